What follows belongs to an exercise in optimizing a design on an open flow for small area, a short achievable clock period and few clock cycles per item; a production flow would make more cautious choices.
At most, simulation tests tie the RTL to the original design; equivalence was not proved.
Runs are listed by start time; runs that overlapped did not see each other's results, and the first one shown may already differ from the original design.
Not every run is shown, and edits may drop behaviour that the tests do not exercise.
For runs 1 to 3, 7 to 9, 11 to 13, 16, 17 and 24, only the layout was checked, not whether the RTL still works.
Power and IR drop assume default switching activity.

[flow/config.mk]
export PLATFORM = sky130hd
export DESIGN_NAME = servo_pulse_pwm_two_channel
export DESIGN_NICKNAME = servo_pulse_pwm_two_channel
export VERILOG_FILES = /design/flow/design.v
export SDC_FILE = /design/flow/constraint.sdc
export NUM_CORES = 4
export LEC_CHECK = 0
export CAP_MARGIN = 20
export CORE_MARGIN = 2
export CORE_UTILIZATION = 40
export SLEW_MARGIN = 20
[flow/constraint.sdc]
create_clock -name core_clock -period 7.0 [get_ports {clk}]
set_input_delay 1.4000 -clock core_clock [delete_from_list [all_inputs] [get_ports {clk}]]
set_output_delay 1.4000 -clock core_clock [all_outputs]
set_load 0.01 [all_outputs]
[flow/design.v]
package spp_pkg;
  localparam int US_W  = 12;
  localparam int VAL_W = 16;
  localparam int CNT_W = 16;
  localparam int IDX_W = 3;
  typedef enum logic [1:0] {
    CMD_TICK = 2'd0,
    CMD_AUTO = 2'd1,
    CMD_US   = 2'd2
  } cmd_t;
  typedef enum logic [1:0] {
    CH_A    = 2'd0,
    CH_B    = 2'd1,
    CH_BOTH = 2'd2
  } chan_t;
  localparam logic [IDX_W-1:0] REG_MIN_A = 3'd0;
  localparam logic [IDX_W-1:0] REG_MAX_A = 3'd1;
  localparam logic [IDX_W-1:0] REG_MIN_B = 3'd2;
  localparam logic [IDX_W-1:0] REG_MAX_B = 3'd3;
  localparam logic [IDX_W-1:0] REG_EN_A  = 3'd4;
  localparam logic [IDX_W-1:0] REG_EN_B  = 3'd5;
  localparam logic [US_W-1:0] MIN_RESET = 12'd544;
  localparam logic [US_W-1:0] MAX_RESET = 12'd2400;
  typedef struct packed {
    logic s2;
    logic s3;
  } stage_en_t;
  typedef struct packed {
    logic       load;
    logic [1:0] cmd;
    logic [1:0] channel;
  } upd_ctl_t;
endpackage
module servo_pulse_pwm_two_channel #(
  parameter int TICKS_PER_US = 16,
  parameter int MAX_ANGLE    = 180
) (
  input  logic         clk,
  input  logic         rst,
  input  logic         cfg_valid,
  output logic         cfg_ready,
  input  logic [2:0]   cfg_index,
  input  logic [11:0]  cfg_data,
  input  logic         item_valid,
  output logic         item_ready,
  input  logic [1:0]   item_cmd,
  input  logic [1:0]   item_channel,
  input  logic [15:0]  item_value,
  output logic         result_valid,
  input  logic         result_ready,
  output logic         result_pwm_a,
  output logic         result_pwm_b,
  output logic [15:0]  result_count
);
  logic [11:0] min_a, max_a, min_b, max_b;
  logic        enable_a, enable_b;
  logic [15:0] counter;
  logic [11:0] act_a, act_b;      
  logic        le_a, le_b;        
  logic [13:0] pend_a, pend_b;    
  logic        need_a, need_b;    
  logic        busy, cur, negf;
  logic [4:0]  step;
  logic [19:0] x;
  logic [1:0]  n;
  logic        hu;                
  logic        e1, e2;
  logic        irdy;
  assign cfg_ready = 1'b1;
  always_ff @(posedge clk) begin
    if (rst) begin
      min_a    <= spp_pkg::MIN_RESET;
      max_a    <= spp_pkg::MAX_RESET;
      min_b    <= spp_pkg::MIN_RESET;
      max_b    <= spp_pkg::MAX_RESET;
      enable_a <= 1'b0;
      enable_b <= 1'b0;
    end else if (cfg_valid) begin
      case (cfg_index)
        spp_pkg::REG_MIN_A: min_a    <= cfg_data;
        spp_pkg::REG_MAX_A: max_a    <= cfg_data;
        spp_pkg::REG_MIN_B: min_b    <= cfg_data;
        spp_pkg::REG_MAX_B: max_b    <= cfg_data;
        spp_pkg::REG_EN_A:  enable_a <= cfg_data[0];
        spp_pkg::REG_EN_B:  enable_b <= cfg_data[0];
        default: ;
      endcase
    end
  end
  logic        sel;
  logic [11:0] lo, hi, v;
  logic [13:0] pv;
  logic        below, above, angle, neg;
  logic [7:0]  ang;
  logic [11:0] addb;
  logic [12:0] sum;
  logic [11:0] w_simple, w_angle, q;
  logic [8:0]  macc;
  logic [6:0]  dt;
  logic        dge;
  logic [6:0]  dsub;
  logic        busy_any;
  assign busy_any = busy | need_a | need_b;
  assign sel = busy ? cur : !need_a;
  assign lo  = sel ? min_b  : min_a;
  assign hi  = sel ? max_b  : max_a;
  assign pv  = sel ? pend_b : pend_a;
  assign v   = pv[11:0];
  always_comb begin
    below    = !pv[12] && (v < lo);
    above    = pv[12] || (v > hi);
    angle    = pv[13] && below;
    ang      = (v > 12'(MAX_ANGLE)) ? 8'(MAX_ANGLE) : v[7:0];
    q        = x[13:2];
    addb     = busy ? q : ~hi;
    sum      = {1'b0, lo} + {1'b0, addb};
    neg      = sum[12];                        
    w_simple = below ? lo : (above ? hi : v);
    w_angle  = negf ? ((q == 12'd0) ? hi : lo) : sum[11:0];
    macc     = {1'b0, x[19:12]} + (x[0] ? {1'b0, ang} : 9'd0);
    dt       = {x[19:14], x[13]};
    dge      = dt >= 7'd45;
    dsub     = dt - 7'd45;
  end
  logic acc, take, rv, is_tick, is_wr, wr_a, wr_b;
  assign acc     = item_valid && irdy;
  assign is_tick = item_cmd == 2'd0;
  assign is_wr   = item_cmd == 2'd1 || item_cmd == 2'd2;
  assign wr_a    = acc && is_wr && (item_channel == 2'd0 || item_channel == 2'd2);
  assign wr_b    = acc && is_wr && (item_channel != 2'd0);
  logic        abort;
  logic        fin;
  assign abort = sel ? wr_b : wr_a;
  assign fin   = busy && step == 5'd24;
  logic [13:0] raw;
  assign raw = {item_cmd == 2'd1, |item_value[15:12], item_value[11:0]};
  always_ff @(posedge clk) begin
    if (rst) begin
      busy   <= 1'b0;
      need_a <= 1'b0;
      need_b <= 1'b0;
      pend_a <= '0;
      pend_b <= '0;
    end else begin
      if (!busy) begin
        if (need_a || need_b) begin
          if (sel) need_b <= 1'b0; else need_a <= 1'b0;
          if (angle) begin
            busy <= !abort;
          end else begin
            if (sel) pend_b <= {2'b00, w_simple};
            else     pend_a <= {2'b00, w_simple};
          end
        end
      end else begin
        if (fin) begin
          busy <= 1'b0;
          if (cur) pend_b <= {2'b00, w_angle};
          else     pend_a <= {2'b00, w_angle};
        end
        if (abort) busy <= 1'b0;
      end
      if (wr_a) begin
        pend_a <= raw;
        need_a <= 1'b1;
      end
      if (wr_b) begin
        pend_b <= raw;
        need_b <= 1'b1;
      end
    end
  end
  always_ff @(posedge clk) begin
    if (!busy) begin
      cur  <= sel;
      negf <= neg;
      step <= '0;
      x    <= {neg ? ang : 8'd0, neg ? sum[11:0] : ~sum[11:0]};
    end else begin
      step <= step + 5'd1;
      if (step < 5'd12) begin
        x <= {macc, x[11:1]};
      end else begin
        x <= {dge ? dsub[5:0] : dt[5:0], x[12:2], dge, x[1:0]};
      end
    end
  end
  assign rv   = (n != 2'd0) && !hu && (n[1] || !busy_any);
  assign take = rv && result_ready;
  logic [1:0] n1, n2;
  logic       hu1, e11, e21, hu2, e12, e22;
  logic       ap, wrap;
  logic [15:0] cnt_next;
  always_comb begin
    n1  = n - {1'b0, take};
    hu1 = take ? e1 : hu;
    e11 = take ? e2 : e1;
    e21 = e2;
    hu2 = hu1;
    e12 = e11;
    e22 = e21;
    if (acc) begin
      case (n1)
        2'd0:    hu2 = is_tick;
        2'd1:    e12 = is_tick;
        default: e22 = is_tick;
      endcase
    end
    n2   = n1 + {1'b0, acc};
    wrap = counter == 16'hFFFF;
    ap   = (n2 != 2'd0) && hu2 && !(wrap && busy_any);
    cnt_next = ap ? counter + 16'd1 : counter;
  end
  always_ff @(posedge clk) begin
    if (rst) begin
      n       <= '0;
      hu      <= 1'b0;
      e1      <= 1'b0;
      e2      <= 1'b0;
      irdy    <= 1'b1;
      counter <= '0;
      act_a   <= '0;
      act_b   <= '0;
      le_a    <= 1'b1;
      le_b    <= 1'b1;
    end else begin
      n    <= n2;
      hu   <= hu2 && !ap;
      e1   <= e12;
      e2   <= e22;
      irdy <= (n2 != 2'd3) &&
              !((cnt_next[15:2] == 14'h3FFF) &&
                (((n2 != 2'd0) && hu2 && !ap) || (n2[1] && e12)));
      counter <= cnt_next;
      if (ap) begin
        if (wrap) begin
          act_a <= pend_a[11:0];
          act_b <= pend_b[11:0];
          le_a  <= 1'b1;
          le_b  <= 1'b1;
        end else begin
          if (counter == {act_a, 4'b0000}) le_a <= 1'b0;
          if (counter == {act_b, 4'b0000}) le_b <= 1'b0;
        end
      end
    end
  end
  assign item_ready   = irdy;
  assign result_valid = rv;
  assign result_count = counter;
  assign result_pwm_a = enable_a && le_a;
  assign result_pwm_b = enable_b && le_b;
endmodule
[flow/run.sh]
#!/bin/bash
# synth_recipe.tcl (not shown) runs the flow's synth.tcl, then flattens the netlist and writes it again
# the make line also repeats each setting of config.mk as NAME=value (left out here)
make -C /OpenROAD-flow-scripts/flow DESIGN_CONFIG=/design/flow/config.mk WORK_HOME=/design/flow/orfs CLKGATE_MAP_FILE= SYNTH_SCRIPT=/design/flow/synth_recipe.tcl finish
==> impl_metrics.toml, run 1 <==
[die]
design.die.area_um2 = 26300
io_pins = 61
die_w_um = 162
start_util = 0.409
core-area_um2 = 24500
die_y_um = 162
num_rows = 57

[drt]
avgRoutedWirePerCell_um = 18.4
routed_wl_mm = 30.5
drt_first_iter_violations = 892
drc = 0
antenna_left = 0
firstDrtPassIters = 7
viasPerCell = 5.66
via_count = 9364

[clock_tree]
htreeDepth = 4
hold_buffers = 0
cts_resized = 0
cts_tree = "done"
clk_latency_ns = 0.44
clockBufferDepth = 2
cts-buffers-inserted = 17
clkSinkCount = 156
post_cts_buffers = 0
root_buffer = "clkbuf_16"
clk_pin_slew_worst_paths_ns = 0.07

[critical_path]
crit_path_start_kind = "register"
crit_required_ns = 7.35
endpoint_kind = "register"
path_class = "reg2reg"
critical_path.max_stage_delay_ns = 0.88
r2r_slack_ns = 1.76
worstPathArrival_ns = 5.60
path_cells = "nor2_2, nor2_4, inv_2, mux2i_1, ha_1, a21oi_1, o21ai_0, nand4_1, o21ai_0, o31ai_4, nand3_1, o21ai_1, nand3_1, a21oi_1"
crit_path_top_delay_cell = "o21ai_1"
worstRegToRegCells = 14
crit_fanout = 34

[placed_design]
gp_congestion = 0.939
hpwl_mm = 22.4
place_inst = 1621
dpl_cell_area_um2 = 10700
port_buffers = 59
pre_cts_ws_ns = 1.86

[grt]
first_global_vias = 8433
grt_pass1_wl_mm = 48.0
grt-ovfl-total = 0
grtUsageTotal = 0.233
use_met1 = 0.336
grt_max_degree = 91
grt_use_met2 = 0.345
grtUsageMet3 = 0.0442
busiest_layer = "met2"
antenna_found_initial = 0

[sta]
rsz0062_at_grt = "false"
final-setup-viol-count = 0
tns_ns = 0
worstMarginPinSlew_ns = 1.00
finalCritPeriodShare = 0.749
slew-limit-headroom = 0.329
min_period_ns = 5.24
fin_skew_ns = 0.0190
slew_violations = 0
fin_ws_ns = 1.76
max_freq_mhz = 191
hold_viol = 0

[synth]
async_reset_ff_frac = 0
synth.avg_cell_area_um2 = 7.64
synth_edf_count = 4
synth_fp_nets = 1401
yosysWarnings = 1
ys_seq_area_frac = 0.316
synthCells = 1311
syn_area_um2 = 10000
synth-main-ff-cell = "dfxtp_1"
synth_cell_types = 81
yosys_register_bits = 156

[status]
status = "timing/DRC/antenna clean"

[job]
maxCapViolCount = 0

[pwr]
p_leak_nw = 4.62
ir_drop_uv = 173
power_density_nw_per_um2 = 250

[finish]
fin_cells = 1653
final_nets = 1406
antenna_cells = 0
mostFrequentLayoutCells = "247 x nand2_1, 151 x dfxtp_1, 142 x nor2_1, 86 x a21oi_1, 58 x clkdlybuf4s50_1"
fin_area_um2 = 11400
final_common_cell = "nand2_1"
final_layout_size_suffix_gt1_frac = 0.0640
area.growth.synth_to_final_pct = 13.6

[worst_hold_path]
hold_path.class = "reg2reg"
whs_path_depth = 2
[sequential cells by signal (all words and copies together) (netlist names), 2 cells and up]
name and flops:
max_b 12, n 2, min_b 12, act_a 12
min_a 12, pend_b 14, step 5, counter 16
pend_a 14, max_a 12, act_b 12, x 20
[cells by family after synthesis]
logic type | synth area share
flip-flops | 0.316
AO/OA/AOI/OAI | 0.177
adder cells (fa/ha/maj) | 0.0689
other | 0.000374
XOR/XNOR | 0.0731
buffers and inverters | 0.0560
AND/OR/NAND/NOR | 0.241
multiplexers | 0.0676
[cell usage after synthesis (10+ instances only)]
cell,count,share of area
xnor2_1,53,0.046
and3_1,12,0.0075
dfxtp_1,152,0.30
nor2b_1,15,0.0094
nand4_1,15,0.0094
nand3_1,40,0.020
ha_1,48,0.060
o32ai_1,10,0.0087
o22ai_1,13,0.0081
mux2_2,11,0.012
buf_2,13,0.0065
nand2_1,247,0.093
nor3_1,24,0.012
a31oi_1,17,0.011
a21oi_1,87,0.043
mux2i_1,53,0.053
inv_1,52,0.019
o21ai_0,51,0.025
clkbuf_1,54,0.020
a21o_1,11,0.0082
xor2_1,28,0.024
nor2_1,142,0.053
[stage by stage]
stage / hold WS, ns / total power, mW / utilization
6_report: 0.455 / 2.85 / 0.465
5_1_grt: 0.473 / 2.98 / 0.465
4_1_cts: 0.454 / 2.85 / 0.465
3_5_place_dp: 0.439 / 1.81 / 0.438
3_3_place_gp: 0.428 / 1.80 / 0.438
2_1_floorplan: 0.414 / 1.58 / -
[per-layer routing]
layer / routed length, µm / up-vias
li1: - / 4534
met1: 14600 / 4459
met2: 13300 / 312
met3: 1810 / 59
met4: 791 / 0
met5: 0 / -
[path summary, 6_finish.rpt]
path	end	from
worst min-delay path	le_a$_SDFFE_PP1P_	le_a$_SDFFE_PP1P_
worst min register to register	le_a$_SDFFE_PP1P_	le_a$_SDFFE_PP1P_
worst max-delay path	pend_b[13]$_SDFFE_PP0P_	need_a$_SDFFE_PP0P_
worst max register to register	pend_b[13]$_SDFFE_PP0P_	need_a$_SDFFE_PP0P_
[worst max-delay path, delay by kind of cell, from the launching register on]
kind / cells / cell delay, ns
flops: 1 / 0.51
simple gates: 5 / 1.24
buf+inv: 1 / 0.44
mux: 1 / 0.46
compound gates: 6 / 2.18
fa+ha+maj: 1 / 0.31
[where the power goes]
group / internal, mW / switching [mW] / total, mW
registers: 0.962 / 0.0817 / 1.04
logic: 0.300 / 0.460 / 0.759
clock network: 0.612 / 0.434 / 1.05
total: 1.87 / 0.976 / 2.85
[final cells by class]
class                      count  area [µm²]
inverter                      55         206
fill                        2451       13100
timing repair buffer          66         638
sequential                   156        3160
tap                          324         405
clock inverter                15         229
multi-input combinational   1020        6310
clock buffer                  17         425
==> inputs of run 2 (changes only) <==
--- a/flow/design.v
+++ b/flow/design.v
@@ -57,15 +57,16 @@
   logic [15:0] counter;
   logic [11:0] act_a, act_b;      
   logic        le_a, le_b;        
-  logic [13:0] pend_a, pend_b;    
+  logic [12:0] pend_a, pend_b;    
   logic        need_a, need_b;    
-  logic        busy, cur, negf;
+  logic        busy, cur;
+  logic        bel, abv, angf, gtf, negf;
   logic [4:0]  step;
   logic [19:0] x;
   logic [1:0]  n;
   logic        hu;                
   logic        e1, e2;
-  logic        irdy;
+  logic        irdy, rv;
   assign cfg_ready = 1'b1;
   always_ff @(posedge clk) begin
     if (rst) begin
@@ -87,53 +88,83 @@
       endcase
     end
   end
-  logic        sel;
-  logic [11:0] lo, hi, v;
-  logic [13:0] pv;
-  logic        below, above, angle, neg;
-  logic [7:0]  ang;
-  logic [11:0] addb;
-  logic [12:0] sum;
-  logic [11:0] w_simple, w_angle, q;
-  logic [8:0]  macc;
-  logic [6:0]  dt;
-  logic        dge;
-  logic [6:0]  dsub;
-  logic        busy_any;
-  assign busy_any = busy | need_a | need_b;
-  assign sel = busy ? cur : !need_a;
-  assign lo  = sel ? min_b  : min_a;
-  assign hi  = sel ? max_b  : max_a;
-  assign pv  = sel ? pend_b : pend_a;
-  assign v   = pv[11:0];
-  always_comb begin
-    below    = !pv[12] && (v < lo);
-    above    = pv[12] || (v > hi);
-    angle    = pv[13] && below;
-    ang      = (v > 12'(MAX_ANGLE)) ? 8'(MAX_ANGLE) : v[7:0];
-    q        = x[13:2];
-    addb     = busy ? q : ~hi;
-    sum      = {1'b0, lo} + {1'b0, addb};
-    neg      = sum[12];                        
-    w_simple = below ? lo : (above ? hi : v);
-    w_angle  = negf ? ((q == 12'd0) ? hi : lo) : sum[11:0];
-    macc     = {1'b0, x[19:12]} + (x[0] ? {1'b0, ang} : 9'd0);
-    dt       = {x[19:14], x[13]};
-    dge      = dt >= 7'd45;
-    dsub     = dt - 7'd45;
-  end
-  logic acc, take, rv, is_tick, is_wr, wr_a, wr_b;
+  logic acc, take, is_tick, is_wr, wr_a, wr_b;
+  logic [12:0] raw;
   assign acc     = item_valid && irdy;
+  assign take    = rv && result_ready;
   assign is_tick = item_cmd == 2'd0;
   assign is_wr   = item_cmd == 2'd1 || item_cmd == 2'd2;
   assign wr_a    = acc && is_wr && (item_channel == 2'd0 || item_channel == 2'd2);
   assign wr_b    = acc && is_wr && (item_channel != 2'd0);
-  logic        abort;
-  logic        fin;
-  assign abort = sel ? wr_b : wr_a;
-  assign fin   = busy && step == 5'd24;
-  logic [13:0] raw;
-  assign raw = {item_cmd == 2'd1, |item_value[15:12], item_value[11:0]};
+  assign raw     = {item_cmd == 2'd1, item_value[11:0] | {12{|item_value[15:12]}}};
+  logic [11:0] lo, hi, v;
+  logic        pauto;
+  logic [11:0] q;
+  logic [12:0] sum;
+  logic [7:0]  acc_in;
+  logic        mbit;
+  logic [8:0]  macc;
+  logic [6:0]  dt, dsub;
+  logic        dge;
+  logic        s_cmp, s_first, s_mul, s_add, s_fin;
+  logic [11:0] w_simple, w_angle;
+  assign lo    = cur ? min_b  : min_a;
+  assign hi    = cur ? max_b  : max_a;
+  assign v     = cur ? pend_b[11:0] : pend_a[11:0];
+  assign pauto = cur ? pend_b[12]   : pend_a[12];
+  assign q     = x[13:2];
+  assign s_cmp   = busy && step == 5'd0;
+  assign s_first = busy && step == 5'd1;
+  assign s_mul   = step >= 5'd1 && step <= 5'd12;
+  assign s_add   = step == 5'd25;
+  assign s_fin   = busy && step == 5'd26;
+  always_comb begin
+    sum      = {1'b0, lo} + {1'b0, (step == 5'd0) ? ~hi : q};
+    acc_in   = (step == 5'd1 && !negf) ? 8'd0 : x[19:12];
+    mbit     = x[0] ^ !negf;
+    macc     = {1'b0, acc_in} + (mbit ? {1'b0, v[7:0]} : 9'd0);
+    dt       = {x[19:14], x[13]};
+    dge      = dt >= 7'd45;
+    dsub     = dt - 7'd45;
+    if (angf && gtf) w_simple = negf ? lo : hi;
+    else if (bel)    w_simple = lo;
+    else if (abv)    w_simple = hi;
+    else             w_simple = v;
+    w_angle  = negf ? (x[12] ? hi : lo) : x[11:0];
+  end
+  logic        busy_n, cur_n, need_a_n, need_b_n;
+  logic [12:0] pend_a_n, pend_b_n;
+  logic        conv_wr;
+  logic [11:0] conv_w;
+  always_comb begin
+    busy_n   = busy;
+    cur_n    = cur;
+    need_a_n = need_a;
+    need_b_n = need_b;
+    conv_wr  = 1'b0;
+    conv_w   = s_fin ? w_angle : w_simple;
+    if (!busy) begin
+      if (need_a || need_b) begin
+        busy_n = 1'b1;
+        cur_n  = !need_a;
+        if (need_a) need_a_n = 1'b0; else need_b_n = 1'b0;
+      end
+    end else if (s_fin || (s_first && !(angf && !gtf))) begin
+      busy_n  = 1'b0;
+      conv_wr = 1'b1;
+    end
+    pend_a_n = (conv_wr && !cur) ? {1'b0, conv_w} : pend_a;
+    pend_b_n = (conv_wr &&  cur) ? {1'b0, conv_w} : pend_b;
+    if (busy && (cur ? wr_b : wr_a)) busy_n = 1'b0;
+    if (wr_a) begin
+      pend_a_n = raw;
+      need_a_n = 1'b1;
+    end
+    if (wr_b) begin
+      pend_b_n = raw;
+      need_b_n = 1'b1;
+    end
+  end
   always_ff @(posedge clk) begin
     if (rst) begin
       busy   <= 1'b0;
@@ -142,63 +173,43 @@
       pend_a <= '0;
       pend_b <= '0;
     end else begin
-      if (!busy) begin
-        if (need_a || need_b) begin
-          if (sel) need_b <= 1'b0; else need_a <= 1'b0;
-          if (angle) begin
-            busy <= !abort;
-          end else begin
-            if (sel) pend_b <= {2'b00, w_simple};
-            else     pend_a <= {2'b00, w_simple};
-          end
-        end
-      end else begin
-        if (fin) begin
-          busy <= 1'b0;
-          if (cur) pend_b <= {2'b00, w_angle};
-          else     pend_a <= {2'b00, w_angle};
-        end
-        if (abort) busy <= 1'b0;
-      end
-      if (wr_a) begin
-        pend_a <= raw;
-        need_a <= 1'b1;
-      end
-      if (wr_b) begin
-        pend_b <= raw;
-        need_b <= 1'b1;
-      end
-    end
-  end
-  always_ff @(posedge clk) begin
-    if (!busy) begin
-      cur  <= sel;
-      negf <= neg;
-      step <= '0;
-      x    <= {neg ? ang : 8'd0, neg ? sum[11:0] : ~sum[11:0]};
+      busy   <= busy_n;
+      need_a <= need_a_n;
+      need_b <= need_b_n;
+      pend_a <= pend_a_n;
+      pend_b <= pend_b_n;
+    end
+  end
+  always_ff @(posedge clk) begin
+    cur  <= cur_n;
+    step <= busy ? step + 5'd1 : 5'd0;
+    if (s_cmp) begin
+      bel  <= v < lo;
+      abv  <= v > hi;
+      angf <= pauto && (v < lo);
+      gtf  <= v > 12'(MAX_ANGLE);
+      negf <= sum[12];
+      x    <= {v[7:0], sum[11:0]};
+    end else if (s_mul) begin
+      x <= {macc, x[11:1]};
+    end else if (s_add) begin
+      x[12:0] <= {q == 12'd0, sum[11:0]};
     end else begin
-      step <= step + 5'd1;
-      if (step < 5'd12) begin
-        x <= {macc, x[11:1]};
-      end else begin
-        x <= {dge ? dsub[5:0] : dt[5:0], x[12:2], dge, x[1:0]};
-      end
-    end
-  end
-  assign rv   = (n != 2'd0) && !hu && (n[1] || !busy_any);
-  assign take = rv && result_ready;
-  logic [1:0] n1, n2;
-  logic       hu1, e11, e21, hu2, e12, e22;
-  logic       ap, wrap;
+      x <= {dge ? dsub[5:0] : dt[5:0], x[12:2], dge, x[1:0]};
+    end
+  end
+  logic [1:0]  n1, n2;
+  logic        hu1, e11, hu2, e12, e22;
+  logic        ap, wrap, busy_any;
   logic [15:0] cnt_next;
+  assign busy_any = busy | need_a | need_b;
   always_comb begin
     n1  = n - {1'b0, take};
     hu1 = take ? e1 : hu;
     e11 = take ? e2 : e1;
-    e21 = e2;
     hu2 = hu1;
     e12 = e11;
-    e22 = e21;
+    e22 = e2;
     if (acc) begin
       case (n1)
         2'd0:    hu2 = is_tick;
@@ -218,6 +229,7 @@
       e1      <= 1'b0;
       e2      <= 1'b0;
       irdy    <= 1'b1;
+      rv      <= 1'b0;
       counter <= '0;
       act_a   <= '0;
       act_b   <= '0;
@@ -231,6 +243,8 @@
       irdy <= (n2 != 2'd3) &&
               !((cnt_next[15:2] == 14'h3FFF) &&
                 (((n2 != 2'd0) && hu2 && !ap) || (n2[1] && e12)));
+      rv   <= (n2 != 2'd0) && !(hu2 && !ap) &&
+              (n2[1] || !(busy_n || need_a_n || need_b_n));
       counter <= cnt_next;
       if (ap) begin
         if (wrap) begin
==> run 2 against run 1 <==
Via count decreased by 7.2%. Largest power group is now sequential cells. Combinational power up 24%. Cell count is 6.2% lower. Critical path type is now in2reg.
==> impl_metrics.toml, run 2 <==
[grt]
antenna_found_initial = 0
grt-ovfl-total = 0
first_global_vias = 7990
grt_pass1_wl_mm = 44.1
grt_max_degree = 83
grtUsageTotal = 0.213

[clock_tree]
htreeDepth = 4
cts-buffers-inserted = 17
post_cts_buffers = 0
clk_latency_ns = 0.44
clkSinkCount = 159
cts_resized = 0
root_buffer = "clkbuf_16"
cts_tree = "done"
hold_buffers = 0
clk_pin_slew_worst_paths_ns = 0.07
clockBufferDepth = 2

[sta]
slew_violations = 0
max_freq_mhz = 225
final-setup-viol-count = 0
finalCritPeriodShare = 0.634
rsz0062_at_grt = "false"
fin_skew_ns = 0.0134
tns_ns = 0
worstMarginPinSlew_ns = 1.06
slew-limit-headroom = 0.295
hold_viol = 0
min_period_ns = 4.44

[finish]
area.growth.synth_to_final_pct = 14.0
largest_reg_flops = 20
fillers = 2426
postLayoutCoreUtil = 0.462
final_layout_size_suffix_gt1_frac = 0.0636
fin_cells = 1550
antenna_cells = 0
mostFrequentLayoutCells = "205 x nand2_1, 144 x dfxtp_1, 104 x a21oi_1, 84 x nor2_1, 72 x mux2i_1"
top_regs = "x x20, counter x16"
final_common_cell = "nand2_1"
final_nets = 1310
fin_area_um2 = 11200
top_register = "x"

[placed_design]
port_buffers = 59
dpl_cell_area_um2 = 10600
place_inst = 1518
hpwl_mm = 20.0
gp_congestion = 0.899

[drt]
firstDrtPassIters = 7
drc = 0
drt_first_iter_violations = 657
via_count = 8690
viasPerCell = 5.61
avgRoutedWirePerCell_um = 17.8
routed_wl_mm = 27.7
antenna_left = 0

[critical_path]
path_class = "in2reg"
path_cells = "clkdlybuf4s50_1, nand2_1, inv_1, ha_1, inv_1, ha_1, xnor2_2, o221ai_2, nor3_1, nand2b_1, mux2i_1, nor2_1"
worstRegToRegCells = 11
crit_path_top_delay_cell = "nand2b_1"
r2r_end = "negf$_DFFE_PP_"
crit_path_start_kind = "input pin"
critical_path.max_stage_delay_ns = 0.68
crit_fanout = 24
endpoint_kind = "register"
crit_required_ns = 7.29
r2r-start = "cur$_DFFE_PP_"
worstPathArrival_ns = 4.73
r2r_slack_ns = 2.74

[pwr]
seqPwrFrac = 0.379
power_density_nw_per_um2 = 282
p_comb_frac = 0.298
ir_drop_uv = 149
power_switching_share = 0.346
p_sw_mw = 1.09
power.internal_mw = 2.06
p_clk_frac = 0.323
p_leak_nw = 4.49

[die]
design.die.area_um2 = 25800
core-area_um2 = 24200
start_util = 0.405
io_pins = 61
die_y_um = 161
num_rows = 57
die_w_um = 161

[status]
status = "timing/DRC/antenna clean"

[synth]
synthCells = 1201
yosys_register_bits = 159
yosys.area.top_type = "dfxtp_1"
synth-main-ff-cell = "dfxtp_1"
synth_common_cells = "205 x nand2_1, 144 x dfxtp_1, 104 x a21oi_1"
yosysWarnings = 1
async_reset_ff_frac = 0
yosys-top-cells-area = "dfxtp_1 29%, nand2_1 7.8%, mux2i_1 7.4%, ha_1 7.0%, a21oi_1 5.3%"
synth.avg_cell_area_um2 = 8.18
synth.most_common_cell = "nand2_1"
synth_cell_types = 74
synth_edf_count = 15
synth_fp_nets = 1298
yosys.area.top_type_share = 0.293
syn_area_um2 = 9830
ys_seq_area_frac = 0.339

[worst_hold_path]
hold_end = "max_b[2]$_SDFFE_PP0P_"
whs_path_depth = 2
hold_path.class = "reg2reg"
hold_start = "max_b[2]$_SDFFE_PP0P_"

[job]
maxCapViolCount = 0
[run 2: cell type report]
class | instances | area (µm²) | area share
Clock inverter | 14 | 204 | 0.0182
Inverter | 40 | 150 | 0.0134
Sequential cell | 159 | 3330 | 0.298
Multi-Input combinational cell | 926 | 6020 | 0.537
Timing Repair Buffer | 69 | 663 | 0.0592
Tap cell | 324 | 405 | 0.0362
Clock buffer | 18 | 429 | 0.0383
[run 2: routing by layer]
metal  vias to the layer above  wire length, µm  global-route usage
met5                         -                0                   0
met4                         0              743              0.0800
met3                        48             1320              0.0333
met2                       254            12500               0.335
met1                      4102            13100               0.297
li1                       4286                -                   -
[run 2: power by group through the flow]
| stage | Combinational [mW] | Sequential [mW] | Clock, mW |
|---|---|---|---|
| after floorplan | 0.737 | 1.14 | 0 |
| after global placement | 0.912 | 1.21 | 0 |
| after detailed placement | 0.923 | 1.21 | 0 |
| after CTS | 0.930 | 1.19 | 1.03 |
| after global routing | 1.04 | 1.21 | 1.07 |
| final | 0.940 | 1.20 | 1.02 |
[run 2: cells by family (layout without fill, tap and decap cells)]
logic type / count (synthesis) / in the layout / synth area share
mux: 94 / 94 / 0.0984
compound gates: 255 / 255 / 0.165
buf+inv: 116 / 141 / 0.0502
other cells: 1 / 1 / 0.000382
simple gates: 456 / 456 / 0.215
xor+xnor: 63 / 63 / 0.0577
flops: 159 / 159 / 0.339
fa+ha+maj: 57 / 57 / 0.0741
[run 2: worst max path at each step]
stage	endpoint	startpoint
floorplan	negf$_DFFE_PP_	step[0]$_SDFF_PN0_
global placement	act_b[1]$_SDFFE_PP0P_	result_ready
detailed placement	act_b[1]$_SDFFE_PP0P_	result_ready
CTS	act_b[1]$_SDFFE_PP0P_	result_ready
global route	act_b[4]$_SDFFE_PP0P_	result_ready
finish	act_b[1]$_SDFFE_PP0P_	result_ready
[run 2: worst max-delay path, delay by kind of cell]
kind                     cells  cell delay (ns)
AO/OA/AOI/OAI                1             0.30
AND/OR/NAND/NOR              4             1.34
buffers and inverters        3             0.51
XOR/XNOR                     1             0.27
multiplexers                 1             0.34
adder cells (fa/ha/maj)      2             0.55
[run 2: metrics by stage]
| stage | total power [mW] | worst slack, ns | hold WS (ns) |
|---|---|---|---|
| floorplan | 1.88 | 3.36 | 0.424 |
| CTS | 3.15 | 2.59 | 0.457 |
| global placement | 2.12 | 2.24 | 0.441 |
| finish | 3.15 | 2.56 | 0.451 |
| global route | 3.33 | 2.25 | 0.473 |
| detailed placement | 2.13 | 2.14 | 0.448 |
==> inputs of run 3 (changes only) <==
--- a/flow/config.mk
+++ b/flow/config.mk
@@ -8,4 +8,5 @@
 export CAP_MARGIN = 20
 export CORE_MARGIN = 2
 export CORE_UTILIZATION = 40
+export SETUP_SLACK_MARGIN = 4.2
 export SLEW_MARGIN = 20
==> run 3 against run 2 <==
Still clean. Register-to-register slack gained 1.0 ns. Critical path depth unchanged. Combinational power grew 49%. Hold slack gained 0.0086 ns. Sequential power hardly changed. Utilization is 7.3 points higher. Maximum frequency grew 38%. Clock skew down 0.0030 ns. Sequential share of layout area decreased by 3.5 points. Cell count grew 4.6%. Non-clock buffer count up 67. Via count is 5.4% higher.
==> impl_metrics.toml, run 3 <==
[status]
status = "timing/DRC/antenna clean"

[sta]
max_freq_mhz = 312
finalCritPeriodShare = 0.459
hold_ws_ns = 0.460
tns_ns = 0
slew-limit-headroom = 0.348
worstMarginPinSlew_ns = 0.972
final-setup-viol-count = 0
min_period_ns = 3.21
hold_viol = 0
fin_skew_ns = 0.0104
rsz0062_at_grt = "true"
slew_violations = 0

[pwr]
power_mw = 3.56
p_leak_nw = 5.17
ir_drop_uv = 166
power_density_nw_per_um2 = 274

[grt]
antenna_found_initial = 0
grt_max_degree = 73
first_global_vias = 8508
grt-ovfl-total = 0
grt_pass1_wl_mm = 47.3
grtUsageTotal = 0.229

[finish]
antenna_cells = 0
final_nets = 1381
area.growth.synth_to_final_pct = 31.9
mostFrequentLayoutCells = "177 x nand2_1, 119 x dfxtp_1, 76 x nor2_1, 76 x a21oi_1, 51 x buf_4"
top_register = "x"
final_layout_size_suffix_gt1_frac = 0.246
top_regs = "x x20, counter x16"
final_common_cell = "nand2_1"
largest_reg_flops = 20

[clock_tree]
cts_tree = "done"
clk_latency_ns = 0.43
root_buffer = "clkbuf_16"
htreeDepth = 4
cts-buffers-inserted = 17
clk_pin_slew_worst_paths_ns = 0.07
hold_buffers = 0
clockBufferDepth = 2
clkSinkCount = 159

[critical_path]
path_class = "reg2reg"
crit_end = "negf$_DFFE_PP_"
r2r_end = "negf$_DFFE_PP_"
crit_path_start_kind = "register"
endpoint_kind = "register"
worstRegToRegCells = 12
r2r_slack_ns = 3.79
cp-startpoint = "cur$_DFFE_PP_"
crit_required_ns = 7.17
path_cells = "buf_4, buf_12, mux2i_4, mux2_4, fa_2, a21o_1, a21o_1, a211o_1, a21oi_2, o21ai_2, a2111oi_2, nor3_1"
r2r-start = "cur$_DFFE_PP_"
cpMostUsedCell = "a21o_1"
crit_fanout = 16
crit_path_top_delay_cell = "edfxtp_1"
worstPathArrival_ns = 3.38
critical_path.max_stage_delay_ns = 0.45

[drt]
drc = 0
viasPerCell = 5.65
avgRoutedWirePerCell_um = 18.7
firstDrtPassIters = 5
drt_first_iter_violations = 772
antenna_left = 0
routed_wl_mm = 30.3
via_count = 9156

[synth]
yosys.area.top_type = "dfxtp_1"
yosys_register_bits = 159
synth.avg_cell_area_um2 = 8.18
synth_fp_nets = 1298
synth_common_cells = "205 x nand2_1, 144 x dfxtp_1, 104 x a21oi_1"
yosys.area.top_type_share = 0.293
async_reset_ff_frac = 0
synth_edf_count = 15
ys_seq_area_frac = 0.339
yosysWarnings = 1
synth_cell_types = 74
synth-main-ff-cell = "dfxtp_1"
synth.most_common_cell = "nand2_1"
synthCells = 1201
syn_area_um2 = 9830
yosys-top-cells-area = "dfxtp_1 29%, nand2_1 7.8%, mux2i_1 7.4%, ha_1 7.0%, a21oi_1 5.3%"

[worst_hold_path]
hold_path.class = "reg2reg"

[placed_design]
hpwl_mm = 20.2
gp_congestion = 0.901
port_buffers = 59

[die]
die_y_um = 161
design.die.area_um2 = 25800
num_rows = 57
io_pins = 61
start_util = 0.405
die_w_um = 161
core-area_um2 = 24200

[job]
maxCapViolCount = 0
==> run 3: critical path: cells and delay by family, from the launching register on <==
family | cells | cell delay (ns)
buf+inv | 2 | 0.33
simple gates | 1 | 0.09
mux | 2 | 0.51
fa+ha+maj | 1 | 0.35
compound gates | 6 | 1.22
flops | 1 | 0.45
==> run 3: how the worst min path moves through the flow <==
| stage | start | endpoint | slack (ns) | cells after the start |
|---|---|---|---|---|
| after floorplan | le_a$_SDFFE_PP1P_ | le_a$_SDFFE_PP1P_ | 0.42 | 2 |
| after global placement | min_b[8]$_SDFFE_PP0P_ | min_b[8]$_SDFFE_PP0P_ | 0.44 | 2 |
| after detailed placement | max_b[2]$_SDFFE_PP0P_ | max_b[2]$_SDFFE_PP0P_ | 0.45 | 2 |
| after CTS | max_b[3]$_SDFFE_PP0P_ | max_b[3]$_SDFFE_PP0P_ | 0.46 | 2 |
| after global routing | max_a[0]$_SDFFE_PP0P_ | max_a[0]$_SDFFE_PP0P_ | 0.47 | 2 |
| final | max_a[4]$_SDFFE_PP0P_ | max_a[4]$_SDFFE_PP0P_ | 0.46 | 2 |
==> run 3: metrics by stage <==
step	cell area [µm²]	cells	worst slack, ns	utilization
6_report	13000	1621	3.79	0.535
5_1_grt	13000	1621	3.69	0.535
4_1_cts	12300	1587	3.80	0.508
3_5_place_dp	10800	1519	2.49	0.445
3_3_place_gp	10800	1518	2.56	0.445
2_1_floorplan	10100	1201	3.75	-
==> run 3: final cells by class <==
class | instances | area, µm²
Clock buffer | 21 | 470
Inverter | 40 | 155
Timing Repair Buffer | 136 | 1370
Clock inverter | 11 | 120
Fill cell | 2223 | 11300
Multi-Input combinational cell | 930 | 7040
Tap cell | 324 | 405
Sequential cell | 159 | 3400
==> run 3: cells by family after synthesis <==
| group | after synthesis | synth area share |
|---|---|---|
| and+or+nand+nor | 456 | 0.215 |
| AOI/OAI and AO/OA | 255 | 0.165 |
| DFF | 159 | 0.339 |
| buffers and inverters | 116 | 0.0502 |
| muxes | 94 | 0.0984 |
| xor gates and xnor gates | 63 | 0.0577 |
| adders and majority gates | 57 | 0.0741 |
| other | 1 | 0.000382 |
==> run 3: routing by layer <==
layer  up-vias  GRT usage  part of all wire
met5         -          0                 0
met1      4395      0.313              0.45
met4         0     0.0767             0.024
li1       4439          -                 -
met3        50     0.0431             0.058
met2       272      0.365              0.47
==> run 3: where the power goes <==
group          leakage, nW  total [mW]  switching [mW]  internal, mW
sequential            1.33        1.21           0.163          1.04
combinational         3.55        1.40           0.706         0.691
clock                0.290       0.951           0.420         0.530
==> run 3: repair_timing <==
action / 4_1_cts / 5_1_grt
setup endpoints to repair: 97 / 92
resized for setup: 189 / 86
setup buffers: 27 / 33
pin swaps: 61 / 38
cloned: 9 / 1
==> inputs of run 4 (changes only) <==
--- a/flow/design.v
+++ b/flow/design.v
@@ -63,7 +63,7 @@
   logic        bel, abv, angf, gtf, negf;
   logic [4:0]  step;
   logic [19:0] x;
-  logic [1:0]  n;
+  logic        t1, t2, t3;
   logic        hu;                
   logic        e1, e2;
   logic        irdy, rv;
@@ -106,8 +106,9 @@
   logic [8:0]  macc;
   logic [6:0]  dt, dsub;
   logic        dge;
-  logic        s_cmp, s_first, s_mul, s_add, s_fin;
-  logic [11:0] w_simple, w_angle;
+  logic        s_cmp, s_first, s_mul, s_fin;
+  logic        qz, sfull, s_lo, s_hi, s_sum;
+  logic [11:0] conv_w;
   assign lo    = cur ? min_b  : min_a;
   assign hi    = cur ? max_b  : max_a;
   assign v     = cur ? pend_b[11:0] : pend_a[11:0];
@@ -116,33 +117,40 @@
   assign s_cmp   = busy && step == 5'd0;
   assign s_first = busy && step == 5'd1;
   assign s_mul   = step >= 5'd1 && step <= 5'd12;
-  assign s_add   = step == 5'd25;
-  assign s_fin   = busy && step == 5'd26;
+  assign s_fin   = busy && step == 5'd25;
   always_comb begin
-    sum      = {1'b0, lo} + {1'b0, (step == 5'd0) ? ~hi : q};
+    sum      = {1'b0, lo} + {1'b0, s_cmp ? ~hi : q};
     acc_in   = (step == 5'd1 && !negf) ? 8'd0 : x[19:12];
     mbit     = x[0] ^ !negf;
     macc     = {1'b0, acc_in} + (mbit ? {1'b0, v[7:0]} : 9'd0);
     dt       = {x[19:14], x[13]};
     dge      = dt >= 7'd45;
     dsub     = dt - 7'd45;
-    if (angf && gtf) w_simple = negf ? lo : hi;
-    else if (bel)    w_simple = lo;
-    else if (abv)    w_simple = hi;
-    else             w_simple = v;
-    w_angle  = negf ? (x[12] ? hi : lo) : x[11:0];
+    qz    = q == 12'd0;
+    sfull = angf && gtf;
+    if (s_fin) begin
+      s_lo  = negf && !qz;
+      s_hi  = negf && qz;
+      s_sum = !negf;
+    end else begin
+      s_lo  = sfull ? negf : bel;
+      s_hi  = sfull ? !negf : (!bel && abv);
+      s_sum = 1'b0;
+    end
+    if (s_lo)       conv_w = lo;
+    else if (s_hi)  conv_w = hi;
+    else if (s_sum) conv_w = sum[11:0];
+    else            conv_w = v;
   end
   logic        busy_n, cur_n, need_a_n, need_b_n;
   logic [12:0] pend_a_n, pend_b_n;
   logic        conv_wr;
-  logic [11:0] conv_w;
   always_comb begin
     busy_n   = busy;
     cur_n    = cur;
     need_a_n = need_a;
     need_b_n = need_b;
     conv_wr  = 1'b0;
-    conv_w   = s_fin ? w_angle : w_simple;
     if (!busy) begin
       if (need_a || need_b) begin
         busy_n = 1'b1;
@@ -192,39 +200,39 @@
       x    <= {v[7:0], sum[11:0]};
     end else if (s_mul) begin
       x <= {macc, x[11:1]};
-    end else if (s_add) begin
-      x[12:0] <= {q == 12'd0, sum[11:0]};
     end else begin
       x <= {dge ? dsub[5:0] : dt[5:0], x[12:2], dge, x[1:0]};
     end
   end
-  logic [1:0]  n1, n2;
-  logic        hu1, e11, hu2, e12, e22;
-  logic        ap, wrap, busy_any;
-  logic [15:0] cnt_next;
-  assign busy_any = busy | need_a | need_b;
+  logic        t1_n, t2_n, t3_n, hu_n, e1_n, e2_n;
+  logic        ap_raw, ap, wrap, nearwrap, busy_any, busy_any_n;
+  assign busy_any   = busy | need_a | need_b;
+  assign busy_any_n = busy_n | need_a_n | need_b_n;
+  assign wrap       = counter == 16'hFFFF;
+  assign nearwrap   = counter[15:3] == 13'h1FFF;
   always_comb begin
-    n1  = n - {1'b0, take};
-    hu1 = take ? e1 : hu;
-    e11 = take ? e2 : e1;
-    hu2 = hu1;
-    e12 = e11;
-    e22 = e2;
-    if (acc) begin
-      case (n1)
-        2'd0:    hu2 = is_tick;
-        2'd1:    e12 = is_tick;
-        default: e22 = is_tick;
-      endcase
-    end
-    n2   = n1 + {1'b0, acc};
-    wrap = counter == 16'hFFFF;
-    ap   = (n2 != 2'd0) && hu2 && !(wrap && busy_any);
-    cnt_next = ap ? counter + 16'd1 : counter;
+    if (take) begin
+      t1_n = acc | t2;
+      t2_n = acc ? t2 : t3;
+      t3_n = 1'b0;
+    end else begin
+      t1_n = acc | t1;
+      t2_n = acc ? t1 : t2;
+      t3_n = acc ? t2 : t3;
+    end
+    if (take) ap_raw = t2 ? e1 : (acc & is_tick);
+    else      ap_raw = t1 ? hu : (acc & is_tick);
+    ap   = ap_raw & !(wrap & busy_any);
+    hu_n = ap_raw & wrap & busy_any;
+    if (take) e1_n = t3 ? e2 : is_tick;
+    else      e1_n = (t1 & !t2) ? is_tick : e1;
+    e2_n = (!take & t2 & !t3) ? is_tick : e2;
   end
   always_ff @(posedge clk) begin
     if (rst) begin
-      n       <= '0;
+      t1      <= 1'b0;
+      t2      <= 1'b0;
+      t3      <= 1'b0;
       hu      <= 1'b0;
       e1      <= 1'b0;
       e2      <= 1'b0;
@@ -236,17 +244,16 @@
       le_a    <= 1'b1;
       le_b    <= 1'b1;
     end else begin
-      n    <= n2;
-      hu   <= hu2 && !ap;
-      e1   <= e12;
-      e2   <= e22;
-      irdy <= (n2 != 2'd3) &&
-              !((cnt_next[15:2] == 14'h3FFF) &&
-                (((n2 != 2'd0) && hu2 && !ap) || (n2[1] && e12)));
-      rv   <= (n2 != 2'd0) && !(hu2 && !ap) &&
-              (n2[1] || !(busy_n || need_a_n || need_b_n));
-      counter <= cnt_next;
+      t1   <= t1_n;
+      t2   <= t2_n;
+      t3   <= t3_n;
+      hu   <= hu_n;
+      e1   <= e1_n;
+      e2   <= e2_n;
+      irdy <= !t3_n && !(nearwrap && (hu_n || (t2_n && e1_n)));
+      rv   <= t1_n && !hu_n && (t2_n || !busy_any_n);
       if (ap) begin
+        counter <= counter + 16'd1;
         if (wrap) begin
           act_a <= pend_a[11:0];
           act_b <= pend_b[11:0];
--- a/flow/config.mk
+++ b/flow/config.mk
@@ -8,5 +8,5 @@
 export CAP_MARGIN = 20
 export CORE_MARGIN = 2
 export CORE_UTILIZATION = 40
-export SETUP_SLACK_MARGIN = 4.2
+export SETUP_SLACK_MARGIN = 4.3
 export SLEW_MARGIN = 20
==> run 4 against run 3 <==
Via count up 2.9%. Combinational power shrank 5%. Maximum frequency is 5.3% lower. Sequential share of layout area fell by 0.48 points. Synthesized area down 2.8%. Cell count rose by 3.8%. Register-to-register slack got worse by 0.18 ns. Sequential power is 9% lower. Critical path depth grew 3. Die area down 2.7%. Non-clock buffer count increased by 42. Largest power group unchanged. Synthesized cell count grew 1.9%.
==> impl_metrics.toml, run 4 <==
[drt]
avgRoutedWirePerCell_um = 18.9
routed_wl_mm = 31.9
firstDrtPassIters = 6
antenna_left = 0
drt_first_iter_violations = 953
drc = 0
via_count = 9425
viasPerCell = 5.60

[placed_design]
dpl_cell_area_um2 = 10500
pre_cts_ws_ns = 2.96
gp_congestion = 0.979
port_buffers = 59
place_inst = 1540
hpwl_mm = 20.2

[clock_tree]
clk_latency_ns = 0.44
cts-buffers-inserted = 17
cts_tree = "done"
clockBufferDepth = 2
root_buffer = "clkbuf_16"
clk_pin_slew_worst_paths_ns = 0.07
htreeDepth = 4
clkSinkCount = 160

[critical_path]
path_cells = "inv_2, ha_4, nand2_2, or3_4, buf_12, buf_12, o21ai_4, ha_4, o211ai_1, o211ai_1, nand2_2, xnor2_4, a2111oi_4, a2111o_1, a221oi_2"
worstPathArrival_ns = 3.74
crit_path_top_delay_cell = "a2111o_1"
crit_family = "compound AO/OA/AOI/OAI gates"
critical_path.max_stage_delay_ns = 0.43
path_class = "reg2reg"
crit_required_ns = 7.35
endpoint_kind = "register"
crit_buf_inv = 3
crit_fanout = 7
crit_path_start_kind = "register"

[die]
core-area_um2 = 23500
num_rows = 56
start_util = 0.407
io_pins = 61
design.die.area_um2 = 25100
die_y_um = 159
die_w_um = 159

[finish]
top_register = "x"
fin_cells = 1683
antenna_cells = 0
mostFrequentLayoutCells = "236 x nand2_1, 131 x dfxtp_1, 99 x a21oi_1, 95 x buf_4, 90 x nor2_1"
postLayoutCoreUtil = 0.553
multi_input_area_um2 = 6840
largest_reg_flops = 20
fillers = 2085
final_layout_size_suffix_gt1_frac = 0.272
top_regs = "x x20, counter x16"
final_nets = 1446
final_common_cell = "nand2_1"
regArea_um2 = 3340
area.growth.synth_to_final_pct = 35.8
fin_area_um2 = 13000

[pwr]
p_comb_frac = 0.397
p_sw_mw = 1.21
power_mw = 3.34
power_switching_share = 0.362
p_leak_nw = 5.40
power_density_nw_per_um2 = 258
power.internal_mw = 2.13
seqPwrFrac = 0.331
p_clk_frac = 0.272
ir_drop_uv = 140

[sta]
worstMarginPinSlew_ns = 1.11
hold_viol = 0
max_freq_mhz = 295
min_period_ns = 3.39
slew_violations = 0
hold_ws_ns = 0.455
slew-limit-headroom = 0.259
fin_ws_ns = 3.61
finalCritPeriodShare = 0.484
rsz0062_at_grt = "true"
final-setup-viol-count = 0
tns_ns = 0
fin_skew_ns = 0.0150

[grt]
grt-ovfl-total = 0
first_global_vias = 8907
grt_pass1_wl_mm = 48.5
antenna_found_initial = 0
grt_max_degree = 101
grtUsageTotal = 0.251

[synth]
synthAdderAreaFrac = 0.0723
synth.most_common_cell = "nand2_1"
synth_comb_area_leader = "simple AND/OR/NAND/NOR gates"
yosys-top-cells-area = "dfxtp_1 32%, nand2_1 9.9%, ha_1 6.8%, a21oi_1 5.9%, nor2_1 4.0%"
async_reset_ff_frac = 0
synth_fp_nets = 1318
synthCells = 1224
synth_xor_area_frac = 0.0550
synthMuxAreaShare = 0.0553
synth_compound_area_frac = 0.179
yosysWarnings = 1
synth_common_cells = "251 x nand2_1, 152 x dfxtp_1, 113 x a21oi_1"
yosys_register_bits = 160
ys_seq_area_frac = 0.344
yosys.area.top_type = "dfxtp_1"
syn_area_um2 = 9550
synth-main-ff-cell = "dfxtp_1"
yosys.area_share.simple = 0.241
yosys.area.top_type_share = 0.318
synth.avg_cell_area_um2 = 7.81
synth_cell_types = 78
synth_edf_count = 8

[worst_hold_path]
hold_path.class = "reg2reg"

[job]
maxCapViolCount = 0

[status]
status = "timing/DRC/antenna clean"
[run 4: layout make-up]
class | instances | share of cell area
multi-input combinational | 953 | 0.527
sequential | 160 | 0.258
timing repair buffer | 178 | 0.127
clock buffer | 17 | 0.0328
tap | 319 | 0.0308
inverter | 41 | 0.0135
clock inverter | 14 | 0.0103
timing repair inverter | 1 | 0.000386
[run 4: worst paths after layout]
kind	start	endpoint	slack (ns)	cells after the start
setup / recovery	step[0]$_SDFF_PN0_	pend_a[7]$_SDFFE_PP0P_	3.61	15
hold / removal	min_b[8]$_SDFFE_PP0P_	min_b[8]$_SDFFE_PP0P_	0.45	2
setup reg to reg	step[0]$_SDFF_PN0_	pend_a[7]$_SDFFE_PP0P_	3.61	15
hold reg to reg	min_b[8]$_SDFFE_PP0P_	min_b[8]$_SDFFE_PP0P_	0.45	2
[run 4: cell families (layout without fill, tap and decap cells)]
| family | count (synthesis) | count (layout) |
|---|---|---|
| AOI/OAI and AO/OA | 274 | 274 |
| xor gates and xnor gates | 60 | 60 |
| adders and majority gates | 54 | 54 |
| buffers and inverters | 115 | 251 |
| DFF | 160 | 160 |
| muxes | 50 | 50 |
| other | 1 | 1 |
| and+or+nand+nor | 510 | 514 |
[run 4: routing by layer]
layer	share of wire	up-vias	track usage
met2	0.47	363	0.416
li1	-	4526	-
met4	0.042	0	0.107
met5	0	-	0
met1	0.43	4448	0.315
met3	0.059	88	0.0555
[run 4: worst min-delay path, delay by kind of cell (launching register included)]
kind               cells  cell delay, ns
AOI/OAI and AO/OA      1            0.05
DFF                    1            0.31
and+or+nand+nor        1            0.05
[run 4: power groups by stage]
stage	Clock [mW]	Sequential (mW)	Combinational (mW)
floorplan	0	1.08	0.657
global placement	0	1.12	0.842
detailed placement	0	1.12	0.845
CTS	0.920	1.10	1.12
global route	0.956	1.12	1.43
finish	0.910	1.10	1.33
[run 4: what timing repair did]
action                                  4_1_cts  5_1_grt
resized for setup                           191       78
hold buffers                                  0        0
setup buffers                                67       38
gates cloned                                  7        0
pin swaps                                    76       72
endpoints found under the setup margin      116       96
Testbench counts for the RTL of run 4, summed over its fixed seeds: cycles 1,049,202, items 1,048,576.
==> inputs of run 5 (changes only) <==
--- a/flow/design.v
+++ b/flow/design.v
@@ -106,9 +106,8 @@
   logic [8:0]  macc;
   logic [6:0]  dt, dsub;
   logic        dge;
-  logic        s_cmp, s_first, s_mul, s_fin;
-  logic        qz, sfull, s_lo, s_hi, s_sum;
-  logic [11:0] conv_w;
+  logic        s_cmp, s_first, s_mul, s_add, s_fin;
+  logic [11:0] w_simple, w_angle;
   assign lo    = cur ? min_b  : min_a;
   assign hi    = cur ? max_b  : max_a;
   assign v     = cur ? pend_b[11:0] : pend_a[11:0];
@@ -117,40 +116,33 @@
   assign s_cmp   = busy && step == 5'd0;
   assign s_first = busy && step == 5'd1;
   assign s_mul   = step >= 5'd1 && step <= 5'd12;
-  assign s_fin   = busy && step == 5'd25;
+  assign s_add   = step == 5'd25;
+  assign s_fin   = busy && step == 5'd26;
   always_comb begin
-    sum      = {1'b0, lo} + {1'b0, s_cmp ? ~hi : q};
+    sum      = {1'b0, lo} + {1'b0, (step == 5'd0) ? ~hi : q};
     acc_in   = (step == 5'd1 && !negf) ? 8'd0 : x[19:12];
     mbit     = x[0] ^ !negf;
     macc     = {1'b0, acc_in} + (mbit ? {1'b0, v[7:0]} : 9'd0);
     dt       = {x[19:14], x[13]};
     dge      = dt >= 7'd45;
     dsub     = dt - 7'd45;
-    qz    = q == 12'd0;
-    sfull = angf && gtf;
-    if (s_fin) begin
-      s_lo  = negf && !qz;
-      s_hi  = negf && qz;
-      s_sum = !negf;
-    end else begin
-      s_lo  = sfull ? negf : bel;
-      s_hi  = sfull ? !negf : (!bel && abv);
-      s_sum = 1'b0;
-    end
-    if (s_lo)       conv_w = lo;
-    else if (s_hi)  conv_w = hi;
-    else if (s_sum) conv_w = sum[11:0];
-    else            conv_w = v;
+    if (angf && gtf) w_simple = negf ? lo : hi;
+    else if (bel)    w_simple = lo;
+    else if (abv)    w_simple = hi;
+    else             w_simple = v;
+    w_angle  = negf ? (x[12] ? hi : lo) : x[11:0];
   end
   logic        busy_n, cur_n, need_a_n, need_b_n;
   logic [12:0] pend_a_n, pend_b_n;
   logic        conv_wr;
+  logic [11:0] conv_w;
   always_comb begin
     busy_n   = busy;
     cur_n    = cur;
     need_a_n = need_a;
     need_b_n = need_b;
     conv_wr  = 1'b0;
+    conv_w   = s_fin ? w_angle : w_simple;
     if (!busy) begin
       if (need_a || need_b) begin
         busy_n = 1'b1;
@@ -200,6 +192,8 @@
       x    <= {v[7:0], sum[11:0]};
     end else if (s_mul) begin
       x <= {macc, x[11:1]};
+    end else if (s_add) begin
+      x[12:0] <= {q == 12'd0, sum[11:0]};
     end else begin
       x <= {dge ? dsub[5:0] : dt[5:0], x[12:2], dge, x[1:0]};
     end
--- a/flow/config.mk
+++ b/flow/config.mk
@@ -8,5 +8,5 @@
 export CAP_MARGIN = 20
 export CORE_MARGIN = 2
 export CORE_UTILIZATION = 40
-export SETUP_SLACK_MARGIN = 4.3
+export SETUP_SLACK_MARGIN = 4.0
 export SLEW_MARGIN = 20
==> run 5 against run 4 <==
Die area is 4.5% higher. Sequential share of layout area is 2.8 points higher. First-iteration DRC count is 24% lower. Synthesized cell count is 2.5% lower. Total power is 14% lower. Sequential cell count stayed put. Utilization is 7.0 points lower. Routed wire length is 6.4% lower. Cell count is 6.9% lower. Hold slack hardly changed. Sequential power is 4% higher. Worst setup slack better by 0.41 ns.
==> impl_metrics.toml, run 5 <==
[status]
status = "timing/DRC/antenna clean"

[sta]
worstMarginPinSlew_ns = 1.01
rsz0062_at_grt = "true"
tns_ns = 0
fin_ws_ns = 4.02
slew_violations = 0
hold_ws_ns = 0.455
fin_skew_ns = 0.00874
min_period_ns = 2.98
hold_viol = 0
final-setup-viol-count = 0
slew-limit-headroom = 0.329
max_freq_mhz = 335
finalCritPeriodShare = 0.426

[placed_design]
gp_congestion = 0.844
pre_cts_ws_ns = 2.64
port_buffers = 59
hpwl_mm = 21.0

[die]
die_w_um = 162
start_util = 0.409
num_rows = 57
die_y_um = 162
core-area_um2 = 24500
io_pins = 61
design.die.area_um2 = 26300

[clock_tree]
clkSinkCount = 160
cts_tree = "done"
htreeDepth = 4
cts-buffers-inserted = 17
clk_latency_ns = 0.44
root_buffer = "clkbuf_16"
clockBufferDepth = 2
hold_buffers = 0
clk_pin_slew_worst_paths_ns = 0.06

[grt]
antenna_found_initial = 0
grt_pass1_wl_mm = 47.3
first_global_vias = 8497
grtUsageTotal = 0.229
grt-ovfl-total = 0
grt_max_degree = 75

[critical_path]
path_cells = "clkdlybuf4s50_1, nand2_2, mux2i_4, a21oi_4, buf_4, nand4_1, buf_6, nand2_1, a21oi_1"
crit_family = "buffers and inverters"
crit_fanout = 6
crit_path_top_delay_cell = "clkdlybuf4s50_1"
crit_path_start_kind = "input pin"
endpoint_kind = "register"
worstPathArrival_ns = 3.26
worstRegToRegCells = 13
path_class = "in2reg"
cp.depth = 9
crit_buf_inv = 3
crit_required_ns = 7.28
critical_path.max_stage_delay_ns = 0.52

[drt]
viasPerCell = 5.72
routed_wl_mm = 29.9
avgRoutedWirePerCell_um = 19.1
firstDrtPassIters = 5
via_count = 8956
drc = 0
antenna_left = 0
drt_first_iter_violations = 729

[finish]
top_regs = "x x20, counter x16"
largest_reg_flops = 20
regArea_um2 = 3380
final_layout_size_suffix_gt1_frac = 0.134
area.growth.synth_to_final_pct = 18.0
top_register = "x"
multi_input_area_um2 = 6390
postLayoutCoreUtil = 0.482
final_nets = 1325
antenna_cells = 0
final_common_cell = "nand2_1"
mostFrequentLayoutCells = "186 x nand2_1, 127 x dfxtp_1, 107 x a21oi_1, 65 x nor2_1, 62 x mux2i_1"
fillers = 2365

[synth]
yosys.area.top_type_share = 0.290
synth_fp_nets = 1288
synth_cell_types = 72
syn_area_um2 = 10000
yosys.area.top_type = "dfxtp_1"
yosys.area_share.simple = 0.214
synth.avg_cell_area_um2 = 8.38
yosysWarnings = 1
synth.most_common_cell = "nand2_1"
yosys-top-cells-area = "dfxtp_1 29%, mux2i_1 7.1%, nand2_1 7.1%, ha_1 6.6%, a21oi_1 5.6%"
yosys_register_bits = 160
synth-main-ff-cell = "dfxtp_1"
synthMuxAreaShare = 0.120
synth_xor_area_frac = 0.0473
synth_comb_area_leader = "simple AND/OR/NAND/NOR gates"
ys_seq_area_frac = 0.335
synth_common_cells = "188 x nand2_1, 145 x dfxtp_1, 111 x a21oi_1"
synth_compound_area_frac = 0.163
async_reset_ff_frac = 0
synthCells = 1193
synth_edf_count = 15
synthAdderAreaFrac = 0.0703

[job]
maxCapViolCount = 0

[pwr]
power_switching_share = 0.330
p_sw_uw = 943
ir_drop_uv = 146
seqPwrFrac = 0.401
power_mw = 2.86
p_clk_frac = 0.338
power_density_nw_per_um2 = 242
p_comb_frac = 0.261
p_leak_nw = 4.75
power.internal_mw = 1.92

[worst_hold_path]
whs_path_depth = 2
hold_path.class = "reg2reg"
## run 5: cells by family after synthesis
kind of cell / after synthesis
AND/OR/NAND/NOR: 444
adder cells (fa/ha/maj): 55
other: 1
buffers and inverters: 115
AO/OA/AOI/OAI: 261
flip-flops: 160
multiplexers: 103
XOR/XNOR: 54
## run 5: area by class of cell
cell class,count,share of cell area
clock inverter,14,0.0144
clock buffer,18,0.0364
multi-input combinational,921,0.542
tap,324,0.0344
inverter,37,0.0118
sequential,160,0.286
timing repair buffer,93,0.0755
## run 5: layer usage
layer	track usage	routed length [µm]	share of wire
met1	0.322	13800	0.46
met2	0.359	13500	0.45
met3	0.0434	1880	0.063
met4	0.0660	635	0.021
met5	0	0	0
## run 5: final timing paths
check,startpoint,to,slack (ns)
worst min-delay path,min_b[10]$_SDFFE_PP0P_,min_b[10]$_SDFFE_PP0P_,0.45
worst max register to register,step[1]$_SDFF_PN0_,x[18]$_DFFE_PP_,4.16
worst max-delay path,result_ready,act_b[0]$_SDFFE_PP0P_,4.02
worst min register to register,min_b[10]$_SDFFE_PP0P_,min_b[10]$_SDFFE_PP0P_,0.45
## run 5: what timing repair did
item	4_1_cts	5_1_grt
cloned	1	3
endpoints found under the setup margin	67	58
setup buffers	14	8
pin swaps	2	11
gates resized for setup	32	53
endpoints found under the hold margin	0	0
## run 5: worst reg2reg max path: cells and delay by family (launching register included)
kind / cells / cell delay [ns]
AOI/OAI and AO/OA: 4 / 0.77
adders and majority gates: 2 / 0.46
buffers and inverters: 2 / 0.26
xor gates and xnor gates: 1 / 0.18
DFF: 1 / 0.35
and+or+nand+nor: 4 / 0.54
## run 5: power by group through the flow
stage / clock network, mW / registers (mW) / logic, mW
after detailed placement: 0 / 1.16 / 0.690
after global routing: 1.03 / 1.16 / 0.831
final: 0.967 / 1.14 / 0.746
after floorplan: 0 / 1.11 / 0.538
after global placement: 0 / 1.16 / 0.680
after CTS: 0.984 / 1.14 / 0.713
## run 5: metrics by stage
| step | area, µm² | cells |
|---|---|---|
| 5_1_grt | 11800 | 1567 |
| 3_3_place_gp | 10700 | 1508 |
| 6_report | 11800 | 1567 |
| 4_1_cts | 11500 | 1555 |
| 3_5_place_dp | 10700 | 1508 |
| 2_1_floorplan | 10000 | 1193 |
Testbench counts for the RTL of run 5, summed over its fixed seeds: cycles 1,049,224, items 1,048,576.
==> inputs of run 6 (changes only) <==
--- a/flow/config.mk
+++ b/flow/config.mk
@@ -8,5 +8,5 @@
 export CAP_MARGIN = 20
 export CORE_MARGIN = 2
 export CORE_UTILIZATION = 40
-export SETUP_SLACK_MARGIN = 4.0
+export SETUP_SLACK_MARGIN = 4.4
 export SLEW_MARGIN = 20
==> run 6 against run 5 <==
Largest cell class unchanged. Sequential share of layout area fell by 2.4 points. Global-route usage rose by 1.2 points. Die area did not move. Highest routed layer unchanged. Critical path depth rose by 4. Register-to-register slack improved by 0.02 ns. Sequential cell count did not move. Sequential power barely moved. Maximum frequency rose by 5.8%. Cell area rose by 10%.
==> impl_metrics.toml, run 6 <==
[die]
design.die.area_um2 = 26300
core-area_um2 = 24500
start_util = 0.409
num_rows = 57
io_pins = 61
die_y_um = 162
die_w_um = 162

[grt]
grtUsageMet3 = 0.0396
grtUsageTotal = 0.241
antenna_found_initial = 0
grt_pass1_wl_mm = 49.5
grt-ovfl-total = 0
first_global_vias = 8704
use_met1 = 0.352
busiest_layer = "met2"
grt_use_met2 = 0.366
grt_max_degree = 72

[clock_tree]
clockBufferDepth = 2
cts_tree = "done"
htreeDepth = 4
cts-buffers-inserted = 17
hold_buffers = 0
clk_latency_ns = 0.44
clkSinkCount = 160
clk_pin_slew_worst_paths_ns = 0.07
root_buffer = "clkbuf_16"

[finish]
largest_reg_flops = 20
mostFrequentLayoutCells = "185 x nand2_1, 122 x dfxtp_1, 100 x a21oi_1, 59 x nor2_1, 57 x buf_4"
fin_cells = 1616
final_layout_size_suffix_gt1_frac = 0.244
top_register = "x"
final_common_cell = "nand2_1"
fillers = 2216
fin_area_um2 = 13000
top_regs = "x x20, counter x16"
antenna_cells = 0
final_nets = 1374
area.growth.synth_to_final_pct = 30.3

[critical_path]
crit_fanout = 4
crit_path_start_kind = "register"
endpoint_kind = "register"
path_class = "reg2reg"
worstPathArrival_ns = 2.99
crit_required_ns = 7.17
r2r_slack_ns = 4.18

[sta]
worstMarginPinSlew_ns = 0.973
slew-limit-headroom = 0.351
hold_viol = 0
slew_violations = 0
max_freq_mhz = 355
rsz0062_at_grt = "true"
fin_skew_ns = 0.00854
hold_ws_ns = 0.463
final-setup-viol-count = 0
tns_ns = 0
min_period_ns = 2.82
finalCritPeriodShare = 0.403

[synth]
yosys.area.top_type = "dfxtp_1"
synth_common_cells = "188 x nand2_1, 145 x dfxtp_1, 111 x a21oi_1"
synth.most_common_cell = "nand2_1"
synth_fp_nets = 1288
synth_cell_types = 72
syn_area_um2 = 10000
ys_seq_area_frac = 0.335
yosys-top-cells-area = "dfxtp_1 29%, mux2i_1 7.1%, nand2_1 7.1%, ha_1 6.6%, a21oi_1 5.6%"
async_reset_ff_frac = 0
synth_edf_count = 15
yosys.area.top_type_share = 0.290
yosys_register_bits = 160
synthCells = 1193
synth-main-ff-cell = "dfxtp_1"
yosysWarnings = 1
synth.avg_cell_area_um2 = 8.38

[placed_design]
gp_congestion = 0.867
place_inst = 1505
port_buffers = 59
hpwl_mm = 20.8
dpl_cell_area_um2 = 10900

[pwr]
p_sw_mw = 1.04
power_switching_share = 0.347
power_density_nw_per_um2 = 230
p_leak_nw = 5.13
seqPwrFrac = 0.383
p_clk_frac = 0.307
power.internal_mw = 1.96
p_comb_frac = 0.310
ir_drop_uv = 129

[drt]
avgRoutedWirePerCell_um = 19.9
via_count = 9305
drc = 0
routed_wl_mm = 32.1
viasPerCell = 5.76
firstDrtPassIters = 7
drt_first_iter_violations = 830
antenna_left = 0

[worst_hold_path]
hold_path.class = "reg2reg"

[status]
status = "timing/DRC/antenna clean"

[job]
maxCapViolCount = 0
==> run 6: cell counts after synthesis <==
Identical to the previous run, type by type.
==> run 6: worst paths after layout <==
check / from / to / cells after the start
worst max register to register: step[0]$_SDFF_PN0_ / x[18]$_DFFE_PP_ / 13
worst min register to register: max_b[0]$_SDFFE_PP0P_ / max_b[0]$_SDFFE_PP0P_ / 2
worst max-delay path: step[0]$_SDFF_PN0_ / x[18]$_DFFE_PP_ / 13
worst min-delay path: max_b[0]$_SDFFE_PP0P_ / max_b[0]$_SDFFE_PP0P_ / 2
==> run 6: power by group through the flow <==
stage	registers [mW]	logic, mW	clock network [mW]
2_1_floorplan	1.11	0.561	0
3_3_place_gp	1.16	0.705	0
3_5_place_dp	1.16	0.713	0
4_1_cts	1.14	0.821	0.931
5_1_grt	1.16	1.01	0.978
6_report	1.15	0.931	0.922
==> run 6: cells by family after synthesis <==
family,count (synthesis),share of synthesized area
compound gates,261,0.163
buf+inv,115,0.0496
simple gates,444,0.214
xor+xnor,54,0.0473
other cells,1,0.000375
mux,103,0.120
flops,160,0.335
fa+ha+maj,55,0.0703
==> run 6: per-stage QoR <==
stage	setup slack, ns	utilization	power [mW]
after CTS	4.22	0.517	2.90
after detailed placement	2.83	0.446	1.88
after floorplan	4.32	-	1.67
final	4.18	0.532	3.00
after global routing	4.09	0.532	3.15
after global placement	2.90	0.446	1.87
==> run 6: critical path, cell delays in order, from the launching register on <==
cell and delay, ns:
dfxtp_4 0.37, buf_6 0.10, ha_4 0.11, nor4b_4 0.19
and2_4 0.23, buf_6 0.10, buf_6 0.09, buf_4 0.12
nor2b_1 0.05, ha_1 0.32, o21a_1 0.14, o41ai_2 0.42
xor2_1 0.21, a221oi_1 0.09
==> run 6: final cells by class <==
type                       instances  area [µm²]  share of cell area
multi-input combinational        923        7100               0.545
sequential                       160        3410               0.262
timing repair buffer             140        1370               0.105
clock buffer                      19         443              0.0340
tap                              324         405              0.0311
inverter                          37         165              0.0127
clock inverter                    13         125             0.00961
==> run 6: routing by layer <==
metal  part of all wire  routed length, µm  up-vias
met5                  0                  0        -
met4              0.019                625        0
met3              0.064               2040       52
met2               0.45              14300      346
met1               0.47              15100     4448
li1                   -                  -     4459
==> run 6: what timing repair did <==
item | in CTS | in global routing
resized for setup | 196 | 46
cloned | 7 | 1
setup buffers | 48 | 23
endpoints found under the setup margin | 129 | 70
pin swaps | 40 | 49
==> inputs of run 7 (changes only) <==
--- a/flow/design.v
+++ b/flow/design.v
@@ -57,6 +57,7 @@
   logic [15:0] counter;
   logic [11:0] act_a, act_b;      
   logic        le_a, le_b;        
+  logic        wrapped;           
   logic [12:0] pend_a, pend_b;    
   logic        need_a, need_b;    
   logic        busy, cur;
@@ -68,25 +69,25 @@
   logic        e1, e2;
   logic        irdy, rv;
   assign cfg_ready = 1'b1;
-  always_ff @(posedge clk) begin
-    if (rst) begin
-      min_a    <= spp_pkg::MIN_RESET;
-      max_a    <= spp_pkg::MAX_RESET;
-      min_b    <= spp_pkg::MIN_RESET;
-      max_b    <= spp_pkg::MAX_RESET;
-      enable_a <= 1'b0;
-      enable_b <= 1'b0;
-    end else if (cfg_valid) begin
-      case (cfg_index)
-        spp_pkg::REG_MIN_A: min_a    <= cfg_data;
-        spp_pkg::REG_MAX_A: max_a    <= cfg_data;
-        spp_pkg::REG_MIN_B: min_b    <= cfg_data;
-        spp_pkg::REG_MAX_B: max_b    <= cfg_data;
-        spp_pkg::REG_EN_A:  enable_a <= cfg_data[0];
-        spp_pkg::REG_EN_B:  enable_b <= cfg_data[0];
-        default: ;
-      endcase
-    end
+  logic [11:0] d_min, d_max;
+  logic        d_en;
+  logic        we_min_a, we_max_a, we_min_b, we_max_b, we_en_a, we_en_b;
+  assign d_min    = rst ? spp_pkg::MIN_RESET : cfg_data;
+  assign d_max    = rst ? spp_pkg::MAX_RESET : cfg_data;
+  assign d_en     = !rst && cfg_data[0];
+  assign we_min_a = rst || (cfg_valid && cfg_index == spp_pkg::REG_MIN_A);
+  assign we_max_a = rst || (cfg_valid && cfg_index == spp_pkg::REG_MAX_A);
+  assign we_min_b = rst || (cfg_valid && cfg_index == spp_pkg::REG_MIN_B);
+  assign we_max_b = rst || (cfg_valid && cfg_index == spp_pkg::REG_MAX_B);
+  assign we_en_a  = rst || (cfg_valid && cfg_index == spp_pkg::REG_EN_A);
+  assign we_en_b  = rst || (cfg_valid && cfg_index == spp_pkg::REG_EN_B);
+  always_ff @(posedge clk) begin
+    if (we_min_a) min_a    <= d_min;
+    if (we_max_a) max_a    <= d_max;
+    if (we_min_b) min_b    <= d_min;
+    if (we_max_b) max_b    <= d_max;
+    if (we_en_a)  enable_a <= d_en;
+    if (we_en_b)  enable_b <= d_en;
   end
   logic acc, take, is_tick, is_wr, wr_a, wr_b;
   logic [12:0] raw;
@@ -216,8 +217,8 @@
     end
     if (take) ap_raw = t2 ? e1 : (acc & is_tick);
     else      ap_raw = t1 ? hu : (acc & is_tick);
-    ap   = ap_raw & !(wrap & busy_any);
-    hu_n = ap_raw & wrap & busy_any;
+    ap   = ap_raw & !((wrap & busy_any) | wrapped);
+    hu_n = ap_raw & ((wrap & busy_any) | wrapped);
     if (take) e1_n = t3 ? e2 : is_tick;
     else      e1_n = (t1 & !t2) ? is_tick : e1;
     e2_n = (!take & t2 & !t3) ? is_tick : e2;
@@ -237,6 +238,7 @@
       act_b   <= '0;
       le_a    <= 1'b1;
       le_b    <= 1'b1;
+      wrapped <= 1'b0;
     end else begin
       t1   <= t1_n;
       t2   <= t2_n;
@@ -246,11 +248,14 @@
       e2   <= e2_n;
       irdy <= !t3_n && !(nearwrap && (hu_n || (t2_n && e1_n)));
       rv   <= t1_n && !hu_n && (t2_n || !busy_any_n);
+      wrapped <= ap && wrap;
+      if (wrapped) begin
+        act_a <= pend_a[11:0];
+        act_b <= pend_b[11:0];
+      end
       if (ap) begin
         counter <= counter + 16'd1;
         if (wrap) begin
-          act_a <= pend_a[11:0];
-          act_b <= pend_b[11:0];
           le_a  <= 1'b1;
           le_b  <= 1'b1;
         end else begin
--- a/flow/config.mk
+++ b/flow/config.mk
@@ -8,5 +8,5 @@
 export CAP_MARGIN = 20
 export CORE_MARGIN = 2
 export CORE_UTILIZATION = 40
-export SETUP_SLACK_MARGIN = 4.4
+export SETUP_SLACK_MARGIN = 4.0
 export SLEW_MARGIN = 20
==> run 7 against run 6 <==
Clock power is 4.3% higher. Total power up 2.3%. Cell area down 8.7%. Routed wire length is 11% lower. Still clean on timing, DRC and antenna. Register-to-register slack lost 0.21 ns. Non-clock buffer count decreased by 52. Largest cell class unchanged. Synthesized area is 0.49% higher. Largest power group unchanged. Utilization decreased by 5.5 points. Clock skew is 0.016 ns higher. Maximum frequency down 6.8%. Sequential power up 7%. Synthesized cell count is 14% lower.
==> impl_metrics.toml, run 7 <==
[critical_path]
worstPathArrival_ns = 3.21
crit_buf_inv = 1
crit_path_start_kind = "register"
r2r-start = "step[1]$_SDFF_PN0_"
crit_path_top_delay_cell = "fa_2"
path_class = "reg2reg"
crit_family = "compound AO/OA/AOI/OAI gates"
crit_fanout = 5
path_cells = "inv_2, ha_2, nor4b_4, nor2b_4, nor2b_1, ha_2, fa_2, a211oi_2, o21bai_1, a21oi_2, o21bai_1, a21o_1, a221o_1"
critical_path.max_stage_delay_ns = 0.39
crit_required_ns = 7.18
endpoint_kind = "register"
cp-startpoint = "step[1]$_SDFF_PN0_"
r2r_slack_ns = 3.98

[drt]
drt_first_iter_violations = 711
drc = 0
antenna_left = 0
via_count = 8154
firstDrtPassIters = 5
viasPerCell = 5.73
routed_wl_mm = 28.7
avgRoutedWirePerCell_um = 20.2

[grt]
grt_pass1_wl_mm = 43.7
grtUsageTotal = 0.216
grt-ovfl-total = 0
first_global_vias = 7588
antenna_found_initial = 1
grt_max_degree = 42

[placed_design]
hpwl_mm = 20.4
gp_congestion = 0.941
place_inst = 1373
dpl_cell_area_um2 = 10900
pre_cts_ws_ns = 3.11
port_buffers = 59

[synth]
yosys.area.top_type = "edfxtp_1"
synth_edf_count = 65
ys_seq_area_frac = 0.386
synthAdderAreaFrac = 0.0700
yosysWarnings = 1
synth-main-ff-cell = "dfxtp_1"
synth_xor_area_frac = 0.0462
synth.avg_cell_area_um2 = 9.75
yosys.area_share.simple = 0.167
synth_common_cells = "96 x dfxtp_1, 81 x nor2_1, 65 x edfxtp_1"
synthMuxAreaShare = 0.113
synth_comb_area_leader = "compound AO/OA/AOI/OAI gates"
synth_fp_nets = 1125
synth_compound_area_frac = 0.170
syn_area_um2 = 10000
yosys-top-cells-area = "edfxtp_1 19%, dfxtp_1 19%, ha_1 6.6%, mux2i_1 6.2%, xor2_1 3.7%"
synth_cell_types = 74
synthCells = 1030
synth.most_common_cell = "dfxtp_1"
yosys.area.top_type_share = 0.194
yosys_register_bits = 161
async_reset_ff_frac = 0

[sta]
slew_violations = 0
min_period_ns = 3.02
rsz0062_at_grt = "true"
finalCritPeriodShare = 0.432
hold_viol = 0
fin_skew_ns = 0.0241
final-setup-viol-count = 0
tns_ns = 0
worstMarginPinSlew_ns = 1.05
max_freq_mhz = 331
fin_ws_ns = 3.98
slew-limit-headroom = 0.299

[clock_tree]
clk_pin_slew_worst_paths_ns = 0.07
cts_tree = "done"
htreeDepth = 4
clk_latency_ns = 0.44
clkSinkCount = 161
root_buffer = "clkbuf_16"
clockBufferDepth = 2
cts-buffers-inserted = 17

[finish]
largest_reg_flops = 20
final_common_cell = "dfxtp_1"
top_register = "x"
top_regs = "x x20, counter x16"
area.growth.synth_to_final_pct = 18.3
fin_area_um2 = 11900
fin_cells = 1424
final_layout_size_suffix_gt1_frac = 0.168
mostFrequentLayoutCells = "84 x dfxtp_1, 80 x nor2_1, 65 x edfxtp_1, 57 x clkdlybuf4s50_1, 54 x nor3_1"
antenna_cells = 0
final_nets = 1176

[worst_hold_path]
hold_start = "step[0]$_SDFF_PN0_"
hold_path.class = "reg2reg"

[die]
core-area_um2 = 24900
start_util = 0.404
die_w_um = 162
design.die.area_um2 = 26400
num_rows = 58
io_pins = 61
die_y_um = 162

[job]
maxCapViolCount = 0

[pwr]
power_density_nw_per_um2 = 258
power_mw = 3.07
p_leak_nw = 4.75
ir_drop_uv = 145

[status]
status = "timing/DRC/antenna clean"
[run 7: cell types whose count changed after synthesis, sizes merged, moves of 6 or more]
cell,previous run,this run
nand2,188,48
nor3,42,55
or2,6,15
edfxtp,15,65
a311oi,0,6
nand3b,16,2
inv,37,49
dfxtp,145,96
clkbuf,49,27
mux2i,71,62
a21oi,112,53
o21ai,34,44
a21o,11,18
nor2,66,82
[run 7: report_power, final]
group	internal [mW]	switching (mW)
registers	1.09	0.131
logic	0.405	0.478
clock network	0.486	0.476
[run 7: kinds of logic (layout without fill, tap and decap cells)]
logic type	count (synthesis)	after routing
AO/OA/AOI/OAI	233	234
XOR/XNOR	53	53
adder cells (fa/ha/maj)	55	55
buffers and inverters	106	169
flip-flops	161	161
multiplexers	95	95
other	1	1
AND/OR/NAND/NOR	326	326
[run 7: per-layer routing]
metal,routed length [µm],global-route usage,up-vias,share of wire
met5,0,0,-,0
met4,569,0.0668,0,0.020
met3,1470,0.0300,36,0.051
met2,13600,0.351,245,0.47
met1,13100,0.298,3974,0.46
li1,-,-,3899,-
[run 7: path summary, 6_finish.rpt]
path	end	cells past startpoint
hold / removal	step[0]$_SDFF_PN0_	1
setup reg to reg	x[19]$_DFFE_PP_	13
setup / recovery	x[19]$_DFFE_PP_	13
hold reg to reg	step[0]$_SDFF_PN0_	1
[run 7: metrics by stage]
step	hold WS (ns)	utilization
after floorplan	0.430	-
after global placement	0.460	0.436
after detailed placement	0.467	0.436
after CTS	0.460	0.470
after global routing	0.466	0.478
final	0.452	0.478
[run 7: cell type report]
type | count | area [µm²]
fillers | 2312 | 13000
multi-input cells | 764 | 5910
repair buffers | 88 | 872
well taps | 330 | 413
clock buffers | 17 | 425
flip-flops and latches | 161 | 3890
clock inverters | 15 | 190
inverters | 49 | 184
[run 7: repair_timing]
item                                    in CTS  in global routing
endpoints found under the setup margin      48                 24
resized for setup                           22                 48
pin swaps                                    2                 16
cloned                                       2                  1
hold buffers                                 0                  0
setup buffers                               10                  6
==> inputs of run 8 (changes only) <==
--- a/flow/design.v
+++ b/flow/design.v
@@ -114,14 +114,10 @@
   assign v     = cur ? pend_b[11:0] : pend_a[11:0];
   assign pauto = cur ? pend_b[12]   : pend_a[12];
   assign q     = x[13:2];
-  assign s_cmp   = busy && step == 5'd0;
-  assign s_first = busy && step == 5'd1;
   assign s_mul   = step >= 5'd1 && step <= 5'd12;
-  assign s_add   = step == 5'd25;
-  assign s_fin   = busy && step == 5'd26;
   always_comb begin
-    sum      = {1'b0, lo} + {1'b0, (step == 5'd0) ? ~hi : q};
-    acc_in   = (step == 5'd1 && !negf) ? 8'd0 : x[19:12];
+    sum      = {1'b0, lo} + {1'b0, s_cmp ? ~hi : q};
+    acc_in   = (s_first && !negf) ? 8'd0 : x[19:12];
     mbit     = x[0] ^ !negf;
     macc     = {1'b0, acc_in} + (mbit ? {1'b0, v[7:0]} : 9'd0);
     dt       = {x[19:14], x[13]};
@@ -184,6 +180,10 @@
   always_ff @(posedge clk) begin
     cur  <= cur_n;
     step <= busy ? step + 5'd1 : 5'd0;
+    s_cmp   <= !rst && !busy && busy_n;
+    s_first <= !rst && s_cmp && busy_n;
+    s_add   <= !rst && busy && step == 5'd24 && busy_n;
+    s_fin   <= !rst && s_add && busy_n;
     if (s_cmp) begin
       bel  <= v < lo;
       abv  <= v > hi;
==> run 8 against run 7 <==
Worst setup slack better by 0.038 ns. Cell area grew 3.7%. Routed wire length rose by 8.5%. Utilization about the same. Sequential share of layout area is 0.56 points lower. Synthesized area grew 3.7%. Sequential power increased by 3%. First-iteration DRC count up 2.5%. Non-clock buffer count down 1. Die area is 3.6% higher. Critical endpoint is now result_pwm_a.
==> impl_metrics.toml, run 8 <==
[finish]
area.growth.synth_to_final_pct = 18.4
final_layout_size_suffix_gt1_frac = 0.177
top_regs = "x x20, counter x16"
top_register = "x"
fillers = 2413
largest_reg_flops = 20
final_nets = 1199
multi_input_area_um2 = 6270
antenna_cells = 0
final_common_cell = "nor2_1"
mostFrequentLayoutCells = "117 x nor2_1, 91 x dfxtp_1, 65 x edfxtp_1, 57 x nor3_1, 55 x clkdlybuf4s50_1"
regArea_um2 = 3970
fin_cells = 1455

[critical_path]
path_class = "reg2out"
path_cells = "and2_1, clkdlybuf4s50_1"
crit_path_start_kind = "register"
crit_required_ns = 5.60
worstPathArrival_ns = 1.59
crit_fanout = 2
endpoint_kind = "output port"
critical_path.max_stage_delay_ns = 0.54
crit_path_top_delay_cell = "clkdlybuf4s50_1"

[clock_tree]
cts-buffers-inserted = 17
clkSinkCount = 165
clk_pin_slew_worst_paths_ns = 0.08
htreeDepth = 4
clk_latency_ns = 0.45
clockBufferDepth = 2
root_buffer = "clkbuf_16"
cts_tree = "done"

[synth]
yosys.area.top_type = "dfxtp_1"
synth.most_common_cell = "nor2_1"
synth_edf_count = 65
yosys-top-cells-area = "dfxtp_1 19%, edfxtp_1 19%, mux2i_1 6.3%, ha_1 6.0%, nor2_1 4.3%"
synth-main-ff-cell = "dfxtp_1"
synth_fp_nets = 1155
syn_area_um2 = 10400
synthMuxAreaShare = 0.132
synth_xor_area_frac = 0.0462
synthAdderAreaFrac = 0.0674
synthCells = 1063
yosys.area_share.simple = 0.182
synth_compound_area_frac = 0.145
synth_cell_types = 88
ys_seq_area_frac = 0.379
yosysWarnings = 1
synth_common_cells = "118 x nor2_1, 100 x dfxtp_1, 66 x mux2i_1"
async_reset_ff_frac = 0
yosys_register_bits = 165
synth_comb_area_leader = "simple AND/OR/NAND/NOR gates"
synth.avg_cell_area_um2 = 9.80
yosys.area.top_type_share = 0.192

[drt]
drc = 0
drt_first_iter_violations = 729
avgRoutedWirePerCell_um = 21.4
via_count = 8521
firstDrtPassIters = 5
antenna_left = 0
viasPerCell = 5.86
routed_wl_mm = 31.2

[grt]
grt-ovfl-total = 0
grtUsageTotal = 0.233
grt_pass1_wl_mm = 47.6
first_global_vias = 8147
antenna_found_initial = 2
grt_max_degree = 54

[placed_design]
hpwl_mm = 21.8
place_inst = 1404
pre_cts_ws_ns = 3.17
port_buffers = 59
gp_congestion = 0.863

[sta]
worstMarginPinSlew_ns = 0.855
min_period_ns = 2.99
rsz0062_at_grt = "true"
hold_viol = 0
final-setup-viol-count = 0
tns_ns = 0
slew_violations = 0
max_freq_mhz = 335
fin_skew_ns = 0.0118
finalCritPeriodShare = 0.427
fin_ws_ns = 4.01
slew-limit-headroom = 0.430

[die]
die_w_um = 165
start_util = 0.403
num_rows = 59
core-area_um2 = 25800
die_y_um = 165
design.die.area_um2 = 27400
io_pins = 61

[pwr]
power_density_nw_per_um2 = 269
seqPwrFrac = 0.385
p_comb_frac = 0.329
p_sw_mw = 1.19
power.internal_mw = 2.12
power_switching_share = 0.361
p_clk_frac = 0.286
ir_drop_uv = 151
p_leak_nw = 4.63

[worst_hold_path]
hold_path.class = "reg2reg"

[job]
maxCapViolCount = 0

[status]
status = "timing/DRC/antenna clean"
[run 8: cell types whose count changed after synthesis, moves of 13 or more]
cell and change:
xor2_1 -38, xnor2_1 +40, and2_1 +13, nor2_1 +37, a211oi_1 -15, o21ai_0 -16
[run 8: worst max-delay path, delay by kind of cell (launching register included)]
| kind | cells | cell delay (ns) |
|---|---|---|
| buf+inv | 1 | 0.54 |
| flops | 1 | 0.44 |
| simple gates | 1 | 0.17 |
[run 8: logic make-up (layout without fill, tap and decap cells)]
family,Yosys count,after routing
multiplexers,107,107
flip-flops,165,165
AND/OR/NAND/NOR,371,371
XOR/XNOR,55,55
other,1,1
buffers and inverters,105,162
adder cells (fa/ha/maj),55,55
AO/OA/AOI/OAI,204,204
[run 8: metal layers]
layer / GRT usage / vias to the layer above / routed length (µm)
met2: 0.360 / 264 / 14200
li1: - / 4001 / -
met1: 0.333 / 4192 / 14300
met4: 0.0745 / 2 / 740
met3: 0.0382 / 62 / 1880
met5: 0 / - / 13
[run 8: stage by stage]
step                       util  cell area [µm²]  total power [mW]  hold WS, ns
after detailed placement  0.435            11200              2.30        0.461
after CTS                 0.467            12100              3.26        0.471
after floorplan               -            10500              2.00        0.447
after global routing      0.477            12300              3.48        0.494
after global placement    0.435            11200              2.28        0.456
final                     0.477            12300              3.31        0.469
[run 8: repair_timing]
item                                    4_1_cts  5_1_grt
pin swaps                                     8        8
setup buffers                                12        4
gates resized for setup                      28       44
gates cloned                                  2        1
hold buffers                                  0        0
endpoints found under the setup margin       42       59
[run 8: final cells by class]
type	count	area share
clock inverter	15	0.0137
timing repair buffer	87	0.0745
clock buffer	17	0.0345
sequential	165	0.322
multi-input combinational	793	0.509
tap	335	0.0340
inverter	43	0.0131
[run 8: power groups by stage]
stage	Combinational, mW	Sequential (mW)	Clock (mW)
after global routing	1.20	1.28	0.997
after floorplan	0.794	1.21	0
after detailed placement	1.01	1.28	0
final	1.09	1.27	0.948
after global placement	0.999	1.28	0
after CTS	1.04	1.27	0.958
[run 8: path summary, 6_finish.rpt]
kind / start / end / slack [ns] / depth (start not counted)
setup reg to reg: cur$_DFFE_PP_ / negf$_DFFE_PP_ / 4.04 / 10
hold / removal: pend_a[12]$_SDFFE_PP0P_ / pend_a[12]$_SDFFE_PP0P_ / 0.47 / 2
setup / recovery: le_a$_SDFFE_PP1P_ / result_pwm_a / 4.01 / 2
hold reg to reg: pend_a[12]$_SDFFE_PP0P_ / pend_a[12]$_SDFFE_PP0P_ / 0.47 / 2
==> inputs of run 9 (changes only) <==
--- a/flow/config.mk
+++ b/flow/config.mk
@@ -8,5 +8,5 @@
 export CAP_MARGIN = 20
 export CORE_MARGIN = 2
 export CORE_UTILIZATION = 40
-export SETUP_SLACK_MARGIN = 4.0
+export SETUP_SLACK_MARGIN = 4.3
 export SLEW_MARGIN = 20
==> run 9 against run 8 <==
Still clean on timing, DRC and antenna. Combinational power grew 15%. Clock power is essentially flat. Via count grew 0.93%. Routed wire length shrank 1.4%. Utilization grew 2.5 points. Die area is the same. Count of clock-buffer cells in the layout is the same. Synthesized area is the same. Critical path type is now reg2reg.
==> impl_metrics.toml, run 9 <==
[status]
status = "timing/DRC/antenna clean"

[drt]
firstDrtPassIters = 5
via_count = 8600
avgRoutedWirePerCell_um = 20.6
drt_first_iter_violations = 757
antenna_left = 0
routed_wl_mm = 30.7
viasPerCell = 5.76
drc = 0

[die]
start_util = 0.403
core-area_um2 = 25800
num_rows = 59
design.die.area_um2 = 27400
die_y_um = 165
io_pins = 61
die_w_um = 165

[synth]
synth_comb_area_leader = "simple AND/OR/NAND/NOR gates"
yosysWarnings = 1
synth.avg_cell_area_um2 = 9.80
yosys.area.top_type = "dfxtp_1"
synth-main-ff-cell = "dfxtp_1"
synth_xor_area_frac = 0.0462
yosys-top-cells-area = "dfxtp_1 19%, edfxtp_1 19%, mux2i_1 6.3%, ha_1 6.0%, nor2_1 4.3%"
synthMuxAreaShare = 0.132
yosys.area.top_type_share = 0.192
synthAdderAreaFrac = 0.0674
ys_seq_area_frac = 0.379
synth_common_cells = "118 x nor2_1, 100 x dfxtp_1, 66 x mux2i_1"
synth_edf_count = 65
async_reset_ff_frac = 0
synth_compound_area_frac = 0.145
syn_area_um2 = 10400
synthCells = 1063
yosys.area_share.simple = 0.182
yosys_register_bits = 165
synth_fp_nets = 1155
synth.most_common_cell = "nor2_1"
synth_cell_types = 88

[clock_tree]
htreeDepth = 4
clk_latency_ns = 0.45
cts_tree = "done"
root_buffer = "clkbuf_16"
clockBufferDepth = 2
clk_pin_slew_worst_paths_ns = 0.07
clkSinkCount = 165
cts-buffers-inserted = 17

[job]
maxCapViolCount = 0

[placed_design]
hpwl_mm = 21.0
port_buffers = 59
gp_congestion = 0.868
pre_cts_ws_ns = 3.03
place_inst = 1403

[critical_path]
crit_required_ns = 7.20
worstRegToRegCells = 11
critical_path.max_stage_delay_ns = 0.45
crit_path_top_delay_cell = "edfxtp_1"
r2r-start = "cur$_DFFE_PP_"
cp.depth = 11
path_cells = "buf_12, buf_16, mux2i_4, mux2_4, ha_4, fa_2, a21oi_2, maj3_4, o211ai_4, a221o_1, a21o_1"
crit_path_start_kind = "register"
crit_fanout = 7
crit_end = "negf$_DFFE_PP_"
path_class = "reg2reg"
worstPathArrival_ns = 3.17
endpoint_kind = "register"
r2r_slack_ns = 4.03
cp-startpoint = "cur$_DFFE_PP_"
crit_buf_inv = 2
r2r_end = "negf$_DFFE_PP_"
crit_family = "adder cells"

[finish]
final_nets = 1237
final_layout_size_suffix_gt1_frac = 0.231
top_regs = "x x20, counter x16"
largest_reg_flops = 20
antenna_cells = 0
top_register = "x"
area.growth.synth_to_final_pct = 24.6
fin_cells = 1493
final_common_cell = "nor2_1"
mostFrequentLayoutCells = "117 x nor2_1, 81 x dfxtp_1, 65 x edfxtp_1, 62 x nor3_1, 53 x buf_4"

[sta]
fin_skew_ns = 0.0135
worstMarginPinSlew_ns = 0.935
hold_viol = 0
rsz0062_at_grt = "true"
max_freq_mhz = 337
tns_ns = 0
finalCritPeriodShare = 0.424
slew_violations = 0
slew-limit-headroom = 0.377
fin_ws_ns = 4.03
min_period_ns = 2.97
final-setup-viol-count = 0

[grt]
grt_pass1_wl_mm = 47.2
first_global_vias = 8166
grt-ovfl-total = 0
grtUsageTotal = 0.229
grt_max_degree = 74
antenna_found_initial = 0

[pwr]
p_comb_frac = 0.360
seqPwrFrac = 0.366
power_density_nw_per_um2 = 267
p_clk_frac = 0.274
power.internal_mw = 2.21
power_switching_share = 0.361
p_leak_nw = 4.97
ir_drop_uv = 145
p_sw_mw = 1.25

[worst_hold_path]
hold_path.class = "reg2reg"
==> run 9: cell counts after synthesis <==
No cell type changed its count.
==> run 9: area by class of cell <==
type	count	area (µm²)
multi-input combinational	794	6520
sequential	165	4010
clock buffer	17	425
fill	2392	12900
tap	335	419
inverter	43	189
timing repair buffer	124	1240
clock inverter	15	178
==> run 9: through the flow <==
step / cell area, µm² / hold slack [ns] / util / total power, mW
floorplan: 10600 / 0.447 / - / 2.03
global placement: 11300 / 0.462 / 0.438 / 2.31
detailed placement: 11300 / 0.466 / 0.438 / 2.31
CTS: 12600 / 0.476 / 0.487 / 3.37
global route: 13000 / 0.507 / 0.502 / 3.63
finish: 13000 / 0.480 / 0.502 / 3.47
==> run 9: kinds of logic after synthesis <==
| group | Yosys count |
|---|---|
| adders and majority gates | 55 |
| xor gates and xnor gates | 55 |
| other | 1 |
| AOI/OAI and AO/OA | 204 |
| muxes | 107 |
| and+or+nand+nor | 371 |
| DFF | 165 |
| buffers and inverters | 105 |
==> run 9: how the worst min path moves through the flow <==
stage,from,end,cells after the start
floorplan,pend_a[12]$_SDFFE_PP0P_,pend_a[12]$_SDFFE_PP0P_,2
global placement,pend_a[12]$_SDFFE_PP0P_,pend_a[12]$_SDFFE_PP0P_,2
detailed placement,pend_a[12]$_SDFFE_PP0P_,pend_a[12]$_SDFFE_PP0P_,2
CTS,pend_a[12]$_SDFFE_PP0P_,pend_a[12]$_SDFFE_PP0P_,2
global route,pend_a[12]$_SDFFE_PP0P_,pend_a[12]$_SDFFE_PP0P_,2
finish,pend_a[12]$_SDFFE_PP0P_,pend_a[12]$_SDFFE_PP0P_,2
==> run 9: metal layers <==
metal | track usage | routed length, µm | share of wire | up-vias
li1 | - | - | - | 4083
met1 | 0.318 | 14000 | 0.46 | 4188
met2 | 0.359 | 14100 | 0.46 | 273
met3 | 0.0462 | 1880 | 0.061 | 56
met4 | 0.0694 | 764 | 0.025 | 0
met5 | 0 | 0 | 0 | -
==> run 9: power groups by stage <==
stage | combinational, mW | sequential, mW | clock [mW]
after floorplan | 0.816 | 1.21 | 0
after global placement | 1.03 | 1.28 | 0
after detailed placement | 1.03 | 1.28 | 0
after CTS | 1.15 | 1.26 | 0.961
after global routing | 1.36 | 1.28 | 1.00
final | 1.25 | 1.27 | 0.950
==> run 9: worst reg2reg max path, cell delays in order (launching register included) <==
cell,delay (ns)
edfxtp_1,0.45
buf_12,0.18
buf_16,0.15
mux2i_4,0.19
mux2_4,0.28
ha_4,0.17
fa_2,0.36
a21oi_2,0.16
maj3_4,0.22
o211ai_4,0.09
a221o_1,0.33
a21o_1,0.15
==> run 9: timing repair <==
| item | CTS | global route |
|---|---|---|
| cloned | 4 | 0 |
| endpoints found under the setup margin | 96 | 66 |
| hold buffers | 0 | 0 |
| endpoints found under the hold margin | 0 | 0 |
| pin swaps | 19 | 22 |
| gates resized for setup | 115 | 58 |
| setup buffers | 34 | 20 |
==> inputs of run 10 (changes only) <==
==> flow/design.v: back to that of run 5 <==
==> flow/flow/run.sh (new file) <==
#!/bin/bash
# Layout flow: the standard flow (standard.sh, unchanged synthesis and
# steps), with the port buffers inserted as sky130_fd_sc_hd__buf_2 cells
# instead of the default buffer cell that buffer_ports picks.
# Logs in the run folder: standard.log (everything standard.sh runs prints;
# ORFS keeps each tool's own log under orfs/logs/).
set -o pipefail
cp standard.sh standard_sh_copy.txt
export BUFFER_PORTS_ARGS="-buffer_cell sky130_fd_sc_hd__buf_2"
bash standard.sh > standard.log 2>&1
==> flow/standard.sh (new file) <==
#!/bin/bash
# synth_recipe.tcl (not shown) runs the flow's synth.tcl, then flattens the netlist and writes it again
# the make line also repeats each setting of config.mk as NAME=value (left out here)
make -C /OpenROAD-flow-scripts/flow DESIGN_CONFIG=/design/flow/config.mk WORK_HOME=/design/flow/orfs CLKGATE_MAP_FILE= SYNTH_SCRIPT=/design/flow/synth_recipe.tcl "${@:-finish}"
--- a/flow/config.mk
+++ b/flow/config.mk
@@ -8,5 +8,5 @@
 export CAP_MARGIN = 20
 export CORE_MARGIN = 2
 export CORE_UTILIZATION = 40
-export SETUP_SLACK_MARGIN = 4.3
+export SETUP_SLACK_MARGIN = 4.0
 export SLEW_MARGIN = 20
removed: flow/run.sh
==> run 10 against run 9 <==
Via count grew 3.3%. Largest cell class unchanged. Still clean on timing, DRC and antenna. Register-to-register slack gained 0.02 ns. Worst setup slack gained 0.025 ns. Cell area shrank 12%. Die area shrank 3.9%. Count of clock-buffer cells in the layout grew 4.
==> impl_metrics.toml, run 10 <==
[status]
status = "timing/DRC/antenna clean"

[grt]
grtUsageTotal = 0.224
grtUsageMet3 = 0.0347
first_global_vias = 8383
grt_use_met2 = 0.359
grt_pass1_wl_mm = 46.5
use_met1 = 0.320
grt-ovfl-total = 0
grt_max_degree = 89
busiest_layer = "met2"
antenna_found_initial = 1

[finish]
top_register = "x"
fin_area_um2 = 11400
antenna_cells = 0
largest_reg_flops = 20
mostFrequentLayoutCells = "188 x nand2_1, 142 x dfxtp_1, 106 x a21oi_1, 65 x mux2i_1, 64 x nor2_1"
final_nets = 1313
fillers = 2384
final_layout_size_suffix_gt1_frac = 0.153
final_common_cell = "nand2_1"
top_regs = "x x20, counter x16"
fin_cells = 1554
area.growth.synth_to_final_pct = 14.0

[drt]
via_count = 8887
avgRoutedWirePerCell_um = 19.1
routed_wl_mm = 29.7
viasPerCell = 5.72
firstDrtPassIters = 6
drc = 0
antenna_left = 0
drt_first_iter_violations = 731

[placed_design]
port_buffers = 59
place_inst = 1505
pre_cts_ws_ns = 2.94
hpwl_mm = 20.8
gp_congestion = 0.871
dpl_cell_area_um2 = 10400

[synth]
synth.avg_cell_area_um2 = 8.38
yosys.area.top_type = "dfxtp_1"
yosys_register_bits = 160
synthCells = 1193
yosysWarnings = 1
synth-main-ff-cell = "dfxtp_1"
synth_cell_types = 72
yosys-top-cells-area = "dfxtp_1 29%, mux2i_1 7.1%, nand2_1 7.1%, ha_1 6.6%, a21oi_1 5.6%"
async_reset_ff_frac = 0
synth.most_common_cell = "nand2_1"
synth_common_cells = "188 x nand2_1, 145 x dfxtp_1, 111 x a21oi_1"
ys_seq_area_frac = 0.335
yosys.area.top_type_share = 0.290
synth_edf_count = 15
syn_area_um2 = 10000
synth_fp_nets = 1288

[sta]
rsz0062_at_grt = "true"
min_period_ns = 2.94
max_freq_mhz = 340
slew_violations = 0
final-setup-viol-count = 0
slew-limit-headroom = 0.297
tns_ns = 0
finalCritPeriodShare = 0.421
fin_ws_ns = 4.06
fin_skew_ns = 0.00961
hold_viol = 0
worstMarginPinSlew_ns = 1.05

[die]
design.die.area_um2 = 26300
die_y_um = 162
start_util = 0.409
core-area_um2 = 24500
io_pins = 61
num_rows = 57
die_w_um = 162

[critical_path]
worstPathArrival_ns = 3.10
crit_fanout = 14
endpoint_kind = "register"
crit_path_start_kind = "register"
path_class = "reg2reg"
crit_required_ns = 7.15

[clock_tree]
clk_latency_ns = 0.43
root_buffer = "clkbuf_16"
hold_buffers = 0
clockBufferDepth = 2
clkSinkCount = 160
htreeDepth = 4
cts-buffers-inserted = 17
cts_tree = "done"
clk_pin_slew_worst_paths_ns = 0.06

[pwr]
ir_drop_uv = 143
power_density_nw_per_um2 = 251
p_leak_nw = 4.77
power_mw = 2.86

[worst_hold_path]
hold_path.class = "reg2reg"

[job]
maxCapViolCount = 0
==> run 10: path summary, 6_finish.rpt <==
check | startpoint | to | slack, ns | cells after the start
worst max-delay path | cur$_DFFE_PP_ | x[18]$_DFFE_PP_ | 4.06 | 10
worst min-delay path | min_b[8]$_SDFFE_PP0P_ | min_b[8]$_SDFFE_PP0P_ | 0.46 | 2
worst max register to register | cur$_DFFE_PP_ | x[18]$_DFFE_PP_ | 4.06 | 10
worst min register to register | min_b[8]$_SDFFE_PP0P_ | min_b[8]$_SDFFE_PP0P_ | 0.46 | 2
==> run 10: through the flow <==
| stage | hold WS [ns] | util |
|---|---|---|
| 2_1_floorplan | 0.433 | - |
| 5_1_grt | 0.470 | 0.466 |
| 6_report | 0.455 | 0.466 |
| 4_1_cts | 0.455 | 0.457 |
| 3_3_place_gp | 0.441 | 0.425 |
| 3_5_place_dp | 0.447 | 0.425 |
==> run 10: where the power goes <==
part | leakage [nW] | switching [mW] | total, mW | internal, mW
registers | 1.33 | 0.140 | 1.17 | 1.02
clock network | 0.299 | 0.397 | 0.983 | 0.587
logic | 3.14 | 0.377 | 0.708 | 0.331
total | 4.77 | 0.914 | 2.86 | 1.94
==> run 10: cell families after synthesis <==
family,after synthesis,share of synthesized area
fa+ha+maj,55,0.0703
mux,103,0.120
xor+xnor,54,0.0473
buf+inv,115,0.0496
flops,160,0.335
compound gates,261,0.163
other cells,1,0.000375
simple gates,444,0.214
==> run 10: layout make-up <==
class | instances | area [µm²] | area share
multi-input cells | 919 | 6320 | 0.555
repair buffers | 83 | 557 | 0.0489
clock buffers | 21 | 462 | 0.0405
well taps | 324 | 405 | 0.0356
inverters | 37 | 139 | 0.0122
flip-flops and latches | 160 | 3360 | 0.295
clock inverters | 10 | 150 | 0.0132
==> run 10: timing repair <==
action,CTS,global route
endpoints found under the setup margin,49,38
setup buffers,6,8
gates resized for setup,15,35
pin swaps,2,9
gates cloned,3,0
==> run 10: worst max-delay path, stage by stage, from the launching register on <==
cell and delay, ns:
edfxtp_1 0.39, buf_12 0.20, mux2i_2 0.36, nor2_1 0.16, ha_1 0.35, a211oi_2 0.23, nor2_1 0.10, o21a_1 0.22
o41ai_2 0.35, xor2_1 0.21, a221oi_2 0.08
==> run 10: routing by layer <==
metal	part of all wire	wire length [µm]
met1	0.47	13900
met2	0.46	13600
met3	0.055	1640
met4	0.016	482
met5	0	0
Testbench counts for the RTL of run 10, summed over its fixed seeds: cycles 1,049,224, items 1,048,576.
==> inputs of run 11 (changes only) <==
--- a/flow/design.v
+++ b/flow/design.v
@@ -57,6 +57,7 @@
   logic [15:0] counter;
   logic [11:0] act_a, act_b;      
   logic        le_a, le_b;        
+  logic        wrapped;           
   logic [12:0] pend_a, pend_b;    
   logic        need_a, need_b;    
   logic        busy, cur;
@@ -68,25 +69,25 @@
   logic        e1, e2;
   logic        irdy, rv;
   assign cfg_ready = 1'b1;
-  always_ff @(posedge clk) begin
-    if (rst) begin
-      min_a    <= spp_pkg::MIN_RESET;
-      max_a    <= spp_pkg::MAX_RESET;
-      min_b    <= spp_pkg::MIN_RESET;
-      max_b    <= spp_pkg::MAX_RESET;
-      enable_a <= 1'b0;
-      enable_b <= 1'b0;
-    end else if (cfg_valid) begin
-      case (cfg_index)
-        spp_pkg::REG_MIN_A: min_a    <= cfg_data;
-        spp_pkg::REG_MAX_A: max_a    <= cfg_data;
-        spp_pkg::REG_MIN_B: min_b    <= cfg_data;
-        spp_pkg::REG_MAX_B: max_b    <= cfg_data;
-        spp_pkg::REG_EN_A:  enable_a <= cfg_data[0];
-        spp_pkg::REG_EN_B:  enable_b <= cfg_data[0];
-        default: ;
-      endcase
-    end
+  logic [11:0] d_min, d_max;
+  logic        d_en;
+  logic        we_min_a, we_max_a, we_min_b, we_max_b, we_en_a, we_en_b;
+  assign d_min    = rst ? spp_pkg::MIN_RESET : cfg_data;
+  assign d_max    = rst ? spp_pkg::MAX_RESET : cfg_data;
+  assign d_en     = !rst && cfg_data[0];
+  assign we_min_a = rst || (cfg_valid && cfg_index == spp_pkg::REG_MIN_A);
+  assign we_max_a = rst || (cfg_valid && cfg_index == spp_pkg::REG_MAX_A);
+  assign we_min_b = rst || (cfg_valid && cfg_index == spp_pkg::REG_MIN_B);
+  assign we_max_b = rst || (cfg_valid && cfg_index == spp_pkg::REG_MAX_B);
+  assign we_en_a  = rst || (cfg_valid && cfg_index == spp_pkg::REG_EN_A);
+  assign we_en_b  = rst || (cfg_valid && cfg_index == spp_pkg::REG_EN_B);
+  always_ff @(posedge clk) begin
+    if (we_min_a) min_a    <= d_min;
+    if (we_max_a) max_a    <= d_max;
+    if (we_min_b) min_b    <= d_min;
+    if (we_max_b) max_b    <= d_max;
+    if (we_en_a)  enable_a <= d_en;
+    if (we_en_b)  enable_b <= d_en;
   end
   logic acc, take, is_tick, is_wr, wr_a, wr_b;
   logic [12:0] raw;
@@ -107,42 +108,46 @@
   logic [6:0]  dt, dsub;
   logic        dge;
   logic        s_cmp, s_first, s_mul, s_add, s_fin;
-  logic [11:0] w_simple, w_angle;
+  logic [11:0] conv_w;
+  logic        sfull, sel_lo, sel_hi, sel_x;
   assign lo    = cur ? min_b  : min_a;
   assign hi    = cur ? max_b  : max_a;
   assign v     = cur ? pend_b[11:0] : pend_a[11:0];
   assign pauto = cur ? pend_b[12]   : pend_a[12];
   assign q     = x[13:2];
-  assign s_cmp   = busy && step == 5'd0;
-  assign s_first = busy && step == 5'd1;
   assign s_mul   = step >= 5'd1 && step <= 5'd12;
-  assign s_add   = step == 5'd25;
-  assign s_fin   = busy && step == 5'd26;
   always_comb begin
-    sum      = {1'b0, lo} + {1'b0, (step == 5'd0) ? ~hi : q};
-    acc_in   = (step == 5'd1 && !negf) ? 8'd0 : x[19:12];
+    sum      = {1'b0, lo} + {1'b0, s_cmp ? ~hi : q};
+    acc_in   = (s_first && !negf) ? 8'd0 : x[19:12];
     mbit     = x[0] ^ !negf;
     macc     = {1'b0, acc_in} + (mbit ? {1'b0, v[7:0]} : 9'd0);
     dt       = {x[19:14], x[13]};
     dge      = dt >= 7'd45;
     dsub     = dt - 7'd45;
-    if (angf && gtf) w_simple = negf ? lo : hi;
-    else if (bel)    w_simple = lo;
-    else if (abv)    w_simple = hi;
-    else             w_simple = v;
-    w_angle  = negf ? (x[12] ? hi : lo) : x[11:0];
+    sfull = angf && gtf;
+    if (s_fin) begin
+      sel_lo = negf && !x[12];
+      sel_hi = negf && x[12];
+      sel_x  = !negf;
+    end else begin
+      sel_lo = sfull ? negf : bel;
+      sel_hi = sfull ? !negf : (!bel && abv);
+      sel_x  = 1'b0;
+    end
+    if (sel_lo)      conv_w = lo;
+    else if (sel_hi) conv_w = hi;
+    else if (sel_x)  conv_w = x[11:0];
+    else             conv_w = v;
   end
   logic        busy_n, cur_n, need_a_n, need_b_n;
   logic [12:0] pend_a_n, pend_b_n;
   logic        conv_wr;
-  logic [11:0] conv_w;
   always_comb begin
     busy_n   = busy;
     cur_n    = cur;
     need_a_n = need_a;
     need_b_n = need_b;
     conv_wr  = 1'b0;
-    conv_w   = s_fin ? w_angle : w_simple;
     if (!busy) begin
       if (need_a || need_b) begin
         busy_n = 1'b1;
@@ -183,6 +188,10 @@
   always_ff @(posedge clk) begin
     cur  <= cur_n;
     step <= busy ? step + 5'd1 : 5'd0;
+    s_cmp   <= !rst && !busy && busy_n;
+    s_first <= !rst && s_cmp && busy_n;
+    s_add   <= !rst && busy && step == 5'd24 && busy_n;
+    s_fin   <= !rst && s_add && busy_n;
     if (s_cmp) begin
       bel  <= v < lo;
       abv  <= v > hi;
@@ -216,8 +225,8 @@
     end
     if (take) ap_raw = t2 ? e1 : (acc & is_tick);
     else      ap_raw = t1 ? hu : (acc & is_tick);
-    ap   = ap_raw & !(wrap & busy_any);
-    hu_n = ap_raw & wrap & busy_any;
+    ap   = ap_raw & !((wrap & busy_any) | wrapped);
+    hu_n = ap_raw & ((wrap & busy_any) | wrapped);
     if (take) e1_n = t3 ? e2 : is_tick;
     else      e1_n = (t1 & !t2) ? is_tick : e1;
     e2_n = (!take & t2 & !t3) ? is_tick : e2;
@@ -237,6 +246,7 @@
       act_b   <= '0;
       le_a    <= 1'b1;
       le_b    <= 1'b1;
+      wrapped <= 1'b0;
     end else begin
       t1   <= t1_n;
       t2   <= t2_n;
@@ -246,11 +256,14 @@
       e2   <= e2_n;
       irdy <= !t3_n && !(nearwrap && (hu_n || (t2_n && e1_n)));
       rv   <= t1_n && !hu_n && (t2_n || !busy_any_n);
+      wrapped <= ap && wrap;
+      if (wrapped) begin
+        act_a <= pend_a[11:0];
+        act_b <= pend_b[11:0];
+      end
       if (ap) begin
         counter <= counter + 16'd1;
         if (wrap) begin
-          act_a <= pend_a[11:0];
-          act_b <= pend_b[11:0];
           le_a  <= 1'b1;
           le_b  <= 1'b1;
         end else begin
==> flow/run.sh (new file) <==
#!/bin/bash
# synth_recipe.tcl (not shown) runs the flow's synth.tcl, then flattens the netlist and writes it again
# the make line also repeats each setting of config.mk as NAME=value (left out here)
make -C /OpenROAD-flow-scripts/flow DESIGN_CONFIG=/design/flow/config.mk WORK_HOME=/design/flow/orfs CLKGATE_MAP_FILE= SYNTH_SCRIPT=/design/flow/synth_recipe.tcl finish
removed: flow/flow/run.sh
removed: flow/standard.sh
==> run 11 against run 10 <==
Critical path type unchanged. Cell count shrank 10%. Via count shrank 11%. Synthesized area down 2.9%.
==> impl_metrics.toml, run 11 <==
[sta]
min_period_ns = 2.98
slew_violations = 0
hold_ws_ns = 0.473
slew-limit-headroom = 0.273
tns_ns = 0
rsz0062_at_grt = "true"
fin_skew_ns = 0.00996
finalCritPeriodShare = 0.426
worstMarginPinSlew_ns = 1.09
final-setup-viol-count = 0
hold_viol = 0
max_freq_mhz = 336

[critical_path]
cp-startpoint = "cur$_DFFE_PP_"
worstPathArrival_ns = 3.16
crit_path_top_delay_cell = "edfxtp_1"
cpMostUsedCell = "buf_6"
r2r-start = "cur$_DFFE_PP_"
path_class = "reg2reg"
critical_path.max_stage_delay_ns = 0.50
crit_required_ns = 7.18
crit_path_start_kind = "register"
crit_fanout = 6
endpoint_kind = "register"
path_cells = "buf_6, buf_6, buf_8, buf_4, mux2_4, nor2b_1, ha_1, a21o_1, a21boi_2, xor2_1, a221o_1"

[drt]
drt_first_iter_violations = 628
avgRoutedWirePerCell_um = 19.7
firstDrtPassIters = 5
drc = 0
routed_wl_mm = 27.4
via_count = 7884
antenna_left = 0
viasPerCell = 5.66

[pwr]
power_switching_share = 0.333
p_sw_mw = 1.06
p_leak_nw = 4.57
ir_drop_uv = 162
power_mw = 3.17
p_comb_frac = 0.305
seqPwrFrac = 0.394
power.internal_mw = 2.11
p_clk_frac = 0.301
power_density_nw_per_um2 = 274

[synth]
synth.avg_cell_area_um2 = 9.62
syn_area_um2 = 9710
yosys.area.top_type = "dfxtp_1"
synthCells = 1010
yosys_register_bits = 165
synth_cell_types = 72
yosys.area.top_type_share = 0.206
synth.most_common_cell = "dfxtp_1"
synth-main-ff-cell = "dfxtp_1"
yosysWarnings = 1
async_reset_ff_frac = 0
ys_seq_area_frac = 0.407
yosys-top-cells-area = "dfxtp_1 21%, edfxtp_1 20%, ha_1 6.6%, mux2i_1 5.5%, xor2_1 3.8%"
synth_fp_nets = 1103
synth_common_cells = "100 x dfxtp_1, 73 x nor2_1, 65 x edfxtp_1"
synth_edf_count = 65

[clock_tree]
clockBufferDepth = 2
clk_latency_ns = 0.43
hold_buffers = 0
cts_tree = "done"
clkSinkCount = 165
htreeDepth = 4
root_buffer = "clkbuf_16"
cts-buffers-inserted = 17
clk_pin_slew_worst_paths_ns = 0.07

[finish]
regArea_um2 = 3960
top_register = "x"
area.growth.synth_to_final_pct = 19.1
final_nets = 1149
fillers = 2311
top_regs = "x x20, counter x16"
final_common_cell = "dfxtp_1"
largest_reg_flops = 20
multi_input_area_um2 = 5590
final_layout_size_suffix_gt1_frac = 0.148
mostFrequentLayoutCells = "95 x dfxtp_1, 73 x nor2_1, 65 x edfxtp_1, 63 x a21oi_1, 56 x clkdlybuf4s50_1"
antenna_cells = 0

[status]
status = "timing/DRC/antenna clean"

[die]
die_w_um = 160
core-area_um2 = 24100
start_util = 0.403
die_y_um = 160
design.die.area_um2 = 25500
num_rows = 57
io_pins = 61

[job]
maxCapViolCount = 0

[grt]
grt_max_degree = 102
grtUsageTotal = 0.211
grt_pass1_wl_mm = 42.2
antenna_found_initial = 0
grt-ovfl-total = 0
first_global_vias = 7378

[worst_hold_path]
hold_path.class = "reg2reg"
hold_start = "le_b$_SDFFE_PP1P_"

[placed_design]
port_buffers = 59
gp_congestion = 0.960
hpwl_mm = 19.8
-- run 11: layout make-up --
type	instances	share of cell area
Tap cell	324	0.0350
Timing Repair Buffer	90	0.0768
Clock buffer	21	0.0416
Inverter	34	0.0110
Sequential cell	165	0.342
Multi-Input combinational cell	748	0.483
Clock inverter	11	0.00974
-- run 11: critical path: cells and delay by family (launching register included) --
family          cells  cell delay (ns)
compound gates      3             0.67
flops               1             0.50
mux                 1             0.36
xor+xnor            1             0.15
fa+ha+maj           1             0.34
buf+inv             4             0.57
simple gates        1             0.15
-- run 11: worst paths after layout --
kind,endpoint,slack (ns),cells after the start
worst min-delay path,le_b$_SDFFE_PP1P_,0.47,2
worst min register to register,le_b$_SDFFE_PP1P_,0.47,2
worst max-delay path,x[18]$_DFFE_PP_,4.02,11
worst max register to register,x[18]$_DFFE_PP_,4.02,11
-- run 11: timing repair --
action | 4_1_cts | 5_1_grt
setup endpoints to repair | 47 | 39
pin swaps | 6 | 19
setup buffers | 8 | 16
gates cloned | 1 | 1
resized for setup | 22 | 44
-- run 11: power groups by stage --
stage               Sequential, mW  Clock [mW]  Combinational [mW]
floorplan                     1.20           0               0.697
global placement              1.26           0               0.894
detailed placement            1.26           0               0.898
CTS                           1.24       0.965               0.920
global route                  1.26        1.00                1.06
finish                        1.25       0.954               0.965
-- run 11: cells by family (layout without fill, tap and decap cells) --
group                      Yosys count  count (layout)  synth area share
AOI/OAI and AO/OA                  251             251             0.174
and+or+nand+nor                    299             300             0.159
buffers and inverters               98             156            0.0430
muxes                               86              86            0.0944
adders and majority gates           54              54            0.0708
xor gates and xnor gates            56              56            0.0505
DFF                                165             165             0.407
other                                1               1          0.000386
-- run 11: stage by stage --
stage | area (µm²) | setup WS [ns] | cells | utilization
final | 11600 | 4.02 | 1393 | 0.480
after global routing | 11600 | 3.89 | 1393 | 0.480
after CTS | 11200 | 3.90 | 1375 | 0.466
after detailed placement | 10500 | 3.22 | 1334 | 0.434
after global placement | 10500 | 3.25 | 1334 | 0.434
after floorplan | 9710 | 4.04 | 1010 | -
-- run 11: routing by layer --
metal / routed length (µm) / track usage / vias to the layer above / part of all wire
li1: - / - / 3815 / -
met1: 12900 / 0.299 / 3823 / 0.47
met2: 12700 / 0.336 / 221 / 0.46
met3: 1400 / 0.0343 / 25 / 0.051
met4: 339 / 0.0557 / 0 / 0.012
met5: 0 / 0 / - / 0
==> inputs of run 12 (changes only) <==
==> flow/flow/run.sh (new file) <==
#!/bin/bash
# Layout flow: the standard flow (standard.sh, unchanged synthesis and
# steps), with the port buffers inserted as sky130_fd_sc_hd__buf_2 cells
# instead of the default buffer cell that buffer_ports picks.
# Logs in the run folder: standard.log (everything standard.sh runs prints;
# ORFS keeps each tool's own log under orfs/logs/).
set -o pipefail
cp standard.sh standard_sh_copy.txt
export BUFFER_PORTS_ARGS="-buffer_cell sky130_fd_sc_hd__buf_2"
bash standard.sh > standard.log 2>&1
==> flow/standard.sh (new file) <==
#!/bin/bash
# synth_recipe.tcl (not shown) runs the flow's synth.tcl, then flattens the netlist and writes it again
# the make line also repeats each setting of config.mk as NAME=value (left out here)
make -C /OpenROAD-flow-scripts/flow DESIGN_CONFIG=/design/flow/config.mk WORK_HOME=/design/flow/orfs CLKGATE_MAP_FILE= SYNTH_SCRIPT=/design/flow/synth_recipe.tcl "${@:-finish}"
removed: flow/run.sh
==> run 12 against run 11 <==
Routed wire length is 0.58% higher. Total power is 0.49% lower. Utilization is 1.8 points lower. Sequential cell count stayed put. Non-clock buffer count is 6 lower. Maximum frequency is 1.2% higher. Clock skew is 0.0058 ns higher. Count of clock-buffer cells in the layout is 1 lower.
==> impl_metrics.toml, run 12 <==
[critical_path]
crit_path_start_kind = "register"
r2r_slack_ns = 4.06
worstPathArrival_ns = 3.13
path_class = "reg2reg"
endpoint_kind = "register"
crit_fanout = 5
crit_required_ns = 7.18

[grt]
grt_pass1_wl_mm = 42.4
grtUsageTotal = 0.213
first_global_vias = 7418
grt_max_degree = 102
antenna_found_initial = 0
grt-ovfl-total = 0

[pwr]
ir_drop_uv = 215
p_comb_frac = 0.293
seqPwrFrac = 0.400
p_sw_mw = 1.06
p_clk_frac = 0.308
power_density_nw_per_um2 = 283
p_leak_nw = 4.56
power_mw = 3.15
power_switching_share = 0.337
power.internal_mw = 2.09

[drt]
via_count = 7902
routed_wl_mm = 27.5
avgRoutedWirePerCell_um = 19.9
drc = 0
antenna_left = 0
firstDrtPassIters = 7
drt_first_iter_violations = 622
viasPerCell = 5.70

[synth]
yosys-top-cells-area = "dfxtp_1 21%, edfxtp_1 20%, ha_1 6.6%, mux2i_1 5.5%, xor2_1 3.8%"
yosysWarnings = 1
synth_cell_types = 72
synth_fp_nets = 1103
yosys_register_bits = 165
synth.most_common_cell = "dfxtp_1"
synth_edf_count = 65
synth-main-ff-cell = "dfxtp_1"
synth.avg_cell_area_um2 = 9.62
yosys.area.top_type_share = 0.206
async_reset_ff_frac = 0
ys_seq_area_frac = 0.407
syn_area_um2 = 9710
synthCells = 1010
yosys.area.top_type = "dfxtp_1"
synth_common_cells = "100 x dfxtp_1, 73 x nor2_1, 65 x edfxtp_1"

[finish]
mostFrequentLayoutCells = "100 x dfxtp_1, 73 x nor2_1, 65 x edfxtp_1, 63 x a21oi_1, 59 x buf_2"
largest_reg_flops = 20
top_regs = "x x20, counter x16"
area.growth.synth_to_final_pct = 14.5
antenna_cells = 0
final_common_cell = "dfxtp_1"
final_nets = 1142
final_layout_size_suffix_gt1_frac = 0.181
fin_area_um2 = 11100
top_register = "x"

[clock_tree]
cts_tree = "done"
root_buffer = "clkbuf_16"
hold_buffers = 0
clk_pin_slew_worst_paths_ns = 0.07
clockBufferDepth = 2
cts-buffers-inserted = 17
htreeDepth = 4
clkSinkCount = 165
clk_latency_ns = 0.44

[placed_design]
port_buffers = 59
pre_cts_ws_ns = 3.42
hpwl_mm = 19.7
dpl_cell_area_um2 = 10200
gp_congestion = 0.948

[sta]
fin_ws_ns = 4.06
finalCritPeriodShare = 0.421
worstMarginPinSlew_ns = 1.12
hold_viol = 0
rsz0062_at_grt = "true"
fin_skew_ns = 0.0157
tns_ns = 0
slew_violations = 0
min_period_ns = 2.94
slew-limit-headroom = 0.252
final-setup-viol-count = 0
hold_ws_ns = 0.465
max_freq_mhz = 340

[worst_hold_path]
hold_path.class = "reg2reg"

[die]
die_w_um = 160
start_util = 0.403
design.die.area_um2 = 25500
num_rows = 57
core-area_um2 = 24100
die_y_um = 160
io_pins = 61

[status]
status = "timing/DRC/antenna clean"

[job]
maxCapViolCount = 0
==> run 12: cell counts after synthesis <==
No cell type changed its count.
==> run 12: logic make-up after synthesis <==
kind of cell               synth area share
other                              0.000386
muxes                                0.0944
AOI/OAI and AO/OA                     0.174
DFF                                   0.407
adders and majority gates            0.0708
and+or+nand+nor                       0.159
xor gates and xnor gates             0.0505
buffers and inverters                0.0430
==> run 12: through the flow <==
step | util | instances
floorplan | - | 1010
global placement | 0.422 | 1336
detailed placement | 0.422 | 1336
CTS | 0.452 | 1371
global route | 0.461 | 1386
finish | 0.461 | 1386
==> run 12: worst paths after layout <==
check | to | cells after the start | start
setup reg to reg | x[17]$_DFFE_PP_ | 11 | cur$_DFFE_PP_
setup / recovery | x[17]$_DFFE_PP_ | 11 | cur$_DFFE_PP_
hold reg to reg | le_a$_SDFFE_PP1P_ | 2 | le_a$_SDFFE_PP1P_
hold / removal | le_a$_SDFFE_PP1P_ | 2 | le_a$_SDFFE_PP1P_
==> run 12: routing by layer <==
metal	share of wire	vias up	global-route usage
li1	-	3796	-
met1	0.46	3833	0.300
met2	0.46	235	0.326
met3	0.050	38	0.0387
met4	0.028	0	0.0819
met5	0	-	0
==> run 12: repair_timing <==
item / in CTS / in global routing
pin swaps: 1 / 7
setup buffers: 3 / 14
gates resized for setup: 15 / 21
setup endpoints to repair: 15 / 19
endpoints found under the hold margin: 0 / 0
cloned: 0 / 1
==> run 12: final cells by class <==
cell class,count,area (µm²)
clock buffers,20,479
multi-input cells,747,5480
clock inverters,12,135
inverters,34,128
fillers,2348,13000
flip-flops and latches,165,3950
well taps,324,405
repair buffers,84,537
==> run 12: critical path, cell delays in order (launching register included) <==
cell and delay (ns):
edfxtp_1 0.43, buf_6 0.16, mux2i_4 0.32, nor2_1 0.09, ha_2 0.21, fa_2 0.40, a21o_1 0.18, a21oi_2 0.15
nor2b_1 0.08, o31ai_1 0.25, xnor2_1 0.10, a221o_1 0.31
==> run 12: power by group through the flow <==
stage	Clock [mW]	Combinational, mW	Sequential [mW]
4_1_cts	0.982	0.893	1.25
5_1_grt	1.03	1.03	1.27
6_report	0.970	0.923	1.26
3_3_place_gp	0	0.875	1.27
2_1_floorplan	0	0.697	1.20
3_5_place_dp	0	0.881	1.27
==> inputs of run 13 (changes only) <==
--- a/flow/design.v
+++ b/flow/design.v
@@ -103,6 +103,8 @@
   logic [11:0] q;
   logic [12:0] sum;
   logic [7:0]  acc_in;
+  logic [7:0]  ang;                
+  logic [11:0] lo_c;               
   logic        mbit;
   logic [8:0]  macc;
   logic [6:0]  dt, dsub;
@@ -110,17 +112,17 @@
   logic        s_cmp, s_first, s_mul, s_add, s_fin;
   logic [11:0] conv_w;
   logic        sfull, sel_lo, sel_hi, sel_x;
-  assign lo    = cur ? min_b  : min_a;
+  assign lo    = lo_c;
   assign hi    = cur ? max_b  : max_a;
   assign v     = cur ? pend_b[11:0] : pend_a[11:0];
   assign pauto = cur ? pend_b[12]   : pend_a[12];
   assign q     = x[13:2];
   assign s_mul   = step >= 5'd1 && step <= 5'd12;
   always_comb begin
-    sum      = {1'b0, lo} + {1'b0, s_cmp ? ~hi : q};
-    acc_in   = (s_first && !negf) ? 8'd0 : x[19:12];
+    sum      = {1'b0, lo} + {1'b0, q};
+    acc_in   = s_first ? (negf ? ang : 8'd0) : x[19:12];
     mbit     = x[0] ^ !negf;
-    macc     = {1'b0, acc_in} + (mbit ? {1'b0, v[7:0]} : 9'd0);
+    macc     = {1'b0, acc_in} + (mbit ? {1'b0, ang} : 9'd0);
     dt       = {x[19:14], x[13]};
     dge      = dt >= 7'd45;
     dsub     = dt - 7'd45;
@@ -198,7 +200,11 @@
       angf <= pauto && (v < lo);
       gtf  <= v > 12'(MAX_ANGLE);
       negf <= sum[12];
-      x    <= {v[7:0], sum[11:0]};
+      ang  <= v[7:0];
+      x[11:0] <= sum[11:0];
+    end else if (!busy) begin
+      x[13:2] <= ~(need_a ? max_a : max_b);
+      lo_c    <= need_a ? min_a : min_b;
     end else if (s_mul) begin
       x <= {macc, x[11:1]};
     end else if (s_add) begin
==> run 13 against run 12 <==
Global-route usage down 1.7 points. Maximum frequency up 3.3%. Via count up 2.8%. Routed wire length down 1.8%. Largest cell class unchanged. Synthesized area up 7.7%. Cell count up 3.4%. Cell area up 4.3%. First-iteration DRC count down 6.4%.
==> impl_metrics.toml, run 13 <==
[drt]
avgRoutedWirePerCell_um = 18.9
firstDrtPassIters = 5
routed_wl_mm = 27.0
viasPerCell = 5.67
via_count = 8124
drt_first_iter_violations = 582
antenna_left = 0
drc = 0

[placed_design]
pre_cts_ws_ns = 2.83
port_buffers = 59
gp_congestion = 0.880
hpwl_mm = 19.8
dpl_cell_area_um2 = 10900

[sta]
hold_viol = 0
final-setup-viol-count = 0
slew-limit-headroom = 0.325
rsz0062_at_grt = "true"
worstMarginPinSlew_ns = 1.01
max_freq_mhz = 351
fin_ws_ns = 4.15
tns_ns = 0
finalCritPeriodShare = 0.407
fin_skew_ns = 0.0139
min_period_ns = 2.85
slew_violations = 0

[clock_tree]
root_buffer = "clkbuf_16"
htreeDepth = 4
hold_buffers = 0
clk_pin_slew_worst_paths_ns = 0.07
cts-buffers-inserted = 17
clk_latency_ns = 0.43
cts_tree = "done"
clkSinkCount = 185
clockBufferDepth = 2

[critical_path]
endpoint_kind = "register"
path_class = "in2reg"
crit_required_ns = 7.07
crit_fanout = 96
worstPathArrival_ns = 2.92
crit_path_start_kind = "input pin"

[status]
status = "timing/DRC/antenna clean"

[die]
design.die.area_um2 = 27500
die_w_um = 166
core-area_um2 = 25800
num_rows = 59
die_y_um = 166
io_pins = 61
start_util = 0.405

[synth]
ys_seq_area_frac = 0.436
synth_fp_nets = 1150
yosys.area.top_type = "edfxtp_1"
synth.most_common_cell = "dfxtp_1"
synth_common_cells = "99 x dfxtp_1, 86 x edfxtp_1, 77 x nor2_1"
syn_area_um2 = 10500
yosys-top-cells-area = "edfxtp_1 25%, dfxtp_1 19%, ha_1 6.2%, mux2i_1 6.0%, mux2_2 4.3%"
synth_cell_types = 66
synth.avg_cell_area_um2 = 9.91
synth-main-ff-cell = "dfxtp_1"
synth_edf_count = 86
async_reset_ff_frac = 0
yosys_register_bits = 185
synthCells = 1056
yosysWarnings = 1
yosys.area.top_type_share = 0.247

[finish]
final_common_cell = "dfxtp_1"
largest_reg_flops = 20
final_nets = 1179
top_register = "x"
mostFrequentLayoutCells = "98 x dfxtp_1, 86 x edfxtp_1, 77 x nor2_1, 71 x a21oi_1, 63 x mux2i_1"
fin_area_um2 = 11600
final_layout_size_suffix_gt1_frac = 0.152
area.growth.synth_to_final_pct = 10.9
top_regs = "x x20, counter x16"
antenna_cells = 0

[pwr]
power_density_nw_per_um2 = 264
seqPwrFrac = 0.438
p_leak_nw = 4.67
power_switching_share = 0.330
p_comb_frac = 0.237
p_sw_mw = 1.01
p_clk_frac = 0.325
power.internal_mw = 2.06
ir_drop_uv = 135

[grt]
antenna_found_initial = 0
grtUsageTotal = 0.196
first_global_vias = 7769
grt_pass1_wl_mm = 43.2
grt_max_degree = 97
grt-ovfl-total = 0

[job]
maxCapViolCount = 0

[worst_hold_path]
hold_path.class = "reg2reg"
## run 13: path summary, 6_finish.rpt
kind                                               from                      end  slack, ns  cells after the start
worst min-delay path            pend_a[12]$_SDFFE_PP0P_  pend_a[12]$_SDFFE_PP0P_       0.47                      2
worst max-delay path                                rst      min_b[11]$_DFFE_PP_       4.15                      4
worst max register to register           negf$_DFFE_PP_          x[19]$_DFFE_PP_       4.23                     10
worst min register to register  pend_a[12]$_SDFFE_PP0P_  pend_a[12]$_SDFFE_PP0P_       0.47                      2
## run 13: layout make-up
| cell class | count | area (µm²) |
|---|---|---|
| inverter | 37 | 141 |
| clock buffer | 17 | 425 |
| multi-input combinational | 773 | 5490 |
| tap | 335 | 419 |
| timing repair buffer | 71 | 389 |
| fill | 2487 | 14200 |
| clock inverter | 15 | 178 |
| sequential | 185 | 4570 |
## run 13: power groups by stage
stage                     Sequential, mW  Clock [mW]  Combinational [mW]
after floorplan                     1.32           0               0.547
after global placement              1.37           0               0.700
final                               1.34       0.996               0.728
after global routing                1.35        1.05               0.812
after detailed placement            1.37           0               0.708
after CTS                           1.34        1.01               0.721
## run 13: through the flow
stage / hold slack, ns / utilization / cells / power [mW]
after floorplan: 0.439 / - / 1056 / 1.87
after global placement: 0.456 / 0.423 / 1397 / 2.07
after detailed placement: 0.458 / 0.423 / 1397 / 2.07
after CTS: 0.467 / 0.448 / 1433 / 3.07
after global routing: 0.506 / 0.449 / 1433 / 3.22
final: 0.472 / 0.449 / 1433 / 3.07
## run 13: logic make-up after synthesis
logic type | after synthesis | share of synthesized area
fa+ha+maj | 54 | 0.0660
compound gates | 221 | 0.136
mux | 103 | 0.103
other cells | 1 | 0.000358
xor+xnor | 62 | 0.0519
flops | 185 | 0.436
simple gates | 332 | 0.163
buf+inv | 98 | 0.0428
## run 13: repair_timing
action / CTS / global route
setup buffers: 4 / 0
resized for setup: 6 / 6
endpoints found under the setup margin: 68 / 5
## run 13: layer usage
layer / wire length, µm / vias up / GRT usage / share of wire
li1: - / 3943 / - / -
met1: 12800 / 3964 / 0.276 / 0.47
met2: 12500 / 184 / 0.311 / 0.46
met3: 1220 / 33 / 0.0324 / 0.045
met4: 565 / 0 / 0.0601 / 0.021
met5: 0 / - / 0 / 0
## run 13: critical path, cell delays in order
cell,delay (ns)
buf_2,0.08
buf_6,0.54
inv_1,0.34
nand2_1,0.52
==> inputs of run 14 (changes only) <==
--- a/flow/design.v
+++ b/flow/design.v
@@ -104,7 +104,6 @@
   logic [12:0] sum;
   logic [7:0]  acc_in;
   logic [7:0]  ang;                
-  logic [11:0] lo_c;               
   logic        mbit;
   logic [8:0]  macc;
   logic [6:0]  dt, dsub;
@@ -112,7 +111,7 @@
   logic        s_cmp, s_first, s_mul, s_add, s_fin;
   logic [11:0] conv_w;
   logic        sfull, sel_lo, sel_hi, sel_x;
-  assign lo    = lo_c;
+  assign lo    = cur ? min_b  : min_a;
   assign hi    = cur ? max_b  : max_a;
   assign v     = cur ? pend_b[11:0] : pend_a[11:0];
   assign pauto = cur ? pend_b[12]   : pend_a[12];
@@ -204,7 +203,6 @@
       x[11:0] <= sum[11:0];
     end else if (!busy) begin
       x[13:2] <= ~(need_a ? max_a : max_b);
-      lo_c    <= need_a ? min_a : min_b;
     end else if (s_mul) begin
       x <= {macc, x[11:1]};
     end else if (s_add) begin
==> run 14 against run 13 <==
Still clean on timing, DRC and antenna. Register-to-register slack worse by 0.05 ns. Synthesized cell count is 3.4% lower. Count of clock-buffer cells in the layout increased by 5. Via count is 4.4% lower. Maximum frequency is 0.93% higher. Global-route usage decreased by 0.39 points. Combinational power down 27%.
==> impl_metrics.toml, run 14 <==
[sta]
worstMarginPinSlew_ns = 0.978
fin_ws_ns = 4.18
min_period_ns = 2.82
rsz0062_at_grt = "true"
final-setup-viol-count = 0
finalCritPeriodShare = 0.403
hold_viol = 0
slew_violations = 0
tns_ns = 0
max_freq_mhz = 354
fin_skew_ns = 0.0110
slew-limit-headroom = 0.346
hold_ws_ns = 0.478

[critical_path]
path_cells = "buf_12, nand2_1, o21ai_0, ha_1, fa_2, a211oi_1, nor2_1, o21a_1, o41a_1, xnor2_1, o22ai_1"
crit_required_ns = 7.28
critical_path.max_stage_delay_ns = 0.41
path_class = "reg2reg"
crit_path_top_delay_cell = "edfxtp_1"
crit_buf_inv = 1
crit_fanout = 20
worstPathArrival_ns = 3.10
crit_family = "compound AO/OA/AOI/OAI gates"
crit_path_start_kind = "register"
endpoint_kind = "register"

[drt]
antenna_left = 0
avgRoutedWirePerCell_um = 18.1
drt_first_iter_violations = 476
via_count = 7764
drc = 0
firstDrtPassIters = 6
viasPerCell = 5.58
routed_wl_mm = 25.2

[synth]
syn_area_um2 = 9860
async_reset_ff_frac = 0
yosys.area.top_type = "edfxtp_1"
yosysWarnings = 1
synthMuxAreaShare = 0.0949
yosys-top-cells-area = "edfxtp_1 23%, dfxtp_1 20%, ha_1 6.6%, mux2i_1 5.4%, nor2_1 4.2%"
synth-main-ff-cell = "dfxtp_1"
yosys_register_bits = 173
synth_fp_nets = 1114
synth_common_cells = "111 x nor2_1, 99 x dfxtp_1, 74 x edfxtp_1"
synth.avg_cell_area_um2 = 9.67
synth.most_common_cell = "nor2_1"
yosys.area_share.simple = 0.158
synth_xor_area_frac = 0.0506
synth_compound_area_frac = 0.156
synthAdderAreaFrac = 0.0701
synth_edf_count = 74
synth_comb_area_leader = "simple AND/OR/NAND/NOR gates"
synthCells = 1020
ys_seq_area_frac = 0.426
synth_cell_types = 60
yosys.area.top_type_share = 0.225

[clock_tree]
root_buffer = "clkbuf_16"
cts-buffers-inserted = 17
clk_pin_slew_worst_paths_ns = 0.07
cts_tree = "done"
htreeDepth = 4
clkSinkCount = 173
hold_buffers = 0
clk_latency_ns = 0.43
clockBufferDepth = 2

[placed_design]
place_inst = 1354
port_buffers = 59
pre_cts_ws_ns = 3.33
hpwl_mm = 18.7
gp_congestion = 0.940

[status]
status = "timing/DRC/antenna clean"

[finish]
fillers = 2381
mostFrequentLayoutCells = "111 x nor2_1, 99 x dfxtp_1, 74 x edfxtp_1, 71 x a21oi_1, 58 x buf_2"
multi_input_area_um2 = 5270
antenna_cells = 0
final_common_cell = "nor2_1"
largest_reg_flops = 20
final_nets = 1148
fin_cells = 1391
regArea_um2 = 4200
top_regs = "x x20, counter x16"
area.growth.synth_to_final_pct = 12.3
top_register = "x"
final_layout_size_suffix_gt1_frac = 0.149

[pwr]
p_leak_nw = 4.47
ir_drop_uv = 140
power_density_nw_per_um2 = 241

[grt]
grt_pass1_wl_mm = 39.4
first_global_vias = 7084
grt-ovfl-total = 0
antenna_found_initial = 0
grt_max_degree = 54
grtUsageTotal = 0.193

[die]
die_y_um = 161
num_rows = 57
die_w_um = 161
core-area_um2 = 24200
io_pins = 61
design.die.area_um2 = 25900
start_util = 0.407

[worst_hold_path]
hold_path.class = "reg2reg"

[job]
maxCapViolCount = 0
[run 14: changes by cell type after synthesis, moves of 6 or more]
cell | before | now
nand2_1 | 52 | 38
edfxtp_1 | 86 | 74
a211oi_1 | 53 | 27
or3_1 | 2 | 17
o311ai_0 | 0 | 6
nor2_1 | 77 | 111
o21ai_0 | 34 | 46
a221oi_1 | 2 | 15
nor3_1 | 61 | 27
nand3_1 | 26 | 18
a211o_1 | 1 | 13
mux2i_1 | 63 | 53
[run 14: worst min-delay path, cell delays in order (launching register included)]
cell	delay, ns
dfxtp_1	0.32
nand3_1	0.06
a21oi_1	0.06
[run 14: cell type report]
cell class | instances | share of cell area
clock buffer | 22 | 0.0441
clock inverter | 10 | 0.00904
inverter | 41 | 0.0139
multi-input combinational | 749 | 0.476
sequential | 173 | 0.380
tap | 324 | 0.0366
timing repair buffer | 72 | 0.0405
[run 14: per-layer routing]
| layer | share of wire | wire, µm | track usage | vias to the layer above |
|---|---|---|---|---|
| met5 | 0 | 0 | 0 | - |
| met4 | 0.014 | 359 | 0.0503 | 0 |
| li1 | - | - | - | 3794 |
| met3 | 0.046 | 1160 | 0.0285 | 21 |
| met2 | 0.45 | 11400 | 0.299 | 202 |
| met1 | 0.49 | 12200 | 0.282 | 3747 |
[run 14: timing repair]
action	4_1_cts	5_1_grt
pin swaps	0	1
setup buffers	0	4
gates resized for setup	5	11
setup endpoints to repair	13	15
[run 14: kinds of logic (layout without fill, tap and decap cells)]
family                     after synthesis  after routing
xor gates and xnor gates                57             57
other                                    1              1
adders and majority gates               54             54
AOI/OAI and AO/OA                      235            235
and+or+nand+nor                        313            313
muxes                                   89             89
DFF                                    173            173
buffers and inverters                   98            145
[run 14: power breakdown]
part / internal (mW) / switching, mW / total (mW)
combinational: 0.222 / 0.307 / 0.529
clock: 0.540 / 0.415 / 0.955
sequential: 1.13 / 0.0582 / 1.19
total: 1.89 / 0.780 / 2.67
[run 14: per-stage QoR]
step	utilization	area [µm²]	power, mW
after floorplan	-	9860	1.57
after global placement	0.427	10300	1.71
after detailed placement	0.427	10300	1.71
after CTS	0.452	11000	2.67
after global routing	0.456	11100	2.79
final	0.456	11100	2.67
[run 14: worst paths after layout]
| kind | start | to | slack [ns] | depth (start not counted) |
|---|---|---|---|---|
| setup / recovery | cur$_DFFE_PP_ | x[8]$_DFF_P_ | 4.18 | 11 |
| hold / removal | pend_b[12]$_SDFFE_PP0P_ | pend_b[12]$_SDFFE_PP0P_ | 0.48 | 2 |
| setup reg to reg | cur$_DFFE_PP_ | x[8]$_DFF_P_ | 4.18 | 11 |
| hold reg to reg | pend_b[12]$_SDFFE_PP0P_ | pend_b[12]$_SDFFE_PP0P_ | 0.48 | 2 |
Testbench counts for the RTL of run 14, summed over its fixed seeds: cycles 1,049,224, items 1,048,576.
==> inputs of run 15 (changes only) <==
--- a/flow/config.mk
+++ b/flow/config.mk
@@ -8,5 +8,5 @@
 export CAP_MARGIN = 20
 export CORE_MARGIN = 2
 export CORE_UTILIZATION = 40
-export SETUP_SLACK_MARGIN = 4.0
+export SETUP_SLACK_MARGIN = 4.4
 export SLEW_MARGIN = 20
==> run 15 against run 14 <==
Cell area increased by 4.0%. First-iteration DRC count increased by 49%. Combinational power increased by 11%. Total power increased by 2.5%. Non-clock buffer count increased by 17. Sequential share of layout area decreased by 1.5 points. Register-to-register slack improved by 0.15 ns. Sequential cell count unchanged. Count of clock-buffer cells in the layout unchanged. Global-route usage increased by 0.89 points. Critical path type unchanged. Critical path depth decreased by 2.
==> impl_metrics.toml, run 15 <==
[finish]
regArea_um2 = 4210
final_nets = 1166
fillers = 2365
final_common_cell = "nor2_1"
top_register = "x"
multi_input_area_um2 = 5540
final_layout_size_suffix_gt1_frac = 0.201
top_regs = "x x20, counter x16"
area.growth.synth_to_final_pct = 16.8
mostFrequentLayoutCells = "109 x nor2_1, 98 x dfxtp_1, 74 x edfxtp_1, 68 x a21oi_1, 59 x buf_2"
antenna_cells = 0
largest_reg_flops = 20

[worst_hold_path]
hold_path.class = "reg2reg"

[drt]
drc = 0
firstDrtPassIters = 5
via_count = 7901
viasPerCell = 5.61
avgRoutedWirePerCell_um = 18.7
antenna_left = 0
routed_wl_mm = 26.3
drt_first_iter_violations = 707

[synth]
synth_common_cells = "111 x nor2_1, 99 x dfxtp_1, 74 x edfxtp_1"
yosysWarnings = 1
yosys.area.top_type_share = 0.225
synth-main-ff-cell = "dfxtp_1"
synth_xor_area_frac = 0.0506
synthCells = 1020
synth_edf_count = 74
yosys-top-cells-area = "edfxtp_1 23%, dfxtp_1 20%, ha_1 6.6%, mux2i_1 5.4%, nor2_1 4.2%"
synthAdderAreaFrac = 0.0701
ys_seq_area_frac = 0.426
async_reset_ff_frac = 0
synth.avg_cell_area_um2 = 9.67
synth_compound_area_frac = 0.156
synth_cell_types = 60
yosys.area_share.simple = 0.158
synth_fp_nets = 1114
synthMuxAreaShare = 0.0949
synth_comb_area_leader = "simple AND/OR/NAND/NOR gates"
synth.most_common_cell = "nor2_1"
yosys_register_bits = 173
yosys.area.top_type = "edfxtp_1"
syn_area_um2 = 9860

[sta]
fin_skew_ns = 0.0110
worstMarginPinSlew_ns = 1.05
max_freq_mhz = 374
hold_viol = 0
rsz0062_at_grt = "true"
fin_ws_ns = 4.32
final-setup-viol-count = 0
min_period_ns = 2.68
slew-limit-headroom = 0.302
slew_violations = 0
tns_ns = 0
finalCritPeriodShare = 0.382

[die]
design.die.area_um2 = 25900
core-area_um2 = 24200
io_pins = 61
die_y_um = 161
num_rows = 57
die_w_um = 161
start_util = 0.407

[grt]
grtUsageTotal = 0.201
grt-ovfl-total = 0
first_global_vias = 7480
grt_max_degree = 64
antenna_found_initial = 0
grt_pass1_wl_mm = 41.1

[clock_tree]
cts-buffers-inserted = 17
hold_buffers = 0
htreeDepth = 4
root_buffer = "clkbuf_16"
clkSinkCount = 173
cts_tree = "done"
clk_latency_ns = 0.43
clockBufferDepth = 2
clk_pin_slew_worst_paths_ns = 0.07

[placed_design]
gp_congestion = 0.925
port_buffers = 59
hpwl_mm = 18.8
pre_cts_ws_ns = 3.72

[critical_path]
endpoint_kind = "register"
r2r_slack_ns = 4.32
crit_path_start_kind = "register"
crit_required_ns = 7.28
crit_fanout = 7
path_class = "reg2reg"
worstPathArrival_ns = 2.96

[job]
maxCapViolCount = 0

[status]
status = "timing/DRC/antenna clean"

[pwr]
p_leak_nw = 4.63
power_density_nw_per_um2 = 238
ir_drop_uv = 143
==> run 15: cell counts after synthesis <==
Identical to the previous run, type by type.
==> run 15: per-stage QoR <==
| step | utilization | instance area, µm² | total power [mW] | instances | hold WS (ns) |
|---|---|---|---|---|---|
| floorplan | - | 9930 | 1.58 | 1020 | 0.435 |
| global placement | 0.429 | 10400 | 1.72 | 1353 | 0.447 |
| detailed placement | 0.429 | 10400 | 1.72 | 1353 | 0.457 |
| CTS | 0.465 | 11300 | 2.71 | 1400 | 0.474 |
| global route | 0.475 | 11500 | 2.86 | 1409 | 0.488 |
| finish | 0.475 | 11500 | 2.74 | 1409 | 0.474 |
==> run 15: final timing paths <==
path | from | end | cells after the start
worst min-delay path | le_b$_SDFFE_PP1P_ | le_b$_SDFFE_PP1P_ | 2
worst min register to register | le_b$_SDFFE_PP1P_ | le_b$_SDFFE_PP1P_ | 2
worst max register to register | cur$_DFFE_PP_ | x[8]$_DFF_P_ | 9
worst max-delay path | cur$_DFFE_PP_ | x[8]$_DFF_P_ | 9
==> run 15: cell families after synthesis <==
logic type,count (synthesis)
AND/OR/NAND/NOR,313
AO/OA/AOI/OAI,235
flip-flops,173
buffers and inverters,98
multiplexers,89
XOR/XNOR,57
adder cells (fa/ha/maj),54
other,1
==> run 15: area by class of cell <==
type | count | share of cell area
clock buffers | 22 | 0.0450
inverters | 41 | 0.0136
well taps | 324 | 0.0352
multi-input cells | 750 | 0.481
repair buffers | 89 | 0.0522
clock inverters | 10 | 0.00750
flip-flops and latches | 173 | 0.365
==> run 15: where the power goes <==
| group | total [mW] | switching (mW) | leakage (nW) | internal, mW |
|---|---|---|---|---|
| Combinational | 0.587 | 0.329 | 2.81 | 0.258 |
| Clock | 0.960 | 0.422 | 0.294 | 0.538 |
| Sequential | 1.19 | 0.0624 | 1.52 | 1.13 |
==> run 15: what timing repair did <==
item,in CTS,in global routing
endpoints found under the setup margin,45,37
gates cloned,2,1
pin swaps,13,20
gates resized for setup,31,41
hold endpoints to repair,0,0
setup buffers,13,7
==> run 15: metal layers <==
layer	vias to the layer above	GRT usage	wire length, µm
met3	32	0.0282	1390
met1	3812	0.290	12500
met2	221	0.318	11900
met4	0	0.0548	466
met5	-	0	0
li1	3836	-	-
==> run 15: worst max-delay path, stage by stage (launching register included) <==
cell      delay (ns)
edfxtp_1        0.50
buf_12          0.19
mux2_4          0.33
fa_2            0.39
a211oi_2        0.21
nor2_1          0.10
o21a_1          0.24
o41a_1          0.34
xnor2_1         0.14
o22ai_1         0.09
==> inputs of run 16 (changes only) <==
--- a/flow/design.v
+++ b/flow/design.v
@@ -104,6 +104,7 @@
   logic [12:0] sum;
   logic [7:0]  acc_in;
   logic [7:0]  ang;                
+  logic [11:0] lo_c;               
   logic        mbit;
   logic [8:0]  macc;
   logic [6:0]  dt, dsub;
@@ -111,7 +112,7 @@
   logic        s_cmp, s_first, s_mul, s_add, s_fin;
   logic [11:0] conv_w;
   logic        sfull, sel_lo, sel_hi, sel_x;
-  assign lo    = cur ? min_b  : min_a;
+  assign lo    = lo_c;
   assign hi    = cur ? max_b  : max_a;
   assign v     = cur ? pend_b[11:0] : pend_a[11:0];
   assign pauto = cur ? pend_b[12]   : pend_a[12];
@@ -203,6 +204,7 @@
       x[11:0] <= sum[11:0];
     end else if (!busy) begin
       x[13:2] <= ~(need_a ? max_a : max_b);
+      lo_c    <= need_a ? min_a : min_b;
     end else if (s_mul) begin
       x <= {macc, x[11:1]};
     end else if (s_add) begin
==> run 16 against run 15 <==
Still clean on timing, DRC and antenna. Total power is 14% higher. Routed wire length is 2.6% higher. First-iteration DRC count is 8.2% lower. Synthesized cell count is 3.5% higher. Sequential power is 13% higher. Sequential share of layout area is 1.8 points higher. Critical path type is now in2reg.
==> impl_metrics.toml, run 16 <==
[sta]
slew-limit-headroom = 0.272
hold_ws_ns = 0.474
slew_violations = 0
hold_viol = 0
max_freq_mhz = 389
worstMarginPinSlew_ns = 1.09
final-setup-viol-count = 0
min_period_ns = 2.57
rsz0062_at_grt = "true"
tns_ns = 0
finalCritPeriodShare = 0.367
fin_skew_ns = 0.0109

[pwr]
p_sw_mw = 1.03
p_clk_frac = 0.325
power.internal_mw = 2.09
power_switching_share = 0.331
power_density_nw_per_um2 = 262
p_comb_frac = 0.245
p_leak_nw = 4.78
seqPwrFrac = 0.430
ir_drop_uv = 128

[finish]
fillers = 2469
mostFrequentLayoutCells = "96 x dfxtp_1, 86 x edfxtp_1, 76 x nor2_1, 69 x a21oi_1, 63 x mux2i_1"
final_layout_size_suffix_gt1_frac = 0.192
final_common_cell = "dfxtp_1"
antenna_cells = 0
multi_input_area_um2 = 5630
fin_area_um2 = 11900
area.growth.synth_to_final_pct = 13.9
final_nets = 1194
regArea_um2 = 4570
largest_reg_flops = 20
top_register = "x"
top_regs = "x x20, counter x16"

[die]
start_util = 0.405
die_y_um = 166
core-area_um2 = 25800
die_w_um = 166
num_rows = 59
design.die.area_um2 = 27500
io_pins = 61

[synth]
synth_cell_types = 66
yosys.area.top_type = "edfxtp_1"
synth.most_common_cell = "dfxtp_1"
async_reset_ff_frac = 0
yosys-top-cells-area = "edfxtp_1 25%, dfxtp_1 19%, ha_1 6.2%, mux2i_1 6.0%, mux2_2 4.3%"
synth-main-ff-cell = "dfxtp_1"
ys_seq_area_frac = 0.436
synth_common_cells = "99 x dfxtp_1, 86 x edfxtp_1, 77 x nor2_1"
synthCells = 1056
synth_edf_count = 86
yosys_register_bits = 185
synth_fp_nets = 1150
yosys.area.top_type_share = 0.247
syn_area_um2 = 10500
synth.avg_cell_area_um2 = 9.91
yosysWarnings = 1

[clock_tree]
htreeDepth = 4
cts-buffers-inserted = 17
clk_latency_ns = 0.44
clk_pin_slew_worst_paths_ns = 0.08
cts_tree = "done"
clkSinkCount = 185
root_buffer = "clkbuf_16"
clockBufferDepth = 2
hold_buffers = 0

[grt]
first_global_vias = 7763
busiest_layer = "met2"
grt_max_degree = 97
use_met1 = 0.275
grtUsageMet3 = 0.0346
grt_pass1_wl_mm = 42.8
grtUsageTotal = 0.195
grt_use_met2 = 0.302
antenna_found_initial = 0
grt-ovfl-total = 0

[critical_path]
cpMostUsedCell = "a21oi_1"
endpoint_kind = "register"
crit_fanout = 14
crit_path_top_delay_cell = "ha_4"
worstPathArrival_ns = 2.94
crit_path_start_kind = "input pin"
critical_path.max_stage_delay_ns = 0.28
path_cells = "buf_2, inv_12, ha_4, o2111ai_2, buf_6, inv_6, a21oi_1, o21ai_2, o211ai_1, a21oi_1"
crit_required_ns = 7.37
path_class = "in2reg"

[worst_hold_path]
hold_path.class = "reg2reg"

[drt]
avgRoutedWirePerCell_um = 18.6
drt_first_iter_violations = 649
antenna_left = 0
routed_wl_mm = 27.0
drc = 0
firstDrtPassIters = 6
viasPerCell = 5.56
via_count = 8050

[placed_design]
gp_congestion = 0.845
hpwl_mm = 19.7
port_buffers = 59
dpl_cell_area_um2 = 11100

[job]
maxCapViolCount = 0

[status]
status = "timing/DRC/antenna clean"
## run 16: changes by cell type in the layout (fill, tap and decap cells not counted), moves of 13 or more
cell	change
a211oi_1	+31
a221oi_1	-13
or3_1	-15
nor3_1	+26
nor2_1	-33
## run 16: logic make-up (layout without fill, tap and decap cells)
kind of cell | Yosys count | in the layout | synth area share
buf+inv | 98 | 155 | 0.0428
mux | 103 | 103 | 0.103
flops | 185 | 185 | 0.436
compound gates | 221 | 221 | 0.136
other cells | 1 | 1 | 0.000358
simple gates | 332 | 332 | 0.163
fa+ha+maj | 54 | 54 | 0.0660
xor+xnor | 62 | 62 | 0.0519
## run 16: metrics by stage
stage                      util  std cells  worst slack (ns)  total power, mW
after detailed placement  0.428       1399              3.42             2.08
after global placement    0.428       1399              3.47             2.07
after global routing      0.461       1448              4.35             3.28
after floorplan               -       1056              4.39             1.88
final                     0.461       1448              4.43             3.13
after CTS                 0.458       1441              4.41             3.12
## run 16: layout make-up
cell class / count / area share
Clock buffer: 17 / 0.0357
Sequential cell: 185 / 0.383
Clock inverter: 15 / 0.0168
Tap cell: 335 / 0.0352
Timing Repair Buffer: 86 / 0.0434
Inverter: 37 / 0.0137
Multi-Input combinational cell: 773 / 0.472
## run 16: routing by layer
layer,wire (µm),share of wire
met5,0,0
met2,12100,0.45
met3,1080,0.040
met1,13000,0.48
met4,781,0.029
## run 16: path summary, 6_finish.rpt
check | endpoint | cells after the start | startpoint | slack (ns)
worst min-delay path | pend_b[12]$_SDFFE_PP0P_ | 2 | pend_b[12]$_SDFFE_PP0P_ | 0.47
worst max-delay path | rv$_SDFF_PP0_ | 10 | item_cmd[1] | 4.43
worst min register to register | pend_b[12]$_SDFFE_PP0P_ | 2 | pend_b[12]$_SDFFE_PP0P_ | 0.47
worst max register to register | abv$_DFFE_PP_ | 9 | cur$_DFFE_PP_ | 4.43
## run 16: power groups by stage
| stage | logic [mW] | registers, mW | clock network (mW) |
|---|---|---|---|
| 2_1_floorplan | 0.555 | 1.32 | 0 |
| 3_3_place_gp | 0.705 | 1.37 | 0 |
| 3_5_place_dp | 0.712 | 1.37 | 0 |
| 4_1_cts | 0.744 | 1.34 | 1.03 |
| 5_1_grt | 0.850 | 1.35 | 1.08 |
| 6_report | 0.766 | 1.34 | 1.02 |
## run 16: repair_timing
item                       CTS  global route
pin swaps                    6            10
setup endpoints to repair   86            95
hold endpoints to repair     0             0
resized for setup           21            14
gates cloned                 0             0
setup buffers               10             7
## run 16: worst max-delay path, delay by kind of cell
family | cells | cell delay, ns
AO/OA/AOI/OAI | 5 | 0.76
buffers and inverters | 4 | 0.50
adder cells (fa/ha/maj) | 1 | 0.28
==> inputs of run 17 (changes only) <==
--- a/flow/design.v
+++ b/flow/design.v
@@ -61,7 +61,7 @@
   logic [12:0] pend_a, pend_b;    
   logic        need_a, need_b;    
   logic        busy, cur;
-  logic        bel, abv, angf, gtf, negf;
+  logic        bel, abv, angf, negf;
   logic [4:0]  step;
   logic [19:0] x;
   logic        t1, t2, t3;
@@ -104,15 +104,14 @@
   logic [12:0] sum;
   logic [7:0]  acc_in;
   logic [7:0]  ang;                
-  logic [11:0] lo_c;               
   logic        mbit;
   logic [8:0]  macc;
   logic [6:0]  dt, dsub;
   logic        dge;
   logic        s_cmp, s_first, s_mul, s_add, s_fin;
   logic [11:0] conv_w;
-  logic        sfull, sel_lo, sel_hi, sel_x;
-  assign lo    = lo_c;
+  logic        sel_lo, sel_hi;
+  assign lo    = cur ? min_b  : min_a;
   assign hi    = cur ? max_b  : max_a;
   assign v     = cur ? pend_b[11:0] : pend_a[11:0];
   assign pauto = cur ? pend_b[12]   : pend_a[12];
@@ -126,20 +125,16 @@
     dt       = {x[19:14], x[13]};
     dge      = dt >= 7'd45;
     dsub     = dt - 7'd45;
-    sfull = angf && gtf;
     if (s_fin) begin
       sel_lo = negf && !x[12];
       sel_hi = negf && x[12];
-      sel_x  = !negf;
-    end else begin
-      sel_lo = sfull ? negf : bel;
-      sel_hi = sfull ? !negf : (!bel && abv);
-      sel_x  = 1'b0;
+    end else begin
+      sel_lo = bel;
+      sel_hi = !bel && abv;
     end
     if (sel_lo)      conv_w = lo;
     else if (sel_hi) conv_w = hi;
-    else if (sel_x)  conv_w = x[11:0];
-    else             conv_w = v;
+    else             conv_w = x[11:0];
   end
   logic        busy_n, cur_n, need_a_n, need_b_n;
   logic [12:0] pend_a_n, pend_b_n;
@@ -156,9 +151,9 @@
         cur_n  = !need_a;
         if (need_a) need_a_n = 1'b0; else need_b_n = 1'b0;
       end
-    end else if (s_fin || (s_first && !(angf && !gtf))) begin
+    end else if (s_fin || (s_first && !angf)) begin
       busy_n  = 1'b0;
-      conv_wr = 1'b1;
+      conv_wr = s_fin || bel || abv;
     end
     pend_a_n = (conv_wr && !cur) ? {1'b0, conv_w} : pend_a;
     pend_b_n = (conv_wr &&  cur) ? {1'b0, conv_w} : pend_b;
@@ -198,13 +193,11 @@
       bel  <= v < lo;
       abv  <= v > hi;
       angf <= pauto && (v < lo);
-      gtf  <= v > 12'(MAX_ANGLE);
       negf <= sum[12];
-      ang  <= v[7:0];
+      ang  <= (v > 12'(MAX_ANGLE)) ? 8'(MAX_ANGLE) : v[7:0];
       x[11:0] <= sum[11:0];
     end else if (!busy) begin
       x[13:2] <= ~(need_a ? max_a : max_b);
-      lo_c    <= need_a ? min_a : min_b;
     end else if (s_mul) begin
       x <= {macc, x[11:1]};
     end else if (s_add) begin
--- a/flow/config.mk
+++ b/flow/config.mk
@@ -8,5 +8,6 @@
 export CAP_MARGIN = 20
 export CORE_MARGIN = 2
 export CORE_UTILIZATION = 40
+export CTS_BUF_LIST = sky130_fd_sc_hd__clkbuf_8
 export SETUP_SLACK_MARGIN = 4.4
 export SLEW_MARGIN = 20
==> run 17 against run 16 <==
Still clean on timing, DRC and antenna. Die area fell by 7.9%. Critical path depth unchanged. Sequential share of layout area down 2.1 points. Worst setup slack worse by 0.15 ns. Synthesized area is 8.1% lower. Cell area down 3.0%. Clock power decreased by 31%. Via count decreased by 3.5%. Synthesized cell count down 3.4%. Clock skew increased by 0.0081 ns. Maximum frequency shrank 5.7%. Largest power group unchanged.
==> impl_metrics.toml, run 17 <==
[synth]
yosys.area.top_type = "edfxtp_1"
async_reset_ff_frac = 0
synthAdderAreaFrac = 0.0718
synth_compound_area_frac = 0.156
synth_common_cells = "99 x dfxtp_1, 94 x nor2_1, 89 x a21oi_1"
synth-main-ff-cell = "dfxtp_1"
yosys-top-cells-area = "edfxtp_1 23%, dfxtp_1 21%, ha_1 6.8%, mux2i_1 5.7%, a21oi_1 4.6%"
synth_fp_nets = 1114
synth_comb_area_leader = "simple AND/OR/NAND/NOR gates"
yosysWarnings = 1
yosys_register_bits = 172
synth_cell_types = 62
yosys.area_share.simple = 0.161
syn_area_um2 = 9620
synth_xor_area_frac = 0.0528
synthMuxAreaShare = 0.0830
synth.avg_cell_area_um2 = 9.43
ys_seq_area_frac = 0.434
yosys.area.top_type_share = 0.228
synthCells = 1020
synth.most_common_cell = "dfxtp_1"
synth_edf_count = 73

[critical_path]
crit_required_ns = 7.21
worstRegToRegCells = 10
crit_path_start_kind = "register"
worstPathArrival_ns = 2.94
endpoint_kind = "register"
crit_fanout = 8
path_class = "reg2reg"

[clock_tree]
cts_tree = "done"
cts-buffers-inserted = 17
root_buffer = "clkbuf_8"
clkSinkCount = 172
htreeDepth = 4
clk_latency_ns = 0.47
clk_pin_slew_worst_paths_ns = 0.11
clockBufferDepth = 2

[placed_design]
dpl_cell_area_um2 = 10300
gp_congestion = 0.889
hpwl_mm = 17.9
port_buffers = 59

[die]
design.die.area_um2 = 25300
start_util = 0.409
io_pins = 61
core-area_um2 = 23500
die_w_um = 159
die_y_um = 159
num_rows = 56

[drt]
routed_wl_mm = 26.1
topRoutingLayerUsed = "met4"
viasPerCell = 5.44
drt_first_iter_violations = 623
route.met2.wl_mm = 11.8
firstDrtPassIters = 5
antenna_left = 0
drt-met1-wl_mm = 12.6
dr_wl_met3_mm = 1.18
drc = 0
via_count = 7767
avgRoutedWirePerCell_um = 18.3

[finish]
fin_area_um2 = 11600
top_register = "x"
final_layout_size_suffix_gt1_frac = 0.250
final_nets = 1189
top_regs = "x x20, counter x16"
antenna_cells = 0
largest_reg_flops = 20
fillers = 2268
mostFrequentLayoutCells = "91 x nor2_1, 87 x dfxtp_1, 84 x a21oi_1, 73 x edfxtp_1, 65 x nand2_1"
area.growth.synth_to_final_pct = 20.2
final_common_cell = "nor2_1"

[grt]
grt_max_degree = 81
grtUsageTotal = 0.203
first_global_vias = 7269
grt-ovfl-total = 0
antenna_found_initial = 0
grt_pass1_wl_mm = 40.7

[sta]
slew_violations = 0
final-setup-viol-count = 0
worstMarginPinSlew_ns = 0.954
tns_ns = 0
fin_skew_ns = 0.0189
finalCritPeriodShare = 0.389
max_freq_mhz = 367
rsz0062_at_grt = "true"
slew-limit-headroom = 0.363
min_period_ns = 2.72
hold_viol = 0

[worst_hold_path]
whs_path_depth = 1
hold_path.class = "reg2reg"

[job]
maxCapViolCount = 0

[pwr]
ir_drop_uv = 135
power_density_nw_per_um2 = 229
p_leak_nw = 4.64

[status]
status = "timing/DRC/antenna clean"
==> run 17: cell types whose count changed after synthesis, moves of 10 or more <==
cell / before / now
o21ai_0: 34 / 55
a211oi_1: 53 / 5
nand4_1: 19 / 8
nor2_1: 77 / 94
nand2_1: 52 / 68
o211ai_1: 6 / 27
inv_1: 37 / 47
nor3_1: 61 / 27
edfxtp_1: 86 / 73
a21oi_1: 72 / 89
mux2_2: 40 / 22
==> run 17: power by group <==
part | total [mW] | internal (mW) | switching (mW) | leakage [nW]
sequential | 1.21 | 1.13 | 0.0805 | 1.51
clock | 0.703 | 0.278 | 0.424 | 0.200
combinational | 0.731 | 0.341 | 0.390 | 2.93
total | 2.64 | 1.75 | 0.895 | 4.64
==> run 17: per-stage QoR <==
step / worst slack [ns] / utilization / hold slack (ns) / std cells / power (mW)
2_1_floorplan: 4.20 / - / 0.417 / 1020 / 1.62
3_3_place_gp: 3.49 / 0.436 / 0.478 / 1352 / 1.78
3_5_place_dp: 3.46 / 0.436 / 0.487 / 1352 / 1.79
4_1_cts: 4.23 / 0.473 / 0.508 / 1410 / 2.55
5_1_grt: 4.17 / 0.491 / 0.536 / 1427 / 2.78
6_report: 4.28 / 0.491 / 0.498 / 1427 / 2.64
==> run 17: timing repair <==
item,4_1_cts,5_1_grt
gates resized for setup,56,67
hold buffers,0,0
gates cloned,2,0
pin swaps,23,33
endpoints found under the setup margin,49,54
setup buffers,24,17
==> run 17: logic make-up after synthesis <==
| family | Yosys count |
|---|---|
| AOI/OAI and AO/OA | 242 |
| adders and majority gates | 54 |
| and+or+nand+nor | 315 |
| other | 1 |
| buffers and inverters | 101 |
| DFF | 172 |
| xor gates and xnor gates | 58 |
| muxes | 77 |
==> run 17: critical path: stages (launching register included) <==
cell and delay [ns]:
edfxtp_1 0.46, buf_12 0.18, mux2_4 0.32, ha_4 0.22, nor2b_4 0.12, o21ai_2 0.13, a21boi_2 0.08, o311a_1 0.40
o311ai_4 0.26, a21oi_1 0.10, or2_1 0.21
==> run 17: path summary, 6_finish.rpt <==
check                     from           endpoint  slack, ns
min          le_b$_SDFFE_PP1P_  le_b$_SDFFE_PP1P_       0.50
max reg2reg      cur$_DFFE_PP_     negf$_DFFE_PP_       4.28
min reg2reg  le_b$_SDFFE_PP1P_  le_b$_SDFFE_PP1P_       0.50
max              cur$_DFFE_PP_     negf$_DFFE_PP_       4.28
==> run 17: area by class of cell <==
type	count	area [µm²]	share of cell area
multi-input cells	747	5640	0.488
flip-flops and latches	172	4190	0.362
repair buffers	110	748	0.0647
well taps	319	399	0.0345
clock buffers	18	248	0.0214
inverters	47	194	0.0168
clock inverters	14	146	0.0127
==> run 17: metal layers <==
metal	track usage	vias up
met5	0	-
met4	0.0533	0
met3	0.0326	41
met2	0.311	192
met1	0.298	3718
li1	-	3816
==> inputs of run 18 (changes only) <==
--- a/flow/design.v
+++ b/flow/design.v
@@ -61,7 +61,7 @@
   logic [12:0] pend_a, pend_b;    
   logic        need_a, need_b;    
   logic        busy, cur;
-  logic        bel, abv, angf, negf;
+  logic        bel, abv, angf, gtf, negf;
   logic [4:0]  step;
   logic [19:0] x;
   logic        t1, t2, t3;
@@ -110,7 +110,7 @@
   logic        dge;
   logic        s_cmp, s_first, s_mul, s_add, s_fin;
   logic [11:0] conv_w;
-  logic        sel_lo, sel_hi;
+  logic        sfull, sel_lo, sel_hi, sel_x;
   assign lo    = cur ? min_b  : min_a;
   assign hi    = cur ? max_b  : max_a;
   assign v     = cur ? pend_b[11:0] : pend_a[11:0];
@@ -125,16 +125,20 @@
     dt       = {x[19:14], x[13]};
     dge      = dt >= 7'd45;
     dsub     = dt - 7'd45;
+    sfull = angf && gtf;
     if (s_fin) begin
       sel_lo = negf && !x[12];
       sel_hi = negf && x[12];
-    end else begin
-      sel_lo = bel;
-      sel_hi = !bel && abv;
+      sel_x  = !negf;
+    end else begin
+      sel_lo = sfull ? negf : bel;
+      sel_hi = sfull ? !negf : (!bel && abv);
+      sel_x  = 1'b0;
     end
     if (sel_lo)      conv_w = lo;
     else if (sel_hi) conv_w = hi;
-    else             conv_w = x[11:0];
+    else if (sel_x)  conv_w = x[11:0];
+    else             conv_w = v;
   end
   logic        busy_n, cur_n, need_a_n, need_b_n;
   logic [12:0] pend_a_n, pend_b_n;
@@ -151,9 +155,9 @@
         cur_n  = !need_a;
         if (need_a) need_a_n = 1'b0; else need_b_n = 1'b0;
       end
-    end else if (s_fin || (s_first && !angf)) begin
+    end else if (s_fin || (s_first && !(angf && !gtf))) begin
       busy_n  = 1'b0;
-      conv_wr = s_fin || bel || abv;
+      conv_wr = 1'b1;
     end
     pend_a_n = (conv_wr && !cur) ? {1'b0, conv_w} : pend_a;
     pend_b_n = (conv_wr &&  cur) ? {1'b0, conv_w} : pend_b;
@@ -193,8 +197,9 @@
       bel  <= v < lo;
       abv  <= v > hi;
       angf <= pauto && (v < lo);
+      gtf  <= v > 12'(MAX_ANGLE);
       negf <= sum[12];
-      ang  <= (v > 12'(MAX_ANGLE)) ? 8'(MAX_ANGLE) : v[7:0];
+      ang  <= v[7:0];
       x[11:0] <= sum[11:0];
     end else if (!busy) begin
       x[13:2] <= ~(need_a ? max_a : max_b);
==> run 18 against run 17 <==
Still clean on timing, DRC and antenna. Register-to-register slack improved by 0.06 ns. Synthesized area rose by 2.5%. Synthesized cell count did not move. First-iteration DRC count rose by 7.4%. Sequential power barely moved. Clock skew fell by 0.0061 ns. Hold slack got worse by 0.015 ns. Worst setup slack improved by 0.059 ns.
==> impl_metrics.toml, run 18 <==
[sta]
slew-limit-headroom = 0.306
hold_ws_ns = 0.483
min_period_ns = 2.67
max_freq_mhz = 375
hold_viol = 0
tns_ns = 0
finalCritPeriodShare = 0.381
worstMarginPinSlew_ns = 1.04
fin_ws_ns = 4.33
rsz0062_at_grt = "true"
slew_violations = 0
final-setup-viol-count = 0
fin_skew_ns = 0.0128

[synth]
synth.most_common_cell = "nor2_1"
yosys-top-cells-area = "edfxtp_1 23%, dfxtp_1 20%, ha_1 6.6%, mux2i_1 5.4%, nor2_1 4.2%"
syn_area_um2 = 9860
synth.avg_cell_area_um2 = 9.67
yosys.area.top_type_share = 0.225
synth_cell_types = 60
synth_common_cells = "111 x nor2_1, 99 x dfxtp_1, 74 x edfxtp_1"
yosysWarnings = 1
synthCells = 1020
synth_edf_count = 74
yosys.area.top_type = "edfxtp_1"
synth-main-ff-cell = "dfxtp_1"
synth_fp_nets = 1114
yosys_register_bits = 173
async_reset_ff_frac = 0
ys_seq_area_frac = 0.426

[clock_tree]
root_buffer = "clkbuf_8"
clk_pin_slew_worst_paths_ns = 0.10
cts-buffers-inserted = 17
clk_latency_ns = 0.48
clkSinkCount = 173
cts_tree = "done"
clockBufferDepth = 2
htreeDepth = 4

[worst_hold_path]
hold_path.class = "reg2reg"

[drt]
drc = 0
drt_first_iter_violations = 669
avgRoutedWirePerCell_um = 18.5
viasPerCell = 5.56
antenna_left = 0
firstDrtPassIters = 5
via_count = 7829
routed_wl_mm = 26.0

[grt]
busiest_layer = "met2"
grtUsageTotal = 0.201
antenna_found_initial = 0
first_global_vias = 7512
use_met1 = 0.286
grtUsageMet3 = 0.0306
grt-ovfl-total = 0
grt_max_degree = 64
grt_use_met2 = 0.312
grt_pass1_wl_mm = 41.1

[status]
status = "timing/DRC/antenna clean"

[finish]
top_regs = "x x20, counter x16"
final_nets = 1164
final_layout_size_suffix_gt1_frac = 0.203
mostFrequentLayoutCells = "110 x nor2_1, 92 x dfxtp_1, 74 x edfxtp_1, 67 x a21oi_1, 58 x buf_2"
top_register = "x"
largest_reg_flops = 20
final_common_cell = "nor2_1"
antenna_cells = 0
postLayoutCoreUtil = 0.465
area.growth.synth_to_final_pct = 14.5

[placed_design]
gp_congestion = 0.925
pre_cts_ws_ns = 3.72
port_buffers = 59
hpwl_mm = 18.8

[critical_path]
crit_path_top_delay_cell = "edfxtp_1"
path_class = "reg2reg"
r2r_slack_ns = 4.33
endpoint_kind = "register"
worstPathArrival_ns = 3.00
path_cells = "buf_6, buf_12, mux2_4, fa_2, a211oi_2, nor2_1, o21a_1, o41a_1, xnor2_1, o22ai_1"
critical_path.max_stage_delay_ns = 0.42
crit_required_ns = 7.34
crit_path_start_kind = "register"
crit_fanout = 7

[die]
num_rows = 57
start_util = 0.407
die_w_um = 161
core-area_um2 = 24200
die_y_um = 161
design.die.area_um2 = 25900
io_pins = 61

[job]
maxCapViolCount = 0

[pwr]
ir_drop_uv = 122
p_leak_nw = 4.53
power_density_nw_per_um2 = 226
power_mw = 2.55
[run 18: repair_timing]
action | CTS | global route
cloned | 1 | 0
setup endpoints to repair | 38 | 53
hold buffers | 0 | 0
pin swaps | 15 | 13
setup buffers | 14 | 6
resized for setup | 36 | 30
[run 18: critical path, delay by kind of cell (launching register included)]
family / cells / cell delay [ns]
flops: 1 / 0.42
buf+inv: 2 / 0.29
simple gates: 1 / 0.09
compound gates: 4 / 0.87
xor+xnor: 1 / 0.14
fa+ha+maj: 1 / 0.39
mux: 1 / 0.33
[run 18: path summary, 6_finish.rpt]
path                      from                 to  depth (start not counted)
max reg2reg      cur$_DFFE_PP_       x[8]$_DFF_P_                         10
min reg2reg  le_a$_SDFFE_PP1P_  le_a$_SDFFE_PP1P_                          2
max              cur$_DFFE_PP_       x[8]$_DFF_P_                         10
min          le_a$_SDFFE_PP1P_  le_a$_SDFFE_PP1P_                          2
[run 18: kinds of logic after synthesis]
kind of cell,share of synthesized area
AOI/OAI and AO/OA,0.156
other,0.000380
and+or+nand+nor,0.158
buffers and inverters,0.0438
adders and majority gates,0.0701
muxes,0.0949
DFF,0.426
xor gates and xnor gates,0.0506
[run 18: where the power goes]
| group | internal, mW | switching [mW] |
|---|---|---|
| logic | 0.261 | 0.328 |
| clock network | 0.371 | 0.396 |
| registers | 1.13 | 0.0610 |
[run 18: cell type report]
type	count	area (µm²)
fillers	2393	13000
multi-input cells	749	5490
flip-flops and latches	173	4210
repair buffers	88	592
well taps	324	405
clock buffers	18	248
clock inverters	14	180
inverters	41	156
[run 18: routing by layer]
metal	wire [µm]	up-vias
li1	-	3824
met1	12500	3774
met2	11700	190
met3	1230	41
met4	609	0
met5	0	-
[run 18: metrics by stage]
step / cells / instance area, µm²
final: 1407 / 11300
after global routing: 1407 / 11300
after CTS: 1400 / 11100
after detailed placement: 1353 / 10400
after global placement: 1353 / 10400
after floorplan: 1020 / 9930
Testbench counts for the RTL of run 18, summed over its fixed seeds: cycles 1,049,224, items 1,048,576.
==> inputs of run 19 (changes only) <==
--- a/flow/config.mk
+++ b/flow/config.mk
@@ -9,5 +9,5 @@
 export CORE_MARGIN = 2
 export CORE_UTILIZATION = 40
 export CTS_BUF_LIST = sky130_fd_sc_hd__clkbuf_8
-export SETUP_SLACK_MARGIN = 4.4
+export SETUP_SLACK_MARGIN = 4.6
 export SLEW_MARGIN = 20
==> run 19 against run 18 <==
Cell area is 8.5% higher. Clock power is 5.6% lower. Largest power group unchanged. Clock skew is 0.0016 ns higher. Non-clock buffer count is 45 higher. Total power is 1.6% higher. Critical endpoint unchanged. Still clean. Sequential power hardly changed. Worst setup slack better by 0.041 ns.
==> impl_metrics.toml, run 19 <==
[job]
maxCapViolCount = 0

[grt]
grt_max_degree = 61
grtUsageTotal = 0.211
antenna_found_initial = 1
grt-ovfl-total = 0
grt_pass1_wl_mm = 42.7
first_global_vias = 7584

[worst_hold_path]
hold_start = "pend_b[12]$_SDFFE_PP0P_"
whs_path_depth = 2
hold_path.class = "reg2reg"
hold_end = "pend_b[12]$_SDFFE_PP0P_"

[pwr]
ir_drop_uv = 123
p_comb_frac = 0.262
p_sw_uw = 832
p_leak_nw = 4.86
seqPwrFrac = 0.458
power.internal_mw = 1.76
p_clk_frac = 0.280
power_density_nw_per_um2 = 211
power_switching_share = 0.321

[die]
die_w_um = 161
start_util = 0.407
core-area_um2 = 24200
die_y_um = 161
design.die.area_um2 = 25900
num_rows = 57
io_pins = 61

[drt]
avgRoutedWirePerCell_um = 19.1
viasPerCell = 5.61
via_count = 8170
drc = 0
routed_wl_mm = 27.8
firstDrtPassIters = 5
drt_first_iter_violations = 671
antenna_left = 0

[synth]
yosys-top-cells-area = "edfxtp_1 23%, dfxtp_1 20%, ha_1 6.6%, mux2i_1 5.4%, nor2_1 4.2%"
ys_seq_area_frac = 0.426
synth_cell_types = 60
yosys_register_bits = 173
synth-main-ff-cell = "dfxtp_1"
synth.most_common_cell = "nor2_1"
yosysWarnings = 1
yosys.area.top_type_share = 0.225
async_reset_ff_frac = 0
synthCells = 1020
synth_fp_nets = 1114
synth.avg_cell_area_um2 = 9.67
syn_area_um2 = 9860
synth_edf_count = 74
yosys.area.top_type = "edfxtp_1"
synth_common_cells = "111 x nor2_1, 99 x dfxtp_1, 74 x edfxtp_1"

[critical_path]
crit_required_ns = 7.35
worstPathArrival_ns = 2.97
crit_path_top_delay_cell = "edfxtp_1"
r2r-start = "cur$_DFFE_PP_"
crit_fanout = 10
path_class = "reg2reg"
critical_path.max_stage_delay_ns = 0.43
r2r_end = "x[8]$_DFF_P_"
worstRegToRegCells = 10
crit_path_start_kind = "register"
path_cells = "buf_6, buf_12, mux2_4, fa_2, a211oi_2, nor2_1, o21a_2, o41a_1, xnor2_1, o22ai_1"
endpoint_kind = "register"
r2r_slack_ns = 4.38

[placed_design]
gp_congestion = 0.908
port_buffers = 59
hpwl_mm = 18.7
pre_cts_ws_ns = 3.75

[finish]
top_regs = "x x20, counter x16"
mostFrequentLayoutCells = "107 x nor2_1, 79 x dfxtp_1, 74 x edfxtp_1, 63 x buf_4, 62 x a21oi_1"
top_register = "x"
area.growth.synth_to_final_pct = 24.2
final_nets = 1214
final_layout_size_suffix_gt1_frac = 0.300
fillers = 2259
largest_reg_flops = 20
antenna_cells = 0
final_common_cell = "nor2_1"

[clock_tree]
hold_buffers = 0
clkSinkCount = 173
clockBufferDepth = 2
root_buffer = "clkbuf_8"
cts_tree = "done"
clk_pin_slew_worst_paths_ns = 0.10
cts-buffers-inserted = 17
clk_latency_ns = 0.47
htreeDepth = 4

[sta]
slew-limit-headroom = 0.515
slew_violations = 0
max_freq_mhz = 381
final-setup-viol-count = 0
fin_skew_ns = 0.0144
fin_ws_ns = 4.38
min_period_ns = 2.62
hold_viol = 0
tns_ns = 0
rsz0062_at_grt = "true"
finalCritPeriodShare = 0.375
worstMarginPinSlew_ns = 0.726

[status]
status = "timing/DRC/antenna clean"
==> run 19: changes by cell type in the layout (fill, tap and decap cells not counted), sizes merged <==
cell / previous run / this run
buf: 87 / 133
nor2: 111 / 113
or2: 8 / 9
clkinv: 1 / 3
and2: 20 / 21
a211oi: 29 / 30
bufbuf: 1 / 0
bufinv: 3 / 2
clkbuf: 18 / 17
==> run 19: final cells by class <==
cell class              count  area [µm²]  area share
clock buffers              17         234      0.0191
clock inverters            15         160      0.0131
inverters                  41         169      0.0138
multi-input cells         754        5980       0.489
flip-flops and latches    173        4260       0.348
well taps                 324         405      0.0331
repair buffers            133        1020      0.0837
==> run 19: worst max-delay path: cells and delay by family, from the launching register on <==
kind	cells	cell delay (ns)
simple gates	1	0.08
mux	1	0.32
flops	1	0.43
xor+xnor	1	0.14
fa+ha+maj	1	0.38
compound gates	4	0.86
buf+inv	2	0.28
==> run 19: logic make-up after synthesis <==
| kind of cell | Yosys count | share of synthesized area |
|---|---|---|
| AND/OR/NAND/NOR | 313 | 0.158 |
| AO/OA/AOI/OAI | 235 | 0.156 |
| flip-flops | 173 | 0.426 |
| buffers and inverters | 98 | 0.0438 |
| multiplexers | 89 | 0.0949 |
| XOR/XNOR | 57 | 0.0506 |
| adder cells (fa/ha/maj) | 54 | 0.0701 |
| other | 1 | 0.000380 |
==> run 19: worst max path at each step <==
stage / from / end / cells after the start
CTS: cur$_DFFE_PP_ / x[8]$_DFF_P_ / 10
global placement: item_cmd[1] / counter[8]$_SDFFE_PP0P_ / 8
finish: cur$_DFFE_PP_ / x[8]$_DFF_P_ / 10
floorplan: result_ready / counter[8]$_SDFFE_PP0P_ / 6
global route: cur$_DFFE_PP_ / x[8]$_DFF_P_ / 12
detailed placement: item_cmd[1] / counter[8]$_SDFFE_PP0P_ / 8
==> run 19: timing repair <==
item / 4_1_cts / 5_1_grt
endpoints found under the setup margin: 177 / 77
pin swaps: 33 / 39
setup buffers: 43 / 22
resized for setup: 90 / 78
cloned: 5 / 2
==> run 19: power by group through the flow <==
stage | clock, mW | combinational [mW] | sequential (mW)
finish | 0.724 | 0.678 | 1.19
floorplan | 0 | 0.407 | 1.19
global route | 0.783 | 0.739 | 1.19
detailed placement | 0 | 0.528 | 1.21
CTS | 0.740 | 0.603 | 1.18
global placement | 0 | 0.523 | 1.21
==> run 19: per-layer routing <==
| layer | GRT usage | wire, µm |
|---|---|---|
| met5 | 0 | 0 |
| met4 | 0.0519 | 461 |
| met3 | 0.0313 | 1440 |
| met2 | 0.329 | 12800 |
| met1 | 0.310 | 13200 |
==> run 19: per-stage QoR <==
| stage | utilization | std cells | hold slack, ns | power, mW | instance area (µm²) |
|---|---|---|---|---|---|
| 2_1_floorplan | - | 1020 | 0.435 | 1.60 | 10200 |
| 3_3_place_gp | 0.436 | 1353 | 0.462 | 1.73 | 10600 |
| 3_5_place_dp | 0.436 | 1353 | 0.462 | 1.74 | 10600 |
| 4_1_cts | 0.483 | 1433 | 0.476 | 2.52 | 11700 |
| 5_1_grt | 0.505 | 1457 | 0.495 | 2.72 | 12200 |
| 6_report | 0.505 | 1457 | 0.476 | 2.59 | 12200 |
==> inputs of run 20 (changes only) <==
--- a/flow/config.mk
+++ b/flow/config.mk
@@ -7,7 +7,7 @@
 export LEC_CHECK = 0
 export CAP_MARGIN = 20
 export CORE_MARGIN = 2
-export CORE_UTILIZATION = 40
+export CORE_UTILIZATION = 55
 export CTS_BUF_LIST = sky130_fd_sc_hd__clkbuf_8
-export SETUP_SLACK_MARGIN = 4.6
+export SETUP_SLACK_MARGIN = 4.4
 export SLEW_MARGIN = 20
==> run 20 against run 19 <==
Combinational power shrank 12%. Worst setup slack got worse by 0.017 ns. Hold slack got worse by 0.0099 ns. Largest power group unchanged. Still clean. Cell count shrank 9.7%. Register-to-register slack worse by 0.02 ns. Cell area is 7.5% lower. Routed wire length fell by 5.1%. Clock skew is 0.0012 ns higher. Synthesized cell count unchanged. Critical path depth grew 1. Clock power grew 4.4%.
==> impl_metrics.toml, run 20 <==
[status]
status = "timing/DRC/antenna clean"

[synth]
synth_edf_count = 74
synth_fp_nets = 1114
synth-main-ff-cell = "dfxtp_1"
yosysWarnings = 1
syn_area_um2 = 9860
synth.most_common_cell = "nor2_1"
synth.avg_cell_area_um2 = 9.67
yosys_register_bits = 173
yosys.area.top_type = "edfxtp_1"
async_reset_ff_frac = 0
synth_cell_types = 60
synth_common_cells = "111 x nor2_1, 99 x dfxtp_1, 74 x edfxtp_1"
ys_seq_area_frac = 0.426
synthCells = 1020
yosys-top-cells-area = "edfxtp_1 23%, dfxtp_1 20%, ha_1 6.6%, mux2i_1 5.4%, nor2_1 4.2%"
yosys.area.top_type_share = 0.225

[finish]
mostFrequentLayoutCells = "111 x nor2_1, 92 x dfxtp_1, 74 x edfxtp_1, 69 x a21oi_1, 58 x buf_2"
final_common_cell = "nor2_1"
largest_reg_flops = 20
final_layout_size_suffix_gt1_frac = 0.214
fin_area_um2 = 11300
final_nets = 1172
postLayoutCoreUtil = 0.650
area.growth.synth_to_final_pct = 14.8
antenna_cells = 0
fin_cells = 1316
top_register = "x"
top_regs = "x x20, counter x16"

[pwr]
p_sw_uw = 794
ir_drop_uv = 171
p_leak_nw = 4.57
p_clk_frac = 0.296
p_comb_frac = 0.236
power_mw = 2.55
power_density_nw_per_um2 = 225
power_switching_share = 0.312
power.internal_mw = 1.75
seqPwrFrac = 0.468

[sta]
slew_violations = 0
hold_viol = 0
max_freq_mhz = 379
slew-limit-headroom = 0.270
tns_ns = 0
hold_ws_ns = 0.466
rsz0062_at_grt = "true"
fin_ws_ns = 4.36
worstMarginPinSlew_ns = 1.09
min_period_ns = 2.64
finalCritPeriodShare = 0.377
fin_skew_ns = 0.0156
final-setup-viol-count = 0

[drt]
via_count = 8002
drt-met1-wl_mm = 12.4
dr_wl_met3_mm = 1.94
drt_first_iter_violations = 688
viasPerCell = 6.08
topRoutingLayerUsed = "met4"
route.met2.wl_mm = 11.7
firstDrtPassIters = 5
avgRoutedWirePerCell_um = 20.1
routed_wl_mm = 26.4
antenna_left = 0
drc = 0

[critical_path]
worstPathArrival_ns = 2.97
path_class = "reg2reg"
worstRegToRegCells = 11
crit_required_ns = 7.33
crit_path_top_delay_cell = "edfxtp_1"
path_cells = "buf_12, buf_12, buf_4, mux2_4, ha_4, o21ai_0, nor2_1, o21a_1, o41a_1, xnor2_1, o22ai_1"
endpoint_kind = "register"
crit_path_start_kind = "register"
r2r_end = "x[8]$_DFF_P_"
cpMostUsedCell = "buf_12"
crit_buf_inv = 3
crit_family = "compound AO/OA/AOI/OAI gates"
critical_path.max_stage_delay_ns = 0.46
r2r_slack_ns = 4.36
crit_fanout = 5
r2r-start = "cur$_DFFE_PP_"

[clock_tree]
clockBufferDepth = 2
clk_pin_slew_worst_paths_ns = 0.10
root_buffer = "clkbuf_8"
hold_buffers = 0
cts_tree = "done"
clk_latency_ns = 0.47
cts-buffers-inserted = 17
clkSinkCount = 173
htreeDepth = 4

[die]
num_rows = 48
start_util = 0.566
design.die.area_um2 = 19000
die_y_um = 138
core-area_um2 = 17400
die_w_um = 138
io_pins = 61

[worst_hold_path]
hold_start = "le_a$_SDFFE_PP1P_"
hold_end = "le_a$_SDFFE_PP1P_"
hold_path.class = "reg2reg"
whs_path_depth = 2

[grt]
grtUsageTotal = 0.278
grt-ovfl-total = 0
antenna_found_initial = 0
grt_pass1_wl_mm = 39.8
first_global_vias = 7152
grt_max_degree = 58

[placed_design]
place_inst = 1254
gp_congestion = 0.906
pre_cts_ws_ns = 3.73
hpwl_mm = 18.1
dpl_cell_area_um2 = 10300
port_buffers = 59

[job]
maxCapViolCount = 0
## run 20: cell types whose count changed in the layout (fill, tap and decap cells not counted), sizes merged
| cell | change |
|---|---|
| buf | -41 |
| nor2 | -2 |
| and2 | -1 |
| bufbuf | +1 |
| bufinv | +1 |
| clkbuf | +1 |
| clkinv | +1 |
| clkinvlp | -1 |
| inv | -1 |
| nand3b | +1 |
| or2 | -1 |
## run 20: worst max path at each step
| stage | startpoint | slack [ns] | cells after the start | to |
|---|---|---|---|---|
| floorplan | result_ready | 4.35 | 6 | counter[8]$_SDFFE_PP0P_ |
| global placement | item_cmd[1] | 3.76 | 8 | counter[15]$_SDFFE_PP0P_ |
| detailed placement | item_cmd[1] | 3.73 | 8 | counter[15]$_SDFFE_PP0P_ |
| CTS | cur$_DFFE_PP_ | 4.34 | 5 | pend_a[11]$_SDFFE_PP0P_ |
| global route | cur$_DFFE_PP_ | 4.24 | 11 | x[8]$_DFF_P_ |
| finish | cur$_DFFE_PP_ | 4.36 | 11 | x[8]$_DFF_P_ |
## run 20: timing repair
action,in CTS,in global routing
setup buffers,15,10
gates resized for setup,24,54
cloned,2,3
pin swaps,4,19
setup endpoints to repair,29,58
## run 20: worst min-delay path: stages, from the launching register on
cell and delay, ns:
dfxtp_1 0.32, o21ai_0 0.06, nand2_1 0.05
## run 20: cell families (layout without fill, tap and decap cells)
kind of cell,after synthesis,after routing,synth area share
other cells,1,1,0.000380
compound gates,235,236,0.156
fa+ha+maj,54,54,0.0701
flops,173,173,0.426
xor+xnor,57,57,0.0506
buf+inv,98,167,0.0438
simple gates,313,314,0.158
mux,89,89,0.0949
## run 20: layout make-up
class                   instances  area, µm²
repair buffers                 94        676
flip-flops and latches        173       4210
multi-input cells             751       5580
clock inverters                15        185
well taps                     225        282
inverters                      41        156
fillers                      1466       6090
clock buffers                  17        234
## run 20: per-layer routing
layer	vias to the layer above	track usage
li1	3848	-
met1	3853	0.413
met2	272	0.417
met3	29	0.0537
met4	0	0.0652
met5	-	0
## run 20: power groups by stage
stage / logic, mW / clock network, mW / registers (mW)
after floorplan: 0.390 / 0 / 1.19
after global placement: 0.508 / 0 / 1.21
after detailed placement: 0.511 / 0 / 1.21
after CTS: 0.545 / 0.765 / 1.19
after global routing: 0.662 / 0.812 / 1.20
final: 0.600 / 0.756 / 1.19
==> inputs of run 21 (changes only) <==
--- a/flow/config.mk
+++ b/flow/config.mk
@@ -7,7 +7,8 @@
 export LEC_CHECK = 0
 export CAP_MARGIN = 20
 export CORE_MARGIN = 2
-export CORE_UTILIZATION = 55
+export CORE_UTILIZATION = 40
 export CTS_BUF_LIST = sky130_fd_sc_hd__clkbuf_8
-export SETUP_SLACK_MARGIN = 4.4
+export SETUP_SLACK_MARGIN = 4.6
 export SLEW_MARGIN = 20
+export TNS_END_PERCENT = 5
==> run 21 against run 20 <==
Routed wire length is 0.48% higher. Count of clock-buffer cells in the layout rose by 2. Highest routed layer unchanged. Utilization fell by 18 points. Register-to-register slack about the same. Hold slack improved by 0.0059 ns. Global-route usage down 7.3 points. Non-clock buffer count is 2 higher. Synthesized cell count is the same. First-iteration DRC count shrank 29%. Largest cell class unchanged. Die area grew 36%.
==> impl_metrics.toml, run 21 <==
[finish]
final_nets = 1173
top_register = "x"
final_common_cell = "nor2_1"
final_layout_size_suffix_gt1_frac = 0.207
area.growth.synth_to_final_pct = 16.3
top_regs = "x x20, counter x16"
largest_reg_flops = 20
fin_cells = 1416
mostFrequentLayoutCells = "109 x nor2_1, 97 x dfxtp_1, 74 x edfxtp_1, 67 x a21oi_1, 58 x buf_2"
antenna_cells = 0
fillers = 2327

[synth]
yosys-top-cells-area = "edfxtp_1 23%, dfxtp_1 20%, ha_1 6.6%, mux2i_1 5.4%, nor2_1 4.2%"
synth-main-ff-cell = "dfxtp_1"
ys_seq_area_frac = 0.426
synthMuxAreaShare = 0.0949
synth.avg_cell_area_um2 = 9.67
yosysWarnings = 1
yosys_register_bits = 173
synth_common_cells = "111 x nor2_1, 99 x dfxtp_1, 74 x edfxtp_1"
synth_compound_area_frac = 0.156
synth_fp_nets = 1114
synthCells = 1020
synth.most_common_cell = "nor2_1"
yosys.area.top_type_share = 0.225
synth_edf_count = 74
async_reset_ff_frac = 0
yosys.area.top_type = "edfxtp_1"
synth_comb_area_leader = "simple AND/OR/NAND/NOR gates"
synth_cell_types = 60
synth_xor_area_frac = 0.0506
yosys.area_share.simple = 0.158
synthAdderAreaFrac = 0.0701
syn_area_um2 = 9860

[clock_tree]
clk_latency_ns = 0.47
clkSinkCount = 173
clockBufferDepth = 2
hold_buffers = 0
cts-buffers-inserted = 17
clk_pin_slew_worst_paths_ns = 0.10
cts_tree = "done"
root_buffer = "clkbuf_8"
htreeDepth = 4

[grt]
grt_max_degree = 53
first_global_vias = 7390
grt-ovfl-total = 0
grtUsageTotal = 0.205
grt_pass1_wl_mm = 41.3
antenna_found_initial = 0

[placed_design]
place_inst = 1352
hpwl_mm = 18.4
gp_congestion = 0.921
port_buffers = 59

[sta]
hold_viol = 0
tns_ns = 0
slew-limit-headroom = 0.542
worstMarginPinSlew_ns = 0.684
rsz0062_at_grt = "true"
max_freq_mhz = 377
final-setup-viol-count = 0
finalCritPeriodShare = 0.379
fin_skew_ns = 0.0137
min_period_ns = 2.65
slew_violations = 0

[status]
status = "timing/DRC/antenna clean"

[drt]
avgRoutedWirePerCell_um = 18.8
drt_first_iter_violations = 489
antenna_left = 0
viasPerCell = 5.56
firstDrtPassIters = 5
via_count = 7875
routed_wl_mm = 26.6
drc = 0

[pwr]
p_leak_nw = 4.60
ir_drop_uv = 113
power_density_nw_per_um2 = 223
power_mw = 2.56

[critical_path]
critical_path.max_stage_delay_ns = 0.44
r2r_slack_ns = 4.35
crit_fanout = 11
crit_required_ns = 7.23
path_class = "reg2reg"
path_cells = "buf_4, buf_6, buf_16, mux2_4, ha_1, o311a_1, o21ai_0, a211o_1, a21oi_2, nor4_1"
crit_path_top_delay_cell = "edfxtp_1"
crit_path_start_kind = "register"
endpoint_kind = "register"
worstPathArrival_ns = 2.88

[job]
maxCapViolCount = 0

[die]
start_util = 0.407
die_w_um = 161
core-area_um2 = 24200
num_rows = 57
die_y_um = 161
io_pins = 61
design.die.area_um2 = 25900

[worst_hold_path]
hold_path.class = "reg2reg"
## run 21: cell type report
type,instances,area (µm²),share of cell area
clock buffers,19,262,0.0228
flip-flops and latches,173,4210,0.367
multi-input cells,750,5560,0.485
inverters,41,169,0.0147
repair buffers,96,698,0.0609
clock inverters,13,165,0.0144
well taps,324,405,0.0353
## run 21: path summary, 6_finish.rpt
| path | start | to | cells past startpoint |
|---|---|---|---|
| setup / recovery | cur$_DFFE_PP_ | angf$_DFFE_PP_ | 10 |
| hold / removal | le_b$_SDFFE_PP1P_ | le_b$_SDFFE_PP1P_ | 2 |
| setup reg to reg | cur$_DFFE_PP_ | angf$_DFFE_PP_ | 10 |
| hold reg to reg | le_b$_SDFFE_PP1P_ | le_b$_SDFFE_PP1P_ | 2 |
## run 21: kinds of logic (layout without fill, tap and decap cells)
kind of cell	count (synthesis)	after routing
compound gates	235	235
xor+xnor	57	57
fa+ha+maj	54	54
buf+inv	98	169
flops	173	173
mux	89	89
other cells	1	1
simple gates	313	314
## run 21: per-stage QoR
| stage | hold WS, ns | instance area, µm² | worst slack, ns | util |
|---|---|---|---|---|
| finish | 0.472 | 11500 | 4.35 | 0.473 |
| global route | 0.504 | 11500 | 4.27 | 0.473 |
| floorplan | 0.435 | 9980 | 4.35 | - |
| detailed placement | 0.456 | 10400 | 3.64 | 0.430 |
| global placement | 0.454 | 10400 | 3.66 | 0.430 |
| CTS | 0.469 | 11300 | 4.39 | 0.467 |
## run 21: routing by layer
metal | up-vias | GRT usage | share of wire
met2 | 244 | 0.314 | 0.44
met5 | - | 0 | 0
li1 | 3847 | - | -
met4 | 0 | 0.0633 | 0.021
met3 | 43 | 0.0324 | 0.056
met1 | 3741 | 0.298 | 0.48
## run 21: what timing repair did
action | 4_1_cts | 5_1_grt
pin swaps | 18 | 5
setup buffers | 24 | 3
gates cloned | 3 | 1
endpoints found under the setup margin | 101 | 88
endpoints found under the hold margin | 0 | 0
resized for setup | 53 | 17
## run 21: power breakdown
group	total (mW)	switching, mW	internal [mW]
Combinational	0.616	0.343	0.273
Sequential	1.19	0.0564	1.13
Clock	0.760	0.385	0.375
## run 21: critical path: cells and delay by family (launching register included)
kind,cells,cell delay [ns]
adders and majority gates,1,0.29
AOI/OAI and AO/OA,4,0.80
DFF,1,0.44
muxes,1,0.35
buffers and inverters,3,0.45
and+or+nand+nor,1,0.08
==> inputs of run 22 (changes only) <==
--- a/flow/config.mk
+++ b/flow/config.mk
@@ -9,6 +9,6 @@
 export CORE_MARGIN = 2
 export CORE_UTILIZATION = 40
 export CTS_BUF_LIST = sky130_fd_sc_hd__clkbuf_8
-export SETUP_SLACK_MARGIN = 4.6
+export SETUP_SLACK_MARGIN = 4.4
 export SLEW_MARGIN = 20
-export TNS_END_PERCENT = 5
+export TNS_END_PERCENT = 0
==> run 22 against run 21 <==
Cell area shrank 3.3%. Sequential power is essentially flat. Via count shrank 0.50%. Utilization shrank 1.6 points. Hold slack gained 0.0047 ns. Combinational power shrank 9.7%. Sequential cell count is the same. Count of clock-buffer cells in the layout shrank 2. Largest power group unchanged. Maximum frequency shrank 1.7%. Global-route usage shrank 0.37 points. Total power shrank 2.8%.
==> impl_metrics.toml, run 22 <==
[drt]
drt_first_iter_violations = 679
avgRoutedWirePerCell_um = 18.6
antenna_left = 0
via_count = 7836
drc = 0
viasPerCell = 5.59
routed_wl_mm = 26.1
firstDrtPassIters = 5

[finish]
antenna_cells = 0
final_nets = 1158
fillers = 2339
top_register = "x"
mostFrequentLayoutCells = "110 x nor2_1, 98 x dfxtp_1, 74 x edfxtp_1, 70 x a21oi_1, 58 x buf_2"
final_layout_size_suffix_gt1_frac = 0.175
fin_cells = 1401
final_common_cell = "nor2_1"
area.growth.synth_to_final_pct = 12.5
fin_area_um2 = 11100
top_regs = "x x20, counter x16"
largest_reg_flops = 20

[grt]
grtUsageTotal = 0.201
antenna_found_initial = 0
first_global_vias = 7371
grt-ovfl-total = 0
grt_pass1_wl_mm = 40.9
grt_max_degree = 69

[die]
design.die.area_um2 = 25900
die_w_um = 161
io_pins = 61
num_rows = 57
core-area_um2 = 24200
die_y_um = 161
start_util = 0.407

[worst_hold_path]
hold_path.class = "reg2reg"
hold_end = "le_b$_SDFFE_PP1P_"
whs_path_depth = 2
hold_start = "le_b$_SDFFE_PP1P_"

[sta]
tns_ns = 0
fin_skew_ns = 0.0193
max_freq_mhz = 370
finalCritPeriodShare = 0.386
rsz0062_at_grt = "true"
hold_viol = 0
min_period_ns = 2.70
worstMarginPinSlew_ns = 1.03
fin_ws_ns = 4.30
slew_violations = 0
slew-limit-headroom = 0.311
final-setup-viol-count = 0

[critical_path]
worstPathArrival_ns = 2.99
crit_required_ns = 7.29
cpMostUsedCell = "a21o_1"
endpoint_kind = "register"
crit_path_start_kind = "register"
crit_buf_inv = 3
r2r_slack_ns = 4.30
r2r-start = "cur$_DFFE_PP_"
path_class = "reg2reg"
path_cells = "buf_4, clkbuf_16, mux2_2, inv_1, ha_1, a21o_1, a21o_1, a211oi_1, a21oi_1, nor4_1"
critical_path.max_stage_delay_ns = 0.45
crit_path_top_delay_cell = "edfxtp_1"
worstRegToRegCells = 10
r2r_end = "angf$_DFFE_PP_"
crit_fanout = 11
crit_family = "compound AO/OA/AOI/OAI gates"

[pwr]
p_leak_nw = 4.46
power_density_nw_per_um2 = 224
ir_drop_uv = 130

[synth]
synth_edf_count = 74
yosys-top-cells-area = "edfxtp_1 23%, dfxtp_1 20%, ha_1 6.6%, mux2i_1 5.4%, nor2_1 4.2%"
ys_seq_area_frac = 0.426
async_reset_ff_frac = 0
synth_fp_nets = 1114
synth_comb_area_leader = "simple AND/OR/NAND/NOR gates"
synth_compound_area_frac = 0.156
synth_xor_area_frac = 0.0506
yosys_register_bits = 173
synth.avg_cell_area_um2 = 9.67
yosysWarnings = 1
synthMuxAreaShare = 0.0949
synthCells = 1020
synth_common_cells = "111 x nor2_1, 99 x dfxtp_1, 74 x edfxtp_1"
yosys.area_share.simple = 0.158
syn_area_um2 = 9860
synthAdderAreaFrac = 0.0701
yosys.area.top_type_share = 0.225
synth-main-ff-cell = "dfxtp_1"
yosys.area.top_type = "edfxtp_1"
synth_cell_types = 60
synth.most_common_cell = "nor2_1"

[clock_tree]
clkSinkCount = 173
root_buffer = "clkbuf_8"
clockBufferDepth = 2
cts-buffers-inserted = 17
hold_buffers = 0
clk_latency_ns = 0.48
htreeDepth = 4
clk_pin_slew_worst_paths_ns = 0.11
cts_tree = "done"

[placed_design]
port_buffers = 59
dpl_cell_area_um2 = 10400
place_inst = 1353
gp_congestion = 0.922
pre_cts_ws_ns = 3.75
hpwl_mm = 18.5

[status]
status = "timing/DRC/antenna clean"

[job]
maxCapViolCount = 0
run 22: cell counts after synthesis:
Identical to the previous run, type by type.
run 22: tightest hold or removal path, delay by kind of cell, from the launching register on:
family	cells	cell delay, ns
DFF	1	0.32
AOI/OAI and AO/OA	1	0.07
and+or+nand+nor	1	0.06
run 22: cells by family after synthesis:
group                      count (synthesis)
muxes                                     89
xor gates and xnor gates                  57
AOI/OAI and AO/OA                        235
DFF                                      173
buffers and inverters                     98
and+or+nand+nor                          313
adders and majority gates                 54
other                                      1
run 22: cell type report:
cell class | instances | area, µm² | area share
clock buffer | 17 | 234 | 0.0211
clock inverter | 15 | 190 | 0.0171
inverter | 41 | 156 | 0.0141
multi-input combinational | 750 | 5370 | 0.484
sequential | 173 | 4210 | 0.379
tap | 324 | 405 | 0.0366
timing repair buffer | 81 | 531 | 0.0478
run 22: timing repair:
action                     4_1_cts  5_1_grt
pin swaps                        4        1
gates cloned                     1        2
gates resized for setup         11       13
setup buffers                    8        5
setup endpoints to repair       23       63
run 22: where the power goes:
group | switching [mW] | leakage, nW | internal, mW
combinational | 0.320 | 2.73 | 0.236
clock | 0.439 | 0.215 | 0.308
sequential | 0.0571 | 1.52 | 1.13
total | 0.817 | 4.46 | 1.67
run 22: per-stage QoR:
stage,power [mW],hold slack (ns),util
3_5_place_dp,1.72,0.457,0.429
6_report,2.49,0.477,0.457
3_3_place_gp,1.72,0.446,0.429
4_1_cts,2.48,0.477,0.452
5_1_grt,2.61,0.504,0.457
2_1_floorplan,1.58,0.435,-
run 22: worst max path at each step:
stage | start | endpoint | slack (ns) | depth (start not counted)
floorplan | result_ready | counter[8]$_SDFFE_PP0P_ | 4.35 | 6
global placement | item_cmd[0] | pend_b[7]$_SDFFE_PP0P_ | 3.69 | 7
detailed placement | item_cmd[1] | counter[8]$_SDFFE_PP0P_ | 3.75 | 8
CTS | cur$_DFFE_PP_ | x[8]$_DFF_P_ | 4.31 | 9
global route | cur$_DFFE_PP_ | x[8]$_DFF_P_ | 4.24 | 11
finish | cur$_DFFE_PP_ | angf$_DFFE_PP_ | 4.30 | 10
run 22: layer usage:
layer | track usage | wire [µm] | vias up
met1 | 0.293 | 12800 | 3773
met5 | 0 | 0 | -
met4 | 0.0568 | 423 | 0
met2 | 0.313 | 11700 | 217
li1 | - | - | 3818
met3 | 0.0285 | 1190 | 28
==> inputs of run 23 (changes only) <==
--- a/flow/config.mk
+++ b/flow/config.mk
@@ -11,4 +11,4 @@
 export CTS_BUF_LIST = sky130_fd_sc_hd__clkbuf_8
 export SETUP_SLACK_MARGIN = 4.4
 export SLEW_MARGIN = 20
-export TNS_END_PERCENT = 0
+export TNS_END_PERCENT = 5
==> run 23 against run 22 <==
Register-to-register slack barely moved. Sequential cell count is the same. Hold slack improved by 0.0015 ns. Critical path depth is the same. Combinational power barely moved. Count of clock-buffer cells in the layout did not move. Cell count unchanged. Critical endpoint unchanged.
==> impl_metrics.toml, run 23 <==
[status]
status = "timing/DRC/antenna clean"

[clock_tree]
cts_tree = "done"
cts-buffers-inserted = 17
root_buffer = "clkbuf_8"
clockBufferDepth = 2
hold_buffers = 0
clkSinkCount = 173
clk_pin_slew_worst_paths_ns = 0.11
clk_latency_ns = 0.48
htreeDepth = 4

[sta]
min_period_ns = 2.69
rsz0062_at_grt = "true"
worstMarginPinSlew_ns = 1.07
slew-limit-headroom = 0.288
fin_skew_ns = 0.0197
tns_ns = 0
hold_viol = 0
max_freq_mhz = 372
slew_violations = 0
final-setup-viol-count = 0
finalCritPeriodShare = 0.384
hold_ws_ns = 0.478

[placed_design]
hpwl_mm = 18.5
port_buffers = 59
dpl_cell_area_um2 = 10400
gp_congestion = 0.922

[critical_path]
crit_path_start_kind = "register"
worstPathArrival_ns = 2.98
crit_fanout = 11
r2r_slack_ns = 4.31
endpoint_kind = "register"
crit_required_ns = 7.29
path_class = "reg2reg"

[grt]
grt-ovfl-total = 0
first_global_vias = 7371
grt_max_degree = 69
antenna_found_initial = 0
grt_pass1_wl_mm = 40.9
grtUsageTotal = 0.201

[die]
die_y_um = 161
core-area_um2 = 24200
io_pins = 61
num_rows = 57
start_util = 0.407
design.die.area_um2 = 25900
die_w_um = 161

[finish]
fin_area_um2 = 11100
top_regs = "x x20, counter x16"
fillers = 2337
postLayoutCoreUtil = 0.458
final_nets = 1158
final_layout_size_suffix_gt1_frac = 0.175
antenna_cells = 0
top_register = "x"
area.growth.synth_to_final_pct = 12.6
final_common_cell = "nor2_1"
mostFrequentLayoutCells = "110 x nor2_1, 98 x dfxtp_1, 74 x edfxtp_1, 70 x a21oi_1, 58 x buf_2"
largest_reg_flops = 20

[job]
maxCapViolCount = 0

[worst_hold_path]
hold_path.class = "reg2reg"

[pwr]
p_leak_nw = 4.46
power_density_nw_per_um2 = 224
ir_drop_uv = 130
power_mw = 2.49

[drt]
avgRoutedWirePerCell_um = 18.6
route.met2.wl_mm = 11.6
routed_wl_mm = 26.1
dr_wl_met3_mm = 1.07
drc = 0
antenna_left = 0
drt-met1-wl_mm = 12.9
drt_first_iter_violations = 694
firstDrtPassIters = 4
via_count = 7778
viasPerCell = 5.55
topRoutingLayerUsed = "met4"

[synth]
yosys-top-cells-area = "edfxtp_1 23%, dfxtp_1 20%, ha_1 6.6%, mux2i_1 5.4%, nor2_1 4.2%"
synth_common_cells = "111 x nor2_1, 99 x dfxtp_1, 74 x edfxtp_1"
yosysWarnings = 1
synth_edf_count = 74
synth.avg_cell_area_um2 = 9.67
synth_cell_types = 60
yosys.area.top_type_share = 0.225
synth-main-ff-cell = "dfxtp_1"
yosys.area.top_type = "edfxtp_1"
yosys_register_bits = 173
syn_area_um2 = 9860
async_reset_ff_frac = 0
synth_fp_nets = 1114
synthCells = 1020
synth.most_common_cell = "nor2_1"
ys_seq_area_frac = 0.426
-- run 23: cell types whose count changed in the layout (fill, tap and decap cells not counted) --
cell     delta
nand3_2     -1
nand3_4     +1
nor3_1      -1
nor3_2      +1
-- run 23: cell families (layout without fill, tap and decap cells) --
kind of cell | Yosys count | in the layout | share of synthesized area
and+or+nand+nor | 313 | 314 | 0.158
AOI/OAI and AO/OA | 235 | 235 | 0.156
DFF | 173 | 173 | 0.426
buffers and inverters | 98 | 154 | 0.0438
muxes | 89 | 89 | 0.0949
xor gates and xnor gates | 57 | 57 | 0.0506
adders and majority gates | 54 | 54 | 0.0701
other | 1 | 1 | 0.000380
-- run 23: layout make-up --
class / instances / area (µm²) / area share
Clock buffer: 17 / 234 / 0.0211
Clock inverter: 15 / 190 / 0.0171
Inverter: 41 / 156 / 0.0141
Multi-Input combinational cell: 750 / 5380 / 0.485
Sequential cell: 173 / 4210 / 0.379
Tap cell: 324 / 405 / 0.0365
Timing Repair Buffer: 81 / 531 / 0.0478
-- run 23: critical path: stages (launching register included) --
cell and delay [ns]:
edfxtp_1 0.45, buf_4 0.18, clkbuf_16 0.18, mux2_2 0.40, inv_1 0.07, ha_1 0.23
a21o_1 0.18, a21o_1 0.17, a211oi_1 0.22, a21oi_1 0.13, nor4_1 0.28
-- run 23: final timing paths --
kind / end / start / cells after the start
setup reg to reg: angf$_DFFE_PP_ / cur$_DFFE_PP_ / 10
hold reg to reg: le_b$_SDFFE_PP1P_ / le_b$_SDFFE_PP1P_ / 2
hold / removal: le_b$_SDFFE_PP1P_ / le_b$_SDFFE_PP1P_ / 2
setup / recovery: angf$_DFFE_PP_ / cur$_DFFE_PP_ / 10
-- run 23: power by group --
| part | total [mW] | switching (mW) | internal [mW] |
|---|---|---|---|
| clock | 0.746 | 0.438 | 0.308 |
| sequential | 1.19 | 0.0572 | 1.13 |
| combinational | 0.557 | 0.321 | 0.236 |
| total | 2.49 | 0.817 | 1.67 |
-- run 23: metal layers --
metal  vias to the layer above  GRT usage
li1                       3815          -
met2                       196      0.313
met4                         0     0.0568
met3                        32     0.0285
met5                         -          0
met1                      3735      0.293
-- run 23: timing repair --
action                     in CTS  in global routing
gates cloned                    1                  2
setup endpoints to repair      23                 63
setup buffers                   8                  5
resized for setup              11                 15
pin swaps                       4                  1
-- run 23: metrics by stage --
step	instances	setup WS [ns]
finish	1401	4.31
detailed placement	1353	3.75
floorplan	1020	4.35
global placement	1353	3.69
CTS	1394	4.31
global route	1401	4.24
==> inputs of run 24 (changes only) <==
--- a/flow/design.v
+++ b/flow/design.v
@@ -61,7 +61,7 @@
   logic [12:0] pend_a, pend_b;    
   logic        need_a, need_b;    
   logic        busy, cur;
-  logic        bel, abv, angf, gtf, negf;
+  logic        bel, abv, angf, negf;
   logic [4:0]  step;
   logic [19:0] x;
   logic        t1, t2, t3;
@@ -110,7 +110,7 @@
   logic        dge;
   logic        s_cmp, s_first, s_mul, s_add, s_fin;
   logic [11:0] conv_w;
-  logic        sfull, sel_lo, sel_hi, sel_x;
+  logic        sel_lo, sel_hi;
   assign lo    = cur ? min_b  : min_a;
   assign hi    = cur ? max_b  : max_a;
   assign v     = cur ? pend_b[11:0] : pend_a[11:0];
@@ -125,20 +125,16 @@
     dt       = {x[19:14], x[13]};
     dge      = dt >= 7'd45;
     dsub     = dt - 7'd45;
-    sfull = angf && gtf;
     if (s_fin) begin
       sel_lo = negf && !x[12];
       sel_hi = negf && x[12];
-      sel_x  = !negf;
-    end else begin
-      sel_lo = sfull ? negf : bel;
-      sel_hi = sfull ? !negf : (!bel && abv);
-      sel_x  = 1'b0;
+    end else begin
+      sel_lo = bel;
+      sel_hi = !bel && abv;
     end
     if (sel_lo)      conv_w = lo;
     else if (sel_hi) conv_w = hi;
-    else if (sel_x)  conv_w = x[11:0];
-    else             conv_w = v;
+    else             conv_w = x[11:0];
   end
   logic        busy_n, cur_n, need_a_n, need_b_n;
   logic [12:0] pend_a_n, pend_b_n;
@@ -155,9 +151,9 @@
         cur_n  = !need_a;
         if (need_a) need_a_n = 1'b0; else need_b_n = 1'b0;
       end
-    end else if (s_fin || (s_first && !(angf && !gtf))) begin
+    end else if (s_fin || (s_first && !angf)) begin
       busy_n  = 1'b0;
-      conv_wr = 1'b1;
+      conv_wr = s_fin || bel || abv;
     end
     pend_a_n = (conv_wr && !cur) ? {1'b0, conv_w} : pend_a;
     pend_b_n = (conv_wr &&  cur) ? {1'b0, conv_w} : pend_b;
@@ -197,9 +193,8 @@
       bel  <= v < lo;
       abv  <= v > hi;
       angf <= pauto && (v < lo);
-      gtf  <= v > 12'(MAX_ANGLE);
       negf <= sum[12];
-      ang  <= v[7:0];
+      ang  <= (v > 12'(MAX_ANGLE)) ? 8'(MAX_ANGLE) : v[7:0];
       x[11:0] <= sum[11:0];
     end else if (!busy) begin
       x[13:2] <= ~(need_a ? max_a : max_b);
==> run 24 against run 23 <==
Cell area up 1.7%. Routed wire length down 3.2%. Critical path depth unchanged. Sequential cell count down 1. Worst setup slack worse by 0.014 ns. Total power up 6.3%. Via count down 2.3%. Utilization up 2.2 points. Non-clock buffer count up 10. Synthesized area down 2.4%. Critical path type unchanged.
==> impl_metrics.toml, run 24 <==
[placed_design]
gp_congestion = 0.860
hpwl_mm = 17.9
place_inst = 1352
port_buffers = 59

[pwr]
ir_drop_uv = 117
seqPwrFrac = 0.458
power_density_nw_per_um2 = 234
p_sw_uw = 853
p_clk_frac = 0.294
p_leak_nw = 4.55
p_comb_frac = 0.249
power_switching_share = 0.322
power.internal_mw = 1.79

[die]
core-area_um2 = 23500
start_util = 0.409
die_y_um = 159
num_rows = 56
design.die.area_um2 = 25300
io_pins = 61
die_w_um = 159

[drt]
via_count = 7600
drc = 0
antenna_left = 0
drt_first_iter_violations = 699
firstDrtPassIters = 5
routed_wl_mm = 25.2
viasPerCell = 5.40
avgRoutedWirePerCell_um = 17.9

[synth]
synthCells = 1020
synth_cell_types = 62
async_reset_ff_frac = 0
yosys-top-cells-area = "edfxtp_1 23%, dfxtp_1 21%, ha_1 6.8%, mux2i_1 5.7%, a21oi_1 4.6%"
yosysWarnings = 1
synth.avg_cell_area_um2 = 9.43
yosys.area.top_type_share = 0.228
synth.most_common_cell = "dfxtp_1"
synth_fp_nets = 1114
yosys_register_bits = 172
synth_common_cells = "99 x dfxtp_1, 94 x nor2_1, 89 x a21oi_1"
syn_area_um2 = 9620
ys_seq_area_frac = 0.434
yosys.area.top_type = "edfxtp_1"
synth-main-ff-cell = "dfxtp_1"
synth_edf_count = 73

[finish]
fin_cells = 1408
largest_reg_flops = 20
final_layout_size_suffix_gt1_frac = 0.208
top_regs = "x x20, counter x16"
top_register = "x"
antenna_cells = 0
final_nets = 1170
area.growth.synth_to_final_pct = 17.4
final_common_cell = "dfxtp_1"
mostFrequentLayoutCells = "97 x dfxtp_1, 93 x nor2_1, 84 x a21oi_1, 73 x edfxtp_1, 67 x nand2_1"

[critical_path]
critical_path.max_stage_delay_ns = 0.44
crit_path_top_delay_cell = "edfxtp_1"
crit_family = "compound AO/OA/AOI/OAI gates"
r2r-start = "cur$_DFFE_PP_"
r2r_end = "negf$_DFFE_PP_"
crit_buf_inv = 1
r2r_slack_ns = 4.30
worstPathArrival_ns = 2.93
crit_required_ns = 7.23
crit_fanout = 7
crit_path_start_kind = "register"
worstRegToRegCells = 10
path_cells = "buf_12, mux2_4, ha_4, nor2b_1, o21ai_2, a21boi_2, o311a_1, o311ai_4, a21oi_1, or2_1"
path_class = "reg2reg"
endpoint_kind = "register"

[worst_hold_path]
hold_path.class = "reg2reg"
hold_end = "pend_a[12]$_SDFFE_PP0P_"
whs_path_depth = 2
hold_start = "pend_a[12]$_SDFFE_PP0P_"

[sta]
finalCritPeriodShare = 0.386
fin_skew_ns = 0.0159
hold_viol = 0
max_freq_mhz = 370
rsz0062_at_grt = "true"
slew-limit-headroom = 0.297
slew_violations = 0
final-setup-viol-count = 0
tns_ns = 0
min_period_ns = 2.70
worstMarginPinSlew_ns = 1.05

[clock_tree]
cts-buffers-inserted = 17
cts_tree = "done"
clkSinkCount = 172
clk_latency_ns = 0.47
root_buffer = "clkbuf_8"
htreeDepth = 4
clockBufferDepth = 2
clk_pin_slew_worst_paths_ns = 0.10

[status]
status = "timing/DRC/antenna clean"

[job]
maxCapViolCount = 0

[grt]
grt_pass1_wl_mm = 39.9
antenna_found_initial = 0
grt_max_degree = 80
first_global_vias = 7193
grtUsageTotal = 0.198
grt-ovfl-total = 0
-- run 24: logic make-up (layout without fill, tap and decap cells) --
kind of cell               count (synthesis)  after routing  share of synthesized area
buffers and inverters                    101            170                     0.0415
AOI/OAI and AO/OA                        242            242                      0.156
DFF                                      172            172                      0.434
adders and majority gates                 54             54                     0.0718
muxes                                     77             77                     0.0830
xor gates and xnor gates                  58             58                     0.0528
and+or+nand+nor                          315            315                      0.161
other                                      1              1                   0.000390
-- run 24: area by class of cell --
type	count	area, µm²
fill	2279	12200
multi-input combinational	747	5470
sequential	172	4180
timing repair buffer	91	622
tap	319	399
clock buffer	18	248
inverter	47	191
clock inverter	14	189
-- run 24: worst register-to-register path, cell delays in order, from the launching register on --
cell and delay, ns:
edfxtp_1 0.44, buf_12 0.18, mux2_4 0.33, ha_4 0.22, nor2b_1 0.14, o21ai_2 0.14
a21boi_2 0.08, o311a_1 0.39, o311ai_4 0.25, a21oi_1 0.10, or2_1 0.20
-- run 24: power groups by stage --
stage / sequential (mW) / combinational [mW] / clock [mW]
finish: 1.21 / 0.658 / 0.778
global route: 1.22 / 0.731 / 0.833
CTS: 1.20 / 0.586 / 0.791
detailed placement: 1.23 / 0.554 / 0
global placement: 1.22 / 0.551 / 0
floorplan: 1.19 / 0.425 / 0
-- run 24: through the flow --
| step | setup WS (ns) | cell area (µm²) | hold slack, ns | total power, mW | util |
|---|---|---|---|---|---|
| 3_3_place_gp | 3.51 | 10200 | 0.475 | 1.78 | 0.435 |
| 3_5_place_dp | 3.43 | 10200 | 0.488 | 1.78 | 0.435 |
| 5_1_grt | 4.19 | 11300 | 0.537 | 2.78 | 0.480 |
| 2_1_floorplan | 4.20 | 9720 | 0.417 | 1.62 | - |
| 6_report | 4.30 | 11300 | 0.504 | 2.65 | 0.480 |
| 4_1_cts | 4.22 | 10900 | 0.501 | 2.58 | 0.463 |
-- run 24: how the worst max path moves through the flow --
stage | cells past startpoint | start | slack, ns | to
after detailed placement | 9 | item_cmd[0] | 3.43 | s_add$_DFF_P_
after global placement | 9 | item_cmd[0] | 3.51 | s_add$_DFF_P_
after floorplan | 10 | item_cmd[0] | 4.20 | s_add$_DFF_P_
after global routing | 11 | cur$_DFFE_PP_ | 4.19 | abv$_DFFE_PP_
final | 10 | cur$_DFFE_PP_ | 4.30 | negf$_DFFE_PP_
after CTS | 10 | cur$_DFFE_PP_ | 4.22 | abv$_DFFE_PP_
-- run 24: routing by layer --
metal  track usage  vias to the layer above  part of all wire
li1              -                     3777                 -
met1         0.286                     3632              0.48
met2         0.314                      172              0.46
met3        0.0289                       19             0.043
met4        0.0430                        0            0.0099
met5             0                        -                 0
-- run 24: what timing repair did --
item                                    4_1_cts  5_1_grt
pin swaps                                     6       17
gates resized for setup                      20       64
setup buffers                                12       10
endpoints found under the setup margin       59       77
gates cloned                                  2        0
hold buffers                                  0        0
endpoints found under the hold margin         0        0
==> inputs of run 25 (changes only) <==
--- a/flow/design.v
+++ b/flow/design.v
@@ -61,7 +61,7 @@
   logic [12:0] pend_a, pend_b;    
   logic        need_a, need_b;    
   logic        busy, cur;
-  logic        bel, abv, angf, negf;
+  logic        bel, abv, angf, gtf, negf;
   logic [4:0]  step;
   logic [19:0] x;
   logic        t1, t2, t3;
@@ -110,7 +110,7 @@
   logic        dge;
   logic        s_cmp, s_first, s_mul, s_add, s_fin;
   logic [11:0] conv_w;
-  logic        sel_lo, sel_hi;
+  logic        sfull, sel_lo, sel_hi, sel_x;
   assign lo    = cur ? min_b  : min_a;
   assign hi    = cur ? max_b  : max_a;
   assign v     = cur ? pend_b[11:0] : pend_a[11:0];
@@ -125,16 +125,20 @@
     dt       = {x[19:14], x[13]};
     dge      = dt >= 7'd45;
     dsub     = dt - 7'd45;
+    sfull = angf && gtf;
     if (s_fin) begin
       sel_lo = negf && !x[12];
       sel_hi = negf && x[12];
-    end else begin
-      sel_lo = bel;
-      sel_hi = !bel && abv;
+      sel_x  = !negf;
+    end else begin
+      sel_lo = sfull ? negf : bel;
+      sel_hi = sfull ? !negf : (!bel && abv);
+      sel_x  = 1'b0;
     end
     if (sel_lo)      conv_w = lo;
     else if (sel_hi) conv_w = hi;
-    else             conv_w = x[11:0];
+    else if (sel_x)  conv_w = x[11:0];
+    else             conv_w = v;
   end
   logic        busy_n, cur_n, need_a_n, need_b_n;
   logic [12:0] pend_a_n, pend_b_n;
@@ -151,9 +155,9 @@
         cur_n  = !need_a;
         if (need_a) need_a_n = 1'b0; else need_b_n = 1'b0;
       end
-    end else if (s_fin || (s_first && !angf)) begin
+    end else if (s_fin || (s_first && !(angf && !gtf))) begin
       busy_n  = 1'b0;
-      conv_wr = s_fin || bel || abv;
+      conv_wr = 1'b1;
     end
     pend_a_n = (conv_wr && !cur) ? {1'b0, conv_w} : pend_a;
     pend_b_n = (conv_wr &&  cur) ? {1'b0, conv_w} : pend_b;
@@ -193,8 +197,9 @@
       bel  <= v < lo;
       abv  <= v > hi;
       angf <= pauto && (v < lo);
+      gtf  <= v > 12'(MAX_ANGLE);
       negf <= sum[12];
-      ang  <= (v > 12'(MAX_ANGLE)) ? 8'(MAX_ANGLE) : v[7:0];
+      ang  <= v[7:0];
       x[11:0] <= sum[11:0];
     end else if (!busy) begin
       x[13:2] <= ~(need_a ? max_a : max_b);
--- a/flow/config.mk
+++ b/flow/config.mk
@@ -9,6 +9,7 @@
 export CORE_MARGIN = 2
 export CORE_UTILIZATION = 40
 export CTS_BUF_LIST = sky130_fd_sc_hd__clkbuf_8
+export PLACE_DENSITY = 0.8
 export SETUP_SLACK_MARGIN = 4.4
 export SLEW_MARGIN = 20
 export TNS_END_PERCENT = 5
==> run 25 against run 24 <==
Non-clock buffer count is 8 lower. Sequential power hardly changed. Combinational power is 15% lower. Critical path depth fell by 1. Cell count fell by 0.43%. Register-to-register slack hardly changed.
==> impl_metrics.toml, run 25 <==
[clock_tree]
cts-buffers-inserted = 17
root_buffer = "clkbuf_8"
clk_latency_ns = 0.47
clockBufferDepth = 2
clk_pin_slew_worst_paths_ns = 0.09
clkSinkCount = 173
cts_tree = "done"
htreeDepth = 4
hold_buffers = 0

[finish]
postLayoutCoreUtil = 0.455
final_nets = 1159
fillers = 2263
fin_cells = 1402
largest_reg_flops = 20
regArea_um2 = 4210
top_register = "x"
mostFrequentLayoutCells = "110 x nor2_1, 98 x dfxtp_1, 74 x edfxtp_1, 70 x a21oi_1, 58 x buf_2"
area.growth.synth_to_final_pct = 12.0
final_common_cell = "nor2_1"
final_layout_size_suffix_gt1_frac = 0.177
antenna_cells = 0
multi_input_area_um2 = 5350
top_regs = "x x20, counter x16"

[grt]
grt_max_degree = 85
antenna_found_initial = 0
first_global_vias = 7605
grt-ovfl-total = 0
grtUsageTotal = 0.192
grt_pass1_wl_mm = 39.7

[synth]
yosys-top-cells-area = "edfxtp_1 23%, dfxtp_1 20%, ha_1 6.6%, mux2i_1 5.4%, nor2_1 4.2%"
synth_cell_types = 60
synth_common_cells = "111 x nor2_1, 99 x dfxtp_1, 74 x edfxtp_1"
yosys.area.top_type = "edfxtp_1"
synthCells = 1020
yosys.area.top_type_share = 0.225
async_reset_ff_frac = 0
synth.most_common_cell = "nor2_1"
yosysWarnings = 1
yosys_register_bits = 173
synth-main-ff-cell = "dfxtp_1"
ys_seq_area_frac = 0.426
synth_edf_count = 74
synth.avg_cell_area_um2 = 9.67
syn_area_um2 = 9860
synth_fp_nets = 1114

[drt]
antenna_left = 0
routed_wl_mm = 25.2
firstDrtPassIters = 5
drt_first_iter_violations = 745
avgRoutedWirePerCell_um = 18.0
via_count = 8045
drc = 0
viasPerCell = 5.74

[critical_path]
r2r_slack_ns = 4.29
crit_buf_inv = 2
crit_path_start_kind = "register"
path_cells = "buf_4, buf_4, mux2_2, ha_1, a21oi_1, a21boi_2, o21ai_0, a211oi_2, o21ai_0"
worstRegToRegCells = 9
r2r-start = "cur$_DFFE_PP_"
path_class = "reg2reg"
r2r_end = "negf$_DFFE_PP_"
crit_path_top_delay_cell = "mux2_2"
critical_path.max_stage_delay_ns = 0.42
crit_family = "compound AO/OA/AOI/OAI gates"
crit_required_ns = 7.20
worstPathArrival_ns = 2.91
crit_fanout = 5
endpoint_kind = "register"

[sta]
worstMarginPinSlew_ns = 1.07
min_period_ns = 2.71
hold_viol = 0
fin_skew_ns = 0.0110
finalCritPeriodShare = 0.387
max_freq_mhz = 369
slew_violations = 0
final-setup-viol-count = 0
tns_ns = 0
rsz0062_at_grt = "true"
slew-limit-headroom = 0.282

[job]
maxCapViolCount = 0

[placed_design]
port_buffers = 59
place_inst = 1353
hpwl_mm = 18.3
gp_congestion = 1.03

[die]
start_util = 0.407
die_w_um = 161
design.die.area_um2 = 25900
num_rows = 57
io_pins = 61
core-area_um2 = 24200
die_y_um = 161

[status]
status = "timing/DRC/antenna clean"

[pwr]
p_leak_nw = 4.44
power_mw = 2.50
ir_drop_uv = 153
power_density_nw_per_um2 = 226

[worst_hold_path]
hold_path.class = "reg2reg"
whs_path_depth = 2
hold_end = "le_b$_SDFFE_PP1P_"
hold_start = "le_b$_SDFFE_PP1P_"
run 25: how the worst max path moves through the flow:
stage,from,to,slack (ns),cells after the start
4_1_cts,item_cmd[1],s_add$_DFF_P_,4.36,10
3_5_place_dp,cur$_DFFE_PP_,x[10]$_DFF_P_,3.69,9
5_1_grt,cur$_DFFE_PP_,negf$_DFFE_PP_,4.21,9
2_1_floorplan,result_ready,counter[8]$_SDFFE_PP0P_,4.35,6
3_3_place_gp,item_cmd[0],pend_b[5]$_SDFFE_PP0P_,3.69,7
6_report,cur$_DFFE_PP_,negf$_DFFE_PP_,4.29,9
run 25: logic make-up after synthesis:
kind of cell	count (synthesis)	synth area share
fa+ha+maj	54	0.0701
simple gates	313	0.158
xor+xnor	57	0.0506
flops	173	0.426
compound gates	235	0.156
other cells	1	0.000380
mux	89	0.0949
buf+inv	98	0.0438
run 25: layout make-up:
type	instances	area share
Clock buffer	19	0.0237
Timing Repair Buffer	83	0.0453
Clock inverter	13	0.0148
Sequential cell	173	0.381
Inverter	41	0.0142
Multi-Input combinational cell	749	0.484
Tap cell	324	0.0367
run 25: metrics by stage:
stage / cell area (µm²) / worst slack, ns / hold slack (ns)
6_report: 11000 / 4.29 / 0.462
2_1_floorplan: 9930 / 4.35 / 0.435
3_3_place_gp: 10400 / 3.69 / 0.447
5_1_grt: 11000 / 4.21 / 0.499
3_5_place_dp: 10400 / 3.69 / 0.452
4_1_cts: 11000 / 4.36 / 0.466
run 25: worst reg2reg max path, delay by kind of cell, from the launching register on:
kind,cells,cell delay (ns)
compound gates,5,0.94
fa+ha+maj,1,0.35
flops,1,0.40
buf+inv,2,0.34
mux,1,0.42
run 25: what timing repair did:
action | in CTS | in global routing
endpoints found under the setup margin | 51 | 58
setup buffers | 14 | 3
resized for setup | 15 | 13
pin swaps | 9 | 4
run 25: per-layer routing:
metal | track usage | share of wire | vias to the layer above
met1 | 0.259 | 0.44 | 3879
met4 | 0.0702 | 0.025 | 0
met5 | 0 | 0 | -
met3 | 0.0318 | 0.062 | 50
met2 | 0.312 | 0.47 | 296
li1 | - | - | 3820
run 25: where the power goes:
part	internal [mW]	leakage, nW	switching (mW)	total (mW)
logic	0.234	2.70	0.323	0.557
clock network	0.375	0.220	0.380	0.755
registers	1.13	1.52	0.0570	1.19
total	1.74	4.44	0.760	2.50
Testbench counts for the RTL of run 25, summed over its fixed seeds: cycles 1,049,224, items 1,048,576.
==> inputs of run 26 (changes only) <==
--- a/flow/config.mk
+++ b/flow/config.mk
@@ -9,7 +9,7 @@
 export CORE_MARGIN = 2
 export CORE_UTILIZATION = 40
 export CTS_BUF_LIST = sky130_fd_sc_hd__clkbuf_8
-export PLACE_DENSITY = 0.8
+export GPL_ROUTABILITY_DRIVEN = 0
 export SETUP_SLACK_MARGIN = 4.4
 export SLEW_MARGIN = 20
 export TNS_END_PERCENT = 5
==> run 26 against run 25 <==
Maximum frequency increased by 0.91%. Hold slack improved by 0.016 ns. Sequential cell count unchanged. Critical path depth increased by 1. Sequential share of layout area decreased by 0.21 points. Total power decreased by 0.33%. Global-route usage increased by 0.93 points. Utilization increased by 0.25 points. Die area unchanged. Sequential power about the same. First-iteration DRC count decreased by 6.8%.
==> impl_metrics.toml, run 26 <==
[status]
status = "timing/DRC/antenna clean"

[die]
die_y_um = 161
io_pins = 61
design.die.area_um2 = 25900
num_rows = 57
start_util = 0.407
core-area_um2 = 24200
die_w_um = 161

[finish]
top_regs = "x x20, counter x16"
final_layout_size_suffix_gt1_frac = 0.175
mostFrequentLayoutCells = "110 x nor2_1, 98 x dfxtp_1, 74 x edfxtp_1, 70 x a21oi_1, 58 x buf_2"
fillers = 2337
antenna_cells = 0
final_common_cell = "nor2_1"
top_register = "x"
multi_input_area_um2 = 5380
regArea_um2 = 4210
postLayoutCoreUtil = 0.458
area.growth.synth_to_final_pct = 12.6
final_nets = 1158
largest_reg_flops = 20

[synth]
async_reset_ff_frac = 0
synth_cell_types = 60
syn_area_um2 = 9860
synth_comb_area_leader = "simple AND/OR/NAND/NOR gates"
synthCells = 1020
ys_seq_area_frac = 0.426
yosys.area.top_type_share = 0.225
synth_fp_nets = 1114
synth_edf_count = 74
synth.avg_cell_area_um2 = 9.67
synthAdderAreaFrac = 0.0701
synth_xor_area_frac = 0.0506
synth-main-ff-cell = "dfxtp_1"
synth_common_cells = "111 x nor2_1, 99 x dfxtp_1, 74 x edfxtp_1"
yosys-top-cells-area = "edfxtp_1 23%, dfxtp_1 20%, ha_1 6.6%, mux2i_1 5.4%, nor2_1 4.2%"
yosysWarnings = 1
synth.most_common_cell = "nor2_1"
synth_compound_area_frac = 0.156
yosys.area.top_type = "edfxtp_1"
synthMuxAreaShare = 0.0949
yosys.area_share.simple = 0.158
yosys_register_bits = 173

[grt]
grt_max_degree = 69
grtUsageTotal = 0.201
grt-ovfl-total = 0
first_global_vias = 7371
antenna_found_initial = 0
grt_pass1_wl_mm = 40.9

[sta]
final-setup-viol-count = 0
worstMarginPinSlew_ns = 1.07
fin_skew_ns = 0.0197
slew_violations = 0
min_period_ns = 2.69
tns_ns = 0
finalCritPeriodShare = 0.384
max_freq_mhz = 372
rsz0062_at_grt = "true"
slew-limit-headroom = 0.288
hold_viol = 0

[drt]
drc = 0
via_count = 7778
firstDrtPassIters = 4
drt_first_iter_violations = 694
antenna_left = 0
avgRoutedWirePerCell_um = 18.6
viasPerCell = 5.55
routed_wl_mm = 26.1

[critical_path]
worstRegToRegCells = 10
r2r_end = "angf$_DFFE_PP_"
crit_family = "compound AO/OA/AOI/OAI gates"
crit_path_top_delay_cell = "edfxtp_1"
cpMostUsedCell = "a21o_1"
path_class = "reg2reg"
crit_path_start_kind = "register"
crit_buf_inv = 3
crit_fanout = 11
crit_required_ns = 7.29
r2r_slack_ns = 4.31
critical_path.max_stage_delay_ns = 0.45
path_cells = "buf_4, clkbuf_16, mux2_2, inv_1, ha_1, a21o_1, a21o_1, a211oi_1, a21oi_1, nor4_1"
worstPathArrival_ns = 2.98
r2r-start = "cur$_DFFE_PP_"
endpoint_kind = "register"

[worst_hold_path]
hold_start = "le_b$_SDFFE_PP1P_"
whs_path_depth = 2
hold_path.class = "reg2reg"
hold_end = "le_b$_SDFFE_PP1P_"

[clock_tree]
clkSinkCount = 173
hold_buffers = 0
htreeDepth = 4
clk_pin_slew_worst_paths_ns = 0.11
clk_latency_ns = 0.48
clockBufferDepth = 2
root_buffer = "clkbuf_8"
cts-buffers-inserted = 17
cts_tree = "done"

[pwr]
power_density_nw_per_um2 = 224
p_leak_nw = 4.46
ir_drop_uv = 130

[job]
maxCapViolCount = 0

[placed_design]
hpwl_mm = 18.5
port_buffers = 59
## run 26: how the worst max path moves through the flow
| stage | from | to | slack, ns | cells after the start |
|---|---|---|---|---|
| after floorplan | result_ready | counter[8]$_SDFFE_PP0P_ | 4.35 | 6 |
| after global placement | item_cmd[0] | pend_b[7]$_SDFFE_PP0P_ | 3.69 | 7 |
| after detailed placement | item_cmd[1] | counter[8]$_SDFFE_PP0P_ | 3.75 | 8 |
| after CTS | cur$_DFFE_PP_ | x[8]$_DFF_P_ | 4.31 | 9 |
| after global routing | cur$_DFFE_PP_ | x[8]$_DFF_P_ | 4.24 | 11 |
| final | cur$_DFFE_PP_ | angf$_DFFE_PP_ | 4.31 | 10 |
## run 26: stage by stage
stage / total power, mW / cells / hold WS [ns] / worst slack, ns / instance area (µm²)
floorplan: 1.58 / 1020 / 0.435 / 4.35 / 9930
global placement: 1.72 / 1353 / 0.446 / 3.69 / 10400
detailed placement: 1.72 / 1353 / 0.457 / 3.75 / 10400
CTS: 2.48 / 1394 / 0.477 / 4.31 / 11000
global route: 2.61 / 1401 / 0.504 / 4.24 / 11100
finish: 2.49 / 1401 / 0.478 / 4.31 / 11100
## run 26: tightest hold or removal path, cell delays in order (launching register included)
cell and delay, ns:
dfxtp_1 0.32, o21ai_0 0.07, nand2_1 0.06
## run 26: routing by layer
metal | GRT usage | vias to the layer above | routed length (µm)
li1 | - | 3815 | -
met1 | 0.293 | 3735 | 12900
met2 | 0.313 | 196 | 11600
met3 | 0.0285 | 32 | 1070
met4 | 0.0568 | 0 | 462
met5 | 0 | - | 0
## run 26: repair_timing
item                                    in CTS  in global routing
setup buffers                                8                  5
endpoints found under the setup margin      23                 63
pin swaps                                    4                  1
gates cloned                                 1                  2
resized for setup                           11                 15
## run 26: logic make-up after synthesis
group / after synthesis
multiplexers: 89
adder cells (fa/ha/maj): 54
AND/OR/NAND/NOR: 313
other: 1
XOR/XNOR: 57
flip-flops: 173
AO/OA/AOI/OAI: 235
buffers and inverters: 98
## run 26: power breakdown
| group | switching, mW | internal (mW) |
|---|---|---|
| Clock | 0.438 | 0.308 |
| Sequential | 0.0572 | 1.13 |
| Combinational | 0.321 | 0.236 |
## run 26: final cells by class
cell class / instances / share of cell area
Multi-Input combinational cell: 750 / 0.485
Clock buffer: 17 / 0.0211
Sequential cell: 173 / 0.379
Inverter: 41 / 0.0141
Tap cell: 324 / 0.0365
Clock inverter: 15 / 0.0171
Timing Repair Buffer: 81 / 0.0478
==> inputs of run 27 (changes only) <==
--- a/flow/design.v
+++ b/flow/design.v
@@ -164,11 +164,11 @@
     if (busy && (cur ? wr_b : wr_a)) busy_n = 1'b0;
     if (wr_a) begin
       pend_a_n = raw;
-      need_a_n = 1'b1;
+      if (busy || !busy_n || cur_n) need_a_n = 1'b1;
     end
     if (wr_b) begin
       pend_b_n = raw;
-      need_b_n = 1'b1;
+      if (busy || !busy_n || !cur_n) need_b_n = 1'b1;
     end
   end
   always_ff @(posedge clk) begin
--- a/flow/config.mk
+++ b/flow/config.mk
@@ -9,7 +9,6 @@
 export CORE_MARGIN = 2
 export CORE_UTILIZATION = 40
 export CTS_BUF_LIST = sky130_fd_sc_hd__clkbuf_8
-export GPL_ROUTABILITY_DRIVEN = 0
 export SETUP_SLACK_MARGIN = 4.4
 export SLEW_MARGIN = 20
 export TNS_END_PERCENT = 5
==> run 27 against run 26 <==
Routed wire length increased by 5.6%. Non-clock buffer count increased by 4. Count of clock-buffer cells in the layout unchanged. Clock skew increased by 0.0057 ns. Die area increased by 3.3%. Critical endpoint is now result_count[15].
==> impl_metrics.toml, run 27 <==
[status]
status = "timing/DRC/antenna clean"

[drt]
antenna_left = 0
via_count = 8247
avgRoutedWirePerCell_um = 19.3
viasPerCell = 5.79
firstDrtPassIters = 5
drt_first_iter_violations = 528
routed_wl_mm = 27.5
drc = 0

[critical_path]
path_class = "reg2out"
critical_path.max_stage_delay_ns = 0.58
worstPathArrival_ns = 1.28
r2r_end = "x[17]$_DFFE_PP_"
crit_fanout = 6
endpoint_kind = "output port"
worstRegToRegCells = 11
crit_path_start_kind = "register"
r2r_slack_ns = 4.42
crit_buf_inv = 1
crit_required_ns = 5.60
r2r-start = "negf$_DFFE_PP_"
cp.depth = 1
crit_path_top_delay_cell = "dfxtp_1"
cp-startpoint = "counter[15]$_SDFFE_PP0P_"
path_cells = "buf_2"
crit_family = "flip-flops"

[worst_hold_path]
hold_end = "pend_a[12]$_SDFFE_PP0P_"
whs_path_depth = 2
hold_start = "pend_a[12]$_SDFFE_PP0P_"
hold_path.class = "reg2reg"

[sta]
finalCritPeriodShare = 0.383
hold_ws_ns = 0.475
max_freq_mhz = 373
rsz0062_at_grt = "true"
final-setup-viol-count = 0
slew-limit-headroom = 0.287
slew_violations = 0
tns_ns = 0
hold_viol = 0
worstMarginPinSlew_ns = 1.07
min_period_ns = 2.68
fin_skew_ns = 0.0254

[finish]
fillers = 2464
antenna_cells = 0
final_layout_size_suffix_gt1_frac = 0.186
top_register = "x"
final_nets = 1175
largest_reg_flops = 20
mostFrequentLayoutCells = "97 x dfxtp_1, 90 x nor2_1, 73 x edfxtp_1, 69 x a21oi_1, 58 x buf_2"
final_common_cell = "dfxtp_1"
fin_cells = 1424
area.growth.synth_to_final_pct = 12.4
postLayoutCoreUtil = 0.456
top_regs = "x x20, counter x16"

[die]
num_rows = 58
core-area_um2 = 25100
die_y_um = 164
io_pins = 61
design.die.area_um2 = 26800
die_w_um = 164
start_util = 0.406

[synth]
synth.most_common_cell = "dfxtp_1"
yosys_register_bits = 173
synthCells = 1043
syn_area_um2 = 10200
async_reset_ff_frac = 0
synth_cell_types = 76
synth_fp_nets = 1137
synth.avg_cell_area_um2 = 9.77
synth_edf_count = 73
yosys.area.top_type = "edfxtp_1"
synth_common_cells = "100 x dfxtp_1, 91 x nor2_1, 73 x edfxtp_1"
ys_seq_area_frac = 0.412
yosys-top-cells-area = "edfxtp_1 22%, dfxtp_1 20%, ha_1 6.4%, mux2i_1 6.4%, a21oi_1 3.4%"
yosysWarnings = 1
yosys.area.top_type_share = 0.215
synth-main-ff-cell = "dfxtp_1"

[pwr]
seqPwrFrac = 0.421
p_sw_mw = 1.07
p_clk_frac = 0.257
power_switching_share = 0.365
ir_drop_uv = 140
power_density_nw_per_um2 = 255
p_leak_nw = 4.49
power.internal_mw = 1.86
p_comb_frac = 0.322

[clock_tree]
clk_latency_ns = 0.48
clk_pin_slew_worst_paths_ns = 0.11
root_buffer = "clkbuf_8"
clockBufferDepth = 2
cts_tree = "done"
clkSinkCount = 173
htreeDepth = 4
hold_buffers = 0
cts-buffers-inserted = 17

[placed_design]
place_inst = 1376
port_buffers = 59
gp_congestion = 0.862
hpwl_mm = 19.7

[grt]
grt_pass1_wl_mm = 42.5
grt-ovfl-total = 0
grt_max_degree = 58
grtUsageTotal = 0.204
first_global_vias = 7729
antenna_found_initial = 0

[job]
maxCapViolCount = 0
-- run 27: repair_timing --
item / CTS / global route
setup buffers: 6 / 7
resized for setup: 13 / 28
cloned: 0 / 2
setup endpoints to repair: 49 / 63
pin swaps: 2 / 8
-- run 27: kinds of logic (layout without fill, tap and decap cells) --
group / Yosys count / after routing / synth area share
xor+xnor: 42 / 42 / 0.0361
compound gates: 276 / 276 / 0.188
buf+inv: 103 / 154 / 0.0451
other cells: 1 / 1 / 0.000368
mux: 86 / 86 / 0.0885
fa+ha+maj: 54 / 54 / 0.0678
simple gates: 308 / 308 / 0.163
flops: 173 / 173 / 0.412
-- run 27: routing by layer --
metal  vias up  share of wire  track usage
li1       3990              -            -
met1      4002           0.46        0.286
met2       224           0.47        0.332
met3        31          0.054       0.0289
met4         0          0.015       0.0486
met5         -              0            0
-- run 27: area by class of cell --
cell class                      instances  area (µm²)  share of cell area
Multi-Input combinational cell        767        5700               0.498
Clock inverter                         15         196              0.0172
Tap cell                              330         413              0.0361
Sequential cell                       173        4200               0.367
Inverter                               37         154              0.0134
Clock buffer                           17         234              0.0204
Timing Repair Buffer                   85         548              0.0479
-- run 27: worst max path at each step --
| stage | end | slack [ns] |
|---|---|---|
| after global routing | counter[4]$_SDFFE_PP0P_ | 4.24 |
| after detailed placement | counter[10]$_SDFFE_PP0P_ | 3.42 |
| after floorplan | counter[6]$_SDFFE_PP0P_ | 4.07 |
| after CTS | x[17]$_DFFE_PP_ | 4.28 |
| final | result_count[15] | 4.32 |
| after global placement | counter[3]$_SDFFE_PP0P_ | 3.45 |
-- run 27: per-stage QoR --
stage	setup WS (ns)	area (µm²)	power [mW]
after global placement	3.45	10700	2.08
after global routing	4.24	11400	3.09
final	4.32	11400	2.92
after detailed placement	3.42	10700	2.09
after CTS	4.28	11200	2.86
after floorplan	4.07	10300	1.87
-- run 27: power by group through the flow --
| stage | combinational (mW) | clock (mW) | sequential [mW] |
|---|---|---|---|
| 2_1_floorplan | 0.651 | 0 | 1.22 |
| 3_3_place_gp | 0.835 | 0 | 1.24 |
| 3_5_place_dp | 0.844 | 0 | 1.25 |
| 4_1_cts | 0.866 | 0.768 | 1.22 |
| 5_1_grt | 1.04 | 0.805 | 1.24 |
| 6_report | 0.941 | 0.752 | 1.23 |
Testbench counts for the RTL of run 27, summed over its fixed seeds: cycles 1,049,210, items 1,048,576.
==> inputs of run 28 (changes only) <==
--- a/flow/config.mk
+++ b/flow/config.mk
@@ -9,6 +9,6 @@
 export CORE_MARGIN = 2
 export CORE_UTILIZATION = 40
 export CTS_BUF_LIST = sky130_fd_sc_hd__clkbuf_8
-export SETUP_SLACK_MARGIN = 4.4
+export SETUP_SLACK_MARGIN = 4.2
 export SLEW_MARGIN = 20
 export TNS_END_PERCENT = 5
==> run 28 against run 27 <==
Still clean. Cell count shrank 0.77%. Synthesized area is the same. Clock skew shrank 0.0092 ns. Non-clock buffer count shrank 11. Hold slack gained 0.014 ns. First-iteration DRC count grew 30%. Sequential power is essentially flat. Combinational power shrank 5.6%. Routed wire length grew 0.33%. Total power shrank 2.6%. Sequential share of layout area grew 0.77 points. Synthesized cell count is the same. Largest power group unchanged.
==> impl_metrics.toml, run 28 <==
[pwr]
power_mw = 2.85
p_leak_nw = 4.44
p_sw_mw = 1.04
p_comb_frac = 0.312
ir_drop_uv = 129
power_density_nw_per_um2 = 254
p_clk_frac = 0.255
power.internal_mw = 1.81
seqPwrFrac = 0.433
power_switching_share = 0.364

[finish]
area.growth.synth_to_final_pct = 9.95
top_regs = "x x20, counter x16"
mostFrequentLayoutCells = "98 x dfxtp_1, 91 x nor2_1, 73 x edfxtp_1, 69 x a21oi_1, 65 x mux2i_1"
postLayoutCoreUtil = 0.446
final_layout_size_suffix_gt1_frac = 0.162
largest_reg_flops = 20
antenna_cells = 0
final_common_cell = "dfxtp_1"
final_nets = 1164
top_register = "x"

[die]
io_pins = 61
start_util = 0.406
die_y_um = 164
design.die.area_um2 = 26800
core-area_um2 = 25100
num_rows = 58
die_w_um = 164

[synth]
synth_compound_area_frac = 0.188
yosys_register_bits = 173
synthCells = 1043
syn_area_um2 = 10200
synth_comb_area_leader = "compound AO/OA/AOI/OAI gates"
synth_cell_types = 76
synthMuxAreaShare = 0.0885
synthAdderAreaFrac = 0.0678
async_reset_ff_frac = 0
yosysWarnings = 1
ys_seq_area_frac = 0.412
yosys.area.top_type_share = 0.215
synth.avg_cell_area_um2 = 9.77
synth_common_cells = "100 x dfxtp_1, 91 x nor2_1, 73 x edfxtp_1"
yosys-top-cells-area = "edfxtp_1 22%, dfxtp_1 20%, ha_1 6.4%, mux2i_1 6.4%, a21oi_1 3.4%"
synth_fp_nets = 1137
synth.most_common_cell = "dfxtp_1"
synth_edf_count = 73
synth-main-ff-cell = "dfxtp_1"
yosys.area_share.simple = 0.163
yosys.area.top_type = "edfxtp_1"
synth_xor_area_frac = 0.0361

[critical_path]
crit_required_ns = 5.60
crit_path_start_kind = "register"
crit_family = "flip-flops"
worstPathArrival_ns = 1.39
crit_buf_inv = 1
critical_path.max_stage_delay_ns = 0.68
path_class = "reg2out"
crit_path_top_delay_cell = "dfxtp_1"
crit_fanout = 12
path_cells = "buf_2"
endpoint_kind = "output port"

[drt]
routed_wl_mm = 27.6
drt_first_iter_violations = 688
viasPerCell = 5.77
via_count = 8148
firstDrtPassIters = 5
antenna_left = 0
drc = 0
avgRoutedWirePerCell_um = 19.5

[clock_tree]
cts-buffers-inserted = 17
clk_latency_ns = 0.48
clkSinkCount = 173
clk_pin_slew_worst_paths_ns = 0.11
cts_tree = "done"
clockBufferDepth = 2
htreeDepth = 4
root_buffer = "clkbuf_8"

[sta]
tns_ns = 0
fin_ws_ns = 4.21
max_freq_mhz = 358
worstMarginPinSlew_ns = 1.10
fin_skew_ns = 0.0162
min_period_ns = 2.79
slew-limit-headroom = 0.268
slew_violations = 0
rsz0062_at_grt = "true"
finalCritPeriodShare = 0.399
hold_viol = 0
final-setup-viol-count = 0
hold_ws_ns = 0.489

[grt]
antenna_found_initial = 0
first_global_vias = 7818
grt_pass1_wl_mm = 43.9
grt_max_degree = 58
grtUsageTotal = 0.211
grt-ovfl-total = 0

[placed_design]
port_buffers = 59
gp_congestion = 0.887
hpwl_mm = 20.2
pre_cts_ws_ns = 3.49

[worst_hold_path]
hold_path.class = "reg2reg"

[job]
maxCapViolCount = 0

[status]
status = "timing/DRC/antenna clean"
-- run 28: cell counts after synthesis --
Identical to the previous run, type by type.
-- run 28: final timing paths --
path	from	end	slack (ns)	cells after the start
setup / recovery	counter[12]$_SDFFE_PP0P_	result_count[12]	4.21	1
hold / removal	step[0]$_SDFF_PN0_	step[0]$_SDFF_PN0_	0.49	1
setup reg to reg	negf$_DFFE_PP_	x[17]$_DFFE_PP_	4.22	9
hold reg to reg	step[0]$_SDFF_PN0_	step[0]$_SDFF_PN0_	0.49	1
-- run 28: cell type report --
cell class / instances / area [µm²]
clock buffer: 17 / 234
sequential: 173 / 4200
fill: 2492 / 13900
tap: 330 / 413
clock inverter: 15 / 173
timing repair buffer: 74 / 444
inverter: 37 / 141
multi-input combinational: 767 / 5600
-- run 28: timing repair --
item                       in CTS  in global routing
setup buffers                   4                  0
setup endpoints to repair      16                 66
gates cloned                    0                  1
resized for setup               1                 15
pin swaps                       0                  0
hold buffers                    0                  0
-- run 28: through the flow --
stage | area [µm²] | cells
2_1_floorplan | 10200 | 1043
3_3_place_gp | 10700 | 1376
3_5_place_dp | 10700 | 1376
4_1_cts | 11100 | 1412
5_1_grt | 11200 | 1413
6_report | 11200 | 1413
-- run 28: metal layers --
metal / vias to the layer above / routed length [µm] / global-route usage
met5: - / 0 / 0
met4: 0 / 405 / 0.0614
met3: 27 / 1210 / 0.0236
met2: 213 / 12900 / 0.335
met1: 3944 / 13100 / 0.303
li1: 3964 / - / -
-- run 28: power groups by stage --
stage	sequential (mW)	clock [mW]	combinational (mW)
detailed placement	1.25	0	0.843
floorplan	1.22	0	0.645
CTS	1.23	0.745	0.855
finish	1.23	0.728	0.888
global route	1.24	0.785	0.992
global placement	1.25	0	0.832
-- run 28: kinds of logic (layout without fill, tap and decap cells) --
kind of cell,count (synthesis),in the layout
simple gates,308,308
mux,86,86
buf+inv,103,143
fa+ha+maj,54,54
compound gates,276,276
flops,173,173
other cells,1,1
xor+xnor,42,42
==> inputs of run 29 (changes only) <==
--- a/flow/config.mk
+++ b/flow/config.mk
@@ -9,6 +9,6 @@
 export CORE_MARGIN = 2
 export CORE_UTILIZATION = 40
 export CTS_BUF_LIST = sky130_fd_sc_hd__clkbuf_8
-export SETUP_SLACK_MARGIN = 4.2
+export SETUP_SLACK_MARGIN = 4.4
 export SLEW_MARGIN = 20
-export TNS_END_PERCENT = 5
+export TNS_END_PERCENT = 0
==> run 29 against run 28 <==
Clock skew is 0.0015 ns lower. Sequential power hardly changed. Cell count is 0.28% higher. Hold slack worse by 0.0099 ns. Sequential share of layout area is 0.36 points lower. Utilization is 0.46 points higher. Sequential cell count stayed put. Combinational power is 3.2% higher. Still clean on timing, DRC and antenna. Critical path type unchanged. Critical path depth stayed put.
==> impl_metrics.toml, run 29 <==
[sta]
max_freq_mhz = 375
worstMarginPinSlew_ns = 0.861
slew-limit-headroom = 0.426
hold_viol = 0
min_period_ns = 2.67
rsz0062_at_grt = "true"
fin_skew_ns = 0.0147
tns_ns = 0
final-setup-viol-count = 0
finalCritPeriodShare = 0.381
slew_violations = 0

[die]
die_w_um = 164
design.die.area_um2 = 26800
die_y_um = 164
io_pins = 61
core-area_um2 = 25100
start_util = 0.406
num_rows = 58

[finish]
top_register = "x"
mostFrequentLayoutCells = "96 x dfxtp_1, 91 x nor2_1, 73 x edfxtp_1, 69 x a21oi_1, 60 x mux2i_1"
multi_input_area_um2 = 5660
area.growth.synth_to_final_pct = 11.1
final_common_cell = "dfxtp_1"
regArea_um2 = 4200
final_layout_size_suffix_gt1_frac = 0.178
top_regs = "x x20, counter x16"
fillers = 2415
antenna_cells = 0
largest_reg_flops = 20
final_nets = 1168

[clock_tree]
clk_latency_ns = 0.48
root_buffer = "clkbuf_8"
clkSinkCount = 173
htreeDepth = 4
hold_buffers = 0
cts-buffers-inserted = 17
cts_tree = "done"
clk_pin_slew_worst_paths_ns = 0.11
clockBufferDepth = 2

[pwr]
power_switching_share = 0.363
ir_drop_uv = 130
p_sw_mw = 1.05
seqPwrFrac = 0.427
power.internal_mw = 1.84
power_density_nw_per_um2 = 255
p_leak_nw = 4.45
power_mw = 2.89
p_clk_frac = 0.256
p_comb_frac = 0.317

[critical_path]
r2r-start = "cur$_DFF_P_"
r2r_slack_ns = 4.35
path_cells = "buf_2"
cp.depth = 1
crit_family = "flip-flops"
crit_path_start_kind = "register"
crit_end = "result_count[9]"
path_class = "reg2out"
r2r_end = "x[11]$_DFF_P_"
crit_required_ns = 5.60
cp-startpoint = "counter[9]$_SDFFE_PP0P_"
crit_path_top_delay_cell = "dfxtp_1"
critical_path.max_stage_delay_ns = 0.57
worstPathArrival_ns = 1.27
crit_buf_inv = 1
crit_fanout = 9
worstRegToRegCells = 9
endpoint_kind = "output port"

[grt]
grt_max_degree = 64
antenna_found_initial = 0
grt-ovfl-total = 0
first_global_vias = 7716
grt_pass1_wl_mm = 43.5
grtUsageTotal = 0.211

[synth]
yosys-top-cells-area = "edfxtp_1 22%, dfxtp_1 20%, ha_1 6.4%, mux2i_1 6.4%, a21oi_1 3.4%"
synth_edf_count = 73
synth_cell_types = 76
async_reset_ff_frac = 0
yosys.area.top_type = "edfxtp_1"
synth.most_common_cell = "dfxtp_1"
synthCells = 1043
synth.avg_cell_area_um2 = 9.77
synth_fp_nets = 1137
yosysWarnings = 1
yosys_register_bits = 173
synth-main-ff-cell = "dfxtp_1"
yosys.area.top_type_share = 0.215
syn_area_um2 = 10200
ys_seq_area_frac = 0.412
synth_common_cells = "100 x dfxtp_1, 91 x nor2_1, 73 x edfxtp_1"

[drt]
antenna_left = 0
drt_first_iter_violations = 696
firstDrtPassIters = 5
avgRoutedWirePerCell_um = 19.5
drc = 0
viasPerCell = 5.80
via_count = 8220
routed_wl_mm = 27.6

[placed_design]
hpwl_mm = 20.0
gp_congestion = 0.900
port_buffers = 59

[status]
status = "timing/DRC/antenna clean"

[worst_hold_path]
hold_start = "pend_a[12]$_SDFFE_PP0P_"
hold_path.class = "reg2reg"

[job]
maxCapViolCount = 0
-- run 29: how the worst min path moves through the flow --
stage | to | slack, ns | cells after the start
after floorplan | le_a$_SDFFE_PP1P_ | 0.43 | 2
after global placement | pend_a[12]$_SDFFE_PP0P_ | 0.46 | 2
after detailed placement | pend_a[12]$_SDFFE_PP0P_ | 0.47 | 2
after CTS | pend_a[12]$_SDFFE_PP0P_ | 0.48 | 2
after global routing | pend_a[12]$_SDFFE_PP0P_ | 0.51 | 2
final | pend_a[12]$_SDFFE_PP0P_ | 0.48 | 2
-- run 29: power groups by stage --
stage          Combinational [mW]  Sequential [mW]  Clock [mW]
5_1_grt                      1.01             1.24       0.798
6_report                    0.916             1.23       0.739
3_3_place_gp                0.835             1.25           0
2_1_floorplan               0.645             1.22           0
3_5_place_dp                0.843             1.25           0
4_1_cts                     0.883             1.23       0.756
-- run 29: routing by layer --
layer / routed length (µm) / share of wire / track usage / vias to the layer above
li1: - / - / - / 3976
met1: 13000 / 0.47 / 0.303 / 3938
met2: 12600 / 0.46 / 0.326 / 266
met3: 1490 / 0.054 / 0.0376 / 40
met4: 472 / 0.017 / 0.0586 / 0
met5: 0 / 0 / 0 / -
-- run 29: cells by family after synthesis --
group	count (synthesis)	share of synthesized area
buf+inv	103	0.0451
mux	86	0.0885
fa+ha+maj	54	0.0678
simple gates	308	0.163
xor+xnor	42	0.0361
compound gates	276	0.188
flops	173	0.412
other cells	1	0.000368
-- run 29: per-stage QoR --
stage	hold slack [ns]	util	std cells	area, µm²	setup slack (ns)
final	0.479	0.451	1417	11300	4.33
after global placement	0.456	0.426	1377	10700	3.46
after detailed placement	0.467	0.426	1377	10700	3.41
after floorplan	0.430	-	1043	10200	4.07
after CTS	0.480	0.447	1415	11200	4.26
after global routing	0.512	0.451	1417	11300	4.23
-- run 29: worst reg2reg max path: cells and delay by family, from the launching register on --
family | cells | cell delay [ns]
DFF | 1 | 0.40
buffers and inverters | 2 | 0.35
adders and majority gates | 1 | 0.37
AOI/OAI and AO/OA | 3 | 0.69
and+or+nand+nor | 2 | 0.19
muxes | 1 | 0.54
-- run 29: what timing repair did --
item,4_1_cts,5_1_grt
cloned,1,0
endpoints found under the setup margin,100,124
pin swaps,0,1
gates resized for setup,11,21
setup buffers,5,2
-- run 29: layout make-up --
cell class,count,share of cell area
inverter,37,0.0136
sequential,173,0.371
clock buffer,18,0.0219
timing repair buffer,78,0.0426
tap,330,0.0365
clock inverter,14,0.0145
multi-input combinational,767,0.500
==> inputs of run 30 (changes only) <==
--- a/flow/config.mk
+++ b/flow/config.mk
@@ -9,6 +9,6 @@
 export CORE_MARGIN = 2
 export CORE_UTILIZATION = 40
 export CTS_BUF_LIST = sky130_fd_sc_hd__clkbuf_8
-export SETUP_SLACK_MARGIN = 4.4
+export SETUP_SLACK_MARGIN = 4.5
 export SLEW_MARGIN = 20
 export TNS_END_PERCENT = 0
==> run 30 against run 29 <==
Sequential cell count stayed put. First-iteration DRC count is 1.0% higher. Largest cell class unchanged. Cell count is 0.71% higher. Total power is 2.4% higher. Worst setup slack better by 0.066 ns. Die area stayed put. Maximum frequency is 2.6% higher. Clock skew is 0.0018 ns higher. Still clean. Critical path depth stayed put. Combinational power is 6.4% higher.
==> impl_metrics.toml, run 30 <==
[placed_design]
gp_congestion = 0.900
hpwl_mm = 20.0
pre_cts_ws_ns = 3.41
port_buffers = 59

[clock_tree]
clkSinkCount = 173
clockBufferDepth = 2
htreeDepth = 4
root_buffer = "clkbuf_8"
cts_tree = "done"
clk_pin_slew_worst_paths_ns = 0.11
cts-buffers-inserted = 17
clk_latency_ns = 0.48

[worst_hold_path]
hold_start = "pend_a[12]$_SDFFE_PP0P_"
hold_end = "pend_a[12]$_SDFFE_PP0P_"
whs_path_depth = 2
hold_path.class = "reg2reg"

[critical_path]
worstPathArrival_ns = 1.20
crit_family = "flip-flops"
crit_path_top_delay_cell = "dfxtp_1"
path_class = "reg2out"
endpoint_kind = "output port"
crit_required_ns = 5.60
r2r_end = "x[19]$_DFFE_PP_"
crit_buf_inv = 1
r2r-start = "negf$_DFFE_PP_"
path_cells = "buf_2"
crit_fanout = 7
crit_path_start_kind = "register"
worstRegToRegCells = 9
critical_path.max_stage_delay_ns = 0.52
r2r_slack_ns = 4.43

[grt]
grtUsageTotal = 0.211
grt-ovfl-total = 0
first_global_vias = 7721
grt_pass1_wl_mm = 43.6
antenna_found_initial = 0
grt_max_degree = 64

[drt]
viasPerCell = 5.83
drc = 0
firstDrtPassIters = 5
antenna_left = 0
drt_first_iter_violations = 703
via_count = 8321
avgRoutedWirePerCell_um = 19.8
routed_wl_mm = 28.2

[pwr]
power.internal_mw = 1.88
power_switching_share = 0.365
p_clk_frac = 0.251
power_density_nw_per_um2 = 255
p_leak_nw = 4.53
seqPwrFrac = 0.419
p_comb_frac = 0.330
power_mw = 2.95
ir_drop_uv = 131
p_sw_mw = 1.08

[synth]
synth.avg_cell_area_um2 = 9.77
yosysWarnings = 1
async_reset_ff_frac = 0
synth-main-ff-cell = "dfxtp_1"
synth_cell_types = 76
synth_common_cells = "100 x dfxtp_1, 91 x nor2_1, 73 x edfxtp_1"
synthCells = 1043
yosys-top-cells-area = "edfxtp_1 22%, dfxtp_1 20%, ha_1 6.4%, mux2i_1 6.4%, a21oi_1 3.4%"
ys_seq_area_frac = 0.412
synth_edf_count = 73
yosys_register_bits = 173
yosys.area.top_type = "edfxtp_1"
syn_area_um2 = 10200
synth_fp_nets = 1137
synth.most_common_cell = "dfxtp_1"
yosys.area.top_type_share = 0.215

[die]
die_y_um = 164
design.die.area_um2 = 26800
start_util = 0.406
num_rows = 58
core-area_um2 = 25100
io_pins = 61
die_w_um = 164

[finish]
area.growth.synth_to_final_pct = 13.7
fillers = 2395
final_nets = 1178
final_layout_size_suffix_gt1_frac = 0.211
mostFrequentLayoutCells = "90 x nor2_1, 85 x dfxtp_1, 73 x edfxtp_1, 64 x a21oi_1, 58 x buf_2"
final_common_cell = "nor2_1"
top_register = "x"
largest_reg_flops = 20
antenna_cells = 0
top_regs = "x x20, counter x16"

[sta]
fin_skew_ns = 0.0165
rsz0062_at_grt = "true"
slew-limit-headroom = 0.415
hold_ws_ns = 0.479
slew_violations = 0
max_freq_mhz = 384
hold_viol = 0
final-setup-viol-count = 0
worstMarginPinSlew_ns = 0.877
fin_ws_ns = 4.40
tns_ns = 0
finalCritPeriodShare = 0.372
min_period_ns = 2.60

[job]
maxCapViolCount = 0

[status]
status = "timing/DRC/antenna clean"
==> run 30: cell types whose count changed in the layout (fill, tap and decap cells not counted), moves of 3 or more <==
cell	previous run	this run
dfxtp_1	96	85
dfxtp_2	4	13
buf_4	17	24
a21oi_1	69	64
a21oi_2	0	5
mux2i_1	60	57
o21ai_0	45	42
==> run 30: logic make-up after synthesis <==
group,share of synthesized area
XOR/XNOR,0.0361
adder cells (fa/ha/maj),0.0678
AO/OA/AOI/OAI,0.188
AND/OR/NAND/NOR,0.163
flip-flops,0.412
buffers and inverters,0.0451
multiplexers,0.0885
other,0.000368
==> run 30: what timing repair did <==
action                     4_1_cts  5_1_grt
gates resized for setup         33       46
hold endpoints to repair         0        0
pin swaps                        1       20
setup buffers                    5       10
cloned                           1        2
hold buffers                     0        0
setup endpoints to repair      119      130
==> run 30: power by group through the flow <==
stage | clock network [mW] | registers, mW | logic (mW)
floorplan | 0 | 1.22 | 0.645
global placement | 0 | 1.25 | 0.835
detailed placement | 0 | 1.25 | 0.843
CTS | 0.756 | 1.23 | 0.894
global route | 0.797 | 1.25 | 1.07
finish | 0.742 | 1.24 | 0.975
==> run 30: how the worst max path moves through the flow <==
stage / startpoint / to / slack [ns] / cells after the start
floorplan: item_cmd[1] / counter[6]$_SDFFE_PP0P_ / 4.07 / 8
global placement: item_cmd[1] / counter[3]$_SDFFE_PP0P_ / 3.46 / 8
detailed placement: item_cmd[1] / counter[10]$_SDFFE_PP0P_ / 3.41 / 8
CTS: counter[15]$_SDFFE_PP0P_ / result_count[15] / 4.35 / 1
global route: item_cmd[0] / le_a$_SDFFE_PP1P_ / 4.33 / 11
finish: counter[3]$_SDFFE_PP0P_ / result_count[3] / 4.40 / 1
==> run 30: cell type report <==
| type | instances | area [µm²] | area share |
|---|---|---|---|
| Inverter | 37 | 154 | 0.0133 |
| Multi-Input combinational cell | 767 | 5810 | 0.501 |
| Clock buffer | 18 | 248 | 0.0214 |
| Clock inverter | 14 | 164 | 0.0141 |
| Sequential cell | 173 | 4220 | 0.364 |
| Timing Repair Buffer | 88 | 582 | 0.0502 |
| Tap cell | 330 | 413 | 0.0356 |
==> run 30: stage by stage <==
stage	util	area, µm²	cells
6_report	0.461	11600	1427
5_1_grt	0.461	11600	1427
4_1_cts	0.450	11300	1415
3_5_place_dp	0.426	10700	1377
3_3_place_gp	0.426	10700	1377
2_1_floorplan	-	10200	1043
==> run 30: per-layer routing <==
metal | global-route usage | up-vias | wire, µm
met5 | 0 | - | 0
met4 | 0.0562 | 0 | 444
met3 | 0.0361 | 37 | 1400
met2 | 0.331 | 259 | 13000
met1 | 0.302 | 4033 | 13400
li1 | - | 3992 | -

port drivers added, routing unchanged:
The flow's constraints put no driver on any port. The routed layouts listed below were extracted and timed again, unchanged, in two steps. Step 1 assumes that a clkbuf_16 drives the clock port and a buf_2 every other input. Step 2 also shifts input and output timing later by t, the mid clock arrival at the registers, as if the neighbouring blocks saw the same clock. a / b / c = no drivers / after step 1 / after step 2; a / b = the first two.
run | t, ns | slack for setup (ns) | clock arrival spread, ns | worst register clock-pin slew, ns
run 1 | 0.478 | 1.756 / 1.756 / 1.756 | 0.019 / 0.019 | 0.08 / 0.08
run 2 | 0.475 | 2.564 / 2.586 / 2.111 | 0.015 / 0.016 | 0.07 / 0.07
run 3 | 0.474 | 3.790 / 3.790 / 3.428 | 0.012 / 0.011 | 0.07 / 0.07
run 4 | 0.483 | 3.611 / 3.611 / 3.611 | 0.015 / 0.016 | 0.07 / 0.07
run 5 | 0.484 | 4.018 / 3.997 / 3.559 | 0.009 / 0.009 | 0.07 / 0.07
run 6 | 0.487 | 4.181 / 4.181 / 3.966 | 0.010 / 0.010 | 0.07 / 0.07
run 7 | 0.479 | 3.976 / 3.976 / 3.676 | 0.024 / 0.024 | 0.08 / 0.08
run 8 | 0.494 | 4.014 / 3.964 / 3.656 | 0.012 / 0.012 | 0.08 / 0.08
run 9 | 0.487 | 4.031 / 4.031 / 3.873 | 0.014 / 0.014 | 0.08 / 0.08
run 10 | 0.477 | 4.056 / 4.056 / 3.773 | 0.013 / 0.013 | 0.07 / 0.07
run 11 | 0.475 | 4.020 / 4.000 / 3.616 | 0.013 / 0.013 | 0.07 / 0.07
run 12 | 0.476 | 4.055 / 4.055 / 3.796 | 0.019 / 0.019 | 0.07 / 0.07
run 13 | 0.476 | 4.151 / 4.179 / 3.704 | 0.015 / 0.015 | 0.08 / 0.08
run 14 | 0.477 | 4.177 / 4.177 / 3.797 | 0.012 / 0.012 | 0.07 / 0.07
run 15 | 0.474 | 4.325 / 4.325 / 4.027 | 0.013 / 0.013 | 0.07 / 0.07
run 16 | 0.479 | 4.431 / 4.394 / 3.979 | 0.014 / 0.014 | 0.08 / 0.08
run 17 | 0.501 | 4.276 / 4.276 / 3.992 | 0.020 / 0.020 | 0.11 / 0.11
run 18 | 0.520 | 4.335 / 4.335 / 3.957 | 0.015 / 0.015 | 0.10 / 0.10
run 19 | 0.502 | 4.376 / 4.376 / 4.013 | 0.016 / 0.015 | 0.10 / 0.10
run 20 | 0.500 | 4.359 / 4.359 / 3.998 | 0.017 / 0.017 | 0.10 / 0.10
run 21 | 0.504 | 4.345 / 4.345 / 3.910 | 0.015 / 0.015 | 0.10 / 0.10
run 22 | 0.507 | 4.299 / 4.299 / 3.931 | 0.020 / 0.020 | 0.11 / 0.11
run 23 | 0.509 | 4.314 / 4.314 / 3.932 | 0.020 / 0.020 | 0.11 / 0.11
run 24 | 0.506 | 4.300 / 4.300 / 3.856 | 0.017 / 0.017 | 0.11 / 0.11
run 25 | 0.499 | 4.290 / 4.290 / 3.851 | 0.014 / 0.014 | 0.10 / 0.10
run 26 | 0.509 | 4.314 / 4.314 / 3.932 | 0.020 / 0.020 | 0.11 / 0.11
run 27 | 0.512 | 4.322 / 4.280 / 3.869 | 0.025 / 0.026 | 0.12 / 0.12
run 28 | 0.508 | 4.209 / 4.169 / 3.812 | 0.017 / 0.017 | 0.11 / 0.11
run 29 | 0.512 | 4.330 / 4.290 / 3.839 | 0.017 / 0.017 | 0.11 / 0.11
run 30 | 0.513 | 4.396 / 4.356 / 3.913 | 0.018 / 0.018 | 0.11 / 0.11
After both steps setup and hold are still met in every run listed. The setup slack of run 29, which loses most, moves by -0.040 ns with the drivers and by -0.491 ns with both steps.
